From an optimization exercise on the open Yosys and OpenROAD flow, aimed at a short achievable clock period; shortcuts taken in it are not production practice. Only simulation tests tie the RTL to the original design; equivalence was not proved. Order is by start time. A run may have started before the one above it ended, and the first run may already hold edits. Some runs may be left out. An edit can pass the tests and still lose a function that they never use. No activity file was given, so power comes from the tool's default toggle rates.

**flow/run.sh**
```bash
#!/bin/bash
# synth_recipe.tcl (not shown) runs the flow's synth.tcl, then flattens the netlist and writes it again
# the make line also repeats each setting of config.mk as NAME=value (left out here)
make -C /OpenROAD-flow-scripts/flow DESIGN_CONFIG=/design/flow/config.mk WORK_HOME=/design/flow/orfs CLKGATE_MAP_FILE= SYNTH_SCRIPT=/design/flow/synth_recipe.tcl finish
```
**flow/config.mk**
```make
export PLATFORM = sky130hd
export DESIGN_NAME = mipsCore
export DESIGN_NICKNAME = mipsCore
export VERILOG_FILES = /design/flow/design.v
export SDC_FILE = /design/flow/constraint.sdc
export NUM_CORES = 4
export LEC_CHECK = 0
export CAP_MARGIN = 20
export CORE_MARGIN = 2
export CORE_UTILIZATION = 40
export SETUP_SLACK_MARGIN = 5
export SLEW_MARGIN = 20
export SYNTH_HIERARCHICAL = 1
```
**flow/constraint.sdc**
```tcl
create_clock -name core_clock -period 13.0 [get_ports {clk}]
set_input_delay 2.6000 -clock core_clock [delete_from_list [all_inputs] [get_ports {clk}]]
set_output_delay 2.6000 -clock core_clock [all_outputs]
set_load 0.01 [all_outputs]
```
**flow/design.v**
```verilog
`default_nettype none
package isaPkg;
    typedef enum logic [5:0] {
        opRtype = 6'b000000,
        opJal   = 6'b000011,
        opBeq   = 6'b000100,
        opOri   = 6'b001101,
        opLui   = 6'b001111,
        opLw    = 6'b100011,
        opSw    = 6'b101011
    } opcodeE;
    typedef enum logic [5:0] {
        functJr  = 6'b001000,
        functAdd = 6'b100000,
        functSub = 6'b100010
    } functE;
    localparam logic [4:0] regRa = 5'd31;  
    typedef struct packed {
        opcodeE     opcode;
        logic [4:0] rs;
        logic [4:0] rt;
        logic [4:0] rd;
        logic [4:0] shamt;
        functE      funct;
    } rTypeT;
    typedef struct packed {
        opcodeE      opcode;
        logic [4:0]  rs;
        logic [4:0]  rt;
        logic [15:0] imm16;
    } iTypeT;
    typedef struct packed {
        opcodeE      opcode;
        logic [25:0] index26;
    } jTypeT;
    typedef union packed {
        rTypeT rType;
        iTypeT iType;
        jTypeT jType;
    } instrU;
endpackage
`default_nettype wire
`default_nettype none
package ctrlPkg;
    typedef enum logic [3:0] {
        aluAdd = 4'd0,
        aluSub = 4'd1,
        aluOr  = 4'd2
    } aluOpE;
    typedef enum logic {
        srcRt  = 1'b0,
        srcImm = 1'b1
    } aluSrcE;
    typedef enum logic [1:0] {
        regSrcAlu  = 2'd0,
        regSrcMem  = 2'd1,
        regSrcLink = 2'd2
    } regSrcE;
    typedef enum logic [1:0] {
        regDstRd = 2'd0,
        regDstRt = 2'd1,
        regDstRa = 2'd2
    } regDstE;
    typedef enum logic [1:0] {
        extZero  = 2'd0,
        extSign  = 2'd1,
        extUpper = 2'd2
    } extOpE;
    typedef enum logic {
        brNone = 1'b0,
        brZero = 1'b1
    } branchE;
    typedef enum logic [1:0] {
        jumpNone  = 2'd0,
        jumpIndex = 2'd1,
        jumpReg   = 2'd2
    } jumpE;
    typedef struct packed {
        aluOpE  aluOp;
        aluSrcE aluSrc;
        regSrcE regSrc;
        regDstE regDst;
        extOpE  extOp;
        branchE branch;
        jumpE   jump;
        logic   regWrite;
        logic   memWrite;
    } ctrlT;
    localparam ctrlT ctrlNop = {
        aluAdd,     
        srcRt,      
        regSrcAlu,  
        regDstRd,   
        extZero,    
        brNone,     
        jumpNone,   
        1'b0,       
        1'b0        
    };
endpackage
`default_nettype wire
`timescale 1ns/1ps
`default_nettype none
module pgGen #(parameter int N = 32, parameter bit SUB = 1'b0) (
    input  logic [N-1:0] a, b,
    output logic [N-1:0] gn
);
    assign gn = ~(a & (SUB ? ~b : b));
endmodule
module pgTrans #(parameter int N = 32, parameter bit SUB = 1'b0) (
    input  logic [N-1:0] a, b,
    output logic [N-1:0] tn
);
    assign tn = ~(a | (SUB ? ~b : b));
endmodule
module pgProp #(parameter int N = 32, parameter bit SUB = 1'b0) (
    input  logic [N-1:0] a, b,
    output logic [N-1:0] p
);
    assign p = a ^ (SUB ? ~b : b);
endmodule
module ksAdd #(
    parameter bit SUB = 1'b0
) (
    input  logic [31:0] a,
    input  logic [31:0] b,
    output logic [31:0] s
);
    logic [31:0] gn0, tn0, p;
    pgGen   #(.N(32), .SUB(SUB)) uG (.a(a), .b(b), .gn(gn0));
    pgTrans #(.N(32), .SUB(SUB)) uT (.a(a), .b(b), .tn(tn0));
    pgProp  #(.N(32), .SUB(SUB)) uP (.a(a), .b(b), .p(p));
    logic [5:0][31:0] G;
    logic [5:0][31:0] T;
    assign G[0] = SUB ? {gn0[31:1], tn0[0]} : gn0;
    assign T[0] = tn0;
    for (genvar k = 1; k <= 5; k++) begin : gLevel
        localparam int D = 1 << (k - 1);
        if (k % 2 == 1) begin : gOdd
            gOai21 #(.N(32 - D)) uG (
                .a(T[k-1][31:D]), .b(G[k-1][31-D:0]), .c(G[k-1][31:D]), .y(G[k][31:D])
            );
            gInv #(.N(D)) uPass (.a(G[k-1][D-1:0]), .y(G[k][D-1:0]));
            if (32 - 2 * D > 0) begin : gT
                gNor2 #(.N(32 - 2 * D)) uT (
                    .a(T[k-1][31:2*D]), .b(T[k-1][31-D:D]), .y(T[k][31:2*D])
                );
            end
            assign T[k][2*D-1:0] = '0;   
        end else begin : gEven
            gAoi21 #(.N(32 - D)) uG (
                .a(T[k-1][31:D]), .b(G[k-1][31-D:0]), .c(G[k-1][31:D]), .y(G[k][31:D])
            );
            gInv #(.N(D)) uPass (.a(G[k-1][D-1:0]), .y(G[k][D-1:0]));
            if (32 - 2 * D > 0) begin : gT
                gNand2 #(.N(32 - 2 * D)) uT (
                    .a(T[k-1][31:2*D]), .b(T[k-1][31-D:D]), .y(T[k][31:2*D])
                );
            end
            assign T[k][2*D-1:0] = '0;   
        end
    end
    gXor2 #(.N(31)) uSum (.a(p[31:1]), .b(G[5][30:0]), .y(s[31:1]));
    assign s[0] = SUB ? ~p[0] : p[0];
endmodule
`default_nettype wire
`timescale 1ns/1ps
`default_nettype none
module rfPredec (
    input  logic [4:0] addr,
    output logic [3:0] loN,    
    output logic [7:0] hiN     
);
    always_comb begin
        for (int k = 0; k < 4; k++) loN[k] = !(addr[1:0] == k[1:0]);
        for (int k = 0; k < 8; k++) hiN[k] = !(addr[4:2] == k[2:0]);
    end
endmodule
module regRead (
    input  logic [4:0]       addr,
    input  logic [31*32-1:0] regsFlat,    
    output logic [31:0]      data
);
    logic [3:0]  loN;
    logic [7:0]  hiN;
    logic [31:0] sel;
    logic [31:0] loNx, hiNx;
    rfPredec uPredec (.addr(addr), .loN(loN), .hiN(hiN));
    always_comb begin
        for (int i = 0; i < 32; i++) begin
            loNx[i] = loN[i % 4];
            hiNx[i] = hiN[i / 4];
        end
    end
    gNor2 #(.N(32)) uSel (.a(loNx), .b(hiNx), .y(sel));
    logic [15*32-1:0] l1a, l1b, l1c, l1d, l1y;
    logic [31:0]      p0s, p0d, p0y;
    always_comb begin
        for (int b = 0; b < 32; b++) begin
            p0s[b] = sel[1];
            p0d[b] = regsFlat[0*32 + b];
            for (int k = 1; k < 16; k++) begin
                l1a[(k-1)*32 + b] = sel[2*k];
                l1b[(k-1)*32 + b] = regsFlat[(2*k-1)*32 + b];
                l1c[(k-1)*32 + b] = sel[2*k+1];
                l1d[(k-1)*32 + b] = regsFlat[(2*k)*32 + b];
            end
        end
    end
    gNand2 #(.N(32))    uL1p0 (.a(p0s), .b(p0d), .y(p0y));
    gAoi22 #(.N(15*32)) uL1   (.a(l1a), .b(l1b), .c(l1c), .d(l1d), .y(l1y));
    logic [16*32-1:0] x;
    always_comb begin
        for (int b = 0; b < 32; b++) begin
            x[b] = p0y[b];
            for (int k = 1; k < 16; k++) x[k*32 + b] = l1y[(k-1)*32 + b];
        end
    end
    logic [4*32-1:0] y;
    gNand4 #(.N(4*32)) uL2 (
        .a({x[12*32 +: 32], x[8*32 +: 32], x[4*32 +: 32], x[0*32 +: 32]}),
        .b({x[13*32 +: 32], x[9*32 +: 32], x[5*32 +: 32], x[1*32 +: 32]}),
        .c({x[14*32 +: 32], x[10*32 +: 32], x[6*32 +: 32], x[2*32 +: 32]}),
        .d({x[15*32 +: 32], x[11*32 +: 32], x[7*32 +: 32], x[3*32 +: 32]}),
        .y(y)
    );
    logic [2*32-1:0] z;
    gNor2 #(.N(2*32)) uL3 (
        .a({y[2*32 +: 32], y[0*32 +: 32]}),
        .b({y[3*32 +: 32], y[1*32 +: 32]}),
        .y(z)
    );
    gNand2 #(.N(32)) uL4 (.a(z[0 +: 32]), .b(z[32 +: 32]), .y(data));
endmodule
`default_nettype wire
`timescale 1ns/1ps
`default_nettype none
module gInv #(parameter int N = 1) (
    input  logic [N-1:0] a,
    output logic [N-1:0] y
);
    assign y = ~a;
endmodule
module gNand2 #(parameter int N = 1) (
    input  logic [N-1:0] a, b,
    output logic [N-1:0] y
);
    assign y = ~(a & b);
endmodule
module gNor2 #(parameter int N = 1) (
    input  logic [N-1:0] a, b,
    output logic [N-1:0] y
);
    assign y = ~(a | b);
endmodule
module gNand3 #(parameter int N = 1) (
    input  logic [N-1:0] a, b, c,
    output logic [N-1:0] y
);
    assign y = ~(a & b & c);
endmodule
module gNand4 #(parameter int N = 1) (
    input  logic [N-1:0] a, b, c, d,
    output logic [N-1:0] y
);
    assign y = ~(a & b & c & d);
endmodule
module gXor2 #(parameter int N = 1) (
    input  logic [N-1:0] a, b,
    output logic [N-1:0] y
);
    assign y = a ^ b;
endmodule
module gXnor2 #(parameter int N = 1) (
    input  logic [N-1:0] a, b,
    output logic [N-1:0] y
);
    assign y = ~(a ^ b);
endmodule
module gAoi21 #(parameter int N = 1) (
    input  logic [N-1:0] a, b, c,
    output logic [N-1:0] y
);
    assign y = ~((a & b) | c);
endmodule
module gOai21 #(parameter int N = 1) (
    input  logic [N-1:0] a, b, c,
    output logic [N-1:0] y
);
    assign y = ~((a | b) & c);
endmodule
module gAoi22 #(parameter int N = 1) (
    input  logic [N-1:0] a, b, c, d,
    output logic [N-1:0] y
);
    assign y = ~((a & b) | (c & d));
endmodule
module gAoi222 #(parameter int N = 1) (
    input  logic [N-1:0] a, b, c, d, e, f,
    output logic [N-1:0] y
);
    assign y = ~((a & b) | (c & d) | (e & f));
endmodule
`default_nettype wire
`timescale 1ns/1ps
`default_nettype none
module aluSelect (
    input  logic        selAdd, selSub, selImm, selOrLo, selOrHi,
    input  logic [31:0] sumRt, difRt, sumImm, orLo, orHi,
    output logic [31:0] y
);
    logic [31:0] x1, x2, x3;
    gAoi22 #(.N(32)) uX1 (.a({32{selAdd}}), .b(sumRt),  .c({32{selSub}}),  .d(difRt), .y(x1));
    gAoi22 #(.N(32)) uX2 (.a({32{selImm}}), .b(sumImm), .c({32{selOrLo}}), .d(orLo),  .y(x2));
    gNand2 #(.N(32)) uX3 (.a({32{selOrHi}}), .b(orHi), .y(x3));
    gNand3 #(.N(32)) uY  (.a(x1), .b(x2), .c(x3), .y(y));
endmodule
module resultSelect (
    input  logic        selAdd, selSub, selImm, selOrLo, selOrHi, selMem, selLink,
    input  logic [31:0] sumRt, difRt, sumImm, orLo, orHi, memRdata, linkAddr,
    output logic [31:0] y
);
    logic [31:0] x1, x2, x3;
    gAoi22  #(.N(32)) uX1 (.a({32{selAdd}}), .b(sumRt),  .c({32{selSub}}),  .d(difRt), .y(x1));
    gAoi22  #(.N(32)) uX2 (.a({32{selImm}}), .b(sumImm), .c({32{selOrLo}}), .d(orLo),  .y(x2));
    gAoi222 #(.N(32)) uX3 (.a({32{selOrHi}}), .b(orHi), .c({32{selMem}}), .d(memRdata),
                           .e({32{selLink}}), .f(linkAddr), .y(x3));
    gNand3  #(.N(32)) uY  (.a(x1), .b(x2), .c(x3), .y(y));
endmodule
`default_nettype wire
`timescale 1ns/1ps
`default_nettype none
module mipsCore #(
    parameter logic [31:0] RESET_PC = 32'h0000_3000
) (
    input  logic          clk,
    input  logic          arstN,
    output logic [31:0]   pc,
    input  logic [31:0]   instr,
    output logic [31:0]   memAddr,
    output logic [31:0]   memWdata,
    output logic          memWe,
    input  logic [31:0]   memRdata,
    output logic          regWe,
    output logic [4:0]    regWaddr,
    output logic [31:0]   regWdata
);
    logic [5:0]  op;
    logic [4:0]  rs, rt, rd;
    logic [5:0]  fn;
    logic [15:0] imm;
    assign op  = instr[31:26];
    assign rs  = instr[25:21];
    assign rt  = instr[20:16];
    assign rd  = instr[15:11];
    assign fn  = instr[5:0];
    assign imm = instr[15:0];
    logic isR, isAdd, isSub, isJr, isOri, isLui, isLw, isSw, isBeq, isJal;
    assign isR   = (op == 6'b000000);
    assign isAdd = isR && (fn == 6'b100000);
    assign isSub = isR && (fn == 6'b100010);
    assign isJr  = isR && (fn == 6'b001000);
    assign isOri = (op == 6'b001101);
    assign isLui = (op == 6'b001111);
    assign isLw  = (op == 6'b100011);
    assign isSw  = (op == 6'b101011);
    assign isBeq = (op == 6'b000100);
    assign isJal = (op == 6'b000011);
    logic selSub, selOrLo, selOrHi, selAddImm, selAddRt;
    assign selSub    = isSub || isBeq;
    assign selOrLo   = isOri;
    assign selOrHi   = isLui;
    assign selAddImm = isLw || isSw;
    assign selAddRt  = !(selSub || selOrLo || selOrHi || selAddImm);
    logic [31:0]      regs [1:31];
    logic [31*32-1:0] regsFlat;
    logic [31:0]      rsData, rtData;
    always_comb begin
        for (int i = 1; i < 32; i++) regsFlat[(i-1)*32 +: 32] = regs[i];
    end
    regRead uRsRead (.addr(rs), .regsFlat(regsFlat), .data(rsData));
    regRead uRtRead (.addr(rt), .regsFlat(regsFlat), .data(rtData));
    logic [31:0] sImm;
    assign sImm = {{16{imm[15]}}, imm};
    logic [31:0] sumRt, difRt, sumImm, orLo, orHi;
    ksAdd #(.SUB(1'b0)) uAdd    (.a(rsData), .b(rtData), .s(sumRt));
    ksAdd #(.SUB(1'b1)) uSub    (.a(rsData), .b(rtData), .s(difRt));
    ksAdd #(.SUB(1'b0)) uAddImm (.a(rsData), .b(sImm),   .s(sumImm));
    assign orLo = rsData | {16'h0000, imm};
    assign orHi = rsData | {imm, 16'h0000};
    aluSelect uAluSel (
        .selAdd (selAddRt), .selSub (selSub), .selImm (selAddImm),
        .selOrLo(selOrLo),  .selOrHi(selOrHi),
        .sumRt  (sumRt), .difRt (difRt), .sumImm (sumImm), .orLo (orLo), .orHi (orHi),
        .y      (memAddr)
    );
    logic [31:0] pcPlus4;
    logic        wbWrite, wbAlu;
    assign regWaddr = (isOri || isLui || isLw) ? rt : (isJal ? 5'd31 : rd);
    assign wbWrite  = (isAdd || isSub || isOri || isLui || isLw || isJal) && (regWaddr != 5'd0);
    assign wbAlu    = !(isLw || isJal);
    resultSelect uWbSel (
        .selAdd  (wbAlu && selAddRt), .selSub (wbAlu && selSub), .selImm (wbAlu && selAddImm),
        .selOrLo (wbAlu && selOrLo),  .selOrHi(wbAlu && selOrHi),
        .selMem  (isLw), .selLink (isJal),
        .sumRt   (sumRt), .difRt (difRt), .sumImm (sumImm), .orLo (orLo), .orHi (orHi),
        .memRdata(memRdata), .linkAddr (pcPlus4),
        .y       (regWdata)
    );
    assign regWe    = wbWrite && arstN;
    assign memWe    = isSw && arstN;
    assign memWdata = rtData;
    always_ff @(posedge clk or negedge arstN) begin
        if (!arstN) begin
            for (int i = 1; i < 32; i++) regs[i] <= 32'd0;
        end else if (regWe) begin
            for (int i = 1; i < 32; i++)
                if (regWaddr == i[4:0]) regs[i] <= regWdata;
        end
    end
    logic [31:0] branchTarget, jumpTarget, nextPc;
    logic        rsEqRt;
    assign pcPlus4      = pc + 32'd4;
    assign branchTarget = pcPlus4 + {sImm[29:0], 2'b00};
    assign jumpTarget   = {pcPlus4[31:28], instr[25:0], 2'b00};
    assign rsEqRt       = (rsData == rtData);
    always_comb begin
        if (isJr)                  nextPc = rsData;
        else if (isJal)            nextPc = jumpTarget;
        else if (isBeq && rsEqRt)  nextPc = branchTarget;
        else                       nextPc = pcPlus4;
    end
    always_ff @(posedge clk or negedge arstN) begin
        if (!arstN) pc <= RESET_PC;
        else        pc <= nextPc;
    end
endmodule
`default_nettype wire
```
==> results by group, run 1 <==
Final layout
  – Layout net count: 6919
  – Commonest non-fill, non-tap cells in the layout: dfrtp_1, mux2_2, a22oi_1
  – Synthesis-to-layout area growth: 36.0%
  – Most common cell after layout, fill and taps aside: dfrtp_1
  – Share of cells above drive strength 1: 48.3%

Drt
  – Wire length on met2: 128000 um
  – Drt drc: 0
  – Vias/cell: 6.77
  – Initial DRC count: 9035
  – Routed wire length: 304000 um
  – Via count: 60515
  – First-pass iteration count of the detailed router: 17
  – Antenna-violating nets left: 0
  – Met3 WL: 38700 um
  – WL met1: 111000 um
  – Top Metal Used: met5
  – Per-cell routed wire length: 34.0 um

Synthesis
  – Mapped Area: 61100 um^2
  – Synth Net Count: 5885
  – Mean Syn Cell Area: 10.6 um^2
  – Ys Warns: 10
  – Post-Syn Instances: 5782

Timing
  – Fin. max-slew vios: 0
  – Slew @ Worst Pin: 1.22 ns
  – Setup violators final: 0
  – RSZ-0062 raised after global routing: yes
  – Setup TNS: 0 ns
  – Final worst clock skew: 0.0712 ns
  – Rel. slew slack: 18.7%
  – Achievable Freq: 0.107 GHz
  – Fin. Hold Viols: 0
  – Hold slack: 0.521 ns
  – Post-layout min period: 9.34 ns
  – Fin crit share: 71.9%

Worst setup path
  – CP bufs+invs: 12
  – Crit Path Class: in2out
  – Crit path DAT: 6.74 ns
  – WP data required: 10.40 ns
  – CP Max Fanout: 5
  – Startpoint Class: input port
  – Crit-path slowest cell: nand4_1
  – Largest stage delay, worst path: 0.46 ns
  – CP top delay family: simple AND/OR/NAND/NOR gates
  – CP endpoint kind: output port

Floorplanning
  – FP Rows: 143
  – Die height: 395 um
  – Initial Util: 40.2%
  – Core area: 152000 um^2
  – Chip Width: 395 um
  – Io pins: 201
  – Die area: 156000 um^2

Global route
  – First-pass GRT wire length: 423000 um
  – Initial antenna violation count: 7
  – Vias in the first global route: 58198
  – Pin count of the biggest net entering global routing: 171
  – Gr ovfl total: 0
  – Total GRT Usage: 37.2%

Clocking
  – Reg clk slew, reported paths: 0.06 ns
  – CTS Buf Count: 112
  – Clock Sinks: 1024
  – Quantity of hold-fixing buffers added after cts: 0
  – CTS tree: done
  – Clk root buf: clkbuf_16
  – H-tree depth: 3
  – Worst-skew pair later-pin latency: 0.79 ns
  – Longest Clk Path Bufs: 3

Min path
  – Hold Path Class: reg2reg

Place
  – # port buffers: 200
  – Gpl congestion: 1.04
  – Post-DP HPWL: 188000 um

Job
  – MaxCap Viol Count: 0

Power and ir drop
  – Overall Power: 0.00788 W
  – Leakage power: 37.5 nW
  – PD cells: 95.0 nW/um^2
  – Worst VDD drop: 0.000114 V

Outcome
  – Status: finished clean
[report_power, final]
| group | switching, W | internal [W] | leakage [nW] |
|---|---|---|---|
| registers | 0.0000685 | 0.00324 | 14.2 |
| clock network | 0.00143 | 0.00186 | 1.84 |
| logic | 0.000783 | 0.000500 | 21.4 |
| total | 0.00228 | 0.00561 | 37.5 |
[worst reg2reg max path, delay by kind of cell (launching register included)]
| kind | cells | cell delay, ns |
|---|---|---|
| mux | 1 | 0.35 |
| compound gates | 6 | 1.78 |
| simple gates | 5 | 1.00 |
| fa+ha+maj | 2 | 0.65 |
| flops | 1 | 0.47 |
| buf+inv | 1 | 0.20 |
| xor+xnor | 1 | 0.42 |
[sequential cells by signal, summed over array words and instances, names as in the netlist]
name and count:
regs 992, pc 32
[through the flow]
stage                     worst slack, ns  cells  utilization, %  area (um^2)
after global placement               1.31   8044            44.4        67300
after detailed placement             1.36   8044            44.4        67300
final                                3.66   8938            54.7        83000
after global routing                 3.73   8934            54.7        83000
after CTS                            3.63   8828            53.6        81300
after floorplan                      2.84   5782               -        61300
[path summary, 6_finish.rpt]
kind / from / to / slack (ns) / cells past startpoint
worst max register to register: pc[2] / pc[29] / 8.06 / 16
worst min-delay path: regs[6][16] / regs[6][16] / 0.52 / 1
worst max-delay path: instr[21] / memAddr[28] / 3.66 / 26
worst min register to register: regs[6][16] / regs[6][16] / 0.52 / 1
max in group asynchronous: arstN / regs[27][3] / 9.04 / 3
min in group asynchronous: arstN / regs[15][10] / 1.76 / 1
[timing repair]
item,CTS,global route
resized for setup,1464,189
setup buffers,552,101
cloned,31,3
endpoints found under the setup margin,309,73
pin swaps,393,178
[area by class of cell]
type | instances | area, um^2
timing repair buffer | 1112 | 11500
multi-input combinational | 4449 | 39100
antenna | 5 | 12.5
clock buffer | 165 | 3310
tap | 2030 | 2540
sequential | 1024 | 25600
clock inverter | 36 | 440
fill | 12886 | 68700
inverter | 117 | 489
[layer usage]
| layer | track usage, % | vias up |
|---|---|---|
| met5 | 0.246 | - |
| met1 | 46.3 | 30494 |
| li1 | - | 24195 |
| met3 | 12.1 | 1229 |
| met4 | 25.5 | 8 |
| met2 | 54.6 | 4589 |
==> run 2: changes to the inputs <==
--- a/flow/design.v
+++ b/flow/design.v
@@ -166,14 +166,20 @@
 `default_nettype wire
 `timescale 1ns/1ps
 `default_nettype none
-module rfPredec (
-    input  logic [4:0] addr,
-    output logic [3:0] loN,    
-    output logic [7:0] hiN     
+module rfDecLo (
+    input  logic [1:0] a,
+    output logic [3:0] sel
 );
     always_comb begin
-        for (int k = 0; k < 4; k++) loN[k] = !(addr[1:0] == k[1:0]);
-        for (int k = 0; k < 8; k++) hiN[k] = !(addr[4:2] == k[2:0]);
+        for (int k = 0; k < 4; k++) sel[k] = (a == k[1:0]);
+    end
+endmodule
+module rfDecHi (
+    input  logic [2:0] a,
+    output logic [7:0] sel
+);
+    always_comb begin
+        for (int k = 0; k < 8; k++) sel[k] = (a == k[2:0]);
     end
 endmodule
 module regRead (
@@ -181,56 +187,45 @@
     input  logic [31*32-1:0] regsFlat,    
     output logic [31:0]      data
 );
-    logic [3:0]  loN;
-    logic [7:0]  hiN;
-    logic [31:0] sel;
-    logic [31:0] loNx, hiNx;
-    rfPredec uPredec (.addr(addr), .loN(loN), .hiN(hiN));
-    always_comb begin
-        for (int i = 0; i < 32; i++) begin
-            loNx[i] = loN[i % 4];
-            hiNx[i] = hiN[i / 4];
-        end
+    logic [8*4-1:0] lo;
+    logic [7:0]     hi;
+    for (genvar j = 0; j < 8; j++) begin : gLo
+        rfDecLo uDecLo (.a(addr[1:0]), .sel(lo[j*4 +: 4]));
     end
-    gNor2 #(.N(32)) uSel (.a(loNx), .b(hiNx), .y(sel));
-    logic [15*32-1:0] l1a, l1b, l1c, l1d, l1y;
-    logic [31:0]      p0s, p0d, p0y;
-    always_comb begin
-        for (int b = 0; b < 32; b++) begin
-            p0s[b] = sel[1];
-            p0d[b] = regsFlat[0*32 + b];
-            for (int k = 1; k < 16; k++) begin
-                l1a[(k-1)*32 + b] = sel[2*k];
-                l1b[(k-1)*32 + b] = regsFlat[(2*k-1)*32 + b];
-                l1c[(k-1)*32 + b] = sel[2*k+1];
-                l1d[(k-1)*32 + b] = regsFlat[(2*k)*32 + b];
-            end
+    rfDecHi uDecHi (.a(addr[4:2]), .sel(hi));
+    logic [7*32-1:0] l1a, l1b, l1c, l1d, l1y;    
+    logic [8*32-1:0] l2a, l2b, l2c, l2d, l2y;    
+    logic [31:0]     g0s, g0d, g0y;
+    assign g0s = {32{lo[1]}};
+    assign g0d = regsFlat[0 +: 32];
+    for (genvar j = 0; j < 8; j++) begin : gL1
+        if (j > 0) begin : gFirst
+            assign l1a[(j-1)*32 +: 32] = {32{lo[j*4 + 0]}};
+            assign l1b[(j-1)*32 +: 32] = regsFlat[(4*j - 1)*32 +: 32];
+            assign l1c[(j-1)*32 +: 32] = {32{lo[j*4 + 1]}};
+            assign l1d[(j-1)*32 +: 32] = regsFlat[(4*j)*32 +: 32];
         end
+        assign l2a[j*32 +: 32] = {32{lo[j*4 + 2]}};
+        assign l2b[j*32 +: 32] = regsFlat[(4*j + 1)*32 +: 32];
+        assign l2c[j*32 +: 32] = {32{lo[j*4 + 3]}};
+        assign l2d[j*32 +: 32] = regsFlat[(4*j + 2)*32 +: 32];
     end
-    gNand2 #(.N(32))    uL1p0 (.a(p0s), .b(p0d), .y(p0y));
-    gAoi22 #(.N(15*32)) uL1   (.a(l1a), .b(l1b), .c(l1c), .d(l1d), .y(l1y));
-    logic [16*32-1:0] x;
-    always_comb begin
-        for (int b = 0; b < 32; b++) begin
-            x[b] = p0y[b];
-            for (int k = 1; k < 16; k++) x[k*32 + b] = l1y[(k-1)*32 + b];
-        end
+    gNand2 #(.N(32))   uL1g0 (.a(g0s), .b(g0d), .y(g0y));
+    gAoi22 #(.N(7*32)) uL1a  (.a(l1a), .b(l1b), .c(l1c), .d(l1d), .y(l1y));
+    gAoi22 #(.N(8*32)) uL1b  (.a(l2a), .b(l2b), .c(l2c), .d(l2d), .y(l2y));
+    logic [8*32-1:0] w;
+    gNand2 #(.N(8*32)) uL2 (.a({l1y, g0y}), .b(l2y), .y(w));
+    logic [4*32-1:0] m3a, m3b, m3c, m3d, m3y;
+    for (genvar q = 0; q < 4; q++) begin : gL3
+        assign m3a[q*32 +: 32] = {32{hi[2*q]}};
+        assign m3b[q*32 +: 32] = w[(2*q)*32 +: 32];
+        assign m3c[q*32 +: 32] = {32{hi[2*q + 1]}};
+        assign m3d[q*32 +: 32] = w[(2*q + 1)*32 +: 32];
     end
-    logic [4*32-1:0] y;
-    gNand4 #(.N(4*32)) uL2 (
-        .a({x[12*32 +: 32], x[8*32 +: 32], x[4*32 +: 32], x[0*32 +: 32]}),
-        .b({x[13*32 +: 32], x[9*32 +: 32], x[5*32 +: 32], x[1*32 +: 32]}),
-        .c({x[14*32 +: 32], x[10*32 +: 32], x[6*32 +: 32], x[2*32 +: 32]}),
-        .d({x[15*32 +: 32], x[11*32 +: 32], x[7*32 +: 32], x[3*32 +: 32]}),
-        .y(y)
+    gAoi22 #(.N(4*32)) uL3 (.a(m3a), .b(m3b), .c(m3c), .d(m3d), .y(m3y));
+    gNand4 #(.N(32)) uL4 (
+        .a(m3y[0 +: 32]), .b(m3y[32 +: 32]), .c(m3y[64 +: 32]), .d(m3y[96 +: 32]), .y(data)
     );
-    logic [2*32-1:0] z;
-    gNor2 #(.N(2*32)) uL3 (
-        .a({y[2*32 +: 32], y[0*32 +: 32]}),
-        .b({y[3*32 +: 32], y[1*32 +: 32]}),
-        .y(z)
-    );
-    gNand2 #(.N(32)) uL4 (.a(z[0 +: 32]), .b(z[32 +: 32]), .y(data));
 endmodule
 `default_nettype wire
 `timescale 1ns/1ps
@@ -375,8 +370,8 @@
     logic [31:0]      regs [1:31];
     logic [31*32-1:0] regsFlat;
     logic [31:0]      rsData, rtData;
-    always_comb begin
-        for (int i = 1; i < 32; i++) regsFlat[(i-1)*32 +: 32] = regs[i];
+    for (genvar i = 1; i < 32; i++) begin : gFlat
+        assign regsFlat[(i-1)*32 +: 32] = regs[i];
     end
     regRead uRsRead (.addr(rs), .regsFlat(regsFlat), .data(rsData));
     regRead uRtRead (.addr(rt), .regsFlat(regsFlat), .data(rtData));
==> run 2 against run 1 <==
Combinational power rose by about 30%. Via count rose by 2.0%. Total power rose by 7.3%. Sequential power barely moved. Worst hold slack improved by 0.013 ns. Synthesized cell count rose by 6.2%.
==> results by group, run 2 <==
Drt
  – Initial DRC count: 6778 (-25%)
  – Per-cell routed wire length: 36.1 um (+6.2%)
  – Vias/cell: 6.48 (-4.3%)
  – Antenna-violating nets left: 0 (unchanged)
  – First-pass iteration count of the detailed router: 9 (-8)
  – Via count: 61742 (+2.0%)
  – Routed wire length: 344000 um (+13%)
  – Drt drc: 0 (unchanged)

Clocking
  – Worst-skew pair later-pin latency: 0.80 ns (about the same)
  – CTS Buf Count: 114 (+1.8%)
  – Reg clk slew, reported paths: 0.06 ns (about the same)
  – CTS tree: done
  – Clk root buf: clkbuf_16
  – Longest Clk Path Bufs: 3 (unchanged)
  – Clock Sinks: 1024 (unchanged)
  – H-tree depth: 3 (unchanged)
  – Quantity of hold-fixing buffers added after cts: 0 (unchanged)

Global route
  – Pin count of the biggest net entering global routing: 175 (+2.3%)
  – Total GRT Usage: 38.1% (+0.93 points)
  – Vias in the first global route: 60053 (+3.2%)
  – Gr ovfl total: 0 (unchanged)
  – Initial antenna violation count: 30 (+23)
  – First-pass GRT wire length: 474000 um (+12%)

Worst setup path
  – CP top delay family: simple AND/OR/NAND/NOR gates
  – Crit path DAT: 6.70 ns (-0.04 ns)
  – Crit Path Class: in2out
  – Crit-path slowest cell: a22oi_2
  – Flop2flop setup slack: 7.29 ns (-0.77 ns)
  – CP Max Fanout: 10 (+5)
  – Worst-path cell chain: buf_16 -> buf_16 -> buf_12 -> and2b_4 -> a22oi_2 -> nand2_2 -> a22oi_2 -> nand4_1 -> buf_6 -> nor2b_4 -> buf_4 -> nor2_2 -> nand2_2 -> nor2_2 -> nand2_1 -> o21ai_2 -> xor2_2 -> buf_4 -> a22oi_2 -> nand3_2 -> buf_6
  – Startpoint Class: input port
  – Cell depth of the worst setup path: 21 (-19%)
  – WP data required: 10.40 ns (about the same)
  – CP bufs+invs: 7 (-5)
  – CP endpoint kind: output port
  – Worst Reg-to-Reg Cells: 15 (-1)
  – Largest stage delay, worst path: 0.67 ns (+0.21 ns)
  – CP dominant cell by count: a22oi_2

Floorplanning
  – Initial Util: 40.3% (about the same)
  – Die area: 176000 um^2 (+13%)
  – FP Rows: 152 (+6.3%)
  – Core area: 172000 um^2 (+13%)
  – Io pins: 201 (unchanged)
  – Die height: 420 um (+6.3%)
  – Chip Width: 420 um (+6.3%)

Final layout
  – Final instance area: 90400 um^2 (+8.9%)
  – Commonest non-fill, non-tap cells in the layout: a22oi_2, dfrtp_1, mux2_2
  – Number of flip-flops in the largest register: 992 (unchanged)
  – Largest Register: regs
  – Layout net count: 7204 (+4.1%)
  – Biggest regs: regs (992), pc (32)
  – Synthesis-to-layout area growth: 30.8%
  – Final core occ: 52.6% (-2.1 points)
  – Share of cells above drive strength 1: 61.6% (+13 points)
  – Most common cell after layout, fill and taps aside: a22oi_2
  – Number of fill cells: 14860 (+15%)

Job
  – MaxCap Viol Count: 0 (unchanged)

Timing
  – Final worst clock skew: 0.0565 ns (-0.0148 ns)
  – Setup TNS: 0 ns (unchanged)
  – Fin worst setup slack: 3.70 ns (+0.0418 ns)
  – Achievable Freq: 0.108 GHz (+0.45%)
  – Rel. slew slack: 18.2% (-0.49 points)
  – Fin crit share: 71.5% (-0.32 points)
  – Fin. Hold Viols: 0 (unchanged)
  – Fin. max-slew vios: 0 (unchanged)
  – Post-layout min period: 9.30 ns (-0.0418 ns)
  – Slew @ Worst Pin: 1.23 ns (+0.00731 ns)
  – RSZ-0062 raised after global routing: yes
  – Setup violators final: 0 (unchanged)

Power and ir drop
  – Clock Power Share: 41.3% (-0.5 points)
  – Internal power: 0.00584 W (+4.2%)
  – Seq pwr share: 39.1% (-2.9 points)
  – Worst VDD drop: 0.000112 V (-1.9%)
  – Sw power: 0.00262 W (+15%)
  – PD cells: 93.6 nW/um^2 (-1.5%)
  – Gate power share: 19.6% (+3.3 points)
  – Leakage power: 40.0 nW (+6.6%)
  – Overall Power: 0.00846 W (+7.3%)
  – Sw Ratio: 31.0% (+2.1 points)

Synthesis
  – Synth Net Count: 6243 (+6.1%)
  – Mean Syn Cell Area: 11.3 um^2 (+6.6%)
  – Post-Syn Instances: 6140 (+6.2%)
  – Mapped Area: 69100 um^2 (+13%)
  – Ys Warns: 10 (unchanged)

Place
  – Gpl congestion: 1.03 (-0.56%)
  – Post-place setup slack: 1.51 ns (+0.154 ns)
  – # port buffers: 200 (unchanged)
  – Cell Area, Placed: 76500 um^2 (+14%)
  – Post-DP HPWL: 229000 um (+22%)

Outcome
  – Status: finished clean

Min path
  – Hold Path Class: reg2reg
  – WHS Path Cells: 1 (unchanged)
run 2: per-layer routing:
| layer | vias to the layer above | GRT usage, % | wire, um |
|---|---|---|---|
| met2 | 3659 | 57.0 | 148000 |
| met1 | 31803 | 46.4 | 129000 |
| met3 | 1038 | 10.5 | 34600 |
| met5 | - | 0.445 | 309 |
| li1 | 25216 | - | - |
| met4 | 26 | 29.4 | 31800 |
run 2: final timing paths:
check / from / to
min in group asynchronous: arstN / pc[21]
worst min-delay path: regs[1][20] / regs[1][20]
max in group asynchronous: arstN / regs[7][3]
worst max-delay path: instr[17] / memAddr[26]
worst min register to register: regs[1][20] / regs[1][20]
worst max register to register: regs[8][18] / pc[23]
run 2: cell type report:
cell class	count	area, um^2	area share, %
flip-flops and latches	1024	25600	28.3
well taps	2310	2890	3.20
clock buffers	165	3340	3.69
repair buffers	1031	10500	11.6
clock inverters	49	664	0.735
inverters	113	537	0.594
diodes	16	40.0	0.0443
multi-input cells	4817	46800	51.8
run 2: through the flow:
stage | hold slack [ns] | cells
finish | 0.534 | 9525
global route | 0.551 | 9511
floorplan | 0.492 | 6140
detailed placement | 0.519 | 8698
global placement | 0.513 | 8697
CTS | 0.534 | 9389
run 2: what timing repair did:
item	4_1_cts	5_1_grt
resized for setup	1224	217
setup buffers	428	118
setup endpoints to repair	309	70
cloned	49	0
pin swaps	384	207
run 2: power by group through the flow:
| stage | Clock, W | Combinational (W) | Sequential [W] |
|---|---|---|---|
| after floorplan | 0 | 0.000742 | 0.00337 |
| after global placement | 0 | 0.00141 | 0.00336 |
| after detailed placement | 0 | 0.00141 | 0.00337 |
| after CTS | 0.00353 | 0.00159 | 0.00331 |
| after global routing | 0.00366 | 0.00173 | 0.00332 |
| final | 0.00349 | 0.00166 | 0.00331 |
run 2: worst register-to-register path: cells and delay by family (launching register included):
| family | cells | cell delay [ns] |
|---|---|---|
| DFF | 1 | 0.42 |
| buffers and inverters | 3 | 0.70 |
| and+or+nand+nor | 7 | 2.82 |
| AOI/OAI and AO/OA | 4 | 1.55 |
| xor gates and xnor gates | 1 | 0.15 |
==> run 3: changes to the inputs <==
--- a/flow/config.mk
+++ b/flow/config.mk
@@ -7,7 +7,8 @@
 export LEC_CHECK = 0
 export CAP_MARGIN = 20
 export CORE_MARGIN = 2
-export CORE_UTILIZATION = 40
+export CORE_UTILIZATION = 60
+export PLACE_DENSITY = 0.75
 export SETUP_SLACK_MARGIN = 5
 export SLEW_MARGIN = 20
 export SYNTH_HIERARCHICAL = 1
==> run 3 against run 2 <==
Sequential power is essentially flat. Synthesized cell count stayed put. Utilization increased by 24 points. Worst hold slack gained 0.0028 ns. Flip-flop and latch count stayed put. Die area is 33% lower. Fmax shrank 0.14%. Cell count decreased by 9.0%. Combinational power about the same. Critical path type unchanged. Largest power group unchanged.
==> results by group, run 3 <==
Drt
  – First-pass iteration count of the detailed router: 12 (+3)
  – Per-cell routed wire length: 38.9 um (+7.7%)
  – Vias/cell: 7.51 (+16%)
  – Initial DRC count: 9783 (+44%)
  – Antenna-violating nets left: 0 (unchanged)
  – Routed wire length: 337000 um (-1.9%)
  – Via count: 65147 (+5.5%)
  – Drt drc: 0 (unchanged)

Place
  – Post-DP HPWL: 214000 um (-6.4%)
  – Gpl congestion: 1.08 (+4.5%)
  – Cell Area, Placed: 75300 um^2 (-1.5%)
  – # port buffers: 200 (unchanged)

Timing
  – Post-layout min period: 9.31 ns (+0.0130 ns)
  – Rel. slew slack: 10.1% (-8.1 points)
  – Final worst clock skew: 0.0899 ns (+0.0335 ns)
  – RSZ-0062 raised after global routing: yes
  – Slew @ Worst Pin: 1.33 ns (+0.108 ns)
  – Fin. Hold Viols: 0 (unchanged)
  – Setup violators final: 0 (unchanged)
  – Setup TNS: 0 ns (unchanged)
  – Achievable Freq: 0.107 GHz (-0.14%)
  – Hold slack: 0.537 ns (+0.00278 ns)
  – Fin crit share: 71.6% (+0.10 points)
  – Fin. max-slew vios: 0 (unchanged)

Final layout
  – Number of flip-flops in the largest register: 992 (unchanged)
  – Most common cell after layout, fill and taps aside: a22oi_2
  – Final instance area: 87900 um^2 (-2.8%)
  – Commonest non-fill, non-tap cells in the layout: a22oi_2, dfrtp_1, mux2_2
  – Synthesis-to-layout area growth: 27.2%
  – Layout net count: 7138 (-0.92%)
  – Biggest regs: regs (992), pc (32)
  – Largest Register: regs
  – Final core occ: 76.9% (+24 points)
  – Share of cells above drive strength 1: 60.2% (-1.4 points)

Power and ir drop
  – Worst VDD drop: 0.000118 V (+5.5%)
  – Leakage power: 39.4 nW (-1.3%)
  – PD cells: 94.6 nW/um^2 (+1.1%)

Clocking
  – Longest Clk Path Bufs: 3 (unchanged)
  – Clock Sinks: 1024 (unchanged)
  – Reg clk slew, reported paths: 0.06 ns (about the same)
  – Worst-skew pair later-pin latency: 0.80 ns (about the same)
  – H-tree depth: 3 (unchanged)
  – Clk root buf: clkbuf_16
  – Quantity of hold-fixing buffers added after cts: 0 (unchanged)
  – CTS Buf Count: 108 (-5.3%)
  – CTS tree: done

Worst setup path
  – Largest stage delay, worst path: 0.66 ns (about the same)
  – Worst Reg-to-Reg Cells: 11 (-4)
  – Crit-path slowest cell: a22oi_2
  – CP endpoint kind: output port
  – Crit Path Class: in2out
  – WP data required: 10.40 ns (about the same)
  – Flop2flop setup slack: 7.11 ns (-0.18 ns)
  – Startpoint Class: input port
  – Worst-path cell chain: clkdlybuf4s15_1 -> buf_12 -> nor3_4 -> buf_4 -> buf_16 -> a22oi_2 -> nand4_1 -> buf_4 -> nor2b_4 -> nor2_1 -> nand2_1 -> nor2_2 -> nand2_1 -> o21ai_4 -> xor2_2 -> a22oi_2 -> nand3_2 -> clkbuf_2
  – Cell depth of the worst setup path: 18 (-14%)
  – CP top delay family: simple AND/OR/NAND/NOR gates
  – CP bufs+invs: 6 (-1)
  – Crit path DAT: 6.71 ns (about the same)
  – CP Max Fanout: 16 (+6)

Floorplanning
  – Core area: 114000 um^2 (-33%)
  – FP Rows: 124 (-18%)
  – Io pins: 201 (unchanged)
  – Die area: 118000 um^2 (-33%)
  – Die height: 343 um (-18%)
  – Initial Util: 60.5% (+20 points)
  – Chip Width: 343 um (-18%)

Synthesis
  – Post-Syn Instances: 6140 (unchanged)
  – Mean Syn Cell Area: 11.3 um^2 (unchanged)
  – Synth Net Count: 6243 (unchanged)
  – Mapped Area: 69100 um^2 (unchanged)
  – Ys Warns: 10 (unchanged)

Min path
  – Hold Path Class: reg2reg
  – WHS Path Cells: 1 (unchanged)

Outcome
  – Status: finished clean

Global route
  – Total GRT Usage: 56.4% (+18 points)
  – Initial antenna violation count: 50 (+67%)
  – Vias in the first global route: 62636 (+4.3%)
  – Pin count of the biggest net entering global routing: 118 (-33%)
  – First-pass GRT wire length: 470000 um (-0.75%)
  – Gr ovfl total: 0 (unchanged)

Job
  – MaxCap Viol Count: 0 (unchanged)
## run 3: area by class of cell
type,count,area (um^2)
inverters,113,464
fillers,7379,26400
diodes,36,90.1
repair inverters,1,8.76
clock buffers,161,3220
multi-input cells,4812,46000
clock inverters,37,602
repair buffers,975,9960
flip-flops and latches,1024,25600
well taps,1512,1890
## run 3: worst register-to-register path, stage by stage (launching register included)
cell and delay (ns):
dfrtp_1 0.42, a22oi_2 0.19, nand2_1 0.15, a22oi_2 0.77, nand4_1 0.85, xnor2_1 0.63
nand4_1 0.20, or4_1 0.57, or3_1 0.39, nand2_1 0.82, o22ai_1 0.40, o31ai_1 0.35
## run 3: what timing repair did
action / in CTS / in global routing
gates resized for setup: 1092 / 81
setup endpoints to repair: 284 / 75
pin swaps: 406 / 103
setup buffers: 440 / 57
gates cloned: 51 / 1
## run 3: report_power, final
part           switching (W)  total [W]  internal [W]
sequential         0.0000820    0.00332       0.00324
clock                0.00142    0.00336       0.00194
combinational        0.00107    0.00163      0.000568
## run 3: worst paths after layout
check,from,end
max in group asynchronous,arstN,regs[25][30]
setup reg to reg,regs[4][31],pc[19]
hold reg to reg,regs[1][13],regs[1][13]
min in group asynchronous,arstN,regs[4][6]
hold / removal,regs[1][13],regs[1][13]
setup / recovery,instr[18],memAddr[31]
## run 3: per-layer routing
layer	up-vias	GRT usage [%]	wire, um
met2	5702	78.1	135000
met3	1805	25.7	50400
met4	26	50.8	38700
met1	32491	64.8	112000
li1	25123	-	-
met5	-	3.04	530
## run 3: per-stage QoR
stage / cells / power (W) / worst slack, ns
after detailed placement: 7885 / 0.00473 / 1.57
final: 8671 / 0.00831 / 3.69
after global routing: 8639 / 0.00847 / 3.70
after global placement: 7885 / 0.00472 / 1.65
after CTS: 8574 / 0.00820 / 4.10
after floorplan: 6140 / 0.00411 / 2.76
==> run 4: changes to the inputs <==
--- a/flow/design.v
+++ b/flow/design.v
@@ -122,14 +122,17 @@
 module ksAdd #(
     parameter bit SUB = 1'b0
 ) (
-    input  logic [31:0] a,
-    input  logic [31:0] b,
-    output logic [31:0] s
-);
-    logic [31:0] gn0, tn0, p;
-    pgGen   #(.N(32), .SUB(SUB)) uG (.a(a), .b(b), .gn(gn0));
-    pgTrans #(.N(32), .SUB(SUB)) uT (.a(a), .b(b), .tn(tn0));
-    pgProp  #(.N(32), .SUB(SUB)) uP (.a(a), .b(b), .p(p));
+    input  logic [31:0] aF,
+    input  logic [31:0] bF,
+    input  logic [31:0] aS,
+    input  logic [31:0] bS,
+    output logic [31:0] p,
+    output logic [31:0] c
+);
+    logic [31:0] gn0, tn0;
+    pgGen   #(.N(32), .SUB(SUB)) uG (.a(aF), .b(bF), .gn(gn0));
+    pgTrans #(.N(32), .SUB(SUB)) uT (.a(aF), .b(bF), .tn(tn0));
+    pgProp  #(.N(32), .SUB(SUB)) uP (.a(aS), .b(bS), .p(p));
     logic [5:0][31:0] G;
     logic [5:0][31:0] T;
     assign G[0] = SUB ? {gn0[31:1], tn0[0]} : gn0;
@@ -160,8 +163,7 @@
             assign T[k][2*D-1:0] = '0;   
         end
     end
-    gXor2 #(.N(31)) uSum (.a(p[31:1]), .b(G[5][30:0]), .y(s[31:1]));
-    assign s[0] = SUB ? ~p[0] : p[0];
+    assign c = {G[5][30:0], SUB};
 endmodule
 `default_nettype wire
 `timescale 1ns/1ps
@@ -185,7 +187,8 @@
 module regRead (
     input  logic [4:0]       addr,
     input  logic [31*32-1:0] regsFlat,    
-    output logic [31:0]      data
+    output logic [31:0]      dataF,       
+    output logic [31:0]      dataS        
 );
     logic [8*4-1:0] lo;
     logic [7:0]     hi;
@@ -223,8 +226,9 @@
         assign m3d[q*32 +: 32] = w[(2*q + 1)*32 +: 32];
     end
     gAoi22 #(.N(4*32)) uL3 (.a(m3a), .b(m3b), .c(m3c), .d(m3d), .y(m3y));
-    gNand4 #(.N(32)) uL4 (
-        .a(m3y[0 +: 32]), .b(m3y[32 +: 32]), .c(m3y[64 +: 32]), .d(m3y[96 +: 32]), .y(data)
+    gNand4 #(.N(64)) uL4 (
+        .a({2{m3y[0 +: 32]}}), .b({2{m3y[32 +: 32]}}), .c({2{m3y[64 +: 32]}}), .d({2{m3y[96 +: 32]}}),
+        .y({dataS, dataF})
     );
 endmodule
 `default_nettype wire
@@ -297,30 +301,49 @@
     assign y = ~((a & b) | (c & d) | (e & f));
 endmodule
 `default_nettype wire
+`default_nettype none
+module gMux2i #(parameter int N = 1) (
+    input  logic [N-1:0] s, a1, a0,
+    output logic [N-1:0] y
+);
+    for (genvar i = 0; i < N; i++) begin : gBit
+        assign y[i] = ~(s[i] ? a1[i] : a0[i]);
+    end
+endmodule
+`default_nettype wire
 `timescale 1ns/1ps
 `default_nettype none
-module aluSelect (
-    input  logic        selAdd, selSub, selImm, selOrLo, selOrHi,
-    input  logic [31:0] sumRt, difRt, sumImm, orLo, orHi,
-    output logic [31:0] y
-);
-    logic [31:0] x1, x2, x3;
-    gAoi22 #(.N(32)) uX1 (.a({32{selAdd}}), .b(sumRt),  .c({32{selSub}}),  .d(difRt), .y(x1));
-    gAoi22 #(.N(32)) uX2 (.a({32{selImm}}), .b(sumImm), .c({32{selOrLo}}), .d(orLo),  .y(x2));
-    gNand2 #(.N(32)) uX3 (.a({32{selOrHi}}), .b(orHi), .y(x3));
-    gNand3 #(.N(32)) uY  (.a(x1), .b(x2), .c(x3), .y(y));
+module resultPre (
+    input  logic        selAdd, selSub, selImm,
+    input  logic [31:0] pAdd, pSub, pImm,
+    input  logic [31:0] other,               
+    output logic [31:0] x0n, x1n             
+);
+    logic [31:0] q0, q1;
+    assign q0  = ({32{selAdd}} & pAdd)  | ({32{selSub}} & pSub)  | ({32{selImm}} & pImm);
+    assign q1  = ({32{selAdd}} & ~pAdd) | ({32{selSub}} & ~pSub) | ({32{selImm}} & ~pImm);
+    assign x0n = ~(q0 | other);
+    assign x1n = ~(q1 | other);
 endmodule
 module resultSelect (
-    input  logic        selAdd, selSub, selImm, selOrLo, selOrHi, selMem, selLink,
-    input  logic [31:0] sumRt, difRt, sumImm, orLo, orHi, memRdata, linkAddr,
-    output logic [31:0] y
-);
-    logic [31:0] x1, x2, x3;
-    gAoi22  #(.N(32)) uX1 (.a({32{selAdd}}), .b(sumRt),  .c({32{selSub}}),  .d(difRt), .y(x1));
-    gAoi22  #(.N(32)) uX2 (.a({32{selImm}}), .b(sumImm), .c({32{selOrLo}}), .d(orLo),  .y(x2));
-    gAoi222 #(.N(32)) uX3 (.a({32{selOrHi}}), .b(orHi), .c({32{selMem}}), .d(memRdata),
-                           .e({32{selLink}}), .f(linkAddr), .y(x3));
-    gNand3  #(.N(32)) uY  (.a(x1), .b(x2), .c(x3), .y(y));
+    input  logic        selAdd, selSub, selImm,
+    input  logic [31:0] pAdd, pSub, pImm,
+    input  logic [31:0] cAdd, cSub, cImm,
+    input  logic [31:0] other,
+    output logic [31:0] y,
+    output logic [31:0] y2                   
+);
+    logic [31:0] x0n, x1n, cA, cS, cI, cy;
+    resultPre uPre (
+        .selAdd(selAdd), .selSub(selSub), .selImm(selImm),
+        .pAdd(pAdd), .pSub(pSub), .pImm(pImm), .other(other),
+        .x0n(x0n), .x1n(x1n)
+    );
+    gNand2 #(.N(96)) uCarrySel (
+        .a({{32{selImm}}, {32{selSub}}, {32{selAdd}}}), .b({cImm, cSub, cAdd}), .y({cI, cS, cA})
+    );
+    gNand3 #(.N(32)) uCarry (.a(cA), .b(cS), .c(cI), .y(cy));
+    gMux2i #(.N(64)) uOut (.s({2{cy}}), .a1({2{x1n}}), .a0({2{x0n}}), .y({y2, y}));
 endmodule
 `default_nettype wire
 `timescale 1ns/1ps
@@ -373,34 +396,42 @@
     for (genvar i = 1; i < 32; i++) begin : gFlat
         assign regsFlat[(i-1)*32 +: 32] = regs[i];
     end
-    regRead uRsRead (.addr(rs), .regsFlat(regsFlat), .data(rsData));
-    regRead uRtRead (.addr(rt), .regsFlat(regsFlat), .data(rtData));
+    logic [31:0] rsF, rtF;
+    regRead uRsRead (.addr(rs), .regsFlat(regsFlat), .dataF(rsF), .dataS(rsData));
+    regRead uRtRead (.addr(rt), .regsFlat(regsFlat), .dataF(rtF), .dataS(rtData));
     logic [31:0] sImm;
     assign sImm = {{16{imm[15]}}, imm};
-    logic [31:0] sumRt, difRt, sumImm, orLo, orHi;
-    ksAdd #(.SUB(1'b0)) uAdd    (.a(rsData), .b(rtData), .s(sumRt));
-    ksAdd #(.SUB(1'b1)) uSub    (.a(rsData), .b(rtData), .s(difRt));
-    ksAdd #(.SUB(1'b0)) uAddImm (.a(rsData), .b(sImm),   .s(sumImm));
+    logic [31:0] pAdd, pSub, pImm, cAdd, cSub, cImm, orLo, orHi;
+    ksAdd #(.SUB(1'b0)) uAdd    (.aF(rsF), .bF(rtF),  .aS(rsData), .bS(rtData), .p(pAdd), .c(cAdd));
+    ksAdd #(.SUB(1'b1)) uSub    (.aF(rsF), .bF(rtF),  .aS(rsData), .bS(rtData), .p(pSub), .c(cSub));
+    ksAdd #(.SUB(1'b0)) uAddImm (.aF(rsF), .bF(sImm), .aS(rsData), .bS(sImm),   .p(pImm), .c(cImm));
     assign orLo = rsData | {16'h0000, imm};
     assign orHi = rsData | {imm, 16'h0000};
-    aluSelect uAluSel (
+    logic [31:0] aluOther;
+    assign aluOther = ({32{selOrLo}} & orLo) | ({32{selOrHi}} & orHi);
+    resultSelect uAluSel (
         .selAdd (selAddRt), .selSub (selSub), .selImm (selAddImm),
-        .selOrLo(selOrLo),  .selOrHi(selOrHi),
-        .sumRt  (sumRt), .difRt (difRt), .sumImm (sumImm), .orLo (orLo), .orHi (orHi),
-        .y      (memAddr)
+        .pAdd (pAdd), .pSub (pSub), .pImm (pImm),
+        .cAdd (cAdd), .cSub (cSub), .cImm (cImm),
+        .other(aluOther),
+        .y    (memAddr),
+        .y2   ()
     );
     logic [31:0] pcPlus4;
     logic        wbWrite, wbAlu;
     assign regWaddr = (isOri || isLui || isLw) ? rt : (isJal ? 5'd31 : rd);
     assign wbWrite  = (isAdd || isSub || isOri || isLui || isLw || isJal) && (regWaddr != 5'd0);
     assign wbAlu    = !(isLw || isJal);
+    logic [31:0] wbOther, wbData;
+    assign wbOther = ({32{wbAlu && selOrLo}} & orLo) | ({32{wbAlu && selOrHi}} & orHi)
+                   | ({32{isLw}} & memRdata) | ({32{isJal}} & pcPlus4);
     resultSelect uWbSel (
-        .selAdd  (wbAlu && selAddRt), .selSub (wbAlu && selSub), .selImm (wbAlu && selAddImm),
-        .selOrLo (wbAlu && selOrLo),  .selOrHi(wbAlu && selOrHi),
-        .selMem  (isLw), .selLink (isJal),
-        .sumRt   (sumRt), .difRt (difRt), .sumImm (sumImm), .orLo (orLo), .orHi (orHi),
-        .memRdata(memRdata), .linkAddr (pcPlus4),
-        .y       (regWdata)
+        .selAdd (wbAlu && selAddRt), .selSub (wbAlu && selSub), .selImm (wbAlu && selAddImm),
+        .pAdd (pAdd), .pSub (pSub), .pImm (pImm),
+        .cAdd (cAdd), .cSub (cSub), .cImm (cImm),
+        .other(wbOther),
+        .y    (regWdata),
+        .y2   (wbData)
     );
     assign regWe    = wbWrite && arstN;
     assign memWe    = isSw && arstN;
@@ -410,7 +441,7 @@
             for (int i = 1; i < 32; i++) regs[i] <= 32'd0;
         end else if (regWe) begin
             for (int i = 1; i < 32; i++)
-                if (regWaddr == i[4:0]) regs[i] <= regWdata;
+                if (regWaddr == i[4:0]) regs[i] <= wbData;
         end
     end
     logic [31:0] branchTarget, jumpTarget, nextPc;
--- a/flow/config.mk
+++ b/flow/config.mk
@@ -7,8 +7,7 @@
 export LEC_CHECK = 0
 export CAP_MARGIN = 20
 export CORE_MARGIN = 2
-export CORE_UTILIZATION = 60
-export PLACE_DENSITY = 0.75
+export CORE_UTILIZATION = 40
 export SETUP_SLACK_MARGIN = 5
 export SLEW_MARGIN = 20
 export SYNTH_HIERARCHICAL = 1
==> run 4 against run 3 <==
Sequential power about the same. Sequential share of layout area down 2.4 points. Flip-flop and latch count unchanged.
==> results by group, run 4 <==
Timing
  – Post-layout min period: 8.91 ns (-0.398 ns)
  – Fin worst setup slack: 4.09 ns (+0.398 ns)
  – RSZ-0062 raised after global routing: yes
  – Rel. slew slack: 24.9% (+15 points)
  – Achievable Freq: 0.112 GHz (+4.5%)
  – Fin crit share: 68.6% (-3.1 points)
  – Setup violators final: 0 (unchanged)
  – Slew @ Worst Pin: 1.13 ns (-0.209 ns)
  – Fin. max-slew vios: 0 (unchanged)
  – Fin. Hold Viols: 0 (unchanged)
  – Final worst clock skew: 0.0705 ns (-0.0195 ns)
  – Setup TNS: 0 ns (unchanged)

Clocking
  – Clk root buf: clkbuf_16
  – Reg clk slew, reported paths: 0.06 ns (about the same)
  – Longest Clk Path Bufs: 3 (unchanged)
  – Worst-skew pair later-pin latency: 0.81 ns (about the same)
  – Quantity of hold-fixing buffers added after cts: 0 (unchanged)
  – H-tree depth: 3 (unchanged)
  – CTS tree: done
  – Clock Sinks: 1024 (unchanged)
  – CTS Buf Count: 113 (+4.6%)

Floorplanning
  – Die height: 433 um (+26%)
  – Chip Width: 433 um (+26%)
  – Io pins: 201 (unchanged)
  – Initial Util: 40.2% (-20 points)
  – Core area: 183000 um^2 (+60%)
  – Die area: 187000 um^2 (+59%)
  – FP Rows: 157 (+27%)

Worst setup path
  – CP Max Fanout: 8 (-8)
  – Worst r2r src: pc[4]
  – Startpoint Class: input port
  – Crit path from: instr[17]
  – Crit path DAT: 6.31 ns (-0.40 ns)
  – CP endpoint kind: output port
  – RR Endpoint: pc[30]
  – Worst Setup EP: regWdata[30]
  – Flop2flop setup slack: 8.09 ns (+0.98 ns)
  – Worst Reg-to-Reg Cells: 18 (+7)
  – Crit Path Class: in2out
  – WP data required: 10.40 ns (about the same)

Synthesis
  – Post-Syn Instances: 6740 (+9.8%)
  – Mean Syn Cell Area: 10.9 um^2 (-3.1%)
  – Ys Warns: 10 (unchanged)
  – Synth Net Count: 6844 (+9.6%)
  – Mapped Area: 73500 um^2 (+6.3%)

Power and ir drop
  – Leakage power: 42.1 nW (+6.9%)
  – PD cells: 88.9 nW/um^2 (-6.1%)
  – Worst VDD drop: 0.000116 V (-1.9%)
  – Overall Power: 0.00852 W (+2.5%)

Drt
  – Antenna-violating nets left: 0 (unchanged)
  – Vias/cell: 6.51 (-13%)
  – Initial DRC count: 7464 (-24%)
  – Via count: 66610 (+2.2%)
  – Per-cell routed wire length: 34.7 um (-11%)
  – Drt drc: 0 (unchanged)
  – Routed wire length: 355000 um (+5.3%)
  – First-pass iteration count of the detailed router: 6 (-6)

Place
  – Post-place setup slack: 1.92 ns (+0.359 ns)
  – # port buffers: 200 (unchanged)
  – Placed Cells: 9301 (+18%)
  – Post-DP HPWL: 231000 um (+8.1%)
  – Gpl congestion: 1.15 (+6.5%)

Outcome
  – Status: finished clean

Final layout
  – Number of flip-flops in the largest register: 992 (unchanged)
  – Most common cell after layout, fill and taps aside: a22oi_2
  – Fin cells: 10239 (+18%)
  – Largest Register: regs
  – Biggest regs: regs (992), pc (32)
  – Share of cells above drive strength 1: 59.1% (-1.2 points)
  – Layout net count: 7787 (+9.1%)
  – Commonest non-fill, non-tap cells in the layout: a22oi_2, dfrtp_1, nand2_1
  – Synthesis-to-layout area growth: 30.4%
  – Number of fill cells: 15964 (+120%)

Global route
  – Gr ovfl total: 0 (unchanged)
  – Vias in the first global route: 64061 (+2.3%)
  – Initial antenna violation count: 31 (-38%)
  – Total GRT Usage: 36.5% (-20 points)
  – Pin count of the biggest net entering global routing: 162 (+37%)
  – First-pass GRT wire length: 487000 um (+3.6%)

Min path
  – Hold Path Class: reg2reg
  – Hold Crit Start: regs[1][14]

Job
  – MaxCap Viol Count: 0 (unchanged)
run 4: through the flow:
stage	area [um^2]	hold WS, ns	utilization [%]
3_3_place_gp	80200	0.512	43.9
5_1_grt	95900	0.553	52.4
3_5_place_dp	80200	0.517	43.9
2_1_floorplan	74700	0.502	-
4_1_cts	93200	0.531	51.0
6_report	95900	0.533	52.4
run 4: area by class of cell:
class / instances / area [um^2] / area share, %
multi-input cells: 5282 / 51300 / 53.5
flip-flops and latches: 1024 / 25600 / 26.7
repair buffers: 1081 / 11400 / 11.8
clock buffers: 168 / 3300 / 3.45
well taps: 2464 / 3080 / 3.22
inverters: 181 / 756 / 0.788
clock inverters: 34 / 419 / 0.437
diodes: 5 / 12.5 / 0.0131
run 4: worst min-delay path by stage:
stage / to / slack [ns] / depth (start not counted)
detailed placement: regs[1][25] / 0.52 / 1
CTS: regs[1][25] / 0.53 / 1
finish: regs[1][14] / 0.53 / 1
floorplan: regs[1][0] / 0.50 / 1
global route: regs[1][25] / 0.55 / 1
global placement: regs[1][25] / 0.51 / 1
run 4: repair_timing:
item | CTS | global route
gates resized for setup | 1163 | 383
setup buffers | 537 | 122
gates cloned | 59 | 12
setup endpoints to repair | 122 | 71
pin swaps | 342 | 132
run 4: report_power, final:
part | switching (W) | total [W] | internal [W]
clock network | 0.00144 | 0.00330 | 0.00186
logic | 0.00120 | 0.00189 | 0.000686
registers | 0.0000837 | 0.00334 | 0.00325
total | 0.00273 | 0.00852 | 0.00579
run 4: metal layers:
| layer | routed length [um] | global-route usage (%) | up-vias |
|---|---|---|---|
| met5 | 126 | 0 | - |
| met1 | 137000 | 46.4 | 34395 |
| li1 | - | - | 27335 |
| met2 | 149000 | 53.2 | 3874 |
| met3 | 40700 | 11.7 | 988 |
| met4 | 28300 | 23.0 | 18 |
run 4: worst max-delay path: stages:
cell	delay (ns)
buf_16	0.15
buf_16	0.18
buf_8	0.15
and2b_4	0.24
buf_8	0.18
buf_6	0.12
a22oi_2	0.19
nand2_1	0.09
a22oi_2	0.18
nand4_1	0.13
buf_6	0.16
nand2b_4	0.16
o21ai_2	0.25
buf_4	0.17
a21oi_4	0.07
o21ai_4	0.19
a21oi_4	0.08
o21ai_4	0.27
nand2_1	0.10
nand3_2	0.16
mux2i_2	0.22
buf_4	0.21
==> run 5: changes to the inputs <==
--- a/flow/design.v
+++ b/flow/design.v
@@ -101,6 +101,18 @@
 `default_nettype wire
 `timescale 1ns/1ps
 `default_nettype none
+module wrDec (
+    input  logic       we,
+    input  logic [4:0] waddr,
+    output logic [31:1] en
+);
+    always_comb begin
+        for (int i = 1; i < 32; i++) en[i] = we && (waddr == i[4:0]);
+    end
+endmodule
+`default_nettype wire
+`timescale 1ns/1ps
+`default_nettype none
 module pgGen #(parameter int N = 32, parameter bit SUB = 1'b0) (
     input  logic [N-1:0] a, b,
     output logic [N-1:0] gn
@@ -190,27 +202,37 @@
     output logic [31:0]      dataF,       
     output logic [31:0]      dataS        
 );
-    logic [8*4-1:0] lo;
-    logic [7:0]     hi;
+    logic [8*4*4-1:0] lo;    
+    logic [4*8-1:0]   hi;    
     for (genvar j = 0; j < 8; j++) begin : gLo
-        rfDecLo uDecLo (.a(addr[1:0]), .sel(lo[j*4 +: 4]));
+        for (genvar k = 0; k < 4; k++) begin : gByte
+            rfDecLo uDecLo (.a(addr[1:0]), .sel(lo[(j*4 + k)*4 +: 4]));
+        end
+    end
+    for (genvar k = 0; k < 4; k++) begin : gHi
+        rfDecHi uDecHi (.a(addr[4:2]), .sel(hi[k*8 +: 8]));
     end
-    rfDecHi uDecHi (.a(addr[4:2]), .sel(hi));
     logic [7*32-1:0] l1a, l1b, l1c, l1d, l1y;    
     logic [8*32-1:0] l2a, l2b, l2c, l2d, l2y;    
     logic [31:0]     g0s, g0d, g0y;
-    assign g0s = {32{lo[1]}};
+    for (genvar b = 0; b < 32; b++) begin : gG0
+        assign g0s[b] = lo[(0*4 + b/8)*4 + 1];
+    end
     assign g0d = regsFlat[0 +: 32];
     for (genvar j = 0; j < 8; j++) begin : gL1
         if (j > 0) begin : gFirst
-            assign l1a[(j-1)*32 +: 32] = {32{lo[j*4 + 0]}};
+            for (genvar b = 0; b < 32; b++) begin : gA
+                assign l1a[(j-1)*32 + b] = lo[(j*4 + b/8)*4 + 0];
+                assign l1c[(j-1)*32 + b] = lo[(j*4 + b/8)*4 + 1];
+            end
             assign l1b[(j-1)*32 +: 32] = regsFlat[(4*j - 1)*32 +: 32];
-            assign l1c[(j-1)*32 +: 32] = {32{lo[j*4 + 1]}};
             assign l1d[(j-1)*32 +: 32] = regsFlat[(4*j)*32 +: 32];
         end
-        assign l2a[j*32 +: 32] = {32{lo[j*4 + 2]}};
+        for (genvar b = 0; b < 32; b++) begin : gB
+            assign l2a[j*32 + b] = lo[(j*4 + b/8)*4 + 2];
+            assign l2c[j*32 + b] = lo[(j*4 + b/8)*4 + 3];
+        end
         assign l2b[j*32 +: 32] = regsFlat[(4*j + 1)*32 +: 32];
-        assign l2c[j*32 +: 32] = {32{lo[j*4 + 3]}};
         assign l2d[j*32 +: 32] = regsFlat[(4*j + 2)*32 +: 32];
     end
     gNand2 #(.N(32))   uL1g0 (.a(g0s), .b(g0d), .y(g0y));
@@ -220,9 +242,11 @@
     gNand2 #(.N(8*32)) uL2 (.a({l1y, g0y}), .b(l2y), .y(w));
     logic [4*32-1:0] m3a, m3b, m3c, m3d, m3y;
     for (genvar q = 0; q < 4; q++) begin : gL3
-        assign m3a[q*32 +: 32] = {32{hi[2*q]}};
+        for (genvar b = 0; b < 32; b++) begin : gH
+            assign m3a[q*32 + b] = hi[(b/8)*8 + 2*q];
+            assign m3c[q*32 + b] = hi[(b/8)*8 + 2*q + 1];
+        end
         assign m3b[q*32 +: 32] = w[(2*q)*32 +: 32];
-        assign m3c[q*32 +: 32] = {32{hi[2*q + 1]}};
         assign m3d[q*32 +: 32] = w[(2*q + 1)*32 +: 32];
     end
     gAoi22 #(.N(4*32)) uL3 (.a(m3a), .b(m3b), .c(m3c), .d(m3d), .y(m3y));
@@ -436,12 +460,17 @@
     assign regWe    = wbWrite && arstN;
     assign memWe    = isSw && arstN;
     assign memWdata = rtData;
+    logic [31:1] wrEn [4];
+    for (genvar k = 0; k < 4; k++) begin : gWrDec
+        wrDec uWrDec (.we(regWe), .waddr(regWaddr), .en(wrEn[k]));
+    end
     always_ff @(posedge clk or negedge arstN) begin
         if (!arstN) begin
             for (int i = 1; i < 32; i++) regs[i] <= 32'd0;
-        end else if (regWe) begin
+        end else begin
             for (int i = 1; i < 32; i++)
-                if (regWaddr == i[4:0]) regs[i] <= wbData;
+                for (int k = 0; k < 4; k++)
+                    if (wrEn[k][i]) regs[i][k*8 +: 8] <= wbData[k*8 +: 8];
         end
     end
     logic [31:0] branchTarget, jumpTarget, nextPc;
==> run 5 against run 4 <==
Critical path depth down 3. Utilization is 0.92 points lower. Final area is 0.67% higher. Clock skew up 0.034 ns. Cell count increased by 2.3%. Still clean. Wire length shrank 8.9%. Critical endpoint is now memAddr[29]. Largest power group is now the clock network. First-iteration DRC count is 6.2% lower. Worst setup slack improved by 0.14 ns. Clock power increased by 7.9%.
==> results by group, run 5 <==
Place
  – # port buffers: 200 (unchanged)
  – Placed Cells: 9683 (+4.1%)
  – Post-DP HPWL: 210000 um (-9.0%)
  – Gpl congestion: 1.05 (-8.3%)
  – Post-place setup slack: 2.41 ns (+0.490 ns)

Final layout
  – Synthesis-to-layout area growth: 28.2%
  – Fin cells: 10471 (+2.3%)
  – Biggest regs: regs (992), pc (32)
  – Storage element area: 25600 um^2 (unchanged)
  – Number of flip-flops in the largest register: 992 (unchanged)
  – Largest Register: regs
  – Most common cell after layout, fill and taps aside: a22oi_2
  – Multi-input gate area: 53600 um^2 (+4.5%)
  – Number of fill cells: 16478 (+3.2%)
  – Share of cells above drive strength 1: 57.6% (-1.5 points)
  – Layout net count: 7971 (+2.4%)
  – Commonest non-fill, non-tap cells in the layout: a22oi_2, dfrtp_1, mux2_2

Drt
  – Routed wire length: 323000 um (-8.9%)
  – Initial DRC count: 6999 (-6.2%)
  – Top Metal Used: met5
  – WL met1: 126000 um (-7.8%)
  – Wire length on met2: 143000 um (-4.2%)
  – Vias/cell: 6.39 (-1.8%)
  – Antenna-violating nets left: 0 (unchanged)
  – First-pass iteration count of the detailed router: 6 (unchanged)
  – Drt drc: 0 (unchanged)
  – Met3 WL: 28100 um (-31%)
  – Per-cell routed wire length: 30.9 um (-11%)
  – Via count: 66865 (+0.38%)

Floorplanning
  – Die area: 192000 um^2 (+2.4%)
  – Die height: 438 um (+1.2%)
  – Io pins: 201 (unchanged)
  – Core area: 187000 um^2 (+2.5%)
  – Chip Width: 438 um (+1.2%)
  – Initial Util: 40.2% (about the same)
  – FP Rows: 159 (+1.3%)

Min path
  – Hold Crit Start: regs[1][24]
  – WHS Path Cells: 1 (unchanged)
  – Hold Path Class: reg2reg
  – Hold EP: regs[1][24]

Timing
  – RSZ-0062 raised after global routing: yes
  – Fin crit share: 67.5% (-1.0 points)
  – Fin. Hold Viols: 0 (unchanged)
  – Final worst clock skew: 0.104 ns (+0.0340 ns)
  – Setup violators final: 0 (unchanged)
  – Rel. slew slack: 33.0% (+8.1 points)
  – Slew @ Worst Pin: 0.977 ns (-0.149 ns)
  – Achievable Freq: 0.114 GHz (+1.5%)
  – Hold slack: 0.534 ns (+0.00132 ns)
  – Fin worst setup slack: 4.22 ns (+0.135 ns)
  – Fin. max-slew vios: 0 (unchanged)
  – Setup TNS: 0 ns (unchanged)
  – Post-layout min period: 8.78 ns (-0.135 ns)

Global route
  – Total GRT Usage: 32.5% (-4.0 points)
  – Gr ovfl total: 0 (unchanged)
  – Pin count of the biggest net entering global routing: 158 (-2.5%)
  – First-pass GRT wire length: 461000 um (-5.2%)
  – Initial antenna violation count: 23 (-26%)
  – Vias in the first global route: 66474 (+3.8%)

Synthesis
  – Ys Warns: 13 (+3)
  – Synth Net Count: 7266 (+6.2%)
  – Mapped Area: 75300 um^2 (+2.4%)
  – Mean Syn Cell Area: 10.5 um^2 (-3.6%)
  – Post-Syn Instances: 7162 (+6.3%)

Clocking
  – Worst-skew pair later-pin latency: 0.83 ns (+0.02 ns)
  – Quantity of hold-fixing buffers added after cts: 0 (unchanged)
  – Clk root buf: clkbuf_16
  – Clock Sinks: 1024 (unchanged)
  – CTS tree: done
  – Longest Clk Path Bufs: 3 (unchanged)
  – Reg clk slew, reported paths: 0.05 ns (about the same)
  – CTS Buf Count: 116 (+2.7%)
  – H-tree depth: 3 (unchanged)

Power and ir drop
  – Leakage power: 41.0 nW (-2.6%)
  – Worst VDD drop: 0.000115 V (-0.31%)
  – PD cells: 92.6 nW/um^2 (+4.2%)

Worst setup path
  – Worst r2r src: regs[16][31]
  – Crit-path slowest cell: a22oi_2
  – Crit path DAT: 6.18 ns (-0.13 ns)
  – Flop2flop setup slack: 8.36 ns (+0.27 ns)
  – CP Max Fanout: 8 (unchanged)
  – Worst-path cell chain: buf_16 -> buf_16 -> and2b_4 -> a22oi_2 -> nand2_1 -> a22oi_2 -> nand4_1 -> buf_6 -> nand2b_1 -> o21ai_2 -> a21oi_4 -> o21ai_2 -> a21oi_2 -> buf_4 -> o21ai_4 -> nand2_1 -> nand3_2 -> mux2i_4 -> buf_6
  – RR Endpoint: pc[18]
  – Crit Path Class: in2out
  – WP data required: 10.40 ns (about the same)
  – Startpoint Class: input port
  – Largest stage delay, worst path: 0.33 ns (+0.06 ns)
  – Worst Reg-to-Reg Cells: 15 (-3)
  – CP endpoint kind: output port

Job
  – MaxCap Viol Count: 0 (unchanged)

Outcome
  – Status: finished clean
[run 5: changes by cell type in the layout (fill, tap and decap cells not counted), sizes merged, moves of 13 or more]
cell / change
and2: +33
and2b: +37
and3b: +17
buf: -174
bufinv: +13
clkbuf: -36
clkinvlp: +13
nor2: +163
nor2b: +45
nor3b: +20
[run 5: final cells by class]
class	count	area share, %
flip-flops and latches	1024	26.6
repair buffers	897	9.55
well taps	2495	3.23
clock inverters	69	1.01
diodes	11	0.0285
multi-input cells	5655	55.6
inverters	173	0.787
clock buffers	147	3.26
[run 5: worst max-delay path by stage]
stage	from	end	slack, ns	depth (start not counted)
detailed placement	instr[16]	regWdata[23]	2.41	17
global placement	instr[22]	regWdata[25]	2.46	17
finish	instr[16]	memAddr[29]	4.22	19
global route	instr[16]	memAddr[29]	4.23	20
CTS	instr[16]	memAddr[15]	4.40	20
floorplan	instr[27]	memAddr[22]	5.02	11
[run 5: report_power, final]
part           internal [W]  switching [W]
Clock               0.00208        0.00148
Combinational      0.000748        0.00128
Sequential          0.00326      0.0000974
[run 5: per-stage QoR]
step	power (W)	instance area, um^2	util, %
global placement	0.00506	80700	43.0
floorplan	0.00437	75400	-
detailed placement	0.00508	80800	43.1
CTS	0.00889	94500	50.4
finish	0.00894	96500	51.5
global route	0.00922	96500	51.5
[run 5: timing repair]
action                      CTS  global route
gates cloned                 43             0
resized for setup          1576           321
setup buffers               422            96
setup endpoints to repair   192            65
pin swaps                   349           198
[run 5: per-layer routing]
layer | vias to the layer above | global-route usage (%)
met4 | 18 | 22.6
met1 | 33947 | 40.4
met3 | 1161 | 7.39
li1 | 28220 | -
met2 | 3519 | 49.9
met5 | - | 0
[run 5: critical path, delay by kind of cell]
family                 cells  cell delay [ns]
and+or+nand+nor            6             1.00
AOI/OAI and AO/OA          7             1.37
buffers and inverters      5             0.83
muxes                      1             0.30
==> run 6: changes to the inputs <==
--- a/flow/design.v
+++ b/flow/design.v
@@ -113,69 +113,82 @@
 `default_nettype wire
 `timescale 1ns/1ps
 `default_nettype none
-module pgGen #(parameter int N = 32, parameter bit SUB = 1'b0) (
-    input  logic [N-1:0] a, b,
-    output logic [N-1:0] gn
+module bOperand #(parameter int N = 32) (
+    input  logic [N-1:0] r, x1, x0,
+    output logic [N-1:0] bn
 );
-    assign gn = ~(a & (SUB ? ~b : b));
+    for (genvar i = 0; i < N; i++) begin : gBit
+        assign bn[i] = ~(r[i] ? x1[i] : x0[i]);
+    end
 endmodule
-module pgTrans #(parameter int N = 32, parameter bit SUB = 1'b0) (
-    input  logic [N-1:0] a, b,
-    output logic [N-1:0] tn
+module pgGen #(parameter int N = 32) (
+    input  logic [N-1:0] a, bn,
+    output logic [N-1:0] gn             
 );
-    assign tn = ~(a | (SUB ? ~b : b));
+    assign gn = ~(a & ~bn);
 endmodule
-module pgProp #(parameter int N = 32, parameter bit SUB = 1'b0) (
-    input  logic [N-1:0] a, b,
-    output logic [N-1:0] p
+module pgTrans #(parameter int N = 32) (
+    input  logic [N-1:0] a, bn,
+    output logic [N-1:0] tn             
 );
-    assign p = a ^ (SUB ? ~b : b);
+    assign tn = ~(a | ~bn);
 endmodule
-module ksAdd #(
-    parameter bit SUB = 1'b0
-) (
+module pgProp #(parameter int N = 32) (
+    input  logic [N-1:0] a, bn,
+    output logic [N-1:0] p              
+);
+    assign p = a ^ ~bn;
+endmodule
+module pgCin (
+    input  logic a, bn, cin,
+    output logic gn
+);
+    assign gn = ~((a & ~bn) | ((a | ~bn) & cin));
+endmodule
+module ksAdd (
     input  logic [31:0] aF,
-    input  logic [31:0] bF,
+    input  logic [31:0] bnF,
     input  logic [31:0] aS,
-    input  logic [31:0] bS,
+    input  logic [31:0] bnS,
+    input  logic        cin,
     output logic [31:0] p,
     output logic [31:0] c
 );
     logic [31:0] gn0, tn0;
-    pgGen   #(.N(32), .SUB(SUB)) uG (.a(aF), .b(bF), .gn(gn0));
-    pgTrans #(.N(32), .SUB(SUB)) uT (.a(aF), .b(bF), .tn(tn0));
-    pgProp  #(.N(32), .SUB(SUB)) uP (.a(aS), .b(bS), .p(p));
-    logic [5:0][31:0] G;
-    logic [5:0][31:0] T;
-    assign G[0] = SUB ? {gn0[31:1], tn0[0]} : gn0;
+    logic        gnC;
+    pgGen   #(.N(32)) uG (.a(aF), .bn(bnF), .gn(gn0));
+    pgTrans #(.N(32)) uT (.a(aF), .bn(bnF), .tn(tn0));
+    pgProp  #(.N(32)) uP (.a(aS), .bn(bnS), .p(p));
+    pgCin             uC (.a(aF[0]), .bn(bnF[0]), .cin(cin), .gn(gnC));
+    logic [4:0][31:0] G;
+    logic [4:0][31:0] T;
+    logic [31:16]     G5;
+    assign G[0] = {gn0[31:1], gnC};
     assign T[0] = tn0;
-    for (genvar k = 1; k <= 5; k++) begin : gLevel
+    for (genvar k = 1; k <= 4; k++) begin : gLevel
         localparam int D = 1 << (k - 1);
         if (k % 2 == 1) begin : gOdd
             gOai21 #(.N(32 - D)) uG (
                 .a(T[k-1][31:D]), .b(G[k-1][31-D:0]), .c(G[k-1][31:D]), .y(G[k][31:D])
             );
             gInv #(.N(D)) uPass (.a(G[k-1][D-1:0]), .y(G[k][D-1:0]));
-            if (32 - 2 * D > 0) begin : gT
-                gNor2 #(.N(32 - 2 * D)) uT (
-                    .a(T[k-1][31:2*D]), .b(T[k-1][31-D:D]), .y(T[k][31:2*D])
-                );
-            end
+            gNor2 #(.N(32 - 2 * D)) uT (
+                .a(T[k-1][31:2*D]), .b(T[k-1][31-D:D]), .y(T[k][31:2*D])
+            );
             assign T[k][2*D-1:0] = '0;   
         end else begin : gEven
             gAoi21 #(.N(32 - D)) uG (
                 .a(T[k-1][31:D]), .b(G[k-1][31-D:0]), .c(G[k-1][31:D]), .y(G[k][31:D])
             );
             gInv #(.N(D)) uPass (.a(G[k-1][D-1:0]), .y(G[k][D-1:0]));
-            if (32 - 2 * D > 0) begin : gT
-                gNand2 #(.N(32 - 2 * D)) uT (
-                    .a(T[k-1][31:2*D]), .b(T[k-1][31-D:D]), .y(T[k][31:2*D])
-                );
-            end
+            gNand2 #(.N(32 - 2 * D)) uT (
+                .a(T[k-1][31:2*D]), .b(T[k-1][31-D:D]), .y(T[k][31:2*D])
+            );
             assign T[k][2*D-1:0] = '0;   
         end
     end
-    assign c = {G[5][30:0], SUB};
+    gOai21 #(.N(16)) uG5 (.a(T[4][31:16]), .b(G[4][15:0]), .c(G[4][31:16]), .y(G5));
+    assign c = {G5[30:16], G[4][15:0], cin};
 endmodule
 `default_nettype wire
 `timescale 1ns/1ps
@@ -338,36 +351,34 @@
 `timescale 1ns/1ps
 `default_nettype none
 module resultPre (
-    input  logic        selAdd, selSub, selImm,
-    input  logic [31:0] pAdd, pSub, pImm,
+    input  logic        selSum,
+    input  logic [31:0] p,
     input  logic [31:0] other,               
     output logic [31:0] x0n, x1n             
 );
-    logic [31:0] q0, q1;
-    assign q0  = ({32{selAdd}} & pAdd)  | ({32{selSub}} & pSub)  | ({32{selImm}} & pImm);
-    assign q1  = ({32{selAdd}} & ~pAdd) | ({32{selSub}} & ~pSub) | ({32{selImm}} & ~pImm);
-    assign x0n = ~(q0 | other);
-    assign x1n = ~(q1 | other);
+    assign x0n = ~(({32{selSum}} &  p) | other);
+    assign x1n = ~(({32{selSum}} & ~p) | other);
 endmodule
 module resultSelect (
-    input  logic        selAdd, selSub, selImm,
-    input  logic [31:0] pAdd, pSub, pImm,
-    input  logic [31:0] cAdd, cSub, cImm,
+    input  logic        selSum,
+    input  logic [31:0] p,
+    input  logic [31:0] c,                   
     input  logic [31:0] other,
     output logic [31:0] y,
     output logic [31:0] y2                   
 );
-    logic [31:0] x0n, x1n, cA, cS, cI, cy;
-    resultPre uPre (
-        .selAdd(selAdd), .selSub(selSub), .selImm(selImm),
-        .pAdd(pAdd), .pSub(pSub), .pImm(pImm), .other(other),
-        .x0n(x0n), .x1n(x1n)
-    );
-    gNand2 #(.N(96)) uCarrySel (
-        .a({{32{selImm}}, {32{selSub}}, {32{selAdd}}}), .b({cImm, cSub, cAdd}), .y({cI, cS, cA})
-    );
-    gNand3 #(.N(32)) uCarry (.a(cA), .b(cS), .c(cI), .y(cy));
-    gMux2i #(.N(64)) uOut (.s({2{cy}}), .a1({2{x1n}}), .a0({2{x0n}}), .y({y2, y}));
+    logic [31:0] x0n, x1n, a1, a0;
+    resultPre uPre (.selSum(selSum), .p(p), .other(other), .x0n(x0n), .x1n(x1n));
+    for (genvar j = 0; j < 32; j++) begin : gBit
+        if (j >= 1 && j <= 16) begin : gLow
+            assign a1[j] = x0n[j];
+            assign a0[j] = x1n[j];
+        end else begin : gHigh
+            assign a1[j] = x1n[j];
+            assign a0[j] = x0n[j];
+        end
+    end
+    gMux2i #(.N(64)) uOut (.s({2{c}}), .a1({2{a1}}), .a0({2{a0}}), .y({y2, y}));
 endmodule
 `default_nettype wire
 `timescale 1ns/1ps
@@ -425,21 +436,20 @@
     regRead uRtRead (.addr(rt), .regsFlat(regsFlat), .dataF(rtF), .dataS(rtData));
     logic [31:0] sImm;
     assign sImm = {{16{imm[15]}}, imm};
-    logic [31:0] pAdd, pSub, pImm, cAdd, cSub, cImm, orLo, orHi;
-    ksAdd #(.SUB(1'b0)) uAdd    (.aF(rsF), .bF(rtF),  .aS(rsData), .bS(rtData), .p(pAdd), .c(cAdd));
-    ksAdd #(.SUB(1'b1)) uSub    (.aF(rsF), .bF(rtF),  .aS(rsData), .bS(rtData), .p(pSub), .c(cSub));
-    ksAdd #(.SUB(1'b0)) uAddImm (.aF(rsF), .bF(sImm), .aS(rsData), .bS(sImm),   .p(pImm), .c(cImm));
+    logic        selSum;
+    logic [31:0] bX1, bX0, bnF, bnS, pSum, cSum, orLo, orHi;
+    assign selSum = selAddRt || selSub || selAddImm;
+    assign bX1 = selAddImm ? sImm : {32{selAddRt}};
+    assign bX0 = selAddImm ? sImm : {32{selSub}};
+    bOperand #(.N(64)) uB (.r({rtData, rtF}), .x1({2{bX1}}), .x0({2{bX0}}), .bn({bnS, bnF}));
+    ksAdd uAdd (.aF(rsF), .bnF(bnF), .aS(rsData), .bnS(bnS), .cin(selSub), .p(pSum), .c(cSum));
     assign orLo = rsData | {16'h0000, imm};
     assign orHi = rsData | {imm, 16'h0000};
     logic [31:0] aluOther;
     assign aluOther = ({32{selOrLo}} & orLo) | ({32{selOrHi}} & orHi);
     resultSelect uAluSel (
-        .selAdd (selAddRt), .selSub (selSub), .selImm (selAddImm),
-        .pAdd (pAdd), .pSub (pSub), .pImm (pImm),
-        .cAdd (cAdd), .cSub (cSub), .cImm (cImm),
-        .other(aluOther),
-        .y    (memAddr),
-        .y2   ()
+        .selSum (selSum), .p (pSum), .c (cSum), .other (aluOther),
+        .y      (memAddr), .y2 ()
     );
     logic [31:0] pcPlus4;
     logic        wbWrite, wbAlu;
@@ -450,12 +460,8 @@
     assign wbOther = ({32{wbAlu && selOrLo}} & orLo) | ({32{wbAlu && selOrHi}} & orHi)
                    | ({32{isLw}} & memRdata) | ({32{isJal}} & pcPlus4);
     resultSelect uWbSel (
-        .selAdd (wbAlu && selAddRt), .selSub (wbAlu && selSub), .selImm (wbAlu && selAddImm),
-        .pAdd (pAdd), .pSub (pSub), .pImm (pImm),
-        .cAdd (cAdd), .cSub (cSub), .cImm (cImm),
-        .other(wbOther),
-        .y    (regWdata),
-        .y2   (wbData)
+        .selSum (wbAlu && selSum), .p (pSum), .c (cSum), .other (wbOther),
+        .y      (regWdata), .y2 (wbData)
     );
     assign regWe    = wbWrite && arstN;
     assign memWe    = isSw && arstN;
==> run 6 against run 5 <==
Critical path depth is 2 lower. Cell count decreased by 15%. Combinational power fell by 22%. Flip-flop and latch count unchanged. Worst setup slack gained 0.037 ns. Wire length shrank 14%.
==> results by group, run 6 <==
Synthesis
  – Ys Warns: 13 (unchanged)
  – Post-Syn Instances: 6138 (-14%)
  – Mean Syn Cell Area: 11.2 um^2 (+6.3%)
  – Mapped Area: 68600 um^2 (-8.9%)
  – Synth Net Count: 6242 (-14%)

Timing
  – Fin. max-slew vios: 0 (unchanged)
  – Achievable Freq: 0.114 GHz (+0.42%)
  – RSZ-0062 raised after global routing: yes
  – Fin. Hold Viols: 0 (unchanged)
  – Slew @ Worst Pin: 1.11 ns (+0.136 ns)
  – Setup TNS: 0 ns (unchanged)
  – Hold slack: 0.530 ns (-0.00436 ns)
  – Fin worst setup slack: 4.26 ns (+0.0366 ns)
  – Fin crit share: 67.2% (-0.28 points)
  – Final worst clock skew: 0.0347 ns (-0.0698 ns)
  – Setup violators final: 0 (unchanged)
  – Post-layout min period: 8.74 ns (-0.0366 ns)
  – Rel. slew slack: 25.5% (-7.5 points)

Drt
  – Wire length on met2: 127000 um (-11%)
  – Drt drc: 0 (unchanged)
  – First-pass iteration count of the detailed router: 8 (+2)
  – Antenna-violating nets left: 0 (unchanged)
  – Per-cell routed wire length: 31.3 um (+1.3%)
  – Routed wire length: 279000 um (-14%)
  – Vias/cell: 6.37 (-0.18%)
  – Top Metal Used: met5
  – Met3 WL: 21300 um (-24%)
  – Via count: 56905 (-15%)
  – WL met1: 106000 um (-16%)
  – Initial DRC count: 5589 (-20%)

Clocking
  – CTS tree: done
  – Clk root buf: clkbuf_16
  – Reg clk slew, reported paths: 0.06 ns (about the same)
  – CTS Buf Count: 119 (+2.6%)
  – Worst-skew pair later-pin latency: 0.79 ns (-0.04 ns)
  – H-tree depth: 3 (unchanged)
  – Longest Clk Path Bufs: 3 (unchanged)
  – Clock Sinks: 1024 (unchanged)

Worst setup path
  – CP top delay family: compound AO/OA/AOI/OAI gates
  – Crit path DAT: 6.14 ns (-0.04 ns)
  – WP data required: 10.40 ns (about the same)
  – CP Max Fanout: 8 (unchanged)
  – Crit-path slowest cell: mux2i_4
  – Flop2flop setup slack: 7.79 ns (-0.57 ns)
  – CP bufs+invs: 5 (unchanged)
  – Crit Path Class: in2out
  – CP endpoint kind: output port
  – Startpoint Class: input port
  – Largest stage delay, worst path: 0.40 ns (+0.07 ns)
  – Worst-path cell chain: buf_16 -> buf_12 -> and2b_4 -> a22oi_2 -> nand2_2 -> a22oi_2 -> nand4_1 -> mux2i_1 -> nand2b_1 -> o21ai_4 -> a21oi_4 -> buf_6 -> o21ai_4 -> a21oi_4 -> buf_12 -> mux2i_4 -> buf_2

Global route
  – First-pass GRT wire length: 397000 um (-14%)
  – Pin count of the biggest net entering global routing: 175 (+11%)
  – Initial antenna violation count: 13 (-43%)
  – Gr ovfl total: 0 (unchanged)
  – Total GRT Usage: 30.7% (-1.7 points)
  – Vias in the first global route: 56886 (-14%)

Floorplanning
  – Core area: 170000 um^2 (-9.4%)
  – Initial Util: 40.4% (+0.21 points)
  – FP Rows: 151 (-5.0%)
  – Die height: 418 um (-4.5%)
  – Die area: 175000 um^2 (-8.8%)
  – Io pins: 201 (unchanged)
  – Chip Width: 418 um (-4.5%)

Power and ir drop
  – PD cells: 102 nW/um^2 (+9.8%)
  – Leakage power: 36.4 nW (-11%)
  – Worst VDD drop: 0.000118 V (+2.5%)

Place
  – Post-DP HPWL: 185000 um (-12%)
  – Placed Cells: 8384 (-13%)
  – # port buffers: 200 (unchanged)
  – Post-place setup slack: 2.03 ns (-0.382 ns)
  – Gpl congestion: 1.00 (-4.7%)

Final layout
  – Biggest regs: regs (992), pc (32)
  – Fin cells: 8927 (-15%)
  – Commonest non-fill, non-tap cells in the layout: a22oi_2, dfrtp_1, mux2_2
  – Share of cells above drive strength 1: 54.2% (-3.4 points)
  – Layout net count: 6712 (-16%)
  – Most common cell after layout, fill and taps aside: a22oi_2
  – Number of flip-flops in the largest register: 992 (unchanged)
  – Storage element area: 25600 um^2 (unchanged)
  – Synthesis-to-layout area growth: 22.2%
  – Largest Register: regs
  – Multi-input gate area: 44400 um^2 (-17%)
  – Number of fill cells: 15026 (-8.8%)

Min path
  – Hold Path Class: reg2reg

Job
  – MaxCap Viol Count: 0 (unchanged)

Outcome
  – Status: finished clean
==> run 6: path summary, 6_finish.rpt <==
kind,from,depth (start not counted),endpoint
worst max-delay path,instr[16],17,regWdata[12]
worst min-delay path,regs[1][12],1,regs[1][12]
worst max register to register,pc[13],15,pc[27]
worst min register to register,regs[1][12],1,regs[1][12]
max in group asynchronous,arstN,5,regs[23][1]
min in group asynchronous,arstN,1,regs[19][19]
==> run 6: per-layer routing <==
layer	vias up	GRT usage [%]
met1	28950	37.1
met2	2724	48.3
met3	986	6.50
met5	-	0
li1	24227	-
met4	18	22.9
==> run 6: timing repair <==
action,CTS,global route
pin swaps,145,101
setup buffers,231,57
resized for setup,725,203
endpoints found under the setup margin,659,90
gates cloned,25,8
hold buffers,0,0
==> run 6: per-stage QoR <==
stage	instance area (um^2)	utilization [%]	total power (W)
final	83800	49.3	0.00852
after CTS	82500	48.6	0.00851
after detailed placement	73900	43.5	0.00482
after floorplan	69000	-	0.00421
after global placement	73800	43.5	0.00481
after global routing	83800	49.3	0.00878
==> run 6: power by group <==
group / switching, W / total, W / internal (W)
Sequential: 0.0000996 / 0.00335 / 0.00325
Combinational: 0.00104 / 0.00158 / 0.000539
Clock: 0.00145 / 0.00360 / 0.00214
==> run 6: cell type report <==
cell class              count  share of cell area (%)
diodes                      6                  0.0179
clock inverters            53                   0.813
well taps                2218                    3.31
repair buffers            635                    7.62
multi-input cells        4725                    52.9
flip-flops and latches   1024                    30.6
inverters                 103                   0.530
clock buffers             163                    4.16
==> run 7: changes to the inputs <==
--- a/flow/config.mk
+++ b/flow/config.mk
@@ -7,7 +7,8 @@
 export LEC_CHECK = 0
 export CAP_MARGIN = 20
 export CORE_MARGIN = 2
-export CORE_UTILIZATION = 40
+export CORE_UTILIZATION = 60
+export PLACE_DENSITY = 0.7
 export SETUP_SLACK_MARGIN = 5
 export SLEW_MARGIN = 20
 export SYNTH_HIERARCHICAL = 1
==> run 7 against run 6 <==
Still clean. Sequential power about the same. Clock skew rose by 0.025 ns. Combinational power barely moved. Flip-flop and latch count is the same. Worst hold slack better by 0.0027 ns. Register-to-register slack better by 0.64 ns. Total power shrank 1.1%. Non-clock buffer count decreased by 19. Worst setup slack worse by 0.24 ns. Synthesized cell count did not move. First-iteration DRC count is 13% higher. Cell count shrank 8.0%. Critical path type unchanged. Critical endpoint is now memAddr[24]. Largest cell class unchanged.
==> results by group, run 7 <==
Drt
  – First-pass iteration count of the detailed router: 9 (+1)
  – Vias/cell: 7.13 (+12%)
  – Drt drc: 0 (unchanged)
  – Initial DRC count: 6291 (+13%)
  – Per-cell routed wire length: 32.9 um (+5.1%)
  – Via count: 58493 (+2.8%)
  – Routed wire length: 270000 um (-3.3%)
  – Antenna-violating nets left: 0 (unchanged)

Power and ir drop
  – Worst VDD drop: 0.000119 V (+1.1%)
  – Overall Power: 0.00843 W (-1.1%)
  – Leakage power: 36.2 nW (-0.51%)
  – PD cells: 102 nW/um^2 (about the same)

Floorplanning
  – Die area: 117000 um^2 (-33%)
  – FP Rows: 124 (-18%)
  – Chip Width: 342 um (-18%)
  – Initial Util: 60.2% (+20 points)
  – Io pins: 201 (unchanged)
  – Die height: 342 um (-18%)
  – Core area: 114000 um^2 (-33%)

Timing
  – Fin crit share: 69.1% (+1.8 points)
  – Fin. max-slew vios: 0 (unchanged)
  – Rel. slew slack: 30.6% (+5.0 points)
  – Final worst clock skew: 0.0593 ns (+0.0246 ns)
  – Fin. Hold Viols: 0 (unchanged)
  – Setup violators final: 0 (unchanged)
  – Post-layout min period: 8.98 ns (+0.240 ns)
  – Slew @ Worst Pin: 1.04 ns (-0.0716 ns)
  – RSZ-0062 raised after global routing: yes
  – Achievable Freq: 0.111 GHz (-2.7%)
  – Setup TNS: 0 ns (unchanged)

Clocking
  – Worst-skew pair later-pin latency: 0.77 ns (-0.02 ns)
  – Quantity of hold-fixing buffers added after cts: 0 (unchanged)
  – Reg clk slew, reported paths: 0.06 ns (about the same)
  – Longest Clk Path Bufs: 3 (unchanged)
  – Clk root buf: clkbuf_16
  – Clock Sinks: 1024 (unchanged)
  – H-tree depth: 3 (unchanged)
  – CTS Buf Count: 113 (-5.0%)
  – CTS tree: done

Final layout
  – Multi-input gate area: 44300 um^2 (about the same)
  – Commonest non-fill, non-tap cells in the layout: a22oi_2, dfrtp_1, mux2_2
  – Number of fill cells: 8113 (-46%)
  – Storage element area: 25600 um^2 (unchanged)
  – Share of cells above drive strength 1: 54.1% (-0.099 points)
  – Largest Register: regs
  – Layout net count: 6685 (-0.40%)
  – Biggest regs: regs (992), pc (32)
  – Number of flip-flops in the largest register: 992 (unchanged)
  – Synthesis-to-layout area growth: 20.8%
  – Most common cell after layout, fill and taps aside: a22oi_2

Global route
  – First-pass GRT wire length: 383000 um (-3.4%)
  – M3 GR Usage: 12.1% (+5.6 points)
  – Gr ovfl total: 0 (unchanged)
  – Total GRT Usage: 44.2% (+13 points)
  – Vias in the first global route: 56739 (-0.26%)
  – Met2 usage: 65.2% (+17 points)
  – GR Util met1: 57.6% (+20 points)
  – Most crowded layer after global routing: met2
  – Initial antenna violation count: 19 (+6)
  – Pin count of the biggest net entering global routing: 74 (-58%)

Place
  – # port buffers: 200 (unchanged)
  – Post-DP HPWL: 179000 um (-3.2%)
  – Gpl congestion: 1.07 (+6.7%)

Outcome
  – Status: finished clean

Worst setup path
  – Crit path DAT: 6.38 ns (+0.24 ns)
  – WP data required: 10.40 ns (about the same)
  – CP endpoint kind: output port
  – Crit Path Class: in2out
  – CP Max Fanout: 8 (unchanged)
  – CP top delay family: compound AO/OA/AOI/OAI gates
  – Worst-path cell chain: buf_16 -> buf_16 -> and2b_4 -> a22oi_2 -> nand2_1 -> a22oi_2 -> nand4_1 -> mux2i_1 -> nor2b_4 -> buf_4 -> nor2_4 -> a21oi_2 -> o21ai_2 -> a21oi_2 -> o21ai_4 -> buf_6 -> mux2i_4 -> buf_2
  – CP bufs+invs: 5 (unchanged)
  – Largest stage delay, worst path: 0.34 ns (-0.06 ns)
  – Startpoint Class: input port
  – Crit-path slowest cell: a22oi_2

Synthesis
  – Post-Syn Instances: 6138 (unchanged)
  – Mean Syn Cell Area: 11.2 um^2 (unchanged)
  – Synth Net Count: 6242 (unchanged)
  – Ys Warns: 13 (unchanged)
  – Mapped Area: 68600 um^2 (unchanged)

Job
  – MaxCap Viol Count: 0 (unchanged)

Min path
  – Hold Path Class: reg2reg
==> run 7: through the flow <==
| step | cells | instance area, um^2 | utilization [%] | hold WS (ns) | setup WS (ns) |
|---|---|---|---|---|---|
| finish | 8209 | 82800 | 72.7 | 0.533 | 4.02 |
| floorplan | 6138 | 69000 | - | 0.503 | 4.99 |
| CTS | 8103 | 81300 | 71.4 | 0.532 | 4.35 |
| detailed placement | 7675 | 73000 | 64.1 | 0.518 | 1.88 |
| global route | 8198 | 82800 | 72.7 | 0.545 | 4.10 |
| global placement | 7669 | 72900 | 64.0 | 0.512 | 1.93 |
==> run 7: metal layers <==
metal  share of wire [%]  vias up  wire (um)
li1                    -    24157          -
met1                  38    29620     103000
met2                  43     3608     116000
met3                  11     1096      29400
met4                 7.8       12      21000
met5               0.030        -         82
==> run 7: cell type report <==
| cell class | instances | area share [%] |
|---|---|---|
| antenna | 15 | 0.0453 |
| clock buffer | 155 | 3.91 |
| clock inverter | 61 | 0.955 |
| inverter | 103 | 0.556 |
| multi-input combinational | 4723 | 53.5 |
| sequential | 1024 | 30.9 |
| tap | 1512 | 2.28 |
| timing repair buffer | 616 | 7.80 |
==> run 7: power by group <==
part	internal, W	total [W]	switching [W]
Combinational	0.000551	0.00161	0.00106
Clock	0.00203	0.00348	0.00145
Sequential	0.00325	0.00333	0.0000818
==> run 7: path summary, 6_finish.rpt <==
| check | start | to | slack (ns) | cells past startpoint |
|---|---|---|---|---|
| worst max-delay path | instr[16] | memAddr[24] | 4.02 | 18 |
| worst min-delay path | regs[1][4] | regs[1][4] | 0.53 | 1 |
| worst max register to register | pc[12] | pc[27] | 8.43 | 16 |
| worst min register to register | regs[1][4] | regs[1][4] | 0.53 | 1 |
| max in group asynchronous | arstN | regs[30][31] | 8.29 | 4 |
| min in group asynchronous | arstN | regs[7][20] | 1.75 | 1 |
==> run 7: what timing repair did <==
| action | in CTS | in global routing |
|---|---|---|
| pin swaps | 170 | 88 |
| setup buffers | 183 | 86 |
| gates resized for setup | 789 | 179 |
| endpoints found under the setup margin | 121 | 65 |
| gates cloned | 29 | 4 |
==> run 8: changes to the inputs <==
--- a/flow/config.mk
+++ b/flow/config.mk
@@ -7,8 +7,8 @@
 export LEC_CHECK = 0
 export CAP_MARGIN = 20
 export CORE_MARGIN = 2
-export CORE_UTILIZATION = 60
-export PLACE_DENSITY = 0.7
+export CORE_UTILIZATION = 40
+export GPL_ROUTABILITY_DRIVEN = 0
 export SETUP_SLACK_MARGIN = 5
 export SLEW_MARGIN = 20
 export SYNTH_HIERARCHICAL = 1
==> run 8 against run 7 <==
Total power rose by 1.2%. Clock skew fell by 0.017 ns. Wire length rose by 4.6%. Sequential share of layout area fell by 0.54 points. Largest power group unchanged. Register-to-register slack got worse by 0.44 ns. Non-clock buffer count rose by 33. Synthesized cell count did not move. First-iteration DRC count fell by 5.6%. Fmax rose by 0.37%. Area after synthesis did not move.
==> results by group, run 8 <==
Place
  – Post-place setup slack: 2.10 ns (+0.217 ns)
  – # port buffers: 200 (unchanged)
  – Post-DP HPWL: 182000 um (+1.5%)

Synthesis
  – Mean Syn Cell Area: 11.2 um^2 (unchanged)
  – Synth Net Count: 6242 (unchanged)
  – Mapped Area: 68600 um^2 (unchanged)
  – Post-Syn Instances: 6138 (unchanged)
  – Ys Warns: 13 (unchanged)

Outcome
  – Status: finished clean

Clocking
  – Clock Sinks: 1024 (unchanged)
  – H-tree depth: 3 (unchanged)
  – Longest Clk Path Bufs: 3 (unchanged)
  – Clk root buf: clkbuf_16
  – Worst-skew pair later-pin latency: 0.80 ns (+0.03 ns)
  – CTS tree: done
  – Quantity of hold-fixing buffers added after cts: 0 (unchanged)
  – CTS Buf Count: 116 (+2.7%)
  – Reg clk slew, reported paths: 0.06 ns (about the same)

Global route
  – Vias in the first global route: 57179 (+0.78%)
  – Pin count of the biggest net entering global routing: 185 (+150%)
  – Total GRT Usage: 31.4% (-13 points)
  – First-pass GRT wire length: 404000 um (+5.4%)
  – Gr ovfl total: 0 (unchanged)
  – Initial antenna violation count: 20 (+1)

Drt
  – First-pass iteration count of the detailed router: 9 (unchanged)
  – Via count: 57785 (-1.2%)
  – Per-cell routed wire length: 31.6 um (-4.0%)
  – Vias/cell: 6.46 (-9.3%)
  – Routed wire length: 282000 um (+4.6%)
  – Antenna-violating nets left: 0 (unchanged)
  – Drt drc: 0 (unchanged)
  – Initial DRC count: 5941 (-5.6%)

Worst setup path
  – WP data required: 10.40 ns (about the same)
  – CP Max Fanout: 8 (unchanged)
  – CP endpoint kind: output port
  – Crit Path Class: in2out
  – Crit path DAT: 6.35 ns (-0.03 ns)
  – Startpoint Class: input port

Timing
  – Fin. Hold Viols: 0 (unchanged)
  – Final worst clock skew: 0.0427 ns (-0.0166 ns)
  – Achievable Freq: 0.112 GHz (+0.37%)
  – RSZ-0062 raised after global routing: yes
  – Slew @ Worst Pin: 1.04 ns (+0.00312 ns)
  – Setup TNS: 0 ns (unchanged)
  – Fin worst setup slack: 4.05 ns (+0.0333 ns)
  – Setup violators final: 0 (unchanged)
  – Fin. max-slew vios: 0 (unchanged)
  – Fin crit share: 68.8% (-0.26 points)
  – Rel. slew slack: 30.2% (-0.37 points)
  – Post-layout min period: 8.95 ns (-0.0333 ns)
  – Hold slack: 0.536 ns (+0.00340 ns)

Power and ir drop
  – Worst VDD drop: 0.000111 V (-6.7%)
  – PD cells: 101 nW/um^2 (-0.57%)
  – Leakage power: 36.6 nW (+1.1%)

Min path
  – Hold Path Class: reg2reg

Final layout
  – Commonest non-fill, non-tap cells in the layout: a22oi_2, dfrtp_1, mux2_2
  – Most common cell after layout, fill and taps aside: a22oi_2
  – Final core occ: 49.6% (-23 points)
  – Synthesis-to-layout area growth: 22.9%
  – Number of flip-flops in the largest register: 992 (unchanged)
  – Share of cells above drive strength 1: 54.2% (+0.14 points)
  – Biggest regs: regs (992), pc (32)
  – Largest Register: regs
  – Number of fill cells: 14893 (+84%)
  – Layout net count: 6720 (+0.52%)

Floorplanning
  – Die area: 175000 um^2 (+49%)
  – Chip Width: 418 um (+22%)
  – Die height: 418 um (+22%)
  – Io pins: 201 (unchanged)
  – Core area: 170000 um^2 (+49%)
  – FP Rows: 151 (+22%)
  – Initial Util: 40.4% (-20 points)

Job
  – MaxCap Viol Count: 0 (unchanged)
-- run 8: through the flow --
stage,total power [W],instances,cell area [um^2]
after CTS,0.00850,8861,83000
after floorplan,0.00421,6138,69000
final,0.00853,8946,84300
after global routing,0.00880,8937,84300
after global placement,0.00479,8377,73900
after detailed placement,0.00480,8377,73900
-- run 8: final cells by class --
class / instances / area [um^2] / share of cell area [%]
multi-input cells: 4722 / 44500 / 52.8
repair buffers: 649 / 6790 / 8.06
clock inverters: 59 / 830 / 0.984
diodes: 11 / 27.5 / 0.0327
clock buffers: 160 / 3310 / 3.93
flip-flops and latches: 1024 / 25600 / 30.4
inverters: 103 / 452 / 0.536
well taps: 2218 / 2780 / 3.29
-- run 8: power breakdown --
group	switching, W	internal (W)	total (W)
logic	0.00104	0.000563	0.00161
clock network	0.00147	0.00210	0.00358
registers	0.0000970	0.00325	0.00334
-- run 8: what timing repair did --
| action | in CTS | in global routing |
|---|---|---|
| resized for setup | 838 | 160 |
| cloned | 38 | 1 |
| setup buffers | 227 | 71 |
| pin swaps | 171 | 134 |
| endpoints found under the setup margin | 102 | 65 |
-- run 8: worst paths after layout --
check / start / end / slack (ns) / cells past startpoint
worst max register to register: pc[12] / pc[27] / 7.99 / 15
max in group asynchronous: arstN / regs[18][4] / 8.31 / 4
worst min-delay path: regs[1][14] / regs[1][14] / 0.54 / 1
min in group asynchronous: arstN / regs[8][23] / 1.70 / 1
worst max-delay path: instr[16] / memAddr[22] / 4.05 / 20
worst min register to register: regs[1][14] / regs[1][14] / 0.54 / 1
-- run 8: metal layers --
metal  vias to the layer above  routed length (um)  track usage [%]
met5                         -                 119                0
met4                        16               26900             24.2
met3                      1131               24000             7.71
met2                      3064              124000             48.1
met1                     29331              107000             38.0
li1                      24243                   -                -
-- run 8: critical path: stages --
cell and delay (ns):
buf_16 0.15, buf_12 0.16, buf_16 0.15, and2_4 0.21, buf_4 0.14, a22oi_2 0.14
nand2_1 0.12, a22oi_2 0.26, nand4_1 0.29, mux2i_2 0.31, nor2b_4 0.28, o21ai_2 0.10
a21oi_2 0.23, buf_4 0.16, o21ai_4 0.07, a21oi_4 0.30, o21ai_4 0.14, buf_12 0.17
mux2i_2 0.16, buf_2 0.17
==> run 9: changes to the inputs <==
==> flow/flow/run.sh (new file) <==
#!/bin/bash
# The standard layout (standard.sh: standard synthesis, floorplan, place,
# CTS, route), with one change: the port buffers that placement inserts on
# every input and output are sky130_fd_sc_hd__buf_6 instead of the default
# pick (a delay cell, clkdlybuf4s50_1). Make's full output goes to
# standard_flow.log; each ORFS step also keeps its own log under orfs/logs/.
set -euo pipefail
bash standard.sh "BUFFER_PORTS_ARGS=-buffer_cell sky130_fd_sc_hd__buf_6" finish > standard_flow.log 2>&1
==> flow/standard.sh (new file) <==
#!/bin/bash
# synth_recipe.tcl (not shown) runs the flow's synth.tcl, then flattens the netlist and writes it again
# the make line also repeats each setting of config.mk as NAME=value (left out here)
make -C /OpenROAD-flow-scripts/flow DESIGN_CONFIG=/design/flow/config.mk WORK_HOME=/design/flow/orfs CLKGATE_MAP_FILE= SYNTH_SCRIPT=/design/flow/synth_recipe.tcl "${@:-finish}"
--- a/flow/config.mk
+++ b/flow/config.mk
@@ -8,7 +8,6 @@
 export CAP_MARGIN = 20
 export CORE_MARGIN = 2
 export CORE_UTILIZATION = 40
-export GPL_ROUTABILITY_DRIVEN = 0
 export SETUP_SLACK_MARGIN = 5
 export SLEW_MARGIN = 20
 export SYNTH_HIERARCHICAL = 1
removed: flow/run.sh
==> run 9 against run 8 <==
Sequential share of layout area grew 0.19 points. Fmax grew 2.0%. Worst hold slack gained 0.00097 ns. First-iteration DRC count shrank 0.52%. Final area shrank 0.62%. Synthesized cell count is the same. Wire length shrank 1.8%. Still clean on timing, DRC and antenna. Highest routed layer unchanged. Count of clock-buffer cells in the layout shrank 9.
==> results by group, run 9 <==
Floorplanning
  – Chip Width: 418 um (unchanged)
  – Io pins: 201 (unchanged)
  – Die area: 175000 um^2 (unchanged)
  – FP Rows: 151 (unchanged)
  – Die height: 418 um (unchanged)
  – Initial Util: 40.4% (unchanged)
  – Core area: 170000 um^2 (unchanged)

Synthesis
  – Synth Net Count: 6242 (unchanged)
  – Ys Warns: 13 (unchanged)
  – Post-Syn Instances: 6138 (unchanged)
  – Mean Syn Cell Area: 11.2 um^2 (unchanged)
  – Mapped Area: 68600 um^2 (unchanged)

Worst setup path
  – Crit path from: instr[18]
  – Largest stage delay, worst path: 0.42 ns (+0.11 ns)
  – CP endpoint kind: output port
  – Crit Path Class: in2out
  – Startpoint Class: input port
  – RR Endpoint: pc[27]
  – Crit path DAT: 6.17 ns (-0.18 ns)
  – CP dominant cell by count: buf_6
  – Crit-path slowest cell: buf_6
  – WP data required: 10.40 ns (about the same)
  – Flop2flop setup slack: 8.17 ns (+0.18 ns)
  – CP Max Fanout: 34 (+26)
  – Worst-path cell chain: buf_6 -> and3b_2 -> a22oi_2 -> nand4_1 -> mux2i_2 -> nor2b_4 -> buf_6 -> nor2_4 -> nand2_4 -> o21ai_2 -> a21oi_2 -> o21ai_4 -> buf_12 -> mux2i_2 -> buf_6
  – Worst r2r src: pc[12]
  – Worst Reg-to-Reg Cells: 15 (unchanged)

Timing
  – Achievable Freq: 0.114 GHz (+2.0%)
  – Rel. slew slack: 17.8% (-12 points)
  – RSZ-0062 raised after global routing: yes
  – Fin. max-slew vios: 0 (unchanged)
  – Fin crit share: 67.5% (-1.3 points)
  – Post-layout min period: 8.77 ns (-0.175 ns)
  – Setup TNS: 0 ns (unchanged)
  – Setup violators final: 0 (unchanged)
  – Fin. Hold Viols: 0 (unchanged)
  – Slew @ Worst Pin: 1.20 ns (+0.154 ns)
  – Final worst clock skew: 0.0820 ns (+0.0393 ns)

Power and ir drop
  – Clock Power Share: 42.1% (+0.2 points)
  – PD cells: 102 nW/um^2 (+0.67%)
  – Gate power share: 18.7% (about the same)
  – Leakage power: 36.3 nW (-0.98%)
  – Sw Ratio: 30.8% (+0.19 points)
  – Seq pwr share: 39.2% (about the same)
  – Sw power: 0.00263 W (+0.66%)
  – Internal power: 0.00590 W (-0.23%)
  – Worst VDD drop: 0.000131 V (+17%)

Final layout
  – Biggest regs: regs (992), pc (32)
  – Commonest non-fill, non-tap cells in the layout: a22oi_2, dfrtp_1, mux2_2
  – Share of cells above drive strength 1: 55.2% (+0.96 points)
  – Most common cell after layout, fill and taps aside: a22oi_2
  – Layout net count: 6616 (-1.5%)
  – Largest Register: regs
  – Synthesis-to-layout area growth: 22.2%
  – Number of flip-flops in the largest register: 992 (unchanged)
  – Final instance area: 83800 um^2 (-0.62%)
  – Final core occ: 49.3% (-0.31 points)

Min path
  – Hold Crit Start: regs[1][1]
  – Hold Path Class: reg2reg
  – WHS Path Cells: 1 (unchanged)
  – Hold EP: regs[1][1]

Clocking
  – H-tree depth: 3 (unchanged)
  – CTS Buf Count: 115 (-0.86%)
  – Reg clk slew, reported paths: 0.06 ns (about the same)
  – Clk root buf: clkbuf_16
  – Longest Clk Path Bufs: 3 (unchanged)
  – CTS tree: done
  – Clock Sinks: 1024 (unchanged)
  – Quantity of hold-fixing buffers added after cts: 0 (unchanged)
  – Worst-skew pair later-pin latency: 0.82 ns (+0.02 ns)

Drt
  – Drt drc: 0 (unchanged)
  – Antenna-violating nets left: 0 (unchanged)
  – First-pass iteration count of the detailed router: 8 (-1)
  – Initial DRC count: 5910 (-0.52%)
  – Vias/cell: 6.40 (-0.98%)
  – Via count: 56534 (-2.2%)
  – Per-cell routed wire length: 31.4 um (-0.60%)
  – Routed wire length: 277000 um (-1.8%)

Global route
  – Vias in the first global route: 55904 (-2.2%)
  – Pin count of the biggest net entering global routing: 146 (-21%)
  – Total GRT Usage: 30.9% (-0.54 points)
  – First-pass GRT wire length: 396000 um (-2.0%)
  – Gr ovfl total: 0 (unchanged)
  – Initial antenna violation count: 13 (-35%)

Place
  – Cell Area, Placed: 74100 um^2 (+0.29%)
  – # port buffers: 200 (unchanged)
  – Post-DP HPWL: 182000 um (-0.15%)
  – Gpl congestion: 0.974

Job
  – MaxCap Viol Count: 0 (unchanged)

Outcome
  – Status: finished clean
## run 9: area by class of cell
class | instances | area, um^2
repair buffers | 547 | 6310
fillers | 14960 | 86100
multi-input cells | 4721 | 44400
diodes | 10 | 25.0
clock buffers | 151 | 3240
clock inverters | 65 | 930
well taps | 2218 | 2780
inverters | 103 | 447
flip-flops and latches | 1024 | 25600
## run 9: power groups by stage
stage	logic (W)	registers, W	clock network [W]
2_1_floorplan	0.000825	0.00339	0
3_3_place_gp	0.00142	0.00340	0
3_5_place_dp	0.00143	0.00340	0
4_1_cts	0.00155	0.00334	0.00364
5_1_grt	0.00168	0.00335	0.00377
6_report	0.00159	0.00334	0.00359
## run 9: per-layer routing
layer / GRT usage, % / up-vias / share of wire [%]
met4: 21.6 / 8 / 8.2
met3: 6.13 / 879 / 7.5
met5: 0 / - / 0.017
li1: - / 23980 / -
met2: 48.5 / 2752 / 45
met1: 38.0 / 28915 / 39
## run 9: worst max-delay path: cells and delay by family
family | cells | cell delay (ns)
AO/OA/AOI/OAI | 4 | 0.89
AND/OR/NAND/NOR | 5 | 1.22
multiplexers | 2 | 0.52
buffers and inverters | 4 | 0.83
## run 9: per-stage QoR
step	setup WS, ns	cells	power (W)	hold slack, ns
6_report	4.23	8839	0.00853	0.537
5_1_grt	4.25	8835	0.00880	0.558
4_1_cts	4.46	8796	0.00853	0.533
3_5_place_dp	2.71	8374	0.00483	0.519
3_3_place_gp	2.79	8373	0.00482	0.512
2_1_floorplan	4.99	6138	0.00421	0.503
## run 9: how the worst max path moves through the flow
stage                         endpoint  cells after the start
after CTS                 regWdata[27]                     19
after floorplan            memAddr[25]                     19
after global placement    regWdata[20]                     18
after global routing       memAddr[12]                     20
final                      memAddr[26]                     15
after detailed placement  regWdata[24]                     18
## run 9: repair_timing
item	CTS	global route
hold endpoints to repair	0	0
setup buffers	172	32
gates resized for setup	553	81
cloned	34	0
pin swaps	157	75
setup endpoints to repair	100	65
==> run 10: changes to the inputs <==
--- a/flow/design.v
+++ b/flow/design.v
@@ -215,35 +215,35 @@
     output logic [31:0]      dataF,       
     output logic [31:0]      dataS        
 );
-    logic [8*4*4-1:0] lo;    
-    logic [4*8-1:0]   hi;    
+    logic [8*8*4-1:0] lo;    
+    logic [8*8-1:0]   hi;    
     for (genvar j = 0; j < 8; j++) begin : gLo
-        for (genvar k = 0; k < 4; k++) begin : gByte
-            rfDecLo uDecLo (.a(addr[1:0]), .sel(lo[(j*4 + k)*4 +: 4]));
+        for (genvar k = 0; k < 8; k++) begin : gNib
+            rfDecLo uDecLo (.a(addr[1:0]), .sel(lo[(j*8 + k)*4 +: 4]));
         end
     end
-    for (genvar k = 0; k < 4; k++) begin : gHi
+    for (genvar k = 0; k < 8; k++) begin : gHi
         rfDecHi uDecHi (.a(addr[4:2]), .sel(hi[k*8 +: 8]));
     end
     logic [7*32-1:0] l1a, l1b, l1c, l1d, l1y;    
     logic [8*32-1:0] l2a, l2b, l2c, l2d, l2y;    
     logic [31:0]     g0s, g0d, g0y;
     for (genvar b = 0; b < 32; b++) begin : gG0
-        assign g0s[b] = lo[(0*4 + b/8)*4 + 1];
+        assign g0s[b] = lo[(0*8 + b/4)*4 + 1];
     end
     assign g0d = regsFlat[0 +: 32];
     for (genvar j = 0; j < 8; j++) begin : gL1
         if (j > 0) begin : gFirst
             for (genvar b = 0; b < 32; b++) begin : gA
-                assign l1a[(j-1)*32 + b] = lo[(j*4 + b/8)*4 + 0];
-                assign l1c[(j-1)*32 + b] = lo[(j*4 + b/8)*4 + 1];
+                assign l1a[(j-1)*32 + b] = lo[(j*8 + b/4)*4 + 0];
+                assign l1c[(j-1)*32 + b] = lo[(j*8 + b/4)*4 + 1];
             end
             assign l1b[(j-1)*32 +: 32] = regsFlat[(4*j - 1)*32 +: 32];
             assign l1d[(j-1)*32 +: 32] = regsFlat[(4*j)*32 +: 32];
         end
         for (genvar b = 0; b < 32; b++) begin : gB
-            assign l2a[j*32 + b] = lo[(j*4 + b/8)*4 + 2];
-            assign l2c[j*32 + b] = lo[(j*4 + b/8)*4 + 3];
+            assign l2a[j*32 + b] = lo[(j*8 + b/4)*4 + 2];
+            assign l2c[j*32 + b] = lo[(j*8 + b/4)*4 + 3];
         end
         assign l2b[j*32 +: 32] = regsFlat[(4*j + 1)*32 +: 32];
         assign l2d[j*32 +: 32] = regsFlat[(4*j + 2)*32 +: 32];
@@ -256,8 +256,8 @@
     logic [4*32-1:0] m3a, m3b, m3c, m3d, m3y;
     for (genvar q = 0; q < 4; q++) begin : gL3
         for (genvar b = 0; b < 32; b++) begin : gH
-            assign m3a[q*32 + b] = hi[(b/8)*8 + 2*q];
-            assign m3c[q*32 + b] = hi[(b/8)*8 + 2*q + 1];
+            assign m3a[q*32 + b] = hi[(b/4)*8 + 2*q];
+            assign m3c[q*32 + b] = hi[(b/4)*8 + 2*q + 1];
         end
         assign m3b[q*32 +: 32] = w[(2*q)*32 +: 32];
         assign m3d[q*32 +: 32] = w[(2*q + 1)*32 +: 32];
@@ -466,8 +466,8 @@
     assign regWe    = wbWrite && arstN;
     assign memWe    = isSw && arstN;
     assign memWdata = rtData;
-    logic [31:1] wrEn [4];
-    for (genvar k = 0; k < 4; k++) begin : gWrDec
+    logic [31:1] wrEn [8];
+    for (genvar k = 0; k < 8; k++) begin : gWrDec
         wrDec uWrDec (.we(regWe), .waddr(regWaddr), .en(wrEn[k]));
     end
     always_ff @(posedge clk or negedge arstN) begin
@@ -475,8 +475,8 @@
             for (int i = 1; i < 32; i++) regs[i] <= 32'd0;
         end else begin
             for (int i = 1; i < 32; i++)
-                for (int k = 0; k < 4; k++)
-                    if (wrEn[k][i]) regs[i][k*8 +: 8] <= wbData[k*8 +: 8];
+                for (int k = 0; k < 8; k++)
+                    if (wrEn[k][i]) regs[i][k*4 +: 4] <= wbData[k*4 +: 4];
         end
     end
     logic [31:0] branchTarget, jumpTarget, nextPc;
==> run 10 against run 9 <==
Worst setup slack worse by 0.17 ns. Non-clock buffer count down 101. Total power grew 1.6%. Flip-flop and latch count did not move. Die area grew 3.4%. Via count rose by 4.9%. Wire length rose by 2.8%. First-iteration DRC count is 6.2% lower. Global-route usage down 0.15 points. Register-to-register slack improved by 0.23 ns. Critical path type unchanged.
==> results by group, run 10 <==
Outcome
  – Status: finished clean

Timing
  – Fin. max-slew vios: 0 (unchanged)
  – Post-layout min period: 8.94 ns (+0.171 ns)
  – Fin crit share: 68.8% (+1.3 points)
  – RSZ-0062 raised after global routing: yes
  – Slew @ Worst Pin: 0.949 ns (-0.250 ns)
  – Setup TNS: 0 ns (unchanged)
  – Rel. slew slack: 35.5% (+18 points)
  – Achievable Freq: 0.112 GHz (-1.9%)
  – Fin. Hold Viols: 0 (unchanged)
  – Final worst clock skew: 0.0625 ns (-0.0195 ns)
  – Setup violators final: 0 (unchanged)

Drt
  – Initial DRC count: 5544 (-6.2%)
  – Top Metal Used: met4
  – First-pass iteration count of the detailed router: 6 (-2)
  – Wire length on met2: 126000 um (-0.11%)
  – Antenna-violating nets left: 0 (unchanged)
  – Vias/cell: 6.37 (-0.38%)
  – Via count: 59282 (+4.9%)
  – WL met1: 113000 um (+4.7%)
  – Per-cell routed wire length: 30.6 um (-2.3%)
  – Routed wire length: 285000 um (+2.8%)
  – Met3 WL: 21100 um (+2.1%)
  – Drt drc: 0 (unchanged)

Min path
  – WHS Path Cells: 1 (unchanged)
  – Hold Path Class: reg2reg
  – Hold EP: regs[1][30]
  – Hold Crit Start: regs[1][30]

Final layout
  – Layout net count: 6953 (+5.1%)
  – Final instance area: 85000 um^2 (+1.5%)
  – Biggest regs: regs (992), pc (32)
  – Largest Register: regs
  – Number of flip-flops in the largest register: 992 (unchanged)
  – Share of cells above drive strength 1: 52.1% (-3.1 points)
  – Number of fill cells: 15845 (+5.9%)
  – Commonest non-fill, non-tap cells in the layout: a22oi_2, dfrtp_1, mux2_2
  – Synthesis-to-layout area growth: 19.9%
  – Fin cells: 9304 (+5.3%)
  – Most common cell after layout, fill and taps aside: a22oi_2

Place
  – Cell Area, Placed: 76200 um^2 (+2.9%)
  – Placed Cells: 8893 (+6.2%)
  – Post-DP HPWL: 182000 um (+0.12%)
  – Gpl congestion: 0.991 (+1.7%)
  – # port buffers: 200 (unchanged)

Worst setup path
  – Crit path DAT: 6.34 ns (+0.17 ns)
  – Flop2flop setup slack: 8.40 ns (+0.23 ns)
  – Startpoint Class: input port
  – CP Max Fanout: 17 (-50%)
  – WP data required: 10.40 ns (about the same)
  – CP endpoint kind: output port
  – Crit Path Class: in2out
  – Worst Reg-to-Reg Cells: 14 (-1)
  – Worst r2r src: pc[6]
  – RR Endpoint: pc[31]

Floorplanning
  – Die height: 425 um (+1.7%)
  – Chip Width: 425 um (+1.7%)
  – Initial Util: 40.3% (-0.10 points)
  – Core area: 176000 um^2 (+3.7%)
  – Io pins: 201 (unchanged)
  – FP Rows: 154 (+2.0%)
  – Die area: 181000 um^2 (+3.4%)

Clocking
  – Reg clk slew, reported paths: 0.06 ns (about the same)
  – Worst-skew pair later-pin latency: 0.82 ns (about the same)
  – CTS tree: done
  – CTS Buf Count: 119 (+3.5%)
  – Clk root buf: clkbuf_16
  – Quantity of hold-fixing buffers added after cts: 0 (unchanged)
  – Longest Clk Path Bufs: 3 (unchanged)
  – Clock Sinks: 1024 (unchanged)
  – H-tree depth: 3 (unchanged)

Synthesis
  – Synth Net Count: 6556 (+5.0%)
  – Mean Syn Cell Area: 11.0 um^2 (-1.6%)
  – Post-Syn Instances: 6452 (+5.1%)
  – Ys Warns: 13 (unchanged)
  – Mapped Area: 70900 um^2 (+3.4%)

Power and ir drop
  – PD cells: 102 nW/um^2 (+0.14%)
  – Worst VDD drop: 0.000127 V (-2.6%)
  – Leakage power: 36.3 nW (+0.23%)

Global route
  – Pin count of the biggest net entering global routing: 163 (+12%)
  – Vias in the first global route: 59530 (+6.5%)
  – Gr ovfl total: 0 (unchanged)
  – First-pass GRT wire length: 412000 um (+4.1%)
  – Total GRT Usage: 30.7% (-0.15 points)
  – Initial antenna violation count: 11 (-2)

Job
  – MaxCap Viol Count: 0 (unchanged)
run 10: cell types whose count changed in the layout (fill, tap and decap cells not counted), sizes merged, moves of 61 or more:
cell / delta
and2b: +63
nor2b: +66
nor2: +180
buf: -108
and2: +61
run 10: power breakdown:
group          switching (W)  internal (W)
registers           0.000126       0.00325
logic                0.00108      0.000559
clock network        0.00148       0.00218
total                0.00269       0.00598
run 10: repair_timing:
action,4_1_cts,5_1_grt
endpoints found under the setup margin,76,65
cloned,38,2
setup buffers,93,42
pin swaps,68,51
resized for setup,434,104
endpoints found under the hold margin,0,0
run 10: layer usage:
metal  vias up  GRT usage, %
li1      25309             -
met1     30193          38.3
met2      2872          47.0
met3       908          6.06
met4         0          22.9
met5         -             0
run 10: final cells by class:
class | count | area, um^2 | share of cell area [%]
multi-input cells | 5167 | 46500 | 54.7
flip-flops and latches | 1024 | 25600 | 30.1
repair buffers | 446 | 5260 | 6.19
clock buffers | 160 | 3400 | 4.00
well taps | 2340 | 2930 | 3.44
clock inverters | 62 | 863 | 1.02
inverters | 91 | 422 | 0.496
diodes | 14 | 35.0 | 0.0412
run 10: worst max path at each step:
stage | from | to | slack (ns)
4_1_cts | instr[17] | regWdata[30] | 4.28
6_report | instr[16] | memAddr[23] | 4.06
3_3_place_gp | instr[27] | regWdata[29] | 2.82
3_5_place_dp | instr[31] | memAddr[29] | 2.76
5_1_grt | instr[16] | memAddr[26] | 4.08
2_1_floorplan | instr[27] | memAddr[29] | 5.01
run 10: per-stage QoR:
step                      utilization [%]  hold slack (ns)  power [W]  setup WS (ns)
after global placement               43.3            0.514    0.00489           2.82
after floorplan                         -            0.503    0.00422           5.01
after detailed placement             43.3            0.523    0.00491           2.76
after global routing                 48.3            0.562    0.00892           4.08
final                                48.3            0.540    0.00867           4.06
after CTS                            47.8            0.538    0.00868           4.28
run 10: worst max-delay path, cell delays in order:
cell and delay (ns):
clkbuf_8 0.22, buf_16 0.21, and2_2 0.24, a22oi_2 0.15
nand2_1 0.12, a22oi_2 0.30, nand4_1 0.32, mux2i_2 0.26
nor2b_4 0.16, buf_6 0.11, nor2_4 0.16, nand2_2 0.14
o21ai_4 0.25, inv_4 0.08, o21ai_4 0.31, mux2i_4 0.48
buf_6 0.16
==> run 11: changes to the inputs <==
==> flow/design.v: back to that of run 6 <==
==> flow/flow/run.sh (replaced) <==
#!/bin/bash
# The standard layout (standard.sh: standard synthesis, floorplan, place,
# CTS, route), with one change: the port buffers that placement inserts on
# every input and output are sky130_fd_sc_hd__buf_12 instead of the default
# pick (a delay cell, clkdlybuf4s50_1). Make's full output goes to
# standard_flow.log; each ORFS step also keeps its own log under orfs/logs/.
set -euo pipefail
bash standard.sh "BUFFER_PORTS_ARGS=-buffer_cell sky130_fd_sc_hd__buf_12" finish > standard_flow.log 2>&1
==> run 11 against run 10 <==
Sequential share of layout area fell by 0.060 points. Non-clock buffer count grew 156. Area after synthesis decreased by 3.3%. Die area shrank 3.3%. Total power fell by 1.5%. Highest routed layer is now met5.
==> results by group, run 11 <==
Timing
  – Final worst clock skew: 0.0400 ns (-0.0224 ns)
  – RSZ-0062 raised after global routing: yes
  – Fin. Hold Viols: 0 (unchanged)
  – Setup violators final: 0 (unchanged)
  – Achievable Freq: 0.115 GHz (+2.4%)
  – Setup TNS: 0 ns (unchanged)
  – Rel. slew slack: 33.0% (-2.5 points)
  – Fin. max-slew vios: 0 (unchanged)
  – Fin crit share: 67.2% (-1.6 points)
  – Post-layout min period: 8.73 ns (-0.214 ns)
  – Slew @ Worst Pin: 1.00 ns (+0.0522 ns)

Worst setup path
  – WP data required: 10.40 ns (about the same)
  – Crit-path slowest cell: a22oi_2
  – Startpoint Class: input port
  – Crit Path Class: in2out
  – CP bufs+invs: 4 (-1)
  – Crit path DAT: 6.13 ns (-0.21 ns)
  – CP top delay family: simple AND/OR/NAND/NOR gates
  – Flop2flop setup slack: 8.14 ns (-0.26 ns)
  – Largest stage delay, worst path: 0.34 ns (-0.14 ns)
  – CP Max Fanout: 8 (-9)
  – Worst-path cell chain: buf_16 -> buf_12 -> and2b_4 -> buf_4 -> a22oi_2 -> nand2_1 -> a22oi_2 -> nand4_1 -> mux2i_1 -> nor2b_4 -> nor2_4 -> nand2_2 -> nor2_4 -> nand2_1 -> o21ai_4 -> mux2i_2 -> clkbuf_16
  – Cell depth of the worst setup path: 17 (unchanged)
  – CP endpoint kind: output port
  – Worst Reg-to-Reg Cells: 15 (+1)

Floorplanning
  – Io pins: 201 (unchanged)
  – FP Rows: 151 (-1.9%)
  – Initial Util: 40.4% (+0.10 points)
  – Core area: 170000 um^2 (-3.6%)
  – Chip Width: 418 um (-1.7%)
  – Die height: 418 um (-1.7%)
  – Die area: 175000 um^2 (-3.3%)

Drt
  – Via count: 56701 (-4.4%)
  – Routed wire length: 285000 um (about the same)
  – Initial DRC count: 5680 (+2.5%)
  – Drt drc: 0 (unchanged)
  – Antenna-violating nets left: 0 (unchanged)
  – Per-cell routed wire length: 32.1 um (+4.7%)
  – First-pass iteration count of the detailed router: 10 (+4)
  – Vias/cell: 6.38 (about the same)

Global route
  – Total GRT Usage: 31.5% (+0.74 points)
  – Gr ovfl total: 0 (unchanged)
  – First-pass GRT wire length: 402000 um (-2.5%)
  – Vias in the first global route: 55739 (-6.4%)
  – Initial antenna violation count: 12 (+1)
  – Pin count of the biggest net entering global routing: 154 (-5.5%)

Min path
  – Hold Path Class: reg2reg
  – WHS Path Cells: 1 (unchanged)

Outcome
  – Status: finished clean

Clocking
  – H-tree depth: 3 (unchanged)
  – Longest Clk Path Bufs: 3 (unchanged)
  – Reg clk slew, reported paths: 0.06 ns (about the same)
  – Clk root buf: clkbuf_16
  – Clock Sinks: 1024 (unchanged)
  – CTS Buf Count: 115 (-3.4%)
  – Worst-skew pair later-pin latency: 0.80 ns (-0.02 ns)
  – CTS tree: done

Final layout
  – Synthesis-to-layout area growth: 24.2%
  – Number of flip-flops in the largest register: 992 (unchanged)
  – Biggest regs: regs (992), pc (32)
  – Commonest non-fill, non-tap cells in the layout: a22oi_2, dfrtp_1, mux2_2
  – Share of cells above drive strength 1: 55.3% (+3.2 points)
  – Largest Register: regs
  – Most common cell after layout, fill and taps aside: a22oi_2
  – Layout net count: 6674 (-4.0%)

Synthesis
  – Mean Syn Cell Area: 11.2 um^2 (+1.6%)
  – Synth Net Count: 6242 (-4.8%)
  – Post-Syn Instances: 6138 (-4.9%)
  – Mapped Area: 68600 um^2 (-3.3%)
  – Ys Warns: 13 (unchanged)

Place
  – Post-DP HPWL: 184000 um (+0.91%)
  – Gpl congestion: 1.00 (+1.0%)
  – # port buffers: 200 (unchanged)

Power and ir drop
  – PD cells: 100 nW/um^2 (-1.7%)
  – Leakage power: 36.7 nW (+0.86%)
  – Worst VDD drop: 0.000111 V (-13%)
  – Overall Power: 0.00854 W (-1.5%)

Job
  – MaxCap Viol Count: 0 (unchanged)
==> run 11: cell count changes in the layout (fill, tap and decap cells not counted), moves of 95 or more <==
cell	delta
nor2_1	-230
buf_12	+198
buf_6	-193
buf_4	+168
nor2b_1	-106
and2b_2	-95
==> run 11: layout make-up <==
class / count / area (um^2)
tap: 2218 / 2780
clock inverter: 51 / 607
clock buffer: 165 / 3360
antenna: 7 / 17.5
timing repair buffer: 602 / 8040
sequential: 1024 / 25600
multi-input combinational: 4724 / 44300
fill: 14889 / 84700
inverter: 103 / 432
==> run 11: final timing paths <==
check,endpoint,startpoint
max,memAddr[21],instr[17]
min,regs[1][23],regs[1][23]
max reg2reg,pc[27],pc[5]
min reg2reg,regs[1][23],regs[1][23]
max in group asynchronous,regs[8][7],arstN
min in group asynchronous,regs[18][16],arstN
==> run 11: per-layer routing <==
| layer | global-route usage [%] | wire (um) |
|---|---|---|
| met4 | 20.5 | 22400 |
| met5 | 0 | 13 |
| met2 | 50.0 | 131000 |
| met1 | 38.9 | 110000 |
| met3 | 6.19 | 21800 |
==> run 11: what timing repair did <==
| action | CTS | global route |
|---|---|---|
| cloned | 19 | 7 |
| endpoints found under the setup margin | 72 | 90 |
| resized for setup | 406 | 161 |
| hold buffers | 0 | 0 |
| setup buffers | 207 | 76 |
| pin swaps | 132 | 85 |
==> run 11: power by group <==
part,total (W),switching [W],internal [W]
Clock,0.00345,0.00146,0.00199
Sequential,0.00336,0.000113,0.00325
Combinational,0.00172,0.00107,0.000649
Total,0.00854,0.00264,0.00589
==> run 11: through the flow <==
| stage | std cells | instance area, um^2 | util [%] | setup WS, ns | hold slack, ns |
|---|---|---|---|---|---|
| 2_1_floorplan | 6138 | 69000 | - | 4.99 | 0.503 |
| 3_3_place_gp | 8361 | 75700 | 44.6 | 2.93 | 0.512 |
| 3_5_place_dp | 8362 | 75800 | 44.6 | 2.81 | 0.523 |
| 4_1_cts | 8804 | 83700 | 49.3 | 4.50 | 0.537 |
| 5_1_grt | 8893 | 85200 | 50.1 | 4.30 | 0.543 |
| 6_report | 8894 | 85200 | 50.2 | 4.27 | 0.537 |
==> run 12: changes to the inputs <==
==> flow/flow/run.sh (replaced) <==
#!/bin/bash
# The standard layout (standard.sh: standard synthesis, floorplan, place,
# CTS, route), with one change: the port buffers that placement inserts on
# every input and output are sky130_fd_sc_hd__buf_16 instead of the default
# pick (a delay cell, clkdlybuf4s50_1). Make's full output goes to
# standard_flow.log; each ORFS step also keeps its own log under orfs/logs/.
set -euo pipefail
bash standard.sh "BUFFER_PORTS_ARGS=-buffer_cell sky130_fd_sc_hd__buf_16" finish > standard_flow.log 2>&1
==> run 12 against run 11 <==
Count of clock-buffer cells in the layout is 3 lower. Worst setup slack better by 0.064 ns. Non-clock buffer count is 38 lower. Wire length hardly changed. Worst hold slack better by 0.00090 ns. Combinational power is 6% higher. Sequential share of layout area is 0.65 points lower. First-iteration DRC count is 6.7% lower. Sequential power hardly changed. Critical path depth stayed put. Highest routed layer unchanged.
==> results by group, run 12 <==
Floorplanning
  – Core area: 170000 um^2 (unchanged)
  – Die height: 418 um (unchanged)
  – Die area: 175000 um^2 (unchanged)
  – Initial Util: 40.4% (unchanged)
  – Io pins: 201 (unchanged)
  – Chip Width: 418 um (unchanged)
  – FP Rows: 151 (unchanged)

Global route
  – Total GRT Usage: 32.0% (+0.50 points)
  – Pin count of the biggest net entering global routing: 160 (+3.9%)
  – Initial antenna violation count: 12 (unchanged)
  – Gr ovfl total: 0 (unchanged)
  – First-pass GRT wire length: 409000 um (+1.6%)
  – Vias in the first global route: 57048 (+2.3%)

Worst setup path
  – CP Max Fanout: 23 (+15)
  – CP endpoint kind: output port
  – WP data required: 10.40 ns (about the same)
  – Largest stage delay, worst path: 0.40 ns (+0.06 ns)
  – Crit Path Class: in2out
  – Worst-path cell chain: buf_16 -> and2b_4 -> a22oi_2 -> nand2_1 -> a22oi_2 -> nand4_1 -> mux2i_1 -> nand2b_2 -> o21ai_2 -> a21oi_4 -> o21ai_4 -> a21oi_4 -> buf_4 -> o21ai_4 -> buf_12 -> mux2i_4 -> buf_16
  – Crit-path slowest cell: nand4_1
  – Crit path DAT: 6.07 ns (-0.06 ns)
  – Startpoint Class: input port

Place
  – Cell Area, Placed: 77200 um^2 (+2.0%)
  – # port buffers: 200 (unchanged)
  – Gpl congestion: 0.981 (-2.0%)
  – Post-place setup slack: 2.68 ns (-0.130 ns)
  – Post-DP HPWL: 184000 um (+0.32%)
  – Placed Cells: 8364 (+0.024%)

Final layout
  – Most common cell after layout, fill and taps aside: a22oi_2
  – Fin cells: 8875 (-0.21%)
  – Final instance area: 87100 um^2 (+2.2%)
  – Synthesis-to-layout area growth: 27.0%
  – Number of flip-flops in the largest register: 992 (unchanged)
  – Share of cells above drive strength 1: 55.3% (about the same)
  – Largest Register: regs
  – Layout net count: 6637 (-0.55%)
  – Number of fill cells: 14687 (-1.4%)
  – Final core occ: 51.3% (+1.1 points)
  – Commonest non-fill, non-tap cells in the layout: a22oi_2, dfrtp_1, mux2_2
  – Biggest regs: regs (992), pc (32)

Job
  – MaxCap Viol Count: 0 (unchanged)

Timing
  – Fin crit share: 66.7% (-0.49 points)
  – Fin. max-slew vios: 0 (unchanged)
  – Achievable Freq: 0.115 GHz (+0.74%)
  – Fin worst setup slack: 4.33 ns (+0.0637 ns)
  – Slew @ Worst Pin: 1.07 ns (+0.0718 ns)
  – Final worst clock skew: 0.0497 ns (+0.00970 ns)
  – RSZ-0062 raised after global routing: yes
  – Post-layout min period: 8.67 ns (-0.0637 ns)
  – Setup TNS: 0 ns (unchanged)
  – Setup violators final: 0 (unchanged)
  – Fin. Hold Viols: 0 (unchanged)
  – Rel. slew slack: 28.5% (-4.5 points)

Synthesis
  – Mapped Area: 68600 um^2 (unchanged)
  – Synth Net Count: 6242 (unchanged)
  – Post-Syn Instances: 6138 (unchanged)
  – Ys Warns: 13 (unchanged)
  – Mean Syn Cell Area: 11.2 um^2 (unchanged)

Clocking
  – CTS tree: done
  – Clock Sinks: 1024 (unchanged)
  – CTS Buf Count: 118 (+2.6%)
  – H-tree depth: 3 (unchanged)
  – Longest Clk Path Bufs: 3 (unchanged)
  – Clk root buf: clkbuf_16
  – Worst-skew pair later-pin latency: 0.81 ns (about the same)
  – Reg clk slew, reported paths: 0.07 ns (about the same)

Drt
  – Drt drc: 0 (unchanged)
  – Vias/cell: 6.39 (+0.16%)
  – Per-cell routed wire length: 32.1 um (+0.18%)
  – Antenna-violating nets left: 0 (unchanged)
  – First-pass iteration count of the detailed router: 6 (-4)
  – Via count: 56669 (-0.056%)
  – Routed wire length: 285000 um (about the same)
  – Initial DRC count: 5301 (-6.7%)

Power and ir drop
  – PD cells: 102 nW/um^2 (+1.5%)
  – Worst VDD drop: 0.000118 V (+6.4%)
  – Leakage power: 37.4 nW (+2.0%)

Outcome
  – Status: finished clean

Min path
  – Hold Path Class: reg2reg
run 12: cell count changes in the layout (fill, tap and decap cells not counted), moves of 10 or more:
cell | before | now
a21oi_4 | 22 | 34
buf_4 | 321 | 283
buf_12 | 222 | 28
mux2i_2 | 21 | 11
o21ai_1 | 28 | 10
buf_16 | 20 | 199
clkbuf_16 | 122 | 144
diode_2 | 7 | 19
nor2_2 | 61 | 50
run 12: cell type report:
type / count / area [um^2] / share of cell area (%)
Antenna cell: 19 / 47.5 / 0.0546
Clock buffer: 162 / 3380 / 3.88
Clock inverter: 63 / 870 / 0.999
Inverter: 103 / 465 / 0.535
Multi-Input combinational cell: 4722 / 44600 / 51.2
Sequential cell: 1024 / 25600 / 29.4
Tap cell: 2218 / 2780 / 3.19
Timing Repair Buffer: 564 / 9330 / 10.7
run 12: worst paths after layout:
kind,startpoint,to,slack (ns),cells past startpoint
max,instr[17],regWdata[26],4.33,17
min,regs[1][2],regs[1][2],0.54,1
max reg2reg,pc[4],pc[25],7.82,15
min reg2reg,regs[1][2],regs[1][2],0.54,1
max in group asynchronous,arstN,regs[11][3],8.28,4
min in group asynchronous,arstN,regs[12][21],1.72,1
run 12: stage by stage:
stage	power (W)	hold slack, ns
after floorplan	0.00421	0.503
after global placement	0.00509	0.512
after detailed placement	0.00509	0.519
after CTS	0.00888	0.535
after global routing	0.00914	0.552
final	0.00886	0.538
run 12: critical path, delay by kind of cell:
kind	cells	cell delay (ns)
buffers and inverters	4	0.64
AO/OA/AOI/OAI	7	1.22
AND/OR/NAND/NOR	4	1.04
multiplexers	2	0.51
run 12: repair_timing:
action	4_1_cts	5_1_grt
setup buffers	200	32
pin swaps	214	49
setup endpoints to repair	75	65
resized for setup	521	112
gates cloned	33	1
hold buffers	0	0
run 12: power breakdown:
group | internal (W) | switching, W
clock | 0.00216 | 0.00150
combinational | 0.000746 | 0.00107
sequential | 0.00325 | 0.000131
total | 0.00616 | 0.00270
run 12: layer usage:
metal  GRT usage, %  wire length, um
met1           38.9           111000
met2           50.6           130000
met3           6.65            20000
met4           22.5            24400
met5              0               26
==> run 13: changes to the inputs <==
==> flow/design.v: back to that of run 5 <==
==> run 13 against run 12 <==
Still clean on timing, DRC and antenna. Cell count increased by 17%. Flip-flop and latch count unchanged. Via count increased by 18%. Clock skew increased by 0.059 ns. Area after synthesis increased by 9.8%. Critical path depth increased by 1. Sequential share of layout area decreased by 3.4 points. Count of clock-buffer cells in the layout decreased by 2. Largest cell class unchanged. Largest power group unchanged.
==> results by group, run 13 <==
Drt
  – Antenna-violating nets left: 0 (unchanged)
  – Vias/cell: 6.44 (+0.91%)
  – Via count: 66845 (+18%)
  – Routed wire length: 340000 um (+19%)
  – Initial DRC count: 7382 (+39%)
  – Per-cell routed wire length: 32.7 um (+1.9%)
  – Drt drc: 0 (unchanged)
  – First-pass iteration count of the detailed router: 10 (+4)

Worst setup path
  – Largest stage delay, worst path: 0.35 ns (-0.05 ns)
  – CP endpoint kind: output port
  – CP top delay family: compound AO/OA/AOI/OAI gates
  – CP bufs+invs: 5 (+1)
  – Crit-path slowest cell: a22oi_2
  – Worst-path cell chain: buf_16 -> and2b_4 -> a22oi_2 -> nand2_1 -> a22oi_2 -> nand4_1 -> buf_6 -> nor2_2 -> o21ai_2 -> a21oi_4 -> o21ai_2 -> buf_4 -> a21oi_4 -> inv_2 -> nand2_1 -> nand3_4 -> mux2i_4 -> buf_16
  – Worst r2r src: regs[10][9]
  – Worst Reg-to-Reg Cells: 16 (+1)
  – Flop2flop setup slack: 8.32 ns (+0.50 ns)
  – Crit Path Class: in2out
  – CP Max Fanout: 18 (-22%)
  – Startpoint Class: input port
  – Crit path DAT: 6.11 ns (+0.04 ns)
  – RR Endpoint: pc[18]
  – WP data required: 10.40 ns (about the same)

Floorplanning
  – Die area: 192000 um^2 (+9.7%)
  – Io pins: 201 (unchanged)
  – Chip Width: 438 um (+4.7%)
  – FP Rows: 159 (+5.3%)
  – Initial Util: 40.2% (-0.21 points)
  – Die height: 438 um (+4.7%)
  – Core area: 187000 um^2 (+10%)

Clocking
  – H-tree depth: 3 (unchanged)
  – CTS Buf Count: 117 (-0.85%)
  – Reg clk slew, reported paths: 0.06 ns (about the same)
  – Worst-skew pair later-pin latency: 0.85 ns (+0.04 ns)
  – Clock Sinks: 1024 (unchanged)
  – Quantity of hold-fixing buffers added after cts: 0 (unchanged)
  – Longest Clk Path Bufs: 3 (unchanged)
  – CTS tree: done
  – Clk root buf: clkbuf_16

Timing
  – RSZ-0062 raised after global routing: yes
  – Setup TNS: 0 ns (unchanged)
  – Final worst clock skew: 0.109 ns (+0.0593 ns)
  – Fin crit share: 67.0% (+0.32 points)
  – Fin. Hold Viols: 0 (unchanged)
  – Fin. max-slew vios: 0 (unchanged)
  – Setup violators final: 0 (unchanged)
  – Achievable Freq: 0.115 GHz (-0.48%)
  – Fin worst setup slack: 4.29 ns (-0.0421 ns)
  – Post-layout min period: 8.71 ns (+0.0421 ns)
  – Rel. slew slack: 33.1% (+4.6 points)
  – Slew @ Worst Pin: 1.00 ns (-0.0727 ns)

Final layout
  – Most common cell after layout, fill and taps aside: a22oi_2
  – Share of cells above drive strength 1: 57.2% (+1.9 points)
  – Layout net count: 7871 (+19%)
  – Largest Register: regs
  – Commonest non-fill, non-tap cells in the layout: a22oi_2, dfrtp_1, mux2_2
  – Biggest regs: regs (992), pc (32)
  – Number of flip-flops in the largest register: 992 (unchanged)
  – Synthesis-to-layout area growth: 30.7%

Global route
  – First-pass GRT wire length: 472000 um (+15%)
  – Gr ovfl total: 0 (unchanged)
  – Initial antenna violation count: 23 (+11)
  – Vias in the first global route: 65377 (+15%)
  – Pin count of the biggest net entering global routing: 152 (-5.0%)
  – Total GRT Usage: 33.6% (+1.7 points)

Outcome
  – Status: finished clean

Job
  – MaxCap Viol Count: 0 (unchanged)

Min path
  – Hold EP: regs[1][26]
  – WHS Path Cells: 1 (unchanged)
  – Hold Path Class: reg2reg
  – Hold Crit Start: regs[1][26]

Synthesis
  – Synth Net Count: 7266 (+16%)
  – Post-Syn Instances: 7162 (+17%)
  – Ys Warns: 13 (unchanged)
  – Mean Syn Cell Area: 10.5 um^2 (-5.9%)
  – Mapped Area: 75300 um^2 (+9.8%)

Place
  – Post-place setup slack: 3.03 ns (+0.354 ns)
  – # port buffers: 200 (unchanged)
  – Gpl congestion: 1.05 (+6.9%)
  – Post-DP HPWL: 213000 um (+16%)

Power and ir drop
  – Leakage power: 41.6 nW (+11%)
  – PD cells: 92.8 nW/um^2 (-8.7%)
  – Worst VDD drop: 0.000120 V (+1.6%)
## run 13: cell types whose count changed in the layout (fill, tap and decap cells not counted), sizes merged, moves of 64 or more
cell and delta:
a22o +64, nor2b +131, inv +73, buf +245, a211oi +64, o21ai +128, nand2 +281, nor2 +163
## run 13: routing by layer
| layer | track usage [%] | up-vias | part of all wire [%] |
|---|---|---|---|
| met3 | 7.86 | 1154 | 9.0 |
| met5 | 0 | - | 0.017 |
| met1 | 42.0 | 33951 | 39 |
| met4 | 23.6 | 8 | 8.6 |
| met2 | 51.2 | 3718 | 44 |
| li1 | - | 28014 | - |
## run 13: per-stage QoR
stage               hold WS, ns  cell area [um^2]  util [%]  power [W]  std cells
CTS                       0.543             95500      50.9    0.00907      10215
global route              0.562             98400      52.5    0.00941      10364
global placement          0.516             83900      44.8    0.00534       9650
floorplan                 0.503             75400         -    0.00437       7162
detailed placement        0.528             84000      44.8    0.00535       9650
finish                    0.541             98400      52.5    0.00913      10374
## run 13: worst max-delay path by stage
stage,to,start,cells past startpoint
floorplan,memAddr[22],instr[27],11
global placement,regWdata[25],instr[22],16
detailed placement,regWdata[25],instr[22],16
CTS,regWdata[30],instr[17],18
finish,regWdata[15],instr[17],18
global route,memAddr[30],instr[17],19
## run 13: repair_timing
item	in CTS	in global routing
resized for setup	953	389
endpoints found under the setup margin	77	65
pin swaps	218	132
setup buffers	317	126
gates cloned	37	13
## run 13: cell type report
cell class,instances,area (um^2)
antenna,20,50.0
clock buffer,160,3290
clock inverter,51,737
fill,16195,89000
inverter,173,681
multi-input combinational,5651,53400
sequential,1024,25600
tap,2495,3120
timing repair buffer,800,11500
## run 13: power breakdown
part           total, W  switching (W)  internal (W)
logic           0.00224        0.00130      0.000947
registers       0.00338       0.000128       0.00326
clock network   0.00351        0.00149       0.00201
==> run 14: changes to the inputs <==
==> flow/design.v: back to that of run 6 <==
--- a/flow/config.mk
+++ b/flow/config.mk
@@ -7,7 +7,8 @@
 export LEC_CHECK = 0
 export CAP_MARGIN = 20
 export CORE_MARGIN = 2
-export CORE_UTILIZATION = 40
+export CORE_UTILIZATION = 32
+export PLACE_DENSITY = 0.55
 export SETUP_SLACK_MARGIN = 5
 export SLEW_MARGIN = 20
 export SYNTH_HIERARCHICAL = 1
==> run 14 against run 13 <==
Register-to-register slack lost 0.09 ns. Fmax is 1.7% lower. Clock power increased by 2%. Clock skew is 0.060 ns lower. Highest routed layer unchanged. Non-clock buffer count down 226. Sequential power hardly changed. Die area grew 14%. Flip-flop and latch count unchanged. Largest power group unchanged. Critical path depth decreased by 1. Final area shrank 11%.
==> results by group, run 14 <==
Power and ir drop
  – Leakage power: 37.3 nW (-10%)
  – Gate power share: 20.5% (-4.1 points)
  – Sw power: 0.00272 W (-6.8%)
  – Clock Power Share: 40.8% (+2.4 points)
  – Worst VDD drop: 0.000112 V (-6.3%)
  – Seq pwr share: 38.6% (+1.5 points)
  – PD cells: 100 nW/um^2 (+8.3%)
  – Sw Ratio: 30.9% (-1.1 points)
  – Internal power: 0.00608 W (-2.1%)

Synthesis
  – Mean Syn Cell Area: 11.2 um^2 (+6.3%)
  – Ys Warns: 13 (unchanged)
  – Synth Net Count: 6242 (-14%)
  – Mapped Area: 68600 um^2 (-8.9%)
  – Post-Syn Instances: 6138 (-14%)

Timing
  – Post-layout min period: 8.86 ns (+0.154 ns)
  – Fin crit share: 68.2% (+1.2 points)
  – Slew @ Worst Pin: 1.04 ns (+0.0399 ns)
  – Final worst clock skew: 0.0486 ns (-0.0604 ns)
  – Rel. slew slack: 30.5% (-2.6 points)
  – Setup violators final: 0 (unchanged)
  – Hold slack: 0.535 ns (-0.00589 ns)
  – RSZ-0062 raised after global routing: yes
  – Achievable Freq: 0.113 GHz (-1.7%)
  – Fin. max-slew vios: 0 (unchanged)
  – Fin. Hold Viols: 0 (unchanged)
  – Setup TNS: 0 ns (unchanged)

Place
  – Cell Area, Placed: 78100 um^2 (-7.0%)
  – # port buffers: 200 (unchanged)
  – Gpl congestion: 0.951 (-9.4%)
  – Post-DP HPWL: 196000 um (-7.9%)
  – Placed Cells: 8971 (-7.0%)

Min path
  – Hold Path Class: reg2reg

Worst setup path
  – Largest stage delay, worst path: 0.61 ns (+0.26 ns)
  – Crit Path Class: in2out
  – CP bufs+invs: 5 (unchanged)
  – Crit-path slowest cell: mux2i_4
  – Worst-path cell chain: buf_16 -> buf_4 -> nor2_4 -> a22oi_2 -> nand2_2 -> a22oi_2 -> nand4_1 -> mux2i_1 -> nor2b_4 -> buf_6 -> nor2_4 -> nand2_2 -> o21ai_4 -> inv_4 -> o21ai_4 -> mux2i_4 -> clkbuf_16
  – CP endpoint kind: output port
  – WP data required: 10.40 ns (about the same)
  – CP Max Fanout: 12 (-6)
  – Startpoint Class: input port
  – CP top delay family: simple AND/OR/NAND/NOR gates
  – Crit path DAT: 6.26 ns (+0.15 ns)

Global route
  – Total GRT Usage: 26.4% (-7.2 points)
  – Pin count of the biggest net entering global routing: 172 (+13%)
  – Initial antenna violation count: 13 (-43%)
  – First-pass GRT wire length: 420000 um (-11%)
  – Vias in the first global route: 56192 (-14%)
  – Gr ovfl total: 0 (unchanged)

Outcome
  – Status: finished clean

Final layout
  – Multi-input gate area: 44300 um^2 (-17%)
  – Biggest regs: regs (992), pc (32)
  – Storage element area: 25600 um^2 (unchanged)
  – Synthesis-to-layout area growth: 27.7%
  – Layout net count: 6649 (-16%)
  – Commonest non-fill, non-tap cells in the layout: a22oi_2, dfrtp_1, mux2_2
  – Number of flip-flops in the largest register: 992 (unchanged)
  – Final instance area: 87600 um^2 (-11%)
  – Fin cells: 9477 (-8.6%)
  – Largest Register: regs
  – Most common cell after layout, fill and taps aside: a22oi_2
  – Share of cells above drive strength 1: 55.0% (-2.2 points)
  – Number of fill cells: 19800 (+22%)

Clocking
  – Quantity of hold-fixing buffers added after cts: 0 (unchanged)
  – H-tree depth: 3 (unchanged)
  – CTS tree: done
  – Worst-skew pair later-pin latency: 0.81 ns (-0.04 ns)
  – Reg clk slew, reported paths: 0.06 ns (about the same)
  – CTS Buf Count: 120 (+2.6%)
  – Longest Clk Path Bufs: 3 (unchanged)
  – Clk root buf: clkbuf_16
  – Clock Sinks: 1024 (unchanged)

Floorplanning
  – Core area: 213000 um^2 (+13%)
  – Die height: 467 um (+6.7%)
  – Initial Util: 32.3% (-7.9 points)
  – Io pins: 201 (unchanged)
  – Chip Width: 467 um (+6.7%)
  – Die area: 218000 um^2 (+14%)
  – FP Rows: 169 (+6.3%)

Drt
  – First-pass iteration count of the detailed router: 6 (-4)
  – Via count: 56526 (-15%)
  – Initial DRC count: 5969 (-19%)
  – Drt drc: 0 (unchanged)
  – Vias/cell: 5.96 (-7.4%)
  – Per-cell routed wire length: 31.3 um (-4.3%)
  – Routed wire length: 297000 um (-13%)
  – Antenna-violating nets left: 0 (unchanged)

Job
  – MaxCap Viol Count: 0 (unchanged)
run 14: changes by cell type in the layout (fill, tap and decap cells not counted), sizes merged, moves of 32 or more:
cell,change
a2111oi,-63
nor2b,-131
inv,-76
nor2,-163
mux2i,+59
xnor2,-32
buf,-222
nand2,-282
a211oi,-64
a22o,-64
nand3,-58
xor2,-38
o21ai,-128
run 14: area by class of cell:
cell class	instances	share of cell area, %
repair buffers	574	10.8
clock inverters	68	0.896
multi-input cells	4722	50.6
inverters	103	0.519
well taps	2821	4.03
diodes	10	0.0286
clock buffers	155	3.85
flip-flops and latches	1024	29.3
run 14: per-stage QoR:
step	power [W]	utilization [%]	setup WS, ns
finish	0.00880	41.2	4.14
floorplan	0.00421	-	4.99
global placement	0.00511	36.7	2.52
CTS	0.00883	40.7	4.36
detailed placement	0.00511	36.7	2.55
global route	0.00911	41.2	4.11
run 14: what timing repair did:
action / CTS / global route
cloned: 27 / 3
pin swaps: 141 / 58
resized for setup: 439 / 103
setup endpoints to repair: 78 / 65
setup buffers: 182 / 61
run 14: per-layer routing:
layer  up-vias  track usage [%]  share of wire, %
met5         -                0            0.0071
met4         4             17.8               8.1
met3       771             4.95               7.2
met2      2571             41.0                44
met1     29058             33.4                40
li1      24122                -                 -
run 14: power by group through the flow:
stage / clock [W] / sequential, W / combinational [W]
after CTS: 0.00367 / 0.00340 / 0.00177
final: 0.00359 / 0.00340 / 0.00181
after detailed placement: 0 / 0.00345 / 0.00165
after floorplan: 0 / 0.00339 / 0.000825
after global routing: 0.00379 / 0.00340 / 0.00191
after global placement: 0 / 0.00346 / 0.00165
run 14: path summary, 6_finish.rpt:
check,from,to,slack (ns),depth (start not counted)
max,instr[16],regWdata[21],4.14,17
min,regs[1][9],regs[1][9],0.53,1
max reg2reg,pc[12],pc[31],8.23,16
min reg2reg,regs[1][9],regs[1][9],0.53,1
max in group asynchronous,arstN,regs[13][29],7.53,5
min in group asynchronous,arstN,regs[11][20],1.68,1
==> run 15: changes to the inputs <==
--- a/flow/design.v
+++ b/flow/design.v
@@ -152,7 +152,8 @@
     input  logic [31:0] bnS,
     input  logic        cin,
     output logic [31:0] p,
-    output logic [31:0] c
+    output logic [31:0] c,
+    output logic [31:0] c2               
 );
     logic [31:0] gn0, tn0;
     logic        gnC;
@@ -162,7 +163,7 @@
     pgCin             uC (.a(aF[0]), .bn(bnF[0]), .cin(cin), .gn(gnC));
     logic [4:0][31:0] G;
     logic [4:0][31:0] T;
-    logic [31:16]     G5;
+    logic [31:16]     G5, G5b;
     assign G[0] = {gn0[31:1], gnC};
     assign T[0] = tn0;
     for (genvar k = 1; k <= 4; k++) begin : gLevel
@@ -187,8 +188,11 @@
             assign T[k][2*D-1:0] = '0;   
         end
     end
-    gOai21 #(.N(16)) uG5 (.a(T[4][31:16]), .b(G[4][15:0]), .c(G[4][31:16]), .y(G5));
-    assign c = {G5[30:16], G[4][15:0], cin};
+    gOai21 #(.N(32)) uG5 (
+        .a({2{T[4][31:16]}}), .b({2{G[4][15:0]}}), .c({2{G[4][31:16]}}), .y({G5b, G5})
+    );
+    assign c  = {G5[30:16],  G[4][15:0], cin};
+    assign c2 = {G5b[30:16], G[4][15:0], cin};
 endmodule
 `default_nettype wire
 `timescale 1ns/1ps
@@ -442,7 +446,9 @@
     assign bX1 = selAddImm ? sImm : {32{selAddRt}};
     assign bX0 = selAddImm ? sImm : {32{selSub}};
     bOperand #(.N(64)) uB (.r({rtData, rtF}), .x1({2{bX1}}), .x0({2{bX0}}), .bn({bnS, bnF}));
-    ksAdd uAdd (.aF(rsF), .bnF(bnF), .aS(rsData), .bnS(bnS), .cin(selSub), .p(pSum), .c(cSum));
+    logic [31:0] cSum2;
+    ksAdd uAdd (.aF(rsF), .bnF(bnF), .aS(rsData), .bnS(bnS), .cin(selSub), .p(pSum), .c(cSum),
+                .c2(cSum2));
     assign orLo = rsData | {16'h0000, imm};
     assign orHi = rsData | {imm, 16'h0000};
     logic [31:0] aluOther;
@@ -460,7 +466,7 @@
     assign wbOther = ({32{wbAlu && selOrLo}} & orLo) | ({32{wbAlu && selOrHi}} & orHi)
                    | ({32{isLw}} & memRdata) | ({32{isJal}} & pcPlus4);
     resultSelect uWbSel (
-        .selSum (wbAlu && selSum), .p (pSum), .c (cSum), .other (wbOther),
+        .selSum (wbAlu && selSum), .p (pSum), .c (cSum2), .other (wbOther),
         .y      (regWdata), .y2 (wbData)
     );
     assign regWe    = wbWrite && arstN;
--- a/flow/config.mk
+++ b/flow/config.mk
@@ -7,8 +7,7 @@
 export LEC_CHECK = 0
 export CAP_MARGIN = 20
 export CORE_MARGIN = 2
-export CORE_UTILIZATION = 32
-export PLACE_DENSITY = 0.55
+export CORE_UTILIZATION = 40
 export SETUP_SLACK_MARGIN = 5
 export SLEW_MARGIN = 20
 export SYNTH_HIERARCHICAL = 1
==> run 15 against run 14 <==
Still clean. Global-route usage grew 6.6 points. Flip-flop and latch count is the same. Sequential power is essentially flat. Clock skew grew 0.00078 ns. Critical path depth shrank 1. Critical path type unchanged. Highest routed layer unchanged.
==> results by group, run 15 <==
Outcome
  – Status: finished clean

Final layout
  – Fin cells: 8854 (-6.6%)
  – Most common cell after layout, fill and taps aside: a22oi_2
  – Layout net count: 6616 (-0.50%)
  – Biggest regs: regs (992), pc (32)
  – Number of fill cells: 14924 (-25%)
  – Largest Register: regs
  – Share of cells above drive strength 1: 55.7% (+0.79 points)
  – Commonest non-fill, non-tap cells in the layout: a22oi_2, dfrtp_1, mux2_2
  – Synthesis-to-layout area growth: 26.9%
  – Number of flip-flops in the largest register: 992 (unchanged)

Timing
  – Fin crit share: 67.7% (-0.46 points)
  – Achievable Freq: 0.114 GHz (+0.68%)
  – Setup violators final: 0 (unchanged)
  – Hold slack: 0.541 ns (+0.00626 ns)
  – Rel. slew slack: 30.0% (-0.47 points)
  – Fin. Hold Viols: 0 (unchanged)
  – Post-layout min period: 8.80 ns (-0.0601 ns)
  – RSZ-0062 raised after global routing: yes
  – Final worst clock skew: 0.0494 ns (+0.000781 ns)
  – Setup TNS: 0 ns (unchanged)
  – Fin. max-slew vios: 0 (unchanged)
  – Slew @ Worst Pin: 1.05 ns (+0.00955 ns)

Global route
  – Initial antenna violation count: 8 (-5)
  – Total GRT Usage: 33.1% (+6.6 points)
  – First-pass GRT wire length: 419000 um (about the same)
  – Gr ovfl total: 0 (unchanged)
  – Vias in the first global route: 55979 (-0.38%)
  – Pin count of the biggest net entering global routing: 172 (unchanged)

Synthesis
  – Mean Syn Cell Area: 11.1 um^2 (-0.22%)
  – Post-Syn Instances: 6170 (+0.52%)
  – Mapped Area: 68800 um^2 (+0.30%)
  – Ys Warns: 13 (unchanged)
  – Synth Net Count: 6274 (+0.51%)

Drt
  – Antenna-violating nets left: 0 (unchanged)
  – Routed wire length: 296000 um (-0.49%)
  – Initial DRC count: 6165 (+3.3%)
  – Drt drc: 0 (unchanged)
  – Via count: 56532 (+0.011%)
  – Per-cell routed wire length: 33.4 um (+6.5%)
  – First-pass iteration count of the detailed router: 6 (unchanged)
  – Vias/cell: 6.38 (+7.0%)

Floorplanning
  – Io pins: 201 (unchanged)
  – FP Rows: 152 (-10%)
  – Chip Width: 419 um (-10%)
  – Die area: 175000 um^2 (-20%)
  – Initial Util: 40.2% (+7.9 points)
  – Core area: 171000 um^2 (-19%)
  – Die height: 419 um (-10%)

Worst setup path
  – Crit Path Class: in2out
  – CP endpoint kind: output port
  – Startpoint Class: input port
  – Crit path DAT: 6.20 ns (-0.06 ns)
  – CP Max Fanout: 13 (+1)
  – Worst Reg-to-Reg Cells: 16 (unchanged)
  – WP data required: 10.40 ns (about the same)

Power and ir drop
  – Sw Ratio: 30.6% (-0.31 points)
  – Seq pwr share: 38.4% (-0.2 points)
  – Internal power: 0.00615 W (+1.1%)
  – Sw power: 0.00271 W (-0.33%)
  – PD cells: 101 nW/um^2 (+1.0%)
  – Worst VDD drop: 0.0000975 V (-13%)
  – Leakage power: 37.4 nW (+0.14%)
  – Gate power share: 20.4% (about the same)
  – Clock Power Share: 41.2% (+0.4 points)

Place
  – Post-DP HPWL: 195000 um (-0.83%)
  – Placed Cells: 8389 (-6.5%)
  – Gpl congestion: 0.985 (+3.6%)
  – # port buffers: 200 (unchanged)

Clocking
  – Longest Clk Path Bufs: 3 (unchanged)
  – CTS Buf Count: 118 (-1.7%)
  – CTS tree: done
  – Reg clk slew, reported paths: 0.06 ns (about the same)
  – Clk root buf: clkbuf_16
  – H-tree depth: 3 (unchanged)
  – Clock Sinks: 1024 (unchanged)
  – Quantity of hold-fixing buffers added after cts: 0 (unchanged)
  – Worst-skew pair later-pin latency: 0.80 ns (about the same)

Job
  – MaxCap Viol Count: 0 (unchanged)

Min path
  – WHS Path Cells: 1 (unchanged)
  – Hold Path Class: reg2reg
## run 15: stage by stage
step	util [%]	power [W]	area [um^2]	setup WS, ns
floorplan	-	0.00421	69100	5.01
global placement	45.1	0.00509	77200	2.83
detailed placement	45.1	0.00510	77300	2.73
CTS	50.5	0.00887	86400	4.40
global route	51.0	0.00914	87300	4.27
finish	51.0	0.00886	87300	4.20
## run 15: layer usage
metal	vias to the layer above	GRT usage, %	wire [um]
li1	24023	-	-
met1	29045	43.3	121000
met2	2671	49.9	129000
met3	789	6.53	23100
met4	4	21.1	22300
met5	-	0	22
## run 15: cell type report
type,count,area (um^2),area share (%)
inverter,103,442,0.506
timing repair buffer,526,9020,10.3
clock inverter,62,866,0.992
tap,2233,2790,3.20
antenna,12,30.0,0.0344
multi-input combinational,4739,45200,51.7
clock buffer,155,3370,3.86
sequential,1024,25600,29.4
## run 15: worst max-delay path, stage by stage
cell	delay, ns
buf_16	0.23
and2b_4	0.26
a22oi_2	0.22
nand2_2	0.12
a22oi_2	0.28
nand4_1	0.38
mux2i_2	0.29
nor2b_4	0.18
nor2_4	0.18
nand2_2	0.15
nor2_2	0.19
a21oi_4	0.09
buf_12	0.16
o21ai_4	0.19
mux2i_4	0.43
buf_16	0.15
## run 15: final timing paths
check	startpoint	endpoint	slack, ns
worst min register to register	regs[1][29]	regs[1][29]	0.54
worst min-delay path	regs[1][29]	regs[1][29]	0.54
worst max-delay path	instr[17]	regWdata[25]	4.20
max in group asynchronous	arstN	regs[26][5]	8.41
worst max register to register	pc[4]	pc[31]	8.12
min in group asynchronous	arstN	regs[14][29]	1.70
## run 15: power by group through the flow
stage               Sequential [W]  Clock, W  Combinational [W]
finish                     0.00340   0.00365            0.00181
global route               0.00340   0.00383            0.00191
CTS                        0.00340   0.00371            0.00176
detailed placement         0.00346         0            0.00164
global placement           0.00345         0            0.00163
floorplan                  0.00339         0           0.000824
## run 15: repair_timing
item                                    in CTS  in global routing
setup buffers                              159                 39
endpoints found under the hold margin        0                  0
gates resized for setup                    621                116
endpoints found under the setup margin      87                 64
cloned                                      36                  2
pin swaps                                  170                 80

-- what the ideal ports hide --
No port has a modelled driver above. Below, the same layouts with a new extraction and two added sets of constraints. Step 1, drivers: a clkbuf_16 drives clk and a buf_2 each remaining input, both assumed. Step 2 times the ports against the registers' clock, not the clock port: input delays grow and output delays shrink by t, the midpoint of the rising clock arrivals with the driver on. Slacks: no drivers / after step 1 / after step 2; pairs: no drivers / after step 1.
run | t (ns) | setup slack, ns | worst setup path at the end | slew at the worst register clock pin (ns)
run 1 | 0.842 | 3.659 / 3.485 / 3.485 | input to output | 0.08 / 0.08
run 2 | 0.869 | 3.701 / 3.408 / 3.408 | input to output | 0.08 / 0.08
run 3 | 0.848 | 3.688 / 3.246 / 3.246 | input to output | 0.07 / 0.07
run 4 | 0.864 | 4.086 / 3.866 / 3.866 | input to output | 0.07 / 0.07
run 5 | 0.864 | 4.222 / 3.722 / 3.722 | input to output | 0.07 / 0.07
run 6 | 0.848 | 4.258 / 3.786 / 3.746 | input to register | 0.07 / 0.07
run 7 | 0.827 | 4.018 / 3.567 / 3.567 | input to output | 0.07 / 0.07
run 8 | 0.865 | 4.052 / 3.612 / 3.612 | input to output | 0.07 / 0.07
run 9 | 0.860 | 4.227 / 3.737 / 3.737 | input to output | 0.07 / 0.07
run 10 | 0.881 | 4.056 / 3.589 / 3.589 | input to output | 0.08 / 0.08
run 11 | 0.867 | 4.269 / 3.579 / 3.573 | input to register | 0.07 / 0.07
run 12 | 0.862 | 4.333 / 3.654 / 3.654 | input to output | 0.08 / 0.08
run 13 | 0.879 | 4.291 / 3.307 / 3.307 | input to output | 0.09 / 0.09
run 14 | 0.871 | 4.137 / 3.299 / 3.299 | input to output | 0.07 / 0.07
run 15 | 0.873 | 4.197 / 3.432 / 3.432 | input to output | 0.08 / 0.08
After both steps every run listed still meets setup and hold. The setup slack of run 13, which loses most, moves by -0.984 ns with the drivers and by -0.984 ns with both steps.
